Background: an optimization exercise with open tools, aiming at small area, a short achievable clock period and few clock cycles per item. Do not read the settings as production practice.
Where RTL was checked, it was by simulation tests only, not by an equivalence proof against the original.
Order is by start time. A run may have started before the one above it ended, and the first run may already hold edits.
Not every run is shown, and edits may drop behaviour that the tests do not exercise.
Only the layout flow was run in runs 5 to 8, 13, 14, 16 to 18 and 21; the RTL was not checked for function there.
Power figures rest on the tool's default switching activity, not on a simulated workload.

**flow/run.sh**
```bash
#!/bin/bash
# synth_recipe.tcl (not shown) runs the flow's synth.tcl, then flattens the netlist and writes it again
# the make line also repeats each setting of config.mk as NAME=value (left out here)
make -C /OpenROAD-flow-scripts/flow DESIGN_CONFIG=/design/flow/config.mk WORK_HOME=/design/flow/orfs CLKGATE_MAP_FILE= SYNTH_SCRIPT=/design/flow/synth_recipe.tcl finish
```
**flow/config.mk**
```make
export PLATFORM = sky130hd
export DESIGN_NAME = execute_stage
export DESIGN_NICKNAME = execute_stage
export VERILOG_FILES = /design/flow/design.v
export SDC_FILE = /design/flow/constraint.sdc
export NUM_CORES = 4
export LEC_CHECK = 0
export CAP_MARGIN = 20
export CORE_MARGIN = 2
export CORE_UTILIZATION = 40
export SETUP_SLACK_MARGIN = 0.3
export SLEW_MARGIN = 20
```
**flow/constraint.sdc**
```tcl
create_clock -name core_clock -period 10.0 [get_ports {clk}]
set_input_delay 2.0000 -clock core_clock [delete_from_list [all_inputs] [get_ports {clk}]]
set_output_delay 2.0000 -clock core_clock [all_outputs]
set_load 0.01 [all_outputs]
```
**flow/design.v**
```verilog
`timescale 1ns/1ns
package exec_pkg;
   localparam int GHSR_WIDTH_DEFAULT = 8;
   typedef enum logic [3:0] {
      ALU_ADD   = 4'd0,
      ALU_SUB   = 4'd1,
      ALU_SLL   = 4'd2,
      ALU_SLT   = 4'd3,
      ALU_SLTU  = 4'd4,
      ALU_XOR   = 4'd5,
      ALU_SRL   = 4'd6,
      ALU_SRA   = 4'd7,
      ALU_OR    = 4'd8,
      ALU_AND   = 4'd9,
      ALU_LUI   = 4'd10,  
      ALU_MUL   = 4'd11,
      ALU_MULHU = 4'd12,
      ALU_DIVU  = 4'd13,
      ALU_REMU  = 4'd14
   } alu_op_type;
   typedef enum logic [2:0] {
      BR_EQ  = 3'd0,
      BR_NE  = 3'd1,
      BR_LT  = 3'd2,
      BR_GE  = 3'd3,
      BR_LTU = 3'd4,
      BR_GEU = 3'd5
   } branch_op_type;
   typedef enum logic [1:0] {
      MEM_BYTE = 2'd0,
      MEM_HALF = 2'd1,
      MEM_WORD = 2'd2
   } mem_size_type;
   typedef enum logic [1:0] {
      FWD_NONE   = 2'b00,  
      FWD_MEM_WB = 2'b01,
      FWD_EX_MEM = 2'b10
   } fwd_sel_type;
   typedef struct packed {
      alu_op_type    alu_op;
      logic          alu_src;    
      logic          is_branch;
      branch_op_type branch_op;
      logic          is_jump;    
      logic          is_jumpr;   
      logic          mem_read;
      logic          mem_write;
      mem_size_type  mem_size;
      logic          is_mul;     
   } control_type;
   typedef struct packed {
      logic                          pred_taken;
      logic [31:0]                   pred_target;
      logic [GHSR_WIDTH_DEFAULT-1:0] pred_ghsr;  
   } branch_predict_type;
endpackage
`timescale 1ns/1ns
import exec_pkg::*;
module operand_select (
   input  logic [31:0] data1,
   input  logic [31:0] data2,
   input  logic [31:0] immediate_data,
   input  logic [31:0] pc,
   input  exec_pkg::control_type control_in,
   input  logic [1:0]  fwd_sel_rs1,
   input  logic [1:0]  fwd_sel_rs2,
   input  logic [31:0] fwd_data_ex_mem,
   input  logic [31:0] fwd_data_mem_wb,
   output logic [31:0] ops_rs1,
   output logic [31:0] ops_rs2,
   output logic [31:0] ops_alu_left,
   output logic [31:0] ops_alu_right,
   output logic [31:0] ops_imm,
   output logic [31:0] ops_pc,
   output exec_pkg::control_type ops_ctrl
);
   function automatic logic [31:0] fwd_pick(input logic [1:0] sel, input logic [31:0] rf_data);
      logic [31:0] value;
      case (sel)
         FWD_MEM_WB: value = fwd_data_mem_wb;
         FWD_EX_MEM: value = fwd_data_ex_mem;
         default:    value = rf_data;  
      endcase
      fwd_pick = value;
   endfunction
   always_comb begin
      ops_rs1 = fwd_pick(fwd_sel_rs1, data1);
      ops_rs2 = fwd_pick(fwd_sel_rs2, data2);
      ops_alu_left = ops_rs1;
      if (control_in.alu_src) begin
         ops_alu_right = immediate_data;  
      end else begin
         ops_alu_right = ops_rs2;
      end
   end
   assign ops_imm  = immediate_data;
   assign ops_pc   = pc;
   assign ops_ctrl = control_in;
endmodule
`timescale 1ns/1ns
import exec_pkg::*;
module alu (
   input  logic [31:0] ops_rs1,
   input  logic [31:0] ops_rs2,
   input  logic [31:0] ops_alu_left,
   input  logic [31:0] ops_alu_right,
   input  logic [31:0] ops_imm,
   input  logic [31:0] ops_pc,
   input  exec_pkg::control_type ops_ctrl,
   output logic [31:0] alu_result
);
   logic [4:0]  shamt;
   logic [31:0] left;
   logic [31:0] right;
   assign left  = ops_alu_left;
   assign right = ops_alu_right;
   assign shamt = right[4:0];  
   always_comb begin
      case (ops_ctrl.alu_op)
         ALU_ADD:  alu_result = left + right;
         ALU_SUB:  alu_result = left - right;
         ALU_SLL:  alu_result = left << shamt;
         ALU_SLT: begin
            alu_result = {31'd0, $signed(left) < $signed(right)};
         end
         ALU_SLTU: begin
            alu_result = {31'd0, left < right};
         end
         ALU_XOR:  alu_result = left ^ right;
         ALU_SRL:  alu_result = left >> shamt;
         ALU_SRA: begin
            alu_result = $unsigned($signed(left) >>> shamt);
         end
         ALU_OR:   alu_result = left | right;
         ALU_AND:  alu_result = left & right;
         ALU_LUI:  alu_result = right;  
         default:  alu_result = 32'd0;  
      endcase
   end
endmodule
`timescale 1ns/1ns
import exec_pkg::*;
module branch_unit #(
   parameter int GHSR_WIDTH = exec_pkg::GHSR_WIDTH_DEFAULT
) (
   input  logic [31:0] ops_rs1,
   input  logic [31:0] ops_rs2,
   input  logic [31:0] ops_alu_left,
   input  logic [31:0] ops_alu_right,
   input  logic [31:0] ops_imm,
   input  logic [31:0] ops_pc,
   input  exec_pkg::control_type ops_ctrl,
   input  exec_pkg::branch_predict_type      branch_predict,
   output logic                    branch_taken,
   output logic [31:0]             branch_target_pc,
   output logic [31:0]             link_pc,
   output logic                    branch_flush,
   output logic                    update_ghsr,
   output logic [GHSR_WIDTH-1:0]   ghsr_restore
);
   logic        cond_true;
   logic        is_ctrl_flow;
   logic        dir_wrong;
   logic        target_wrong;
   logic [31:0] jalr_sum;
   always_comb begin
      case (ops_ctrl.branch_op)
         BR_EQ:   cond_true = (ops_rs1 == ops_rs2);
         BR_NE:   cond_true = (ops_rs1 != ops_rs2);
         BR_LT:   cond_true = ($signed(ops_rs1) < $signed(ops_rs2));
         BR_GE:   cond_true = ($signed(ops_rs1) >= $signed(ops_rs2));
         BR_LTU:  cond_true = (ops_rs1 < ops_rs2);
         BR_GEU:  cond_true = (ops_rs1 >= ops_rs2);
         default: cond_true = 1'b0;
      endcase
   end
   assign is_ctrl_flow = ops_ctrl.is_branch | ops_ctrl.is_jump | ops_ctrl.is_jumpr;
   assign branch_taken = ops_ctrl.is_jump | ops_ctrl.is_jumpr
                       | (ops_ctrl.is_branch & cond_true);
   assign jalr_sum = ops_rs1 + ops_imm;
   always_comb begin
      if (ops_ctrl.is_jumpr) begin
         branch_target_pc = {jalr_sum[31:1], 1'b0};  
      end else begin
         branch_target_pc = ops_pc + ops_imm;
      end
   end
   assign link_pc = ops_pc + 32'd4;
   assign dir_wrong    = (branch_taken != branch_predict.pred_taken);
   assign target_wrong = branch_taken & (branch_predict.pred_target != branch_target_pc);
   assign branch_flush = is_ctrl_flow & (dir_wrong | target_wrong);
   assign update_ghsr  = ops_ctrl.is_branch;
   assign ghsr_restore = {branch_predict.pred_ghsr[GHSR_WIDTH-2:0], branch_taken};
endmodule
`timescale 1ns/1ns
import exec_pkg::*;
module mul_div (
   input  logic        clk,
   input  logic        reset,
   input  logic [31:0] ops_rs1,
   input  logic [31:0] ops_rs2,
   input  logic [31:0] ops_alu_left,
   input  logic [31:0] ops_alu_right,
   input  logic [31:0] ops_imm,
   input  logic [31:0] ops_pc,
   input  exec_pkg::control_type ops_ctrl,
   output logic [31:0] muldiv_result,
   output logic        muldiv_ready
);
   typedef enum logic [1:0] {
      IDLE,
      BUSY,
      DONE
   } state_type;
   state_type   state;
   logic [5:0]  step_cnt;     
   exec_pkg::alu_op_type op_q;
   logic        is_div_q;
   logic [31:0] hi_q;         
   logic [31:0] lo_q;         
   logic [31:0] operand_q;    
   logic [31:0] result_q;
   logic [31:0] hi_next;
   logic [31:0] lo_next;
   logic [32:0] mul_sum;
   logic [32:0] div_shift;
   logic [32:0] div_trial;
   always_comb begin
      mul_sum   = {1'b0, hi_q} + (lo_q[0] ? {1'b0, operand_q} : 33'd0);
      div_shift = {hi_q, lo_q[31]};
      div_trial = div_shift - {1'b0, operand_q};
      if (is_div_q) begin
         if (!div_trial[32]) begin
            hi_next = div_trial[31:0];
            lo_next = {lo_q[30:0], 1'b1};
         end else begin
            hi_next = div_shift[31:0];  
            lo_next = {lo_q[30:0], 1'b0};
         end
      end else begin
         hi_next = mul_sum[32:1];
         lo_next = {mul_sum[0], lo_q[31:1]};
      end
   end
   always_ff @(posedge clk) begin
      if (reset) begin
         state    <= IDLE;
         step_cnt <= 6'd0;
      end else begin
         case (state)
            IDLE: if (ops_ctrl.is_mul) begin
               state    <= BUSY;
               step_cnt <= 6'd0;
            end
            BUSY: begin
               if (step_cnt == 6'd32) begin
                  state <= DONE;
               end
               step_cnt <= step_cnt + 6'd1;
            end
            DONE: if (!ops_ctrl.is_mul) begin
               state <= IDLE;  
            end
            default: state <= IDLE;
         endcase
      end
   end
   always_ff @(posedge clk) begin
      if (state == IDLE) begin
         op_q      <= ops_ctrl.alu_op;
         is_div_q  <= (ops_ctrl.alu_op == ALU_DIVU) || (ops_ctrl.alu_op == ALU_REMU);
         hi_q      <= 32'd0;
         lo_q      <= ops_rs1;
         operand_q <= ops_rs2;
      end else if (state == BUSY && step_cnt != 6'd32) begin
         hi_q <= hi_next;
         lo_q <= lo_next;
      end
      if (state == BUSY && step_cnt == 6'd32) begin
         result_q <= (op_q == ALU_MULHU || op_q == ALU_REMU) ? hi_q : lo_q;
      end
   end
   assign muldiv_result = result_q;
   assign muldiv_ready  = (state == DONE);
endmodule
`timescale 1ns/1ns
import exec_pkg::*;
module result_select (
   input  logic [31:0] ops_rs1,
   input  logic [31:0] ops_rs2,
   input  logic [31:0] ops_alu_left,
   input  logic [31:0] ops_alu_right,
   input  logic [31:0] ops_imm,
   input  logic [31:0] ops_pc,
   input  exec_pkg::control_type ops_ctrl,
   input  logic [31:0] alu_result,
   input  logic [31:0] link_pc,
   input  logic [31:0] muldiv_result,
   output logic [31:0] rd_data,
   output logic [31:0] memory_addr,
   output logic [31:0] memory_data
);
   assign memory_addr = ops_rs1 + ops_imm;
   always_comb begin
      case (ops_ctrl.mem_size)
         MEM_BYTE: memory_data = {4{ops_rs2[7:0]}};
         MEM_HALF: memory_data = {2{ops_rs2[15:0]}};
         default:  memory_data = ops_rs2;
      endcase
   end
   always_comb begin
      if (ops_ctrl.is_jump || ops_ctrl.is_jumpr) begin
         rd_data = link_pc;        
      end else if (ops_ctrl.mem_read || ops_ctrl.mem_write) begin
         rd_data = memory_addr;
      end else if (ops_ctrl.is_mul) begin
         rd_data = muldiv_result;
      end else begin
         rd_data = alu_result;
      end
   end
endmodule
`timescale 1ns/1ns
import exec_pkg::*;
module execute_stage #(
   parameter int GHSR_WIDTH = exec_pkg::GHSR_WIDTH_DEFAULT
) (
   input  logic                  clk,
   input  logic                  reset,
   input  logic [31:0]           data1,
   input  logic [31:0]           data2,
   input  logic [31:0]           pc,
   input  logic [31:0]           immediate_data,
   input  logic [15:0]           control_in,      
   input  logic [40:0]           branch_predict,  
   input  logic [1:0]            fwd_sel_rs1,     
   input  logic [1:0]            fwd_sel_rs2,
   input  logic [31:0]           fwd_data_ex_mem,
   input  logic [31:0]           fwd_data_mem_wb,
   output logic [15:0]           control_out,
   output logic [31:0]           rd_data,
   output logic [31:0]           branch_target_pc,
   output logic                  branch_flush,
   output logic [31:0]           memory_data,
   output logic [31:0]           memory_addr,
   output logic                  ex2if_branch_valid,
   output logic                  ex2if_branch_taken,
   output logic [31:0]           ex2if_branch_addr,
   output logic [31:0]           ex2if_branch_target_addr,
   output logic                  ex2if_branch_update_ghsr,
   output logic [GHSR_WIDTH-1:0] ex2if_ghsr_restore,
   output logic                  muldiv_ready
);
   exec_pkg::control_type        ctrl;
   exec_pkg::branch_predict_type bp;
   logic [31:0] alu_result;
   logic [31:0] muldiv_result;
   logic [31:0] link_pc;
   logic [31:0] ops_rs1;
   logic [31:0] ops_rs2;
   logic [31:0] ops_alu_left;
   logic [31:0] ops_alu_right;
   logic [31:0] ops_imm;
   logic [31:0] ops_pc;
   exec_pkg::control_type ops_ctrl;
   operand_select operand_select_i (
      .data1           (data1),
      .data2           (data2),
      .immediate_data  (immediate_data),
      .pc              (pc),
      .control_in      (ctrl),
      .fwd_sel_rs1     (fwd_sel_rs1),
      .fwd_sel_rs2     (fwd_sel_rs2),
      .fwd_data_ex_mem (fwd_data_ex_mem),
      .fwd_data_mem_wb (fwd_data_mem_wb),
      .ops_rs1       (ops_rs1),
      .ops_rs2       (ops_rs2),
      .ops_alu_left  (ops_alu_left),
      .ops_alu_right (ops_alu_right),
      .ops_imm       (ops_imm),
      .ops_pc        (ops_pc),
      .ops_ctrl      (ops_ctrl)
   );
   alu alu_i (
      .ops_rs1       (ops_rs1),
      .ops_rs2       (ops_rs2),
      .ops_alu_left  (ops_alu_left),
      .ops_alu_right (ops_alu_right),
      .ops_imm       (ops_imm),
      .ops_pc        (ops_pc),
      .ops_ctrl      (ops_ctrl),
      .alu_result (alu_result)
   );
   branch_unit #(
      .GHSR_WIDTH (GHSR_WIDTH)
   ) branch_unit_i (
      .ops_rs1       (ops_rs1),
      .ops_rs2       (ops_rs2),
      .ops_alu_left  (ops_alu_left),
      .ops_alu_right (ops_alu_right),
      .ops_imm       (ops_imm),
      .ops_pc        (ops_pc),
      .ops_ctrl      (ops_ctrl),
      .branch_predict   (bp),
      .branch_taken     (ex2if_branch_taken),
      .branch_target_pc (branch_target_pc),
      .link_pc          (link_pc),
      .branch_flush     (branch_flush),
      .update_ghsr      (ex2if_branch_update_ghsr),
      .ghsr_restore     (ex2if_ghsr_restore)
   );
   mul_div mul_div_i (
      .clk           (clk),
      .reset         (reset),
      .ops_rs1       (ops_rs1),
      .ops_rs2       (ops_rs2),
      .ops_alu_left  (ops_alu_left),
      .ops_alu_right (ops_alu_right),
      .ops_imm       (ops_imm),
      .ops_pc        (ops_pc),
      .ops_ctrl      (ops_ctrl),
      .muldiv_result (muldiv_result),
      .muldiv_ready  (muldiv_ready)
   );
   result_select result_select_i (
      .ops_rs1       (ops_rs1),
      .ops_rs2       (ops_rs2),
      .ops_alu_left  (ops_alu_left),
      .ops_alu_right (ops_alu_right),
      .ops_imm       (ops_imm),
      .ops_pc        (ops_pc),
      .ops_ctrl      (ops_ctrl),
      .alu_result    (alu_result),
      .link_pc       (link_pc),
      .muldiv_result (muldiv_result),
      .rd_data       (rd_data),
      .memory_addr   (memory_addr),
      .memory_data   (memory_data)
   );
   assign ctrl = control_in;
   assign bp   = branch_predict;
   assign ex2if_branch_valid       = ctrl.is_branch | ctrl.is_jump | ctrl.is_jumpr;
   assign ex2if_branch_addr        = pc;
   assign ex2if_branch_target_addr = branch_target_pc;
   assign control_out = control_in;
endmodule
```
==> reports/qor.yml, run 1 <==
outcome:
  status: "no timing/DRC/antenna violations"
yosys:
  synth_top_cell_by_area: "ha_1"
  yosysSeqAreaShare_pct: 13.7
  syn_area_per_cell_sq_um: 7.01
  ys.flop_type: "edfxtp_1"
  synth_top_area_share_pct: 11.9
  synthCells: 3970
  ys_types: 99
  synth_nets: 4496
  synth.area.top_cells: "ha_1, edfxtp_1, a21oi_1"
  ys_warn_count: 5
  ys_ff_latch: 140
  netlist_area_sq_mm: 0.0278
  synth_edf_count: 100
  ys_async_sr_fraction_pct: 0
floorplan:
  core_area_sq_mm: 0.0687
  ios: 476
  die_h_microns: 268
  initial_core_util_pct: 40.5
  die_w_microns: 268
  row_count: 96
  die_area_sq_mm: 0.0717
pwr:
  p_per_area_mw_per_mm2: 129
  p_leak_nw: 15.1
  ir_drop_uv: 126
  p_total_mw: 4.63
min_path:
  hold_path.class: "flip-flop to flip-flop"
  hold_depth: 2
  hp-start: "mul_div_i.step_cnt[4]"
sta:
  whs_ns: 0.495
  rsz0062_at_grt: "yes"
  finalHoldViolCount: 0
  fin_crit_ns: 9.67
  setup_viol: 0
  fin_crit_sh_pct: 96.7
  setup_slack_ns: 0.334
  finalSetupTns_ns: 0
  slew_headroom_pct: 28.4
  tightest_slew_ns: 1.07
  drv_slew: 0
  max_clock_freq_mhz: 103
  finClkSkew_ns: 0.0110
final_layout:
  drive_gt1_share_pct: 13.0
  seq_area_sq_mm: 0.00380
  fin_nets: 5026
  fill_cells: 7035
  fin_util_pct: 52.2
  syn_to_final_growth_pct: 28.8
  multi_input_area_sq_mm: 0.0219
drt:
  drt_wl_total_mm: 154
  num_vias: 34216
  via_per_inst: 6.28
  dr.pass1.iters: 7
  wl_per_cell_microns: 28.2
  ant_nets: 0
  dr.first_iter.drc_count: 4544
  drcViolationCount: 0
global_routing:
  grt_overflow: 0
  grt_first_pass_wirelength_mm: 218
  antenna_found_initial: 5
  grt_pass1_vias: 31992
  grtUsageTotal_pct: 41.5
  grt_max_degree: 78
run:
  maxCapViolations: 0
clock_network:
  cts_inserted_buffers: 17
  clock-root-buffer: "clkbuf_16"
  clkTransAtPathRegs_ns: 0.07
  cts_tree: "done"
  clkLatencyLatePin_ns: 0.44
  hold_buffers: 0
  cts.sinks: 140
  cts_buffer_depth: 2
  htree_levels: 4
placed_design:
  port_buffers: 460
  dp_hpwl_mm: 126
  gp_congestion: 1.06
  dp_slack_ns: -0.493
worst_setup_path:
  reg2reg_from: "mul_div_i.lo_q[31]"
  start_kind: "primary input"
  arrival_ns: 7.67
  cp-startpoint: "fwd_sel_rs2[0]"
  slowest_stage: "buf_4"
  crit_path_cell_trace: "clkdlybuf4s50_1 > inv_1 > ha_4 > clkbuf_4 > buf_4 > nor2b_1 > buf_4 > o31a_2 > inv_2 > buf_4 > mux2i_1 > o21ai_0 > nor2_1 > a31oi_1 > a21oi_1 > buf_4 > a221o_1 > a31oi_1 > a221oi_1 > buf_4 > clkdlybuf4s50_1"
  rrSetupSlack_ns: 5.02
  required_ns: 8.00
  criticalPathCategory: "primary input to output port"
  cp_common_cell: "buf_4"
  cp_slowest_stage_delay_ns: 0.62
  crit_path_end_kind: "output port"
  r2r_cells: 15
  path_max_fanout: 68
==> stage by stage <==
step | area, sq um | instances
after floorplan | 27800 | 3970
after global placement | 34900 | 5407
after detailed placement | 34900 | 5407
after CTS | 35600 | 5440
after global routing | 35800 | 5446
final | 35800 | 5448
==> layout by cell type (no fill, tap or decap), drive strengths merged, types with 86 or more instances in the layout <==
cell type,n
edfxtp,100
o21ai,364
xnor2,91
nor2,362
a211oi,86
a22oi,88
clkdlybuf4s50,453
a21oi,408
mux2i,89
buf,389
nand2,443
ha,265
inv,214
==> worst max-delay path: cells and delay by family <==
| family | cells | cell delay [ns] |
|---|---|---|
| AOI/OAI and AO/OA | 7 | 2.22 |
| buffers and inverters | 10 | 2.69 |
| and+or+nand+nor | 2 | 0.20 |
| adders and majority gates | 1 | 0.27 |
| muxes | 1 | 0.25 |
==> cells by family (layout without fill, tap and decap cells) <==
group	Yosys count	in the layout	share of synthesized area [%]
compound gates	1481	1481	34.3
xor+xnor	158	158	5.12
fa+ha+maj	271	271	12.4
buf+inv	545	1088	8.80
flops	140	140	13.7
mux	137	137	5.31
other cells	0	4	0
simple gates	1238	1238	20.5
==> power by group <==
group	total, mW	leakage (nW)	internal [mW]	switching [mW]
clock	0.623	0.272	0.346	0.277
combinational	3.26	13.5	1.33	1.93
sequential	0.752	1.34	0.700	0.0517
==> state kept, by name, indices dropped and copies added (netlist names) <==
register,cells
mul_div_i.result_q,32
mul_div_i.is_div_q,1
mul_div_i.hi_q,32
mul_div_i.operand_q,32
mul_div_i.op_q,3
mul_div_i.state,2
mul_div_i.lo_q,32
mul_div_i.step_cnt,6
==> worst paths after layout <==
check,to
worst max-delay path,rd_data[12]
worst max register to register,mul_div_i.lo_q[0]
worst min register to register,mul_div_i.step_cnt[4]
worst min-delay path,mul_div_i.step_cnt[4]
==> synthesized netlist by cell type (21+ instances only) <==
library cell / count
nand2_1: 443
a21oi_1: 408
nor2_1: 362
o21ai_0: 314
ha_1: 265
inv_1: 204
clkbuf_1: 181
edfxtp_1: 100
buf_4: 98
xnor2_1: 91
mux2i_1: 89
a22oi_1: 88
nand3_1: 85
a211oi_1: 82
a21o_1: 78
xor2_1: 64
o211ai_1: 58
o21ai_1: 50
and2_1: 49
a31oi_1: 47
a221oi_1: 46
nor3_1: 46
mux2_2: 43
dfxtp_1: 40
nor2b_1: 37
and3_1: 36
nand2b_1: 35
nand4_1: 32
o21a_1: 31
o22ai_1: 30
buf_1: 29
o21bai_1: 29
buf_2: 28
o221ai_1: 23
or2_2: 21
==> cell type report <==
type	count	area share (%)
clock buffer	17	1.19
inverter	209	2.19
sequential	140	10.6
multi-input combinational	3285	61.1
timing repair buffer	847	21.3
antenna	4	0.0279
clock inverter	15	0.381
tap	931	3.25
==> routing by layer <==
layer / vias up / global-route usage (%) / wire length, microns
li1: 15664 / - / -
met1: 16339 / 53.9 / 62300
met2: 1884 / 66.0 / 68000
met3: 325 / 7.26 / 14500
met4: 4 / 21.2 / 9050
met5: - / 0 / 22
==> timing repair <==
item | 4_1_cts | 5_1_grt
setup endpoints to repair | 10 | 17
setup buffers | 1 | 4
pin swaps | 1 | 12
resized for setup | 17 | 50
Testbench counts, summed over its fixed seeds: cycles 91,450, instrs 24,164.
==> run 2, diff against run 1 <==
==> flow/design.v (replaced) <==
`timescale 1ns/1ns
package exec_pkg;
   localparam int GHSR_WIDTH_DEFAULT = 8;
   typedef enum logic [3:0] {
      ALU_ADD   = 4'd0,
      ALU_SUB   = 4'd1,
      ALU_SLL   = 4'd2,
      ALU_SLT   = 4'd3,
      ALU_SLTU  = 4'd4,
      ALU_XOR   = 4'd5,
      ALU_SRL   = 4'd6,
      ALU_SRA   = 4'd7,
      ALU_OR    = 4'd8,
      ALU_AND   = 4'd9,
      ALU_LUI   = 4'd10,  
      ALU_MUL   = 4'd11,
      ALU_MULHU = 4'd12,
      ALU_DIVU  = 4'd13,
      ALU_REMU  = 4'd14
   } alu_op_type;
   typedef enum logic [2:0] {
      BR_EQ  = 3'd0,
      BR_NE  = 3'd1,
      BR_LT  = 3'd2,
      BR_GE  = 3'd3,
      BR_LTU = 3'd4,
      BR_GEU = 3'd5
   } branch_op_type;
   typedef enum logic [1:0] {
      MEM_BYTE = 2'd0,
      MEM_HALF = 2'd1,
      MEM_WORD = 2'd2
   } mem_size_type;
   typedef enum logic [1:0] {
      FWD_NONE   = 2'b00,  
      FWD_MEM_WB = 2'b01,
      FWD_EX_MEM = 2'b10
   } fwd_sel_type;
   typedef struct packed {
      alu_op_type    alu_op;
      logic          alu_src;    
      logic          is_branch;
      branch_op_type branch_op;
      logic          is_jump;    
      logic          is_jumpr;   
      logic          mem_read;
      logic          mem_write;
      mem_size_type  mem_size;
      logic          is_mul;     
   } control_type;
   typedef struct packed {
      logic                          pred_taken;
      logic [31:0]                   pred_target;
      logic [GHSR_WIDTH_DEFAULT-1:0] pred_ghsr;  
   } branch_predict_type;
endpackage
`timescale 1ns/1ns
import exec_pkg::*;
module operand_select (
   input  logic [31:0] data1,
   input  logic [31:0] data2,
   input  logic [1:0]  fwd_sel_rs1,
   input  logic [1:0]  fwd_sel_rs2,
   input  logic [31:0] fwd_data_ex_mem,
   input  logic [31:0] fwd_data_mem_wb,
   output logic [31:0] ops_rs1,
   output logic [31:0] ops_rs2
);
   always_comb begin
      case (fwd_sel_rs1)
         2'b01:   ops_rs1 = fwd_data_mem_wb;
         2'b10:   ops_rs1 = fwd_data_ex_mem;
         default: ops_rs1 = data1;
      endcase
      case (fwd_sel_rs2)
         2'b01:   ops_rs2 = fwd_data_mem_wb;
         2'b10:   ops_rs2 = fwd_data_ex_mem;
         default: ops_rs2 = data2;
      endcase
   end
endmodule
`timescale 1ns/1ns
import exec_pkg::*;
module alu (
   input  logic [31:0] left,
   input  logic [31:0] right,
   input  logic [3:0]  alu_op,
   output logic [31:0] alu_result,
   output logic        lt_signed,     
   output logic        lt_unsigned
);
   logic        sub;
   logic [32:0] sum;
   logic [31:0] sh_rev;
   logic [4:0]  sh_amt;
   logic        sh_fill;
   logic [31:0] sh_out;
   logic [31:0] sh_out_rev;
   logic        shift_left;
   assign sub = (alu_op == 4'd1) | (alu_op == 4'd3) | (alu_op == 4'd4);
   assign sum = {1'b0, left} + {1'b0, sub ? ~right : right} + {32'd0, sub};
   assign lt_unsigned = ~sum[32];
   assign lt_signed   = (left[31] ^ right[31]) ? left[31] : sum[31];
   assign shift_left = (alu_op == 4'd2);
   assign sh_amt     = right[4:0];
   assign sh_fill    = (alu_op == 4'd7) & left[31];
   always_comb begin
      for (int i = 0; i < 32; i++) sh_rev[i] = left[31 - i];
   end
   assign sh_out = $unsigned($signed({sh_fill, shift_left ? sh_rev : left}) >>> sh_amt);
   always_comb begin
      for (int i = 0; i < 32; i++) sh_out_rev[i] = sh_out[31 - i];
   end
   always_comb begin
      case (alu_op)
         4'd0, 4'd1: alu_result = sum[31:0];
         4'd2:       alu_result = sh_out_rev;
         4'd3:       alu_result = {31'd0, lt_signed};
         4'd4:       alu_result = {31'd0, lt_unsigned};
         4'd5:       alu_result = left ^ right;
         4'd6, 4'd7: alu_result = sh_out;
         4'd8:       alu_result = left | right;
         4'd9:       alu_result = left & right;
         4'd10:      alu_result = right;
         default:    alu_result = 32'd0;
      endcase
   end
endmodule
`timescale 1ns/1ns
import exec_pkg::*;
module branch_unit #(
   parameter int GHSR_WIDTH = exec_pkg::GHSR_WIDTH_DEFAULT
) (
   input  logic [31:0]           rs1,
   input  logic [31:0]           rs2,
   input  logic [31:0]           imm,
   input  logic [31:0]           pc,
   input  logic [31:0]           rs1_plus_imm,
   input  logic                  lt_signed,     
   input  logic                  lt_unsigned,
   input  exec_pkg::control_type ctrl,
   input  exec_pkg::branch_predict_type branch_predict,
   output logic                  branch_taken,
   output logic [31:0]           branch_target_pc,
   output logic                  branch_flush,
   output logic [GHSR_WIDTH-1:0] ghsr_restore
);
   logic cond_true;
   logic eq;
   assign eq = (rs1 == rs2);
   always_comb begin
      case (ctrl.branch_op)
         BR_EQ:   cond_true = eq;
         BR_NE:   cond_true = ~eq;
         BR_LT:   cond_true = lt_signed;
         BR_GE:   cond_true = ~lt_signed;
         BR_LTU:  cond_true = lt_unsigned;
         BR_GEU:  cond_true = ~lt_unsigned;
         default: cond_true = 1'b0;
      endcase
   end
   assign branch_taken = ctrl.is_jump | ctrl.is_jumpr | (ctrl.is_branch & cond_true);
   assign branch_target_pc = ctrl.is_jumpr ? {rs1_plus_imm[31:1], 1'b0} : pc + imm;
   assign branch_flush = (ctrl.is_branch | ctrl.is_jump | ctrl.is_jumpr)
                       & ((branch_taken != branch_predict.pred_taken)
                          | (branch_taken & (branch_predict.pred_target != branch_target_pc)));
   assign ghsr_restore = {branch_predict.pred_ghsr[GHSR_WIDTH-2:0], branch_taken};
endmodule
`timescale 1ns/1ns
import exec_pkg::*;
module mul_div (
   input  logic        clk,
   input  logic        reset,
   input  logic        is_mul,
   input  logic [3:0]  alu_op,
   input  logic [31:0] a,
   input  logic [31:0] b,
   output logic [31:0] muldiv_result,
   output logic        muldiv_ready
);
   logic        busy_q;
   logic        div_q;    
   logic [4:0]  cnt_q;
   logic [31:0] x_q;      
   logic [63:0] p_q;
   logic        is_div;
   logic        last;
   logic [5:0]  lz_a;
   logic [5:0]  lz_b;
   logic [2:0]  top_a;
   logic [2:0]  top_b;
   logic        swap;
   logic        b_zero;
   logic [31:0] align_value;
   logic [4:0]  align_amount;
   logic [31:0] b_aligned;
   logic [3:0]  digit;
   logic [35:0] row_acc;
   logic [35:0] row0;
   logic [36:0] low_sum;
   logic [27:0] hi_inc;
   logic [63:0] p_mul;
   logic        qbit;
   logic [31:0] rem_next;
   logic [31:0] quo_next;
   function automatic logic [5:0] clz32(input logic [31:0] v);
      logic [5:0] n;
      n = 6'd32;
      for (int i = 0; i < 32; i++) if (v[i]) n = 6'(31 - i);
      clz32 = n;
   endfunction
   function automatic logic [2:0] top_digit(input logic [31:0] v);
      logic [2:0] t;
      t = 3'd0;
      for (int i = 1; i < 8; i++) if (v[4*i +: 4] != 4'd0) t = 3'(i);
      top_digit = t;
   endfunction
   assign is_div = alu_op[2] & (alu_op[1] | alu_op[0]);  
   assign last   = (cnt_q == 5'd0);
   assign lz_a   = clz32(a);
   assign lz_b   = clz32(b);
   assign b_zero = (b == 32'd0);
   assign top_a  = top_digit(a);
   assign top_b  = top_digit(b);
   assign swap   = top_a < top_b;
   assign align_value  = (!is_div && swap) ? a : b;
   assign align_amount = is_div ? ((!b_zero && lz_b >= lz_a) ? 5'(lz_b - lz_a) : 5'd0)
                                : {~(swap ? top_a : top_b), 2'b00};
   assign b_aligned    = align_value << align_amount;
   assign digit   = div_q ? 4'b0001 : p_q[63:60];
   assign row_acc = div_q ? {4'b0000, p_q[31:0]} : {p_q[31:0], 4'b0000};
   assign row0    = {{4{div_q}}, (x_q & {32{digit[0]}}) ^ {32{div_q}}};
   assign low_sum = {1'b0, row_acc} + {1'b0, row0}
                  + {4'b0, x_q & {32{digit[1]}}, 1'b0}
                  + {3'b0, x_q & {32{digit[2]}}, 2'b0}
                  + {2'b0, x_q & {32{digit[3]}}, 3'b0}
                  + {36'd0, div_q};
   assign hi_inc  = p_q[59:32] + 28'd1;
   assign p_mul   = {low_sum[36] ? hi_inc : p_q[59:32], low_sum[35:0]};
   assign qbit     = low_sum[36];
   assign rem_next = qbit ? low_sum[31:0] : p_q[31:0];
   assign quo_next = {p_q[62:32], qbit};
   always_ff @(posedge clk) begin
      if (reset) begin
         busy_q <= 1'b0;
      end else begin
         busy_q <= is_mul & ~(busy_q & last);
      end
   end
   always_ff @(posedge clk) begin
      if (!busy_q) begin
         div_q <= is_div;
         if (is_div) begin
            cnt_q <= align_amount;
            x_q   <= b_aligned;
            p_q   <= {{32{b_zero}}, a};
         end else begin
            cnt_q <= {2'b00, swap ? top_a : top_b};
            x_q   <= swap ? b : a;
            p_q   <= {b_aligned, 32'd0};
         end
      end else begin
         cnt_q <= cnt_q - 5'd1;
         if (div_q) begin
            x_q <= {1'b0, x_q[31:1]};
            p_q <= {quo_next, rem_next};
         end else begin
            p_q <= p_mul;
         end
      end
   end
   always_comb begin
      case (alu_op[1:0])
         2'b11:   muldiv_result = p_mul[31:0];    
         2'b00:   muldiv_result = p_mul[63:32];   
         2'b01:   muldiv_result = quo_next;       
         default: muldiv_result = rem_next;       
      endcase
   end
   assign muldiv_ready = busy_q & last;
endmodule
`timescale 1ns/1ns
import exec_pkg::*;
module result_select (
   input  logic [31:0] rs2,
   input  logic [31:0] pc,
   input  exec_pkg::control_type ctrl,
   input  logic [31:0] alu_result,
   input  logic [31:0] muldiv_result,
   output logic [31:0] rd_data,
   output logic [31:0] memory_data
);
   always_comb begin
      case (ctrl.mem_size)
         MEM_BYTE: memory_data = {4{rs2[7:0]}};
         MEM_HALF: memory_data = {2{rs2[15:0]}};
         default:  memory_data = rs2;
      endcase
   end
   always_comb begin
      if (ctrl.is_jump || ctrl.is_jumpr) begin
         rd_data = {pc[31:2] + 30'd1, pc[1:0]};  
      end else if (ctrl.is_mul) begin
         rd_data = muldiv_result;
      end else begin
         rd_data = alu_result;
      end
   end
endmodule
`timescale 1ns/1ns
import exec_pkg::*;
module execute_stage #(
   parameter int GHSR_WIDTH = exec_pkg::GHSR_WIDTH_DEFAULT
) (
   input  logic                  clk,
   input  logic                  reset,
   input  logic [31:0]           data1,
   input  logic [31:0]           data2,
   input  logic [31:0]           pc,
   input  logic [31:0]           immediate_data,
   input  logic [15:0]           control_in,      
   input  logic [40:0]           branch_predict,  
   input  logic [1:0]            fwd_sel_rs1,     
   input  logic [1:0]            fwd_sel_rs2,
   input  logic [31:0]           fwd_data_ex_mem,
   input  logic [31:0]           fwd_data_mem_wb,
   output logic [15:0]           control_out,
   output logic [31:0]           rd_data,
   output logic [31:0]           branch_target_pc,
   output logic                  branch_flush,
   output logic [31:0]           memory_data,
   output logic [31:0]           memory_addr,
   output logic                  ex2if_branch_valid,
   output logic                  ex2if_branch_taken,
   output logic [31:0]           ex2if_branch_addr,
   output logic [31:0]           ex2if_branch_target_addr,
   output logic                  ex2if_branch_update_ghsr,
   output logic [GHSR_WIDTH-1:0] ex2if_ghsr_restore,
   output logic                  muldiv_ready
);
   exec_pkg::control_type        ctrl;
   exec_pkg::branch_predict_type bp;
   logic [31:0] rs1;
   logic [31:0] rs2;
   logic [31:0] right;
   logic [31:0] alu_result;
   logic        lt_signed;
   logic        lt_unsigned;
   logic [31:0] muldiv_result;
   assign ctrl = control_in;
   assign bp   = branch_predict;
   operand_select operand_select_i (
      .data1           (data1),
      .data2           (data2),
      .fwd_sel_rs1     (fwd_sel_rs1),
      .fwd_sel_rs2     (fwd_sel_rs2),
      .fwd_data_ex_mem (fwd_data_ex_mem),
      .fwd_data_mem_wb (fwd_data_mem_wb),
      .ops_rs1         (rs1),
      .ops_rs2         (rs2)
   );
   assign right = ctrl.alu_src ? immediate_data : rs2;
   assign memory_addr = rs1 + immediate_data;
   alu alu_i (
      .left        (rs1),
      .right       (right),
      .alu_op      (ctrl.alu_op),
      .alu_result  (alu_result),
      .lt_signed   (lt_signed),
      .lt_unsigned (lt_unsigned)
   );
   branch_unit #(
      .GHSR_WIDTH (GHSR_WIDTH)
   ) branch_unit_i (
      .rs1              (rs1),
      .rs2              (rs2),
      .imm              (immediate_data),
      .pc               (pc),
      .rs1_plus_imm     (memory_addr),
      .lt_signed        (lt_signed),
      .lt_unsigned      (lt_unsigned),
      .ctrl             (ctrl),
      .branch_predict   (bp),
      .branch_taken     (ex2if_branch_taken),
      .branch_target_pc (branch_target_pc),
      .branch_flush     (branch_flush),
      .ghsr_restore     (ex2if_ghsr_restore)
   );
   mul_div mul_div_i (
      .clk           (clk),
      .reset         (reset),
      .is_mul        (ctrl.is_mul),
      .alu_op        (ctrl.alu_op),
      .a             (rs1),
      .b             (rs2),
      .muldiv_result (muldiv_result),
      .muldiv_ready  (muldiv_ready)
   );
   result_select result_select_i (
      .rs2           (rs2),
      .pc            (pc),
      .ctrl          (ctrl),
      .alu_result    (alu_result),
      .muldiv_result (muldiv_result),
      .rd_data       (rd_data),
      .memory_data   (memory_data)
   );
   assign ex2if_branch_valid       = ctrl.is_branch | ctrl.is_jump | ctrl.is_jumpr;
   assign ex2if_branch_update_ghsr = ctrl.is_branch;
   assign ex2if_branch_addr        = pc;
   assign ex2if_branch_target_addr = branch_target_pc;
   assign control_out              = control_in;
endmodule
--- a/flow/config.mk
+++ b/flow/config.mk
@@ -10,3 +10,3 @@
 export CORE_UTILIZATION = 40
-export SETUP_SLACK_MARGIN = 0.3
+export SETUP_SLACK_MARGIN = 1.5
 export SLEW_MARGIN = 20
==> run 2 against run 1 <==
Effect of this change: still clean; die area is 10% higher; clock power shrank 38%; setup slack improved by 0.29 ns; sequential share of layout area down 5.0 points; first-iteration DRC count rose by 22%; register-to-register slack worse by 1.4 ns; cell count grew 9.7%; largest cell class unchanged.
==> reports/qor.yml, run 2 <==
final_layout:
  fin_util_pct: 55.9  # +3.7 points
  top_register: "mul_div_i.p_q"
  fin_nets: 5499  # +9.4%
  layout_common_cells: "buf_4, nand2_1, clkdlybuf4s50_1"
  reg.largest.list: "mul_div_i.p_q: 64 flops, mul_div_i.x_q: 32 flops, mul_div_i.cnt_q: 5 flops"
  fin_area_sq_mm: 0.0425  # +19%
  final_common_cell: "buf_4"
  syn_to_final_growth_pct: 38.2
  drive_gt1_share_pct: 23.0  # +10 points
  fill_cells: 7325  # +4.1%
  largest_reg_flops: 64
yosys:
  ys.flop_type: "dfxtp_1"
  ys_warn_count: 5  # unchanged
  synth_edf_count: 33  # -67%
  synth_nets: 4791  # +6.6%
  synth_top_cell_by_area: "mux2i_1"
  synth_top_area_share_pct: 8.75  # -3.2 points
  syn_area_per_cell_sq_um: 7.29  # +4.0%
  yosysSeqAreaShare_pct: 7.77  # -5.9 points
  synthCells: 4221  # +6.3%
  ys_ff_latch: 103  # -26%
  ys_async_sr_fraction_pct: 0  # unchanged
  synth_most_common_cell: "nand2_1"
  netlist_area_sq_mm: 0.0308  # +11%
  synth.area.top_cells: "mux2i_1, ha_1, fa_1"
  synth_common_cells: "nand2_1, nor2_1, o21ai_0"
  ys_types: 101  # +2.0%
sta:
  finalSetupTns_ns: 0  # unchanged
  setup_viol: 0  # unchanged
  slew_headroom_pct: 25.4  # -3.0 points
  fin_crit_ns: 9.38  # -0.287 ns
  drv_slew: 0  # unchanged
  tightest_slew_ns: 1.11  # +0.0394 ns
  finClkSkew_ns: 0.0217  # +0.0107 ns
  rsz0062_at_grt: "yes"
  max_clock_freq_mhz: 107  # +3.1%
  setup_slack_ns: 0.621  # +0.287 ns
  finalHoldViolCount: 0  # unchanged
  fin_crit_sh_pct: 93.8  # -2.9 points
placed_design:
  gp_congestion: 1.11  # +4.6%
  port_buffers: 456  # -0.87%
  dp_hpwl_mm: 146  # +16%
  dp_slack_ns: -0.580  # -0.0862 ns
  dpl_cell_area_sq_mm: 0.0384  # +10%
worst_setup_path:
  slowest_stage: "or4b_4"
  r2r_cells: 23  # +8
  timing.rr.end: "mul_div_i.p_q[7]"
  crit_path_cell_trace: "buf_6 > buf_6 > ha_4 > buf_4 > buf_4 > a221oi_2 > nor2_1 > buf_4 > ha_1 > nand4_1 > o211ai_1 > a2111oi_4 > buf_4 > o2111ai_4 > or4_4 > a2111oi_4 > or4b_4 > nor4b_4 > buf_4 > nand4_1 > or4_4 > a2111oi_4 > a21oi_2 > buf_2"
  start_kind: "primary input"
  cp_slowest_stage_delay_ns: 0.52  # -0.10 ns
  path_max_fanout: 16  # -76%
  cp_top_family: "simple AND/OR/NAND/NOR gates"
  arrival_ns: 7.38  # -0.29 ns
  crit_path_end_kind: "output port"
  cp_common_cell: "buf_4"
  reg2reg_from: "mul_div_i.div_q"
  required_ns: 8.00  # about the same
  criticalPathCategory: "primary input to output port"
  critPathBufInv: 8  # -2
  rrSetupSlack_ns: 3.66  # -1.36 ns
pwr:
  p_leak_nw: 18.0  # +20%
  p_per_area_mw_per_mm2: 227  # +76%
  ir_drop_uv: 183  # +46%
global_routing:
  grt_first_pass_wirelength_mm: 253  # +16%
  antenna_found_initial: 19  # +14
  grt_overflow: 0  # unchanged
  grt_pass1_vias: 35388  # +11%
  grt_max_degree: 58  # -26%
  grtUsageTotal_pct: 43.7  # +2.1 points
floorplan:
  die_w_microns: 281  # +5.1%
  core_area_sq_mm: 0.0761  # +11%
  die_h_microns: 281  # +5.1%
  die_area_sq_mm: 0.0792  # +10%
  ios: 476  # unchanged
  initial_core_util_pct: 40.4  # -0.041 points
  row_count: 101  # +5.2%
drt:
  dr.pass1.iters: 9  # +2
  dr.first_iter.drc_count: 5565  # +22%
  drt_wl_total_mm: 183  # +19%
  num_vias: 39076  # +14%
  via_per_inst: 6.54  # +4.1%
  wl_per_cell_microns: 30.6  # +8.3%
  drcViolationCount: 0  # unchanged
  ant_nets: 0  # unchanged
clock_network:
  cts.sinks: 103  # -26%
  cts_tree: "done"
  cts_inserted_buffers: 9  # -8
  htree_levels: 3  # -1
  clkLatencyLatePin_ns: 0.38  # -0.06 ns
  hold_buffers: 0  # unchanged
  cts_buffer_depth: 2  # unchanged
  clkTransAtPathRegs_ns: 0.08  # about the same
  clock-root-buffer: "clkbuf_16"
min_path:
  hold_path.class: "flip-flop to flip-flop"
  hold_depth: 1  # -1
  min_to: "mul_div_i.cnt_q[0]"
  hp-start: "mul_div_i.cnt_q[0]"
outcome:
  status: "no timing/DRC/antenna violations"
run:
  maxCapViolations: 0  # unchanged
run 2: cell types whose count changed after synthesis, sizes merged, moves of 39 or more:
cell | previous run | this run
mux2i | 89 | 269
a21oi | 408 | 244
fa | 6 | 101
edfxtp | 100 | 33
o21ai | 364 | 298
o22ai | 30 | 87
xnor2 | 91 | 145
ha | 265 | 214
a22oi | 88 | 49
run 2: final cells by class:
cell class                      instances  area (sq um)  share of cell area (%)
Tap cell                             1030          1290                    3.03
Inverter                              222           861                    2.02
Clock buffer                            9           225                   0.530
Timing Repair Buffer                 1060          9630                    22.6
Multi-Input combinational cell       3533         28000                    65.9
Clock inverter                          7          81.3                   0.191
Sequential cell                       103          2390                    5.63
Antenna cell                           11          27.5                  0.0647
run 2: worst max path at each step:
stage	start	endpoint	slack, ns	cells past startpoint
floorplan	fwd_sel_rs1[0]	branch_flush	1.11	22
global placement	fwd_sel_rs1[1]	branch_flush	-0.54	21
detailed placement	fwd_sel_rs1[1]	branch_flush	-0.58	21
CTS	fwd_sel_rs1[1]	branch_flush	0.39	23
global route	fwd_sel_rs1[1]	branch_flush	0.48	21
finish	fwd_sel_rs1[1]	branch_flush	0.62	24
run 2: metrics by stage:
stage	hold slack, ns	std cells	power (mW)
3_5_place_dp	0.466	5778	7.91
4_1_cts	0.475	5875	8.81
3_3_place_gp	0.457	5778	7.88
2_1_floorplan	0.436	4221	5.19
6_report	0.471	5975	9.67
5_1_grt	0.497	5966	10.1
run 2: logic make-up after synthesis:
group | after synthesis | synth area share [%]
xor gates and xnor gates | 245 | 7.25
and+or+nand+nor | 1290 | 19.6
AOI/OAI and AO/OA | 1330 | 29.5
adders and majority gates | 315 | 15.3
buffers and inverters | 586 | 8.48
muxes | 352 | 12.1
DFF | 103 | 7.77
run 2: worst register-to-register path: stages, from the launching register on:
cell and delay (ns):
edfxtp_1 0.43, buf_12 0.18, nor2b_4 0.14, buf_12 0.12, buf_12 0.13, nand2_1 0.08, fa_1 0.50, fa_1 0.51
inv_1 0.06, fa_1 0.44, ha_2 0.40, a21oi_2 0.10, o21a_1 0.21, o211ai_1 0.21, a21oi_2 0.11, or4_4 0.49
a21oi_4 0.22, buf_4 0.15, o211ai_1 0.11, buf_4 0.20, buf_4 0.16, nand2_2 0.80, mux2i_1 0.34, o22ai_1 0.13
run 2: routing by layer:
| layer | vias up | share of wire, % | global-route usage (%) |
|---|---|---|---|
| met4 | 24 | 6.8 | 23.3 |
| met2 | 2757 | 40 | 63.1 |
| met3 | 652 | 13 | 11.9 |
| li1 | 16956 | - | - |
| met1 | 18687 | 40 | 58.8 |
| met5 | - | 0.21 | 0 |
run 2: timing repair:
item                       4_1_cts  5_1_grt
setup endpoints to repair      154      125
pin swaps                       90      120
resized for setup              371      285
gates cloned                     5        6
setup buffers                   76       83
run 2: power breakdown:
| group | internal (mW) | total [mW] | switching [mW] |
|---|---|---|---|
| clock network | 0.181 | 0.385 | 0.204 |
| registers | 0.594 | 0.850 | 0.256 |
| logic | 3.56 | 8.43 | 4.88 |
Testbench counts for the RTL of run 2, summed over its fixed seeds: cycles 34,886, instrs 24,164.
==> run 3, diff against run 2 <==
--- a/flow/config.mk
+++ b/flow/config.mk
@@ -10,3 +10,3 @@
 export CORE_UTILIZATION = 40
-export SETUP_SLACK_MARGIN = 1.5
+export SETUP_SLACK_MARGIN = 0.3
 export SLEW_MARGIN = 20
==> run 3 against run 2 <==
Effect of this change: still clean on timing, DRC and antenna; wire length is 5.4% lower; combinational power down 11%; largest power group unchanged; non-clock buffer count shrank 102.
==> reports/qor.yml, run 3 <==
worst_setup_path:
  path_max_fanout: 2  # -14
  cp_slowest_stage_delay_ns: 0.53  # about the same
  arrival_ns: 7.68  # +0.30 ns
  cp_top_family: "simple AND/OR/NAND/NOR gates"
  required_ns: 8.00  # about the same
  slowest_stage: "or4b_4"
  start_kind: "primary input"
  crit_path_end_kind: "output port"
  critPathBufInv: 8  # unchanged
  criticalPathCategory: "primary input to output port"
final_layout:
  final_cells: 5873  # -1.7%
  syn_to_final_growth_pct: 28.9
  fill_cells: 7656  # +4.5%
  layout_common_cells: "buf_4, clkdlybuf4s50_1, nand2_1"
  top_register: "mul_div_i.p_q"
  largest_reg_flops: 64  # unchanged
  final_common_cell: "buf_4"
  fin_nets: 5396  # -1.9%
  reg.largest.list: "mul_div_i.p_q: 64 flops, mul_div_i.x_q: 32 flops, mul_div_i.cnt_q: 5 flops"
  drive_gt1_share_pct: 15.5  # -7.5 points
clock_network:
  clock-root-buffer: "clkbuf_16"
  cts.sinks: 103  # unchanged
  hold_buffers: 0  # unchanged
  cts_tree: "done"
  cts_inserted_buffers: 9  # unchanged
  clkTransAtPathRegs_ns: 0.07  # about the same
  htree_levels: 3  # unchanged
  cts_buffer_depth: 2  # unchanged
  clkLatencyLatePin_ns: 0.37  # about the same
placed_design:
  dp_cells: 5827  # +0.85%
  port_buffers: 456  # unchanged
  dp_hpwl_mm: 143  # -1.9%
  dp_slack_ns: -1.10  # -0.525 ns
  gp_congestion: 1.09  # -2.0%
sta:
  setup_viol: 0  # unchanged
  finalSetupTns_ns: 0  # unchanged
  slew_headroom_pct: 29.3  # +3.9 points
  rsz0062_at_grt: "yes"
  max_clock_freq_mhz: 103  # -3.1%
  finClkSkew_ns: 0.0117  # -0.00998 ns
  fin_crit_ns: 9.68  # +0.305 ns
  finalHoldViolCount: 0  # unchanged
  tightest_slew_ns: 1.06  # -0.0524 ns
  setup_slack_ns: 0.316  # -0.305 ns
  drv_slew: 0  # unchanged
  whs_ns: 0.473  # +0.00198 ns
  fin_crit_sh_pct: 96.8  # +3.0 points
drt:
  drt_wl_total_mm: 173  # -5.4%
  num_vias: 38229  # -2.2%
  via_per_inst: 6.51  # -0.47%
  ant_nets: 0  # unchanged
  wl_per_cell_microns: 29.4  # -3.8%
  dr.first_iter.drc_count: 5416  # -2.7%
  drcViolationCount: 0  # unchanged
  dr.pass1.iters: 8  # -1
pwr:
  p_leak_nw: 16.9  # -6.0%
  p_per_area_mw_per_mm2: 220  # -3.1%
  ir_drop_uv: 164  # -11%
  p_total_mw: 8.74  # -9.6%
yosys:
  synth.area.top_cells: "mux2i_1, ha_1, fa_1"
  synth_nets: 4791  # unchanged
  yosysSeqAreaShare_pct: 7.77  # unchanged
  synth_top_area_share_pct: 8.75  # unchanged
  ys_warn_count: 5  # unchanged
  synth_most_common_cell: "nand2_1"
  syn_area_per_cell_sq_um: 7.29  # unchanged
  netlist_area_sq_mm: 0.0308  # unchanged
  synth_common_cells: "nand2_1, nor2_1, o21ai_0"
  synth_edf_count: 33  # unchanged
  ys_types: 101  # unchanged
  synth_top_cell_by_area: "mux2i_1"
  ys_async_sr_fraction_pct: 0  # unchanged
  synthCells: 4221  # unchanged
  ys_ff_latch: 103  # unchanged
  ys.flop_type: "dfxtp_1"
floorplan:
  die_h_microns: 281  # unchanged
  die_w_microns: 281  # unchanged
  initial_core_util_pct: 40.4  # unchanged
  row_count: 101  # unchanged
  die_area_sq_mm: 0.0792  # unchanged
  ios: 476  # unchanged
  core_area_sq_mm: 0.0761  # unchanged
min_path:
  hold_path.class: "flip-flop to flip-flop"
global_routing:
  antenna_found_initial: 15  # -4
  grt_first_pass_wirelength_mm: 244  # -3.5%
  grt_max_degree: 72  # +24%
  grt_pass1_vias: 34910  # -1.4%
  grtUsageTotal_pct: 41.8  # -1.9 points
  grt_overflow: 0  # unchanged
outcome:
  status: "no timing/DRC/antenna violations"
run:
  maxCapViolations: 0  # unchanged
==> run 3: cell counts after synthesis <==
Identical to the previous run, type by type.
==> run 3: logic make-up (layout without fill, tap and decap cells) <==
family / after synthesis / after routing / synth area share (%)
xor+xnor: 245 / 245 / 7.25
flops: 103 / 103 / 7.77
compound gates: 1330 / 1330 / 29.5
fa+ha+maj: 315 / 315 / 15.3
other cells: 0 / 12 / 0
mux: 352 / 352 / 12.1
simple gates: 1290 / 1290 / 19.6
buf+inv: 586 / 1196 / 8.48
==> run 3: through the flow <==
stage	instance area, sq um	utilization [%]
floorplan	30800	-
global placement	38700	50.9
detailed placement	38700	50.9
CTS	39300	51.7
global route	39600	52.1
finish	39700	52.1
==> run 3: power breakdown <==
| part | internal, mW | switching [mW] |
|---|---|---|
| clock network | 0.197 | 0.183 |
| logic | 3.04 | 4.48 |
| registers | 0.594 | 0.240 |
| total | 3.83 | 4.91 |
==> run 3: layout make-up <==
cell class / count / area [sq um] / share of cell area [%]
sequential: 103 / 2390 / 6.03
clock inverter: 7 / 80.1 / 0.202
clock buffer: 9 / 225 / 0.568
inverter: 222 / 838 / 2.11
antenna: 12 / 30.0 / 0.0757
tap: 1030 / 1290 / 3.25
timing repair buffer: 958 / 8480 / 21.4
multi-input combinational: 3532 / 26300 / 66.4
==> run 3: final timing paths <==
kind	from	to	slack (ns)	cells after the start
setup / recovery	fwd_sel_rs1[1]	branch_flush	0.32	25
hold / removal	mul_div_i.cnt_q[0]	mul_div_i.cnt_q[0]	0.47	1
setup reg to reg	mul_div_i.div_q	mul_div_i.p_q[2]	3.33	20
hold reg to reg	mul_div_i.cnt_q[0]	mul_div_i.cnt_q[0]	0.47	1
==> run 3: per-layer routing <==
metal  GRT usage (%)  vias up  part of all wire (%)  wire length (microns)
li1                -    16751                     -                      -
met1            56.8    18340                    41                  70900
met2            61.2     2599                    41                  71000
met3            9.82      525                    11                  19700
met4            21.8       14                   6.4                  11000
met5               0        -                 0.054                     94
==> run 3: worst reg2reg max path: stages, from the launching register on <==
cell	delay (ns)
edfxtp_1	0.54
buf_4	0.21
nor2b_2	0.14
buf_4	0.25
nand2_1	0.11
fa_1	0.55
fa_1	0.43
fa_1	0.49
inv_1	0.04
ha_1	0.35
and3_1	0.21
nand4_1	0.19
nor3_1	0.25
a21oi_1	0.17
or4_1	0.57
a211o_1	0.41
o211ai_1	0.18
buf_4	0.25
nand2_2	0.59
mux2i_1	0.45
o22ai_1	0.13
==> run 3: timing repair <==
action                                  in CTS  in global routing
resized for setup                           59                 63
pin swaps                                   18                  9
endpoints found under the setup margin      31                 31
setup buffers                               15                  3
==> run 4, diff against run 3 <==
==> flow/flow/run.sh (new file) <==
#!/bin/bash
# Standard layout, with plain buffers on the ports instead of the delay cells buffer_ports picks
set -euo pipefail
export BUFFER_PORTS_ARGS="-buffer_cell sky130_fd_sc_hd__buf_2"
bash standard.sh > standard.log 2>&1
==> flow/standard.sh (new file) <==
#!/bin/bash
# synth_recipe.tcl (not shown) runs the flow's synth.tcl, then flattens the netlist and writes it again
# the make line also repeats each setting of config.mk as NAME=value (left out here)
make -C /OpenROAD-flow-scripts/flow DESIGN_CONFIG=/design/flow/config.mk WORK_HOME=/design/flow/orfs CLKGATE_MAP_FILE= SYNTH_SCRIPT=/design/flow/synth_recipe.tcl "${@:-finish}"
removed: flow/run.sh
==> run 4 against run 3 <==
Effect of this change: still clean; sequential cell count unchanged; worst hold slack better by 0.0079 ns; synthesized area unchanged; critical path type unchanged; critical endpoint unchanged; largest power group unchanged.
==> reports/qor.yml, run 4 <==
final_layout:
  drive_gt1_share_pct: 20.6  # +5.1 points
  final_common_cell: "buf_2"
  syn_to_final_growth_pct: 15.3
  fill_cells: 7995  # +4.4%
  top_register: "mul_div_i.p_q"
  multi_input_area_sq_mm: 0.0261  # -1.1%
  fin_nets: 5183  # -3.9%
  seq_area_sq_mm: 0.00239  # unchanged
  final_cells: 5656  # -3.7%
  fin_util_pct: 46.6  # -5.5 points
  reg.largest.list: "mul_div_i.p_q: 64 flops, mul_div_i.x_q: 32 flops, mul_div_i.cnt_q: 5 flops"
  largest_reg_flops: 64  # unchanged
  layout_common_cells: "buf_2, nand2_1, nor2_1"
pwr:
  ir_drop_uv: 175  # +6.5%
  power.switching_mw: 4.95  # +0.97%
  p_sw_share_pct: 59.1  # +2.9 points
  intPower_mw: 3.43  # -10%
  p_comb_share_pct: 85.3  # -0.8 points
  pwr-share-seq_pct: 10.0  # +0.5 points
  p_per_area_mw_per_mm2: 237  # +7.4%
  p_clk_share_pct: 4.7  # +0.3 points
  p_leak_nw: 15.9  # -6.4%
floorplan:
  ios: 476  # unchanged
  die_area_sq_mm: 0.0792  # unchanged
  row_count: 101  # unchanged
  die_h_microns: 281  # unchanged
  core_area_sq_mm: 0.0761  # unchanged
  die_w_microns: 281  # unchanged
  initial_core_util_pct: 40.4  # unchanged
placed_design:
  port_buffers: 456  # unchanged
  dp_slack_ns: -0.165  # +0.939 ns
  gp_congestion: 1.05  # -2.9%
  dp_cells: 5630  # -3.4%
  dp_hpwl_mm: 150  # +4.5%
sta:
  finClkSkew_ns: 0.0220  # +0.0103 ns
  finalHoldViolCount: 0  # unchanged
  drv_slew: 0  # unchanged
  fin_crit_sh_pct: 97.1  # +0.24 points
  slew_headroom_pct: 22.0  # -7.2 points
  max_clock_freq_mhz: 103  # -0.25%
  rsz0062_at_grt: "yes"
  setup_viol: 0  # unchanged
  whs_ns: 0.481  # +0.00790 ns
  setup_slack_ns: 0.292  # -0.0239 ns
  fin_crit_ns: 9.71  # +0.0239 ns
  tightest_slew_ns: 1.17  # +0.108 ns
worst_setup_path:
  start_kind: "primary input"
  path_max_fanout: 29  # +27
  cp_top_family: "simple AND/OR/NAND/NOR gates"
  arrival_ns: 7.71  # +0.03 ns
  crit_path_cell_trace: "buf_2 > ha_2 > buf_12 > buf_12 > nor2b_1 > nor2_1 > ha_1 > a21o_1 > a311oi_1 > a21oi_1 > and2_1 > o31a_1 > o211a_1 > or4_1 > a222oi_1 > buf_4 > nand4_1 > or4_4 > a2111oi_4 > a21oi_1 > buf_2"
  slowest_stage: "nor2_1"
  crit_path_end_kind: "output port"
  criticalPathCategory: "primary input to output port"
  cp_slowest_stage_delay_ns: 0.69  # +0.16 ns
  critPathBufInv: 5  # -3
  required_ns: 8.00  # about the same
global_routing:
  grt_pass1_vias: 34118  # -2.3%
  grt_max_degree: 62  # -14%
  grt_overflow: 0  # unchanged
  grt_first_pass_wirelength_mm: 250  # +2.6%
  grtUsageTotal_pct: 43.8  # +2.0 points
  antenna_found_initial: 12  # -3
yosys:
  synth_top_cell_by_area: "mux2i_1"
  syn_area_per_cell_sq_um: 7.29  # unchanged
  synth_most_common_cell: "nand2_1"
  yosysSeqAreaShare_pct: 7.77  # unchanged
  ys_warn_count: 5  # unchanged
  ys.flop_type: "dfxtp_1"
  synth_common_cells: "nand2_1, nor2_1, o21ai_0"
  ys_types: 101  # unchanged
  netlist_area_sq_mm: 0.0308  # unchanged
  ys_async_sr_fraction_pct: 0  # unchanged
  synth_top_area_share_pct: 8.75  # unchanged
  ys_ff_latch: 103  # unchanged
  synth_nets: 4791  # unchanged
  synth.area.top_cells: "mux2i_1, ha_1, fa_1"
  synth_edf_count: 33  # unchanged
  synthCells: 4221  # unchanged
clock_network:
  cts_inserted_buffers: 9  # unchanged
  cts_buffer_depth: 2  # unchanged
  clkLatencyLatePin_ns: 0.39  # +0.02 ns
  cts_tree: "done"
  clock-root-buffer: "clkbuf_16"
  cts.sinks: 103  # unchanged
  clkTransAtPathRegs_ns: 0.07  # about the same
  hold_buffers: 0  # unchanged
  htree_levels: 3  # unchanged
min_path:
  hold_path.class: "flip-flop to flip-flop"
drt:
  ant_nets: 0  # unchanged
  via_per_inst: 6.57  # +0.87%
  wl_per_cell_microns: 31.8  # +8.2%
  drt_wl_total_mm: 180  # +4.2%
  dr.first_iter.drc_count: 4307  # -20%
  dr.pass1.iters: 8  # unchanged
  num_vias: 37135  # -2.9%
  drcViolationCount: 0  # unchanged
outcome:
  status: "no timing/DRC/antenna violations"
run:
  maxCapViolations: 0  # unchanged
==> run 4: cell count changes in the layout (fill, tap and decap cells not counted), moves of 7 or more <==
| cell | delta |
|---|---|
| buf_4 | -205 |
| buf_2 | +451 |
| a221oi_1 | +18 |
| o21ai_1 | -7 |
| o21ai_0 | +7 |
| clkdlybuf4s50_1 | -450 |
| a221oi_2 | -17 |
==> run 4: path summary, 6_finish.rpt <==
kind	slack, ns	endpoint	startpoint	depth (start not counted)
max	0.29	branch_flush	fwd_sel_rs1[1]	21
min	0.48	mul_div_i.cnt_q[0]	mul_div_i.cnt_q[0]	1
max reg2reg	2.85	mul_div_i.p_q[55]	mul_div_i.div_q	22
min reg2reg	0.48	mul_div_i.cnt_q[0]	mul_div_i.cnt_q[0]	1
==> run 4: logic make-up after synthesis <==
family / count (synthesis) / share of synthesized area (%)
compound gates: 1330 / 29.5
xor+xnor: 245 / 7.25
fa+ha+maj: 315 / 15.3
buf+inv: 586 / 8.48
flops: 103 / 7.77
mux: 352 / 12.1
simple gates: 1290 / 19.6
==> run 4: area by class of cell <==
type	count	share of cell area, %
clock inverter	2	0.0494
antenna	8	0.0564
sequential	103	6.75
inverter	222	2.35
timing repair buffer	745	12.9
clock buffer	14	0.868
tap	1030	3.63
multi-input combinational	3532	73.4
==> run 4: layer usage <==
metal	wire length [microns]	vias to the layer above	global-route usage (%)
met5	96	-	0
met4	12000	14	25.0
met3	19200	478	9.97
met2	73200	2336	62.6
met1	75500	18011	60.1
li1	-	16296	-
==> run 4: power groups by stage <==
stage,registers (mW),logic (mW),clock network [mW]
after floorplan,0.722,4.46,0
after global placement,0.834,6.91,0
after detailed placement,0.834,6.91,0
after CTS,0.825,6.97,0.399
after global routing,0.850,7.61,0.413
final,0.838,7.15,0.397
==> run 4: worst register-to-register path: stages (launching register included) <==
cell      delay (ns)
edfxtp_1        0.72
nor2b_2         0.22
buf_4           0.40
nand2_1         0.16
fa_1            0.51
fa_1            0.49
inv_1           0.05
fa_1            0.43
ha_1            0.45
a21oi_1         0.11
o21ai_0         0.18
a31oi_1         0.10
o21ai_0         0.25
a21oi_1         0.16
or4_1           0.55
a21oi_1         0.19
buf_4           0.18
mux2i_1         0.40
buf_4           0.26
nand4_1         0.14
xnor2_1         0.17
mux2i_1         0.69
o22ai_1         0.20
==> run 4: what timing repair did <==
item	CTS	global route
setup endpoints to repair	1	15
pin swaps	8	1
resized for setup	27	18
setup buffers	1	1
cloned	0	0
==> run 4: stage by stage <==
| step | power (mW) | setup TNS (ns) | cell area, sq um |
|---|---|---|---|
| detailed placement | 7.74 | -0.165 | 34900 |
| global placement | 7.74 | -0.133 | 34900 |
| CTS | 8.20 | 0 | 35400 |
| floorplan | 5.18 | 0 | 30800 |
| global route | 8.88 | 0 | 35500 |
| finish | 8.39 | 0 | 35500 |
==> run 5, diff against run 4 <==
--- a/flow/design.v
+++ b/flow/design.v
@@ -147,4 +147,12 @@
 );
-   logic cond_true;
-   logic eq;
+   logic        cond_true;
+   logic        eq;
+   logic [31:0] pred;
+   logic [31:0] pc_x;
+   logic [31:0] pc_k;
+   logic [31:0] rs_x;
+   logic [31:0] rs_k;
+   logic        pc_match;
+   logic        rs_match;
+   logic        target_match;
    assign eq = (rs1 == rs2);
@@ -163,5 +171,20 @@
    assign branch_target_pc = ctrl.is_jumpr ? {rs1_plus_imm[31:1], 1'b0} : pc + imm;
+   assign pred = branch_predict.pred_target;
+   assign pc_x = pc ^ imm;
+   assign rs_x = rs1 ^ imm;
+   always_comb begin
+      pc_k[0] = 1'b0;
+      rs_k[0] = 1'b0;
+      rs_k[1] = rs1[0] & imm[0];        
+      for (int i = 1; i < 32; i++) begin
+         pc_k[i] = (pc[i-1] & imm[i-1]) | (pc_x[i-1] & ~pred[i-1]);
+         if (i > 1) rs_k[i] = (rs1[i-1] & imm[i-1]) | (rs_x[i-1] & ~pred[i-1]);
+      end
+   end
+   assign pc_match     = ((pc_x ^ pred ^ pc_k) == 32'd0);
+   assign rs_match     = ((rs_x[31:1] ^ pred[31:1] ^ rs_k[31:1]) == 31'd0) & ~pred[0];
+   assign target_match = ctrl.is_jumpr ? rs_match : pc_match;
    assign branch_flush = (ctrl.is_branch | ctrl.is_jump | ctrl.is_jumpr)
-                       & ((branch_taken != branch_predict.pred_taken)
-                          | (branch_taken & (branch_predict.pred_target != branch_target_pc)));
+                       & (branch_taken ? (~branch_predict.pred_taken | ~target_match)
+                                       : branch_predict.pred_taken);
    assign ghsr_restore = {branch_predict.pred_ghsr[GHSR_WIDTH-2:0], branch_taken};
==> run 5 against run 4 <==
Effect of this change: setup slack gained 0.31 ns; sequential power grew 6.2%; die area shrank 0.88%; critical endpoint is now branch_target_pc[31].
==> reports/qor.yml, run 5 <==
outcome:
  status: "no timing/DRC/antenna violations"
yosys:
  ys_warn_count: 5  # unchanged
  ys_types: 101  # unchanged
  netlist_area_sq_mm: 0.0305  # -0.89%
  synthCells: 4035  # -4.4%
  ys_async_sr_fraction_pct: 0  # unchanged
  synth_edf_count: 33  # unchanged
  ys_ff_latch: 103  # unchanged
  ys.flop_type: "dfxtp_1"
  synth_common_cells: "nand2_1, o21ai_0, inv_1"
  synth_top_area_share_pct: 10.6  # +1.9 points
  syn_area_per_cell_sq_um: 7.56  # +3.7%
  synth_top_cell_by_area: "fa_1"
  synth_most_common_cell: "nand2_1"
  yosysSeqAreaShare_pct: 7.84  # +0.070 points
  synth.area.top_cells: "fa_1, ha_1, mux2i_1"
  synth_nets: 4664  # -2.7%
final_layout:
  final_cells: 5450  # -3.6%
  top_register: "mul_div_i.p_q"
  drive_gt1_share_pct: 20.6  # about the same
  reg.largest.list: "mul_div_i.p_q: 64 flops, mul_div_i.x_q: 32 flops, mul_div_i.cnt_q: 5 flops"
  fill_cells: 7979  # -0.20%
  multi_input_area_sq_mm: 0.0255  # -2.3%
  layout_common_cells: "buf_2, nand2_1, o21ai_0"
  syn_to_final_growth_pct: 14.4
  largest_reg_flops: 64  # unchanged
  seq_area_sq_mm: 0.00239  # unchanged
  fin_nets: 5090  # -1.8%
  final_common_cell: "buf_2"
drt:
  ant_nets: 0  # unchanged
  dr.pass1.iters: 9  # +1
  num_vias: 35553  # -4.3%
  drt_wl_total_mm: 174  # -3.6%
  dr.first_iter.drc_count: 4805  # +12%
  wl_per_cell_microns: 31.8  # about the same
  via_per_inst: 6.52  # -0.64%
  drcViolationCount: 0  # unchanged
pwr:
  p_total_mw: 8.43  # +0.50%
  p_leak_nw: 15.7  # -0.95%
  p_per_area_mw_per_mm2: 242  # +2.1%
  ir_drop_uv: 178  # +1.8%
clock_network:
  cts_tree: "done"
  hold_buffers: 0  # unchanged
  cts.sinks: 103  # unchanged
  clkTransAtPathRegs_ns: 0.07  # about the same
  clock-root-buffer: "clkbuf_16"
  cts_inserted_buffers: 9  # unchanged
  cts_buffer_depth: 2  # unchanged
  htree_levels: 3  # unchanged
  clkLatencyLatePin_ns: 0.39  # about the same
placed_design:
  dp_hpwl_mm: 143  # -4.2%
  port_buffers: 456  # unchanged
  dp_cells: 5428  # -3.6%
  gp_congestion: 1.06  # +0.89%
run:
  maxCapViolations: 0  # unchanged
floorplan:
  initial_core_util_pct: 40.3  # -0.16 points
  core_area_sq_mm: 0.0757  # -0.50%
  die_h_microns: 280  # -0.44%
  ios: 476  # unchanged
  die_w_microns: 280  # -0.44%
  row_count: 101  # unchanged
  die_area_sq_mm: 0.0785  # -0.88%
global_routing:
  grt_overflow: 0  # unchanged
  grt_pass1_vias: 32934  # -3.5%
  grt_max_degree: 71  # +15%
  grt_first_pass_wirelength_mm: 241  # -3.6%
  antenna_found_initial: 12  # unchanged
  grtUsageTotal_pct: 42.7  # -1.1 points
worst_setup_path:
  arrival_ns: 7.39  # -0.32 ns
  required_ns: 8.00  # about the same
  criticalPathCategory: "primary input to output port"
  path_max_fanout: 23  # -21%
  crit_path_end_kind: "output port"
  crit_path_cell_trace: "buf_2 > inv_1 > ha_1 > buf_12 > a221oi_1 > nor2_1 > buf_4 > ha_1 > o21ai_0 > o31ai_1 > o311ai_0 > a31o_2 > o31a_1 > o21ai_0 > and2_1 > nor4_1 > buf_4 > o31ai_1 > xor2_1 > mux2_2 > buf_2"
  start_kind: "primary input"
  cp_slowest_stage_delay_ns: 0.61  # -0.08 ns
  slowest_stage: "a221oi_1"
sta:
  drv_slew: 0  # unchanged
  max_clock_freq_mhz: 106  # +3.4%
  finalSetupTns_ns: 0  # unchanged
  finClkSkew_ns: 0.00879  # -0.0133 ns
  fin_crit_sh_pct: 93.9  # -3.1 points
  slew_headroom_pct: 27.5  # +5.4 points
  rsz0062_at_grt: "no"
  fin_crit_ns: 9.39  # -0.315 ns
  setup_viol: 0  # unchanged
  tightest_slew_ns: 1.09  # -0.0784 ns
  finalHoldViolCount: 0  # unchanged
min_path:
  hold_path.class: "flip-flop to flip-flop"
-- run 5: changes by cell type in the layout (fill, tap and decap cells not counted), moves of 12 or more --
| cell | before | now |
|---|---|---|
| o211ai_1 | 78 | 42 |
| o22ai_1 | 87 | 68 |
| inv_1 | 210 | 263 |
| and3_1 | 34 | 21 |
| fa_1 | 101 | 162 |
| xnor2_1 | 144 | 202 |
| o21ai_0 | 277 | 294 |
| mux2i_1 | 269 | 251 |
| nand2_1 | 449 | 405 |
| a211o_1 | 18 | 6 |
| nor2_1 | 324 | 248 |
-- run 5: power breakdown --
part | internal (mW) | switching (mW) | total, mW
Clock | 0.175 | 0.195 | 0.369
Sequential | 0.597 | 0.293 | 0.890
Combinational | 2.74 | 4.44 | 7.17
-- run 5: final timing paths --
check	startpoint	to	slack (ns)	depth (start not counted)
worst max register to register	mul_div_i.div_q	mul_div_i.p_q[9]	3.51	20
worst min register to register	mul_div_i.cnt_q[0]	mul_div_i.cnt_q[0]	0.47	1
worst max-delay path	fwd_sel_rs1[1]	branch_target_pc[31]	0.61	21
worst min-delay path	mul_div_i.cnt_q[0]	mul_div_i.cnt_q[0]	0.47	1
-- run 5: repair_timing --
item,CTS,global route
resized for setup,0,7
setup buffers,0,0
setup endpoints to repair,0,12
-- run 5: critical path, delay by kind of cell --
family | cells | cell delay [ns]
buffers and inverters | 6 | 0.96
AO/OA/AOI/OAI | 8 | 2.77
XOR/XNOR | 1 | 0.13
multiplexers | 1 | 0.31
AND/OR/NAND/NOR | 3 | 0.56
adder cells (fa/ha/maj) | 2 | 0.65
-- run 5: cell families after synthesis --
| family | share of synthesized area [%] |
|---|---|
| AO/OA/AOI/OAI | 26.5 |
| AND/OR/NAND/NOR | 17.2 |
| buffers and inverters | 9.16 |
| adder cells (fa/ha/maj) | 19.3 |
| multiplexers | 11.4 |
| XOR/XNOR | 8.53 |
| flip-flops | 7.84 |
-- run 5: layer usage --
metal	global-route usage, %	up-vias	share of wire, %
li1	-	15395	-
met1	56.3	17212	40
met2	64.1	2373	42
met3	8.92	553	11
met4	25.0	20	7.1
met5	0	-	0.086
-- run 5: stage by stage --
step / worst slack (ns) / cell area (sq um) / utilization, % / hold slack [ns]
detailed placement: 0.386 / 34600 / 45.7 / 0.456
global placement: 0.441 / 34600 / 45.7 / 0.459
finish: 0.607 / 34900 / 46.1 / 0.470
floorplan: 0.589 / 30500 / - / 0.433
CTS: 0.377 / 34900 / 46.0 / 0.467
global route: 0.349 / 34900 / 46.1 / 0.501
-- run 5: layout make-up --
type | count | area share (%)
clock inverters | 7 | 0.186
inverters | 274 | 2.95
well taps | 978 | 3.51
repair buffers | 740 | 12.9
flip-flops and latches | 103 | 6.86
multi-input cells | 3333 | 73.0
diodes | 6 | 0.0430
clock buffers | 9 | 0.645
==> run 6, diff against run 5 <==
--- a/flow/design.v
+++ b/flow/design.v
@@ -87,3 +87,4 @@
    input  logic [3:0]  alu_op,
-   output logic [31:0] alu_result,
+   output logic [31:0] sum,           
+   output logic [31:0] other_result,  
    output logic        lt_signed,     
@@ -92,5 +93,4 @@
    logic        sub;
-   logic [32:0] sum;
+   logic [32:0] sum_c;
    logic [31:0] sh_rev;
-   logic [4:0]  sh_amt;
    logic        sh_fill;
@@ -98,10 +98,8 @@
    logic [31:0] sh_out_rev;
-   logic        shift_left;
-   assign sub = (alu_op == 4'd1) | (alu_op == 4'd3) | (alu_op == 4'd4);
-   assign sum = {1'b0, left} + {1'b0, sub ? ~right : right} + {32'd0, sub};
-   assign lt_unsigned = ~sum[32];
-   assign lt_signed   = (left[31] ^ right[31]) ? left[31] : sum[31];
-   assign shift_left = (alu_op == 4'd2);
-   assign sh_amt     = right[4:0];
-   assign sh_fill    = (alu_op == 4'd7) & left[31];
+   assign sub   = (alu_op == 4'd1) | (alu_op == 4'd3) | (alu_op == 4'd4);
+   assign sum_c = {1'b0, left} + {1'b0, sub ? ~right : right} + {32'd0, sub};
+   assign sum   = sum_c[31:0];
+   assign lt_unsigned = ~sum_c[32];
+   assign lt_signed   = (left[31] ^ right[31]) ? left[31] : sum_c[31];
+   assign sh_fill = (alu_op == 4'd7) & left[31];
    always_comb begin
@@ -109,3 +107,3 @@
    end
-   assign sh_out = $unsigned($signed({sh_fill, shift_left ? sh_rev : left}) >>> sh_amt);
+   assign sh_out = $unsigned($signed({sh_fill, (alu_op == 4'd2) ? sh_rev : left}) >>> right[4:0]);
    always_comb begin
@@ -115,12 +113,9 @@
       case (alu_op)
-         4'd0, 4'd1: alu_result = sum[31:0];
-         4'd2:       alu_result = sh_out_rev;
-         4'd3:       alu_result = {31'd0, lt_signed};
-         4'd4:       alu_result = {31'd0, lt_unsigned};
-         4'd5:       alu_result = left ^ right;
-         4'd6, 4'd7: alu_result = sh_out;
-         4'd8:       alu_result = left | right;
-         4'd9:       alu_result = left & right;
-         4'd10:      alu_result = right;
-         default:    alu_result = 32'd0;
+         4'd2:       other_result = sh_out_rev;
+         4'd5:       other_result = left ^ right;
+         4'd6, 4'd7: other_result = sh_out;
+         4'd8:       other_result = left | right;
+         4'd9:       other_result = left & right;
+         4'd10:      other_result = right;
+         default:    other_result = 32'd0;
       endcase
@@ -228,2 +223,3 @@
    logic [31:0] quo_next;
+   logic [63:0] p_step;
    function automatic logic [5:0] clz32(input logic [31:0] v);
@@ -253,3 +249,3 @@
    assign digit   = div_q ? 4'b0001 : p_q[63:60];
-   assign row_acc = div_q ? {4'b0000, p_q[31:0]} : {p_q[31:0], 4'b0000};
+   assign row_acc = div_q ? {4'b0000, p_q[63:32]} : {p_q[31:0], 4'b0000};
    assign row0    = {{4{div_q}}, (x_q & {32{digit[0]}}) ^ {32{div_q}}};
@@ -263,4 +259,5 @@
    assign qbit     = low_sum[36];
-   assign rem_next = qbit ? low_sum[31:0] : p_q[31:0];
-   assign quo_next = {p_q[62:32], qbit};
+   assign rem_next = qbit ? low_sum[31:0] : p_q[63:32];
+   assign p_step   = div_q ? {rem_next, quo_next} : p_mul;
+   assign quo_next = {p_q[30:0], qbit};
    always_ff @(posedge clk) begin
@@ -278,3 +275,3 @@
             x_q   <= b_aligned;
-            p_q   <= {{32{b_zero}}, a};
+            p_q   <= {a, {32{b_zero}}};
          end else begin
@@ -286,18 +283,7 @@
          cnt_q <= cnt_q - 5'd1;
-         if (div_q) begin
-            x_q <= {1'b0, x_q[31:1]};
-            p_q <= {quo_next, rem_next};
-         end else begin
-            p_q <= p_mul;
-         end
+         p_q   <= p_step;
+         if (div_q) x_q <= {1'b0, x_q[31:1]};
       end
    end
-   always_comb begin
-      case (alu_op[1:0])
-         2'b11:   muldiv_result = p_mul[31:0];    
-         2'b00:   muldiv_result = p_mul[63:32];   
-         2'b01:   muldiv_result = quo_next;       
-         default: muldiv_result = rem_next;       
-      endcase
-   end
+   assign muldiv_result = alu_op[0] ? p_step[31:0] : p_step[63:32];
    assign muldiv_ready = busy_q & last;
@@ -310,3 +296,6 @@
    input  exec_pkg::control_type ctrl,
-   input  logic [31:0] alu_result,
+   input  logic [31:0] sum,
+   input  logic [31:0] other_result,
+   input  logic        lt_signed,
+   input  logic        lt_unsigned,
    input  logic [31:0] muldiv_result,
@@ -315,2 +304,7 @@
 );
+   logic        link;
+   logic        use_sum;
+   logic        use_lt;
+   logic        lt;
+   logic [31:0] early;
    always_comb begin
@@ -322,11 +316,16 @@
    end
+   assign link    = ctrl.is_jump | ctrl.is_jumpr;
+   assign use_sum = ~link & (ctrl.alu_op[3:1] == 3'd0);
+   assign use_lt  = ~link & ((ctrl.alu_op == 4'd3) | (ctrl.alu_op == 4'd4));
+   assign lt      = ctrl.alu_op[0] ? lt_signed : lt_unsigned;
    always_comb begin
-      if (ctrl.is_jump || ctrl.is_jumpr) begin
-         rd_data = {pc[31:2] + 30'd1, pc[1:0]};  
+      if (link) begin
+         early = {pc[31:2] + 30'd1, pc[1:0]};  
       end else if (ctrl.is_mul) begin
-         rd_data = muldiv_result;
+         early = muldiv_result;
       end else begin
-         rd_data = alu_result;
+         early = other_result;
       end
    end
+   assign rd_data = early | (sum & {32{use_sum}}) | {31'd0, use_lt & lt};
 endmodule
@@ -368,3 +367,4 @@
    logic [31:0] right;
-   logic [31:0] alu_result;
+   logic [31:0] sum;
+   logic [31:0] other_result;
    logic        lt_signed;
@@ -390,3 +390,4 @@
       .alu_op      (ctrl.alu_op),
-      .alu_result  (alu_result),
+      .sum         (sum),
+      .other_result(other_result),
       .lt_signed   (lt_signed),
@@ -425,3 +426,6 @@
       .ctrl          (ctrl),
-      .alu_result    (alu_result),
+      .sum           (sum),
+      .other_result  (other_result),
+      .lt_signed     (lt_signed),
+      .lt_unsigned   (lt_unsigned),
       .muldiv_result (muldiv_result),
--- a/flow/config.mk
+++ b/flow/config.mk
@@ -7,2 +7,3 @@
 export LEC_CHECK = 0
+export ABC_AREA = 1
 export CAP_MARGIN = 20
==> run 6 against run 5 <==
Effect of this change: clock power is 13% higher; first-iteration DRC count fell by 6.1%; worst hold slack got worse by 0.023 ns; highest routed layer unchanged; die area down 1.4%; total power shrank 12%; critical path depth up 13; critical path type unchanged; wire length is 7.9% lower; non-clock buffer count decreased by 116; global-route usage decreased by 2.5 points; register-to-register slack better by 0.13 ns; clock skew rose by 0.0015 ns; setup slack improved by 0.071 ns.
==> reports/qor.yml, run 6 <==
yosys:
  synth_common_cells: "nand2_1, inv_1, o21ai_0"
  synth.area.top_cells: "nand2_1, fa_1, ha_1"
  synth_top_cell_by_area: "nand2_1"
  synth_nets: 5554  # +19%
  synth_edf_count: 33  # unchanged
  ys_ff_latch: 103  # unchanged
  netlist_area_sq_mm: 0.0301  # -1.4%
  ys.flop_type: "dfxtp_1"
  synth_most_common_cell: "nand2_1"
  synthCells: 4923  # +22%
  ys_warn_count: 5  # unchanged
  synth_top_area_share_pct: 17.9  # +7.3 points
  syn_area_per_cell_sq_um: 6.11  # -19%
  ys_async_sr_fraction_pct: 0  # unchanged
  ys_types: 69  # -32%
  yosysSeqAreaShare_pct: 7.96  # +0.11 points
global_routing:
  grt_pass1_vias: 34812  # +5.7%
  grt_max_degree: 123  # +73%
  grt_first_pass_wirelength_mm: 232  # -3.9%
  grt_overflow: 0  # unchanged
  antenna_found_initial: 11  # -1
  grtUsageTotal_pct: 40.2  # -2.5 points
floorplan:
  die_area_sq_mm: 0.0774  # -1.4%
  initial_core_util_pct: 40.4  # +0.097 points
  row_count: 100  # -0.99%
  die_h_microns: 278  # -0.70%
  die_w_microns: 278  # -0.70%
  ios: 476  # unchanged
  core_area_sq_mm: 0.0744  # -1.7%
final_layout:
  syn_to_final_growth_pct: 11.6
  fin_util_pct: 45.1  # -1.0 points
  top_register: "mul_div_i.p_q"
  reg.largest.list: "mul_div_i.p_q: 64 flops, mul_div_i.x_q: 32 flops, mul_div_i.cnt_q: 5 flops"
  layout_common_cells: "nand2_1, inv_1, o21ai_0"
  fin_nets: 5867  # +15%
  final_common_cell: "nand2_1"
  largest_reg_flops: 64  # unchanged
  drive_gt1_share_pct: 14.5  # -6.1 points
drt:
  num_vias: 36982  # +4.0%
  via_per_inst: 5.95  # -8.8%
  dr.pass1.iters: 6  # -3
  drt_wl_total_mm: 160  # -7.9%
  ant_nets: 0  # unchanged
  wl_per_cell_microns: 25.7  # -19%
  dr.first_iter.drc_count: 4513  # -6.1%
  drcViolationCount: 0  # unchanged
sta:
  finalSetupTns_ns: 0  # unchanged
  finClkSkew_ns: 0.0103  # +0.00153 ns
  slew_headroom_pct: 30.7  # +3.2 points
  tightest_slew_ns: 1.04  # -0.0506 ns
  fin_crit_sh_pct: 93.2  # -0.71 points
  fin_crit_ns: 9.32  # -0.0710 ns
  drv_slew: 0  # unchanged
  max_clock_freq_mhz: 107  # +0.76%
  setup_viol: 0  # unchanged
  finalHoldViolCount: 0  # unchanged
  rsz0062_at_grt: "no"
worst_setup_path:
  criticalPathCategory: "primary input to output port"
  cp_slowest_stage_delay_ns: 0.43  # -0.18 ns
  start_kind: "primary input"
  path_max_fanout: 29  # +26%
  rrSetupSlack_ns: 3.64  # +0.13 ns
  cp-startpoint: "fwd_sel_rs2[0]"
  reg2reg_from: "mul_div_i.p_q[62]"
  cp_top_family: "compound AO/OA/AOI/OAI gates"
  arrival_ns: 7.32  # -0.07 ns
  slowest_stage: "ha_1"
  crit_path_end_kind: "output port"
  required_ns: 8.00  # about the same
  critPathBufInv: 8  # +2
clock_network:
  htree_levels: 3  # unchanged
  post-cts-setup-buffer-count: 0  # unchanged
  cts_buffer_depth: 2  # unchanged
  cts_resized: 0  # unchanged
  clkLatencyLatePin_ns: 0.37  # -0.02 ns
  cts_tree: "done"
  clock-root-buffer: "clkbuf_16"
  clkTransAtPathRegs_ns: 0.07  # about the same
  cts.sinks: 103  # unchanged
  cts_inserted_buffers: 9  # unchanged
  hold_buffers: 0  # unchanged
min_path:
  hold_path.class: "flip-flop to flip-flop"
  hp-start: "mul_div_i.cnt_q[0]"
run:
  maxCapViolations: 0  # unchanged
placed_design:
  dp_hpwl_mm: 128  # -10%
  gp_congestion: 1.04  # -1.8%
  port_buffers: 456  # unchanged
pwr:
  ir_drop_uv: 142  # -20%
  p_total_mw: 7.42  # -12%
  p_leak_nw: 16.3  # +4.0%
  p_per_area_mw_per_mm2: 221  # -8.4%
outcome:
  status: "no timing/DRC/antenna violations"
-- run 6: changes by cell type in the layout (fill, tap and decap cells not counted), moves of 52 or more --
cell      delta
buf_4      -112
inv_1      +214
mux2_2      -73
mux2i_1    -234
nand2_1   +1027
nand2b_1    -53
nand3_1    +309
o21ai_0    +167
o21ai_1     +52
o22ai_1     -57
xnor2_1    -137
-- run 6: layout make-up --
cell class	instances	area (sq um)
fill	8071	40900
multi-input combinational	3996	24100
timing repair buffer	624	3570
sequential	103	2390
inverter	502	1890
tap	969	1210
clock buffer	12	268
clock inverter	4	73.8
antenna	9	22.5
-- run 6: per-layer routing --
layer	track usage [%]	vias to the layer above	routed length, microns
met5	0	-	92
met4	24.8	10	11600
met3	10.1	456	17500
met2	61.3	2165	67400
met1	50.9	17331	63100
li1	-	17020	-
-- run 6: logic make-up (layout without fill, tap and decap cells) --
group / count (synthesis) / after routing / synth area share [%]
AND/OR/NAND/NOR: 2261 / 2261 / 31.1
AO/OA/AOI/OAI: 1137 / 1137 / 22.7
buffers and inverters: 824 / 1142 / 12.1
adder cells (fa/ha/maj): 376 / 376 / 19.7
XOR/XNOR: 205 / 205 / 5.97
flip-flops: 103 / 103 / 7.96
multiplexers: 17 / 17 / 0.566
other: 0 / 9 / 0
-- run 6: worst reg2reg max path: cells and delay by family (launching register included) --
kind,cells,cell delay (ns)
flip-flops,1,0.57
AND/OR/NAND/NOR,18,1.64
AO/OA/AOI/OAI,4,1.05
buffers and inverters,4,0.57
XOR/XNOR,1,0.35
adder cells (fa/ha/maj),5,2.10
-- run 6: final timing paths --
path | to | cells past startpoint
min | mul_div_i.cnt_q[0] | 1
max | branch_flush | 34
max reg2reg | mul_div_i.p_q[63] | 32
min reg2reg | mul_div_i.cnt_q[0] | 1
-- run 6: report_power, final --
part	switching (mW)	total [mW]	internal [mW]	leakage, nW
sequential	0.186	0.771	0.585	0.936
combinational	4.20	6.24	2.03	15.2
clock	0.174	0.416	0.243	0.168
total	4.57	7.42	2.86	16.3
-- run 6: per-stage QoR --
stage                     std cells  worst slack, ns  instance area, sq um  hold WS, ns
after CTS                      6210            0.721                 33500        0.446
after global routing           6211            0.312                 33500        0.476
after floorplan                4923             1.45                 30100        0.411
after global placement         6194            0.729                 33200        0.428
final                          6219            0.678                 33600        0.446
after detailed placement       6194            0.741                 33200        0.438
==> run 7, diff against run 6 <==
--- a/flow/config.mk
+++ b/flow/config.mk
@@ -11,3 +11,3 @@
 export CORE_UTILIZATION = 40
-export SETUP_SLACK_MARGIN = 0.3
+export SETUP_SLACK_MARGIN = 1.5
 export SLEW_MARGIN = 20
==> run 7 against run 6 <==
Effect of this change: sequential power hardly changed; total power grew 8.2%; first-iteration DRC count grew 6.6%; critical path type unchanged; largest cell class unchanged.
==> reports/qor.yml, run 7 <==
final_layout:
  layout_common_cells: "nand2_1, inv_1, buf_2"
  multi_input_area_sq_mm: 0.0252  # +4.3%
  largest_reg_flops: 64  # unchanged
  fin_util_pct: 47.5  # +2.4 points
  reg.largest.list: "mul_div_i.p_q: 64 flops, mul_div_i.x_q: 32 flops, mul_div_i.cnt_q: 5 flops"
  fin_nets: 5942  # +1.3%
  seq_area_sq_mm: 0.00239  # unchanged
  syn_to_final_growth_pct: 17.5
  final_common_cell: "nand2_1"
  top_register: "mul_div_i.p_q"
  drive_gt1_share_pct: 18.8  # +4.3 points
  fill_cells: 8031  # -0.50%
yosys:
  yosysSeqAreaShare_pct: 7.96  # unchanged
  ys.flop_type: "dfxtp_1"
  syn_area_per_cell_sq_um: 6.11  # unchanged
  synth_top_area_share_pct: 17.9  # unchanged
  synth.area.top_cells: "nand2_1, fa_1, ha_1"
  ys_warn_count: 5  # unchanged
  ys_async_sr_fraction_pct: 0  # unchanged
  synth_most_common_cell: "nand2_1"
  synth_nets: 5554  # unchanged
  ys_ff_latch: 103  # unchanged
  synth_common_cells: "nand2_1, inv_1, o21ai_0"
  ys_types: 69  # unchanged
  synth_edf_count: 33  # unchanged
  synthCells: 4923  # unchanged
  netlist_area_sq_mm: 0.0301  # unchanged
  synth_top_cell_by_area: "nand2_1"
clock_network:
  cts_buffer_depth: 2  # unchanged
  cts_inserted_buffers: 9  # unchanged
  clkLatencyLatePin_ns: 0.38  # about the same
  cts.sinks: 103  # unchanged
  clock-root-buffer: "clkbuf_16"
  hold_buffers: 0  # unchanged
  clkTransAtPathRegs_ns: 0.08  # about the same
  cts_tree: "done"
  htree_levels: 3  # unchanged
floorplan:
  row_count: 100  # unchanged
  initial_core_util_pct: 40.4  # unchanged
  die_w_microns: 278  # unchanged
  ios: 476  # unchanged
  die_h_microns: 278  # unchanged
  die_area_sq_mm: 0.0774  # unchanged
  core_area_sq_mm: 0.0744  # unchanged
global_routing:
  grt_pass1_vias: 34675  # -0.39%
  antenna_found_initial: 10  # -1
  grtUsageTotal_pct: 40.3  # +0.11 points
  grt_overflow: 0  # unchanged
  grt_first_pass_wirelength_mm: 232  # about the same
  grt_max_degree: 66  # -46%
worst_setup_path:
  critPathBufInv: 9  # +1
  r2r_cells: 33  # +3.1%
  slowest_stage: "o21ai_2"
  required_ns: 8.00  # about the same
  cp_top_family: "simple AND/OR/NAND/NOR gates"
  start_kind: "primary input"
  crit_path_end_kind: "output port"
  cp-startpoint: "fwd_sel_rs2[0]"
  setup.worst_path.end: "branch_flush"
  criticalPathCategory: "primary input to output port"
  rrSetupSlack_ns: 4.30  # +0.66 ns
  crit_cells: 31  # -8.8%
  arrival_ns: 6.51  # -0.81 ns
  reg2reg_from: "mul_div_i.div_q"
  cp_common_cell: "nand2_1"
  path_max_fanout: 12  # -59%
  cp_slowest_stage_delay_ns: 0.41  # -0.02 ns
  timing.rr.end: "mul_div_i.p_q[61]"
sta:
  fin_crit_ns: 8.51  # -0.808 ns
  setup_viol: 0  # unchanged
  fin_crit_sh_pct: 85.1  # -8.1 points
  max_clock_freq_mhz: 117  # +9.5%
  tightest_slew_ns: 1.02  # -0.0139 ns
  finalHoldViolCount: 0  # unchanged
  slew_headroom_pct: 31.4  # +0.69 points
  finClkSkew_ns: 0.0107  # +0.000384 ns
  finalSetupTns_ns: 0  # unchanged
  drv_slew: 0  # unchanged
  rsz0062_at_grt: "yes"
placed_design:
  dp_hpwl_mm: 130  # +1.7%
  gp_congestion: 1.07  # +2.6%
  port_buffers: 456  # unchanged
min_path:
  hold_path.class: "flip-flop to flip-flop"
drt:
  dr.first_iter.drc_count: 4813  # +6.6%
  dr.pass1.iters: 8  # +2
  num_vias: 37674  # +1.9%
  ant_nets: 0  # unchanged
  drt_wl_total_mm: 162  # +1.7%
  via_per_inst: 5.99  # +0.69%
  wl_per_cell_microns: 25.8  # +0.52%
  drcViolationCount: 0  # unchanged
run:
  maxCapViolations: 0  # unchanged
pwr:
  p_per_area_mw_per_mm2: 227  # +2.8%
  ir_drop_uv: 189  # +33%
  p_total_mw: 8.04  # +8.2%
  p_leak_nw: 16.9  # +3.6%
outcome:
  status: "no timing/DRC/antenna violations"
[run 7: cell count changes in the layout (fill, tap and decap cells not counted), sizes merged]
cell / change
buf: +69
nand2: +1
bufinv: -2
diode: -2
clkinvlp: +4
clkinv: +3
[run 7: cell type report]
cell class,count,share of cell area (%)
antenna,7,0.0496
clock buffer,10,0.648
clock inverter,6,0.124
inverter,502,5.44
multi-input combinational,3997,71.3
sequential,103,6.77
tap,969,3.43
timing repair buffer,695,12.2
timing repair inverter,3,0.0708
[run 7: timing repair]
action / in CTS / in global routing
pin swaps: 6 / 52
setup buffers: 9 / 33
setup endpoints to repair: 72 / 111
cloned: 3 / 5
gates resized for setup: 101 / 229
[run 7: layer usage]
layer / global-route usage (%) / up-vias / wire length (microns)
li1: - / 17198 / -
met5: 0 / - / 18
met2: 62.6 / 2265 / 69900
met1: 51.2 / 17716 / 63200
met4: 24.9 / 2 / 12600
met3: 8.37 / 493 / 16700
[run 7: worst reg2reg max path, delay by kind of cell (launching register included)]
kind | cells | cell delay [ns]
fa+ha+maj | 5 | 1.94
simple gates | 17 | 1.53
buf+inv | 5 | 0.86
compound gates | 5 | 0.68
flops | 1 | 0.37
xor+xnor | 1 | 0.19
[run 7: worst min-delay path by stage]
stage | from | to | slack (ns) | depth (start not counted)
6_report | mul_div_i.cnt_q[0] | mul_div_i.cnt_q[0] | 0.45 | 1
5_1_grt | mul_div_i.cnt_q[0] | mul_div_i.cnt_q[0] | 0.49 | 1
4_1_cts | mul_div_i.cnt_q[0] | mul_div_i.cnt_q[0] | 0.45 | 1
3_5_place_dp | mul_div_i.cnt_q[0] | mul_div_i.cnt_q[0] | 0.44 | 1
3_3_place_gp | mul_div_i.cnt_q[0] | mul_div_i.cnt_q[0] | 0.43 | 1
2_1_floorplan | mul_div_i.cnt_q[0] | mul_div_i.cnt_q[0] | 0.41 | 1
[run 7: cells by family (layout without fill, tap and decap cells)]
group / Yosys count / count (layout) / synth area share, %
AO/OA/AOI/OAI: 1137 / 1137 / 22.7
XOR/XNOR: 205 / 205 / 5.97
adder cells (fa/ha/maj): 376 / 376 / 19.7
buffers and inverters: 824 / 1216 / 12.1
flip-flops: 103 / 103 / 7.96
multiplexers: 17 / 17 / 0.566
other: 0 / 7 / 0
AND/OR/NAND/NOR: 2261 / 2262 / 31.1
[run 7: per-stage QoR]
step	std cells	setup slack [ns]	hold WS [ns]	area (sq um)
2_1_floorplan	4923	1.51	0.411	30100
3_3_place_gp	6219	0.504	0.427	33300
3_5_place_dp	6219	0.529	0.437	33400
4_1_cts	6247	1.40	0.449	34000
5_1_grt	6287	1.33	0.494	35300
6_report	6292	1.49	0.449	35300
[run 7: where the power goes]
group          internal (mW)  switching, mW  leakage, nW  total [mW]
registers              0.584          0.186        0.936       0.771
logic                   2.41           4.50         15.9        6.91
clock network          0.171          0.181        0.138       0.352
==> run 8, diff against run 7 <==
--- a/flow/config.mk
+++ b/flow/config.mk
@@ -11,3 +11,5 @@
 export CORE_UTILIZATION = 40
-export SETUP_SLACK_MARGIN = 1.5
+export SETUP_SLACK_MARGIN = 0.3
 export SLEW_MARGIN = 20
+export SYNTH_HIERARCHICAL = 1
+export SYNTH_MINIMUM_KEEP_SIZE = 0
==> run 8 against run 7 <==
Effect of this change: fmax down 8.5%; non-clock buffer count down 110; sequential cell count unchanged; critical endpoint is now rd_data[14].
==> reports/qor.yml, run 8 <==
outcome:
  status: "no timing/DRC/antenna violations"
yosys:
  synth_most_common_cell: "nand2_1"
  synth_nets: 6421  # +16%
  syn_area_per_cell_sq_um: 5.81  # -4.9%
  netlist_area_sq_mm: 0.0336  # +12%
  yosysSeqAreaShare_pct: 7.12  # -0.84 points
  ys.flop_type: "dfxtp_1"
  synth.area.top_cells: "nand2_1, nand3_1, fa_1"
  synth_top_area_share_pct: 19.9  # +1.9 points
  ys_types: 70  # +1.4%
  synthCells: 5790  # +18%
  ys_async_sr_fraction_pct: 0  # unchanged
  ys_ff_latch: 103  # unchanged
  synth_top_cell_by_area: "nand2_1"
  synth_edf_count: 33  # unchanged
  synth_common_cells: "nand2_1, nand3_1, inv_1"
  ys_warn_count: 11  # +6
min_path:
  hp-start: "mul_div_i.cnt_q[0]"
  hold_path.class: "flip-flop to flip-flop"
  min_to: "mul_div_i.cnt_q[0]"
  hold_depth: 1  # unchanged
sta:
  rsz0062_at_grt: "no"
  drv_slew: 0  # unchanged
  tightest_slew_ns: 1.10  # +0.0741 ns
  finalHoldViolCount: 0  # unchanged
  max_clock_freq_mhz: 107  # -8.5%
  setup_viol: 0  # unchanged
  whs_ns: 0.451  # +0.00237 ns
  slew_headroom_pct: 26.7  # -4.6 points
  finalSetupTns_ns: 0  # unchanged
  fin_crit_ns: 9.31  # +0.792 ns
  finClkSkew_ns: 0.0122  # +0.00146 ns
  fin_crit_sh_pct: 93.1  # +7.9 points
  setup_slack_ns: 0.694  # -0.792 ns
drt:
  drt_wl_total_mm: 179  # +9.9%
  dr.pass1.iters: 9  # +1
  drcViolationCount: 0  # unchanged
  via_per_inst: 5.88  # -1.7%
  wl_per_cell_microns: 25.1  # -2.9%
  ant_nets: 0  # unchanged
  num_vias: 41894  # +11%
  dr.first_iter.drc_count: 5430  # +13%
global_routing:
  grt_max_degree: 70  # +6.1%
  antenna_found_initial: 8  # -2
  grt_pass1_vias: 37804  # +9.0%
  grt_overflow: 0  # unchanged
  grtUsageTotal_pct: 39.9  # -0.44 points
  grt_first_pass_wirelength_mm: 255  # +9.9%
final_layout:
  layout_common_cells: "nand2_1, nand3_1, inv_1"
  final_common_cell: "nand2_1"
  reg.largest.list: "mul_div_i.p_q: 64 flops, mul_div_i.x_q: 32 flops, mul_div_i.cnt_q: 5 flops"
  seq_area_sq_mm: 0.00239  # about the same
  largest_reg_flops: 64  # unchanged
  multi_input_area_sq_mm: 0.0269  # +6.7%
  drive_gt1_share_pct: 12.6  # -6.2 points
  syn_to_final_growth_pct: 8.73
  fin_util_pct: 43.8  # -3.6 points
  fin_area_sq_mm: 0.0366  # +3.5%
  fin_nets: 6660  # +12%
  top_register: "mul_div_i.p_q"
  fill_cells: 9261  # +15%
pwr:
  ir_drop_uv: 178  # -6.0%
  p_leak_nw: 18.8  # +11%
  p_per_area_mw_per_mm2: 214  # -5.9%
clock_network:
  clock-root-buffer: "clkbuf_16"
  cts_tree: "done"
  clkLatencyLatePin_ns: 0.38  # about the same
  cts_inserted_buffers: 9  # unchanged
  htree_levels: 3  # unchanged
  cts_buffer_depth: 2  # unchanged
  clkTransAtPathRegs_ns: 0.08  # about the same
  cts.sinks: 103  # unchanged
worst_setup_path:
  r2r_cells: 29  # -12%
  cp_slowest_stage_delay_ns: 0.55  # +0.14 ns
  slowest_stage: "fa_1"
  crit_path_end_kind: "output port"
  criticalPathCategory: "flip-flop to output port"
  cp_top_family: "simple AND/OR/NAND/NOR gates"
  timing.rr.end: "mul_div_i.p_q[35]"
  arrival_ns: 7.31  # +0.80 ns
  reg2reg_from: "mul_div_i.div_q"
  start_kind: "flip-flop"
  path_max_fanout: 36  # +24
  critPathBufInv: 7  # -2
  cp_common_cell: "nand2_1"
  rrSetupSlack_ns: 3.62  # -0.68 ns
  required_ns: 8.00  # about the same
floorplan:
  die_w_microns: 294  # +5.7%
  die_h_microns: 294  # +5.7%
  core_area_sq_mm: 0.0834  # +12%
  row_count: 106  # +6.0%
  die_area_sq_mm: 0.0864  # +12%
  ios: 476  # unchanged
  initial_core_util_pct: 40.3  # -0.083 points
placed_design:
  port_buffers: 456  # unchanged
  gp_congestion: 1.08  # +0.44%
  dpl_cell_area_sq_mm: 0.0362  # +8.7%
  dp_hpwl_mm: 147  # +12%
  dp_slack_ns: 0.702  # +0.173 ns
run:
  maxCapViolations: 0  # unchanged
[run 8: worst max-delay path by stage]
stage / startpoint / to / slack (ns) / depth (start not counted)
after CTS: mul_div_i.div_q / rd_data[27] / 0.50 / 30
after global routing: mul_div_i.div_q / rd_data[29] / 0.32 / 32
after global placement: mul_div_i.div_q / rd_data[27] / 0.77 / 30
final: mul_div_i.div_q / rd_data[14] / 0.69 / 28
after detailed placement: mul_div_i.div_q / rd_data[27] / 0.70 / 30
after floorplan: mul_div_i.div_q / rd_data[27] / 2.35 / 33
[run 8: report_power, final]
part           total, mW  internal [mW]  switching (mW)
clock              0.352          0.171           0.181
sequential         0.741          0.600           0.141
combinational       6.73           2.11            4.62
total               7.82           2.88            4.94
[run 8: kinds of logic (layout without fill, tap and decap cells)]
| group | after synthesis | after routing | synth area share, % |
|---|---|---|---|
| compound gates | 844 | 844 | 14.6 |
| flops | 103 | 103 | 7.12 |
| buf+inv | 987 | 1231 | 13.1 |
| xor+xnor | 156 | 156 | 4.06 |
| fa+ha+maj | 376 | 376 | 17.5 |
| mux | 42 | 42 | 1.37 |
| other cells | 0 | 7 | 0 |
| simple gates | 3282 | 3282 | 42.2 |
[run 8: cell type report]
cell class	instances	share of cell area (%)
inverters	630	6.49
flip-flops and latches	103	6.54
clock buffers	10	0.626
multi-input cells	4700	73.5
clock inverters	6	0.127
well taps	1080	3.70
diodes	7	0.0479
repair buffers	585	8.95
[run 8: stage by stage]
step	instances	total power [mW]
finish	7121	7.82
global placement	7098	7.22
detailed placement	7098	7.26
floorplan	5790	5.09
global route	7115	8.48
CTS	7114	7.64
[run 8: Yosys stat by module, one instance, submodules excluded, a selection]
module          cells  flip-flops and latches  area [sq um]
operand_select    420                       0          1760
result_select     464                       0          2160
mul_div          2297                     103         14600
alu              1184                       0          6660
execute_stage     612                       0          3350
[run 8: routing by layer]
layer | share of wire [%] | GRT usage, % | wire length (microns) | up-vias
met4 | 6.4 | 20.9 | 11500 | 0
met1 | 40 | 53.4 | 72200 | 19545
met5 | 0 | 0 | 0 | -
met2 | 42 | 60.2 | 75300 | 2429
met3 | 11 | 8.38 | 19700 | 432
li1 | - | - | - | 19488
[run 8: what timing repair did]
item                       4_1_cts  5_1_grt
resized for setup                1        5
hold buffers                     0        0
setup buffers                    0        0
setup endpoints to repair        1        5
==> run 9, diff against run 8 <==
--- a/flow/design.v
+++ b/flow/design.v
@@ -68,14 +68,11 @@
 );
-   always_comb begin
-      case (fwd_sel_rs1)
-         2'b01:   ops_rs1 = fwd_data_mem_wb;
-         2'b10:   ops_rs1 = fwd_data_ex_mem;
-         default: ops_rs1 = data1;
-      endcase
-      case (fwd_sel_rs2)
-         2'b01:   ops_rs2 = fwd_data_mem_wb;
-         2'b10:   ops_rs2 = fwd_data_ex_mem;
-         default: ops_rs2 = data2;
-      endcase
-   end
+   function automatic logic [31:0] fwd_pick(input logic [1:0] sel, input logic [31:0] rf);
+      logic [31:0] low;    
+      logic [31:0] high;   
+      low      = sel[0] ? fwd_data_mem_wb : rf;
+      high     = sel[0] ? rf : fwd_data_ex_mem;
+      fwd_pick = sel[1] ? high : low;
+   endfunction
+   assign ops_rs1 = fwd_pick(fwd_sel_rs1, data1);
+   assign ops_rs2 = fwd_pick(fwd_sel_rs2, data2);
 endmodule
@@ -133,4 +130,2 @@
    input  logic [31:0]           rs1_plus_imm,
-   input  logic                  lt_signed,     
-   input  logic                  lt_unsigned,
    input  exec_pkg::control_type ctrl,
@@ -144,2 +139,4 @@
    logic        eq;
+   logic        lt_unsigned;
+   logic        lt_signed;
    logic [31:0] pred;
@@ -152,3 +149,5 @@
    logic        target_match;
-   assign eq = (rs1 == rs2);
+   assign eq          = (rs1 == rs2);
+   assign lt_unsigned = (rs1 < rs2);
+   assign lt_signed   = (rs1[31] ^ rs2[31]) ? rs1[31] : lt_unsigned;
    always_comb begin
@@ -403,4 +402,2 @@
       .rs1_plus_imm     (memory_addr),
-      .lt_signed        (lt_signed),
-      .lt_unsigned      (lt_unsigned),
       .ctrl             (ctrl),
--- a/flow/config.mk
+++ b/flow/config.mk
@@ -11,5 +11,3 @@
 export CORE_UTILIZATION = 40
-export SETUP_SLACK_MARGIN = 0.3
+export SETUP_SLACK_MARGIN = 1.5
 export SLEW_MARGIN = 20
-export SYNTH_HIERARCHICAL = 1
-export SYNTH_MINIMUM_KEEP_SIZE = 0
==> run 9 against run 8 <==
Effect of this change: combinational power shrank 9.7%; total power shrank 7.8%; largest cell class unchanged; sequential share of layout area grew 0.21 points; global-route usage shrank 0.80 points; non-clock buffer count grew 39; still clean on timing, DRC and antenna; critical path type unchanged; sequential power grew 2%; clock-buffer cell count is the same; clock skew grew 0.0061 ns; utilization grew 2.1 points.
==> reports/qor.yml, run 9 <==
floorplan:
  die_h_microns: 282  # -4.0%
  initial_core_util_pct: 40.2  # -0.12 points
  die_area_sq_mm: 0.0797  # -7.8%
  die_w_microns: 282  # -4.0%
  ios: 476  # unchanged
  row_count: 102  # -3.8%
  core_area_sq_mm: 0.0771  # -7.6%
min_path:
  hold_depth: 1  # unchanged
  hp-start: "mul_div_i.cnt_q[0]"
  min_to: "mul_div_i.cnt_q[0]"
  hold_path.class: "flip-flop to flip-flop"
clock_network:
  clock-root-buffer: "clkbuf_16"
  cts_buffer_depth: 2  # unchanged
  cts_tree: "done"
  hold_buffers: 0  # unchanged
  cts.sinks: 103  # unchanged
  htree_levels: 3  # unchanged
  clkTransAtPathRegs_ns: 0.08  # about the same
  cts_inserted_buffers: 9  # unchanged
  clkLatencyLatePin_ns: 0.39  # about the same
drt:
  drt_wl_total_mm: 163  # -8.8%
  via_per_inst: 5.95  # +1.1%
  drcViolationCount: 0  # unchanged
  num_vias: 38227  # -8.8%
  dr.pass1.iters: 7  # -2
  wl_met3_mm: 16.2  # -18%
  dr.first_iter.drc_count: 4875  # -10%
  met1_length_mm: 66.1  # -8.4%
  ant_nets: 0  # unchanged
  highest_layer: "met5"
  wl_per_cell_microns: 25.4  # +1.1%
  wl_met2_mm: 70.3  # -6.6%
yosys:
  synth_nets: 5735  # -11%
  synth_edf_count: 33  # unchanged
  yosysSeqAreaShare_pct: 7.72  # +0.61 points
  ys_warn_count: 5  # -6
  ys.flop_type: "dfxtp_1"
  ys_async_sr_fraction_pct: 0  # unchanged
  syn_area_per_cell_sq_um: 6.10  # +5.1%
  synth_most_common_cell: "nand2_1"
  synthCells: 5076  # -12%
  synth_top_cell_by_area: "nand2_1"
  synth.area.top_cells: "nand2_1, fa_1, ha_1"
  synth_common_cells: "nand2_1, inv_1, o21ai_0"
  synth_top_area_share_pct: 19.3  # -0.57 points
  ys_ff_latch: 103  # unchanged
  netlist_area_sq_mm: 0.0310  # -7.9%
  ys_types: 73  # +4.3%
sta:
  drv_slew: 0  # unchanged
  fin_crit_sh_pct: 84.4  # -8.7 points
  finalHoldViolCount: 0  # unchanged
  tightest_slew_ns: 1.19  # +0.0945 ns
  whs_ns: 0.506  # +0.0549 ns
  finalSetupTns_ns: 0  # unchanged
  slew_headroom_pct: 20.3  # -6.4 points
  rsz0062_at_grt: "yes"
  fin_crit_ns: 8.44  # -0.866 ns
  finClkSkew_ns: 0.0183  # +0.00612 ns
  max_clock_freq_mhz: 118  # +10%
  setup_viol: 0  # unchanged
worst_setup_path:
  required_ns: 8.00  # about the same
  rrSetupSlack_ns: 4.27  # +0.65 ns
  arrival_ns: 6.44  # -0.87 ns
  crit_path_end_kind: "output port"
  cp-startpoint: "mul_div_i.div_q"
  start_kind: "flip-flop"
  reg2reg_from: "mul_div_i.div_q"
  timing.rr.end: "mul_div_i.p_q[53]"
  path_max_fanout: 12  # -67%
  r2r_cells: 26  # -10%
  criticalPathCategory: "flip-flop to output port"
global_routing:
  antenna_found_initial: 9  # +1
  grt_pass1_vias: 34665  # -8.3%
  grt_first_pass_wirelength_mm: 230  # -9.8%
  grt_overflow: 0  # unchanged
  grtUsageTotal_pct: 39.1  # -0.80 points
  grt_max_degree: 88  # +26%
pwr:
  p_comb_share_pct: 84.4  # -1.6 points
  p_sw_share_pct: 60.5  # -2.7 points
  p_per_area_mw_per_mm2: 204  # -4.8%
  p_leak_nw: 17.1  # -9.1%
  p_clk_share_pct: 5.2  # +0.7 points
  p_total_mw: 7.21  # -7.8%
  ir_drop_uv: 121  # -32%
  power.switching_mw: 4.36  # -12%
  intPower_mw: 2.85  # -1.0%
  pwr-share-seq_pct: 10.4  # +0.9 points
final_layout:
  layout_common_cells: "nand2_1, buf_2, inv_1"
  drive_gt1_share_pct: 16.3  # +3.7 points
  final_cells: 6426  # -9.8%
  fin_nets: 6034  # -9.4%
  top_register: "mul_div_i.p_q"
  final_common_cell: "nand2_1"
  largest_reg_flops: 64  # unchanged
  syn_to_final_growth_pct: 14.3
  reg.largest.list: "mul_div_i.p_q: 64 flops, mul_div_i.x_q: 32 flops, mul_div_i.cnt_q: 5 flops"
  fin_util_pct: 45.9  # +2.1 points
placed_design:
  dp_cells: 6363  # -10%
  dp_hpwl_mm: 127  # -14%
  gp_congestion: 1.03  # -4.6%
  port_buffers: 456  # unchanged
run:
  maxCapViolations: 0  # unchanged
outcome:
  status: "no timing/DRC/antenna violations"
run 9: cell types whose count changed after synthesis, moves of 31 or more:
cell	before	now
a21oi_1	202	245
nand3_1	869	415
a22oi_1	1	36
o21ai_1	13	56
nand2_1	1778	1591
a311oi_1	34	0
nand4_1	78	31
inv_1	609	457
a32oi_1	0	51
nor2_1	382	262
mux2_2	31	0
o21ai_0	368	437
run 9: worst max path at each step:
stage / end / slack [ns]
6_report: rd_data[24] / 1.56
5_1_grt: rd_data[18] / 1.41
4_1_cts: rd_data[30] / 1.50
3_5_place_dp: rd_data[29] / 0.74
3_3_place_gp: rd_data[29] / 0.77
2_1_floorplan: rd_data[28] / 1.73
run 9: through the flow:
step | worst slack (ns) | cell area, sq um
final | 1.56 | 35400
after CTS | 1.50 | 34500
after floorplan | 1.73 | 31000
after detailed placement | 0.738 | 33800
after global placement | 0.774 | 33800
after global routing | 1.41 | 35400
run 9: cell families (layout without fill, tap and decap cells):
| logic type | count (synthesis) | count (layout) | synth area share [%] |
|---|---|---|---|
| simple gates | 2435 | 2435 | 32.6 |
| compound gates | 1104 | 1104 | 21.6 |
| buf+inv | 821 | 1125 | 11.9 |
| fa+ha+maj | 404 | 404 | 20.2 |
| xor+xnor | 183 | 183 | 5.17 |
| flops | 103 | 103 | 7.72 |
| mux | 26 | 26 | 0.840 |
| other cells | 0 | 6 | 0 |
run 9: area by class of cell:
class                      instances  area (sq um)
fill                            8508         41700
multi-input combinational       4152         25500
clock inverter                     6          61.3
timing repair inverter             2          16.3
inverter                         483          1910
timing repair buffer             624          3950
antenna                            6          15.0
clock buffer                      10           229
sequential                       103          2390
tap                             1040          1300
run 9: repair_timing:
item	4_1_cts	5_1_grt
cloned	4	7
pin swaps	3	35
setup endpoints to repair	64	112
setup buffers	8	21
resized for setup	86	160
run 9: power by group through the flow:
stage	clock (mW)	combinational, mW	sequential (mW)
after floorplan	0	3.50	0.670
after global placement	0	5.29	0.750
after detailed placement	0	5.30	0.750
after CTS	0.378	5.47	0.740
after global routing	0.390	6.53	0.762
final	0.375	6.08	0.754
run 9: critical path: stages, from the launching register on:
cell and delay [ns]:
edfxtp_1 0.46, buf_8 0.18, inv_8 0.08, nand2_2 0.08
clkinvlp_4 0.21, buf_8 0.16, nand2_1 0.07, fa_1 0.51
fa_1 0.49, inv_1 0.05, fa_1 0.49, ha_2 0.31
a21oi_2 0.16, nor2_1 0.06, o21ai_1 0.13, o211ai_1 0.12
nand2_1 0.09, nand2_2 0.13, a21oi_2 0.27, inv_1 0.07
a21oi_1 0.15, xor2_1 0.11, o21ai_0 0.72, o21ai_0 0.22
o21ai_1 0.31, nand2_1 0.09, o211ai_1 0.13, buf_2 0.18
run 9: layer usage:
layer | vias to the layer above | global-route usage [%]
met5 | - | 0
met2 | 2300 | 59.8
met3 | 443 | 6.93
li1 | 17534 | -
met4 | 4 | 21.9
met1 | 17946 | 51.9
Testbench counts for the RTL of run 9, summed over its fixed seeds: cycles 34,886, instrs 24,164.
==> run 10, diff against run 9 <==
--- a/flow/config.mk
+++ b/flow/config.mk
@@ -11,3 +11,3 @@
 export CORE_UTILIZATION = 40
-export SETUP_SLACK_MARGIN = 1.5
+export SETUP_SLACK_MARGIN = 2.0
 export SLEW_MARGIN = 20
==> run 10 against run 9 <==
Effect of this change: utilization is 2.8 points higher; setup slack better by 0.26 ns; total power is 13% higher; critical path type unchanged; critical endpoint is now rd_data[28]; largest cell class unchanged.
==> reports/qor.yml, run 10 <==
global_routing:
  grt_pass1_vias: 34682  # +0.049%
  grt_overflow: 0  # unchanged
  grt_first_pass_wirelength_mm: 234  # +1.9%
  antenna_found_initial: 13  # +4
  grtUsageTotal_pct: 40.1  # +0.97 points
  grt_max_degree: 74  # -16%
worst_setup_path:
  cp_common_cell: "nand2_1"
  crit_path_end_kind: "output port"
  path_max_fanout: 9  # -3
  slowest_stage: "fa_2"
  arrival_ns: 6.18  # -0.26 ns
  r2r_cells: 29  # +12%
  criticalPathCategory: "flip-flop to output port"
  cp_slowest_stage_delay_ns: 0.59  # -0.13 ns
  start_kind: "flip-flop"
  required_ns: 8.00  # about the same
floorplan:
  die_h_microns: 282  # unchanged
  die_area_sq_mm: 0.0797  # unchanged
  die_w_microns: 282  # unchanged
  row_count: 102  # unchanged
  ios: 476  # unchanged
  initial_core_util_pct: 40.2  # unchanged
  core_area_sq_mm: 0.0771  # unchanged
final_layout:
  fin_area_sq_mm: 0.0376  # +6.0%
  layout_common_cells: "nand2_1, buf_2, inv_1"
  top_register: "mul_div_i.p_q"
  syn_to_final_growth_pct: 21.2
  drive_gt1_share_pct: 20.8  # +4.4 points
  reg.largest.list: "mul_div_i.p_q: 64 flops, mul_div_i.x_q: 32 flops, mul_div_i.cnt_q: 5 flops"
  fin_nets: 6141  # +1.8%
  largest_reg_flops: 64  # unchanged
  final_common_cell: "nand2_1"
drt:
  drt_wl_total_mm: 169  # +4.0%
  ant_nets: 0  # unchanged
  via_per_inst: 6.03  # +1.4%
  dr.pass1.iters: 6  # -1
  num_vias: 39408  # +3.1%
  drcViolationCount: 0  # unchanged
  wl_per_cell_microns: 25.9  # +2.3%
  dr.first_iter.drc_count: 4913  # +0.78%
min_path:
  hold_depth: 1  # unchanged
  hold_path.class: "flip-flop to flip-flop"
sta:
  fin_crit_sh_pct: 81.8  # -2.6 points
  slew_headroom_pct: 19.2  # -1.2 points
  drv_slew: 0  # unchanged
  max_clock_freq_mhz: 122  # +3.1%
  finalSetupTns_ns: 0  # unchanged
  finalHoldViolCount: 0  # unchanged
  rsz0062_at_grt: "yes"
  fin_crit_ns: 8.18  # -0.256 ns
  setup_viol: 0  # unchanged
  finClkSkew_ns: 0.0136  # -0.00472 ns
  tightest_slew_ns: 1.21  # +0.0175 ns
yosys:
  synth_common_cells: "nand2_1, inv_1, o21ai_0"
  yosysSeqAreaShare_pct: 7.72  # unchanged
  synth_edf_count: 33  # unchanged
  synth_most_common_cell: "nand2_1"
  synth_top_cell_by_area: "nand2_1"
  syn_area_per_cell_sq_um: 6.10  # unchanged
  synthCells: 5076  # unchanged
  ys_warn_count: 5  # unchanged
  synth.area.top_cells: "nand2_1, fa_1, ha_1"
  ys.flop_type: "dfxtp_1"
  synth_nets: 5735  # unchanged
  synth_top_area_share_pct: 19.3  # unchanged
  ys_ff_latch: 103  # unchanged
  ys_async_sr_fraction_pct: 0  # unchanged
  ys_types: 73  # unchanged
  netlist_area_sq_mm: 0.0310  # unchanged
pwr:
  p_total_mw: 8.16  # +13%
  p_leak_nw: 18.0  # +5.4%
  ir_drop_uv: 184  # +52%
  p_per_area_mw_per_mm2: 217  # +6.7%
clock_network:
  clkTransAtPathRegs_ns: 0.09  # about the same
  clkLatencyLatePin_ns: 0.39  # about the same
  cts_buffer_depth: 2  # unchanged
  cts_inserted_buffers: 9  # unchanged
  cts.sinks: 103  # unchanged
  cts_tree: "done"
  clock-root-buffer: "clkbuf_16"
  htree_levels: 3  # unchanged
placed_design:
  gp_congestion: 1.05  # +2.4%
  dp_hpwl_mm: 128  # +0.76%
  dpl_cell_area_sq_mm: 0.0338  # about the same
  port_buffers: 456  # unchanged
run:
  maxCapViolations: 0  # unchanged
outcome:
  status: "no timing/DRC/antenna violations"
run 10: critical path, delay by kind of cell (launching register included):
| kind | cells | cell delay [ns] |
|---|---|---|
| fa+ha+maj | 4 | 1.90 |
| buf+inv | 9 | 1.27 |
| flops | 1 | 0.46 |
| compound gates | 4 | 0.44 |
| simple gates | 12 | 1.71 |
run 10: power by group:
part | switching, mW | internal, mW | leakage (nW) | total, mW
clock | 0.213 | 0.183 | 0.153 | 0.395
sequential | 0.191 | 0.574 | 0.933 | 0.765
combinational | 4.36 | 2.64 | 16.9 | 7.00
total | 4.76 | 3.40 | 18.0 | 8.16
run 10: layout make-up:
class                           instances  area [sq um]
Fill cell                            8213         39500
Multi-Input combinational cell       4154         26400
Timing Repair Buffer                  725          5120
Sequential cell                       103          2390
Inverter                              483          1910
Tap cell                             1040          1300
Clock buffer                            9           225
Clock inverter                          7          88.8
Timing Repair inverter                  6          50.0
Antenna cell                            8          20.0
run 10: per-stage QoR:
stage                     util, %  hold slack, ns  std cells  setup slack [ns]
final                        48.7           0.504       6535              1.82
after CTS                    46.1           0.499       6431              1.89
after global placement       43.8           0.479       6368             0.776
after detailed placement     43.8           0.479       6368             0.816
after global routing         48.7           0.533       6527              1.61
after floorplan                 -           0.450       5076              2.07
run 10: worst paths after layout:
kind | startpoint | to | slack [ns]
hold reg to reg | mul_div_i.cnt_q[0] | mul_div_i.cnt_q[0] | 0.50
setup reg to reg | mul_div_i.div_q | mul_div_i.p_q[54] | 4.41
setup / recovery | mul_div_i.div_q | rd_data[28] | 1.82
hold / removal | mul_div_i.cnt_q[0] | mul_div_i.cnt_q[0] | 0.50
run 10: timing repair:
action,4_1_cts,5_1_grt
hold buffers,0,0
gates cloned,10,19
resized for setup,251,255
endpoints found under the setup margin,142,119
setup buffers,37,76
pin swaps,47,93
run 10: cells by family (layout without fill, tap and decap cells):
kind of cell | Yosys count | after routing | synth area share, %
buf+inv | 821 | 1230 | 11.9
mux | 26 | 26 | 0.840
other cells | 0 | 8 | 0
flops | 103 | 103 | 7.72
fa+ha+maj | 404 | 404 | 20.2
xor+xnor | 183 | 183 | 5.17
compound gates | 1104 | 1105 | 21.6
simple gates | 2435 | 2436 | 32.6
run 10: routing by layer:
layer / vias to the layer above / part of all wire (%) / global-route usage [%]
met5: - / 0.060 / 0
met4: 16 / 6.9 / 21.8
met1: 18489 / 40 / 53.3
met2: 2569 / 43 / 61.4
li1: 17774 / - / -
met3: 560 / 11 / 7.21
==> run 11, diff against run 10 <==
--- a/flow/config.mk
+++ b/flow/config.mk
@@ -7,3 +7,2 @@
 export LEC_CHECK = 0
-export ABC_AREA = 1
 export CAP_MARGIN = 20
@@ -11,3 +10,3 @@
 export CORE_UTILIZATION = 40
-export SETUP_SLACK_MARGIN = 2.0
+export SETUP_SLACK_MARGIN = 1.5
 export SLEW_MARGIN = 20
==> run 11 against run 10 <==
Effect of this change: clock power up 1%; non-clock buffer count is 23 higher; cell count fell by 14%; register-to-register slack lost 3.0 ns; synthesized area rose by 1.9%; total power increased by 21%; clock skew down 0.0038 ns; sequential share of layout area hardly changed; global-route usage is 1.3 points higher; utilization is 0.96 points lower; setup slack got worse by 0.54 ns; via count shrank 7.3%.
==> reports/qor.yml, run 11 <==
pwr:
  p_clk_share_pct: 4.1  # -0.7 points
  p_sw_share_pct: 57.7  # -0.67 points
  ir_drop_uv: 231  # +26%
  power.switching_mw: 5.68  # +19%
  p_per_area_mw_per_mm2: 262  # +21%
  intPower_mw: 4.16  # +23%
  pwr-share-seq_pct: 7.8  # -1.6 points
  p_leak_nw: 17.0  # -5.7%
  p_comb_share_pct: 88.1  # +2.3 points
sta:
  slew_headroom_pct: 21.4  # +2.2 points
  fin_crit_sh_pct: 87.2  # +5.4 points
  drv_slew: 0  # unchanged
  finalHoldViolCount: 0  # unchanged
  max_clock_freq_mhz: 115  # -6.1%
  finClkSkew_ns: 0.00974  # -0.00381 ns
  fin_crit_ns: 8.72  # +0.536 ns
  setup_viol: 0  # unchanged
  rsz0062_at_grt: "yes"
  finalSetupTns_ns: 0  # unchanged
  tightest_slew_ns: 1.16  # -0.0517 ns
final_layout:
  largest_reg_flops: 64  # unchanged
  fin_nets: 5243  # -15%
  fill_cells: 8015  # -2.4%
  top_register: "mul_div_i.p_q"
  syn_to_final_growth_pct: 18.9
  reg.largest.list: "mul_div_i.p_q: 64 flops, mul_div_i.x_q: 32 flops, mul_div_i.cnt_q: 5 flops"
  final_common_cell: "buf_2"
  drive_gt1_share_pct: 24.1  # +3.4 points
  final_cells: 5643  # -14%
  layout_common_cells: "buf_2, nand2_1, mux2i_1"
clock_network:
  cts_tree: "done"
  clkLatencyLatePin_ns: 0.36  # -0.03 ns
  hold_buffers: 0  # unchanged
  cts_inserted_buffers: 9  # unchanged
  htree_levels: 3  # unchanged
  clkTransAtPathRegs_ns: 0.07  # -0.02 ns
  cts_buffer_depth: 2  # unchanged
  cts.sinks: 103  # unchanged
  clock-root-buffer: "clkbuf_16"
worst_setup_path:
  path_max_fanout: 11  # +2
  critPathBufInv: 6  # -3
  arrival_ns: 6.72  # +0.54 ns
  reg2reg_from: "mul_div_i.div_q"
  slowest_stage: "fa_2"
  rrSetupSlack_ns: 1.40  # -3.01 ns
  start_kind: "flip-flop"
  r2r_cells: 48  # +66%
  timing.rr.end: "mul_div_i.p_q[45]"
  crit_path_cell_trace: "nor2_4 > buf_12 > nand2_4 > fa_2 > fa_1 > inv_2 > fa_2 > ha_4 > a211oi_2 > or4_4 > a21oi_4 > o211ai_1 > a211oi_2 > o2111a_1 > a211oi_4 > buf_6 > buf_4 > bufbuf_16 > and2_1 > o21ai_1 > o211ai_1 > a21o_1 > a32oi_2 > buf_2"
  crit_path_end_kind: "output port"
  criticalPathCategory: "flip-flop to output port"
  cp_slowest_stage_delay_ns: 0.59  # about the same
  cp_top_family: "compound AO/OA/AOI/OAI gates"
  required_ns: 8.00  # about the same
floorplan:
  row_count: 103  # +0.98%
  die_area_sq_mm: 0.0812  # +1.9%
  die_w_microns: 285  # +0.95%
  initial_core_util_pct: 40.2  # about the same
  die_h_microns: 285  # +0.95%
  core_area_sq_mm: 0.0786  # +2.0%
  ios: 476  # unchanged
global_routing:
  grt_pass1_vias: 34185  # -1.4%
  grt_overflow: 0  # unchanged
  antenna_found_initial: 5  # -8
  grt_max_degree: 81  # +9.5%
  grt_first_pass_wirelength_mm: 247  # +5.1%
  grtUsageTotal_pct: 41.4  # +1.3 points
min_path:
  hold_depth: 1  # unchanged
  min_to: "mul_div_i.cnt_q[0]"
  hold_path.class: "flip-flop to flip-flop"
  hp-start: "mul_div_i.cnt_q[0]"
placed_design:
  dp_cells: 5520  # -13%
  dp_hpwl_mm: 139  # +8.9%
  gp_congestion: 1.05  # -0.58%
  port_buffers: 456  # unchanged
drt:
  num_vias: 36538  # -7.3%
  wl_per_cell_microns: 31.2  # +20%
  dr.pass1.iters: 6  # unchanged
  via_per_inst: 6.47  # +7.4%
  dr.first_iter.drc_count: 4692  # -4.5%
  drt_wl_total_mm: 176  # +3.9%
  drcViolationCount: 0  # unchanged
  ant_nets: 0  # unchanged
yosys:
  netlist_area_sq_mm: 0.0316  # +1.9%
  syn_area_per_cell_sq_um: 7.58  # +24%
  synth.area.top_cells: "mux2i_1, fa_1, ha_1"
  synth_edf_count: 33  # unchanged
  ys_warn_count: 5  # unchanged
  synth_top_cell_by_area: "mux2i_1"
  ys_ff_latch: 103  # unchanged
  synth_top_area_share_pct: 11.0  # -8.2 points
  ys.flop_type: "dfxtp_1"
  synth_nets: 4825  # -16%
  ys_async_sr_fraction_pct: 0  # unchanged
  synth_common_cells: "nand2_1, mux2i_1, a21oi_1"
  yosysSeqAreaShare_pct: 7.58  # -0.15 points
  synth_most_common_cell: "nand2_1"
  synthCells: 4166  # -18%
  ys_types: 102  # +40%
outcome:
  status: "no timing/DRC/antenna violations"
run:
  maxCapViolations: 0  # unchanged
[run 11: changes by cell type after synthesis, moves of 61 or more]
| cell | before | now |
|---|---|---|
| xnor2_1 | 64 | 125 |
| nand3_1 | 415 | 105 |
| a21o_1 | 7 | 72 |
| inv_1 | 457 | 284 |
| mux2_2 | 0 | 88 |
| o21ai_0 | 437 | 241 |
| a21oi_1 | 245 | 313 |
| nand2_1 | 1591 | 412 |
| mux2i_1 | 26 | 348 |
[run 11: metal layers]
| layer | GRT usage (%) | share of wire (%) | routed length (microns) |
|---|---|---|---|
| met1 | 53.9 | 39 | 68300 |
| met2 | 61.7 | 42 | 73100 |
| met3 | 9.39 | 12 | 20500 |
| met4 | 26.4 | 8.0 | 14100 |
| met5 | 0 | 0.0091 | 16 |
[run 11: cell families after synthesis]
group / share of synthesized area, %
muxes: 15.0
buffers and inverters: 9.21
AOI/OAI and AO/OA: 24.7
DFF: 7.58
adders and majority gates: 19.9
and+or+nand+nor: 16.6
xor gates and xnor gates: 7.07
[run 11: power groups by stage]
stage | sequential (mW) | clock, mW | combinational [mW]
final | 0.770 | 0.399 | 8.68
after global routing | 0.775 | 0.413 | 9.17
after CTS | 0.749 | 0.398 | 8.05
after detailed placement | 0.755 | 0 | 7.10
after global placement | 0.756 | 0 | 7.09
after floorplan | 0.659 | 0 | 4.58
[run 11: metrics by stage]
stage | total power, mW | instance area, sq um | util, % | hold WS [ns] | worst slack [ns]
global route | 10.4 | 37500 | 47.7 | 0.489 | 1.11
CTS | 9.20 | 37000 | 47.0 | 0.475 | 1.35
detailed placement | 7.85 | 35000 | 44.5 | 0.465 | 0.545
floorplan | 5.24 | 31600 | - | 0.435 | 1.47
global placement | 7.85 | 35000 | 44.5 | 0.461 | 0.599
finish | 9.85 | 37500 | 47.8 | 0.469 | 1.28
[run 11: worst reg2reg max path, delay by kind of cell, from the launching register on]
kind,cells,cell delay [ns]
simple gates,3,0.46
mux,2,0.34
flops,1,0.55
buf+inv,31,3.83
fa+ha+maj,4,1.79
compound gates,8,1.53
[run 11: how the worst max path moves through the flow]
| stage | startpoint | to | slack (ns) | depth (start not counted) |
|---|---|---|---|---|
| finish | mul_div_i.div_q | rd_data[20] | 1.28 | 24 |
| global route | mul_div_i.div_q | rd_data[20] | 1.11 | 25 |
| CTS | mul_div_i.div_q | rd_data[6] | 1.35 | 25 |
| detailed placement | fwd_sel_rs2[1] | rd_data[0] | 0.54 | 21 |
| global placement | fwd_sel_rs2[1] | rd_data[0] | 0.60 | 21 |
| floorplan | mul_div_i.div_q | rd_data[31] | 1.47 | 26 |
[run 11: repair_timing]
item / in CTS / in global routing
gates cloned: 9 / 2
setup buffers: 69 / 23
endpoints found under the setup margin: 83 / 121
resized for setup: 192 / 94
pin swaps: 41 / 29
endpoints found under the hold margin: 0 / 0
[run 11: cell type report]
type | count | area (sq um) | area share (%)
antenna | 4 | 10.0 | 0.0267
clock buffer | 11 | 233 | 0.620
clock inverter | 5 | 82.6 | 0.220
inverter | 293 | 1110 | 2.96
multi-input combinational | 3429 | 27400 | 73.0
sequential | 103 | 2400 | 6.38
tap | 1050 | 1310 | 3.50
timing repair buffer | 748 | 4980 | 13.3
==> run 12, diff against run 11 <==
--- a/flow/design.v
+++ b/flow/design.v
@@ -69,7 +69,10 @@
    function automatic logic [31:0] fwd_pick(input logic [1:0] sel, input logic [31:0] rf);
-      logic [31:0] low;    
-      logic [31:0] high;   
-      low      = sel[0] ? fwd_data_mem_wb : rf;
-      high     = sel[0] ? rf : fwd_data_ex_mem;
-      fwd_pick = sel[1] ? high : low;
+      logic s_mw;
+      logic s_em;
+      logic s_rf;
+      s_mw     = ~sel[1] & sel[0];
+      s_em     = sel[1] & ~sel[0];
+      s_rf     = ~(s_mw | s_em);
+      fwd_pick = (rf & {32{s_rf}}) | (fwd_data_mem_wb & {32{s_mw}})
+               | (fwd_data_ex_mem & {32{s_em}});
    endfunction
@@ -108,13 +111,8 @@
    end
-   always_comb begin
-      case (alu_op)
-         4'd2:       other_result = sh_out_rev;
-         4'd5:       other_result = left ^ right;
-         4'd6, 4'd7: other_result = sh_out;
-         4'd8:       other_result = left | right;
-         4'd9:       other_result = left & right;
-         4'd10:      other_result = right;
-         default:    other_result = 32'd0;
-      endcase
-   end
+   assign other_result = (sh_out_rev   & {32{alu_op == 4'd2}})
+                       | ((left ^ right) & {32{alu_op == 4'd5}})
+                       | (sh_out       & {32{alu_op[3:1] == 3'b011}})   
+                       | ((left | right) & {32{alu_op == 4'd8}})
+                       | ((left & right) & {32{alu_op == 4'd9}})
+                       | (right        & {32{alu_op == 4'd10}});
 endmodule
@@ -319,11 +317,5 @@
    assign lt      = ctrl.alu_op[0] ? lt_signed : lt_unsigned;
-   always_comb begin
-      if (link) begin
-         early = {pc[31:2] + 30'd1, pc[1:0]};  
-      end else if (ctrl.is_mul) begin
-         early = muldiv_result;
-      end else begin
-         early = other_result;
-      end
-   end
+   assign early = ({pc[31:2] + 30'd1, pc[1:0]} & {32{link}})  
+                | (muldiv_result & {32{ctrl.is_mul}})
+                | other_result;
    assign rd_data = early | (sum & {32{use_sum}}) | {31'd0, use_lt & lt};
--- a/flow/config.mk
+++ b/flow/config.mk
@@ -7,2 +7,3 @@
 export LEC_CHECK = 0
+export ABC_AREA = 1
 export CAP_MARGIN = 20
==> run 12 against run 11 <==
Effect of this change: register-to-register slack better by 3.0 ns; global-route usage increased by 0.19 points; clock power decreased by 6.8%; worst hold slack improved by 0.020 ns; setup slack improved by 0.18 ns; cell count up 9.4%; critical path type is now primary input to output port.
==> reports/qor.yml, run 12 <==
sta:
  fin_crit_ns: 8.54  # -0.177 ns
  slew_headroom_pct: 11.4  # -10 points
  finClkSkew_ns: 0.0174  # +0.00770 ns
  drv_slew: 0  # unchanged
  finalHoldViolCount: 0  # unchanged
  fin_crit_sh_pct: 85.4  # -1.8 points
  rsz0062_at_grt: "yes"
  setup_viol: 0  # unchanged
  finalSetupTns_ns: 0  # unchanged
  tightest_slew_ns: 1.32  # +0.158 ns
  max_clock_freq_mhz: 117  # +2.1%
final_layout:
  reg.largest.list: "mul_div_i.p_q: 64 flops, mul_div_i.x_q: 32 flops, mul_div_i.cnt_q: 5 flops"
  drive_gt1_share_pct: 16.6  # -7.5 points
  final_common_cell: "nand2_1"
  layout_common_cells: "nand2_1, inv_1, buf_2"
  largest_reg_flops: 64  # unchanged
  syn_to_final_growth_pct: 13.2
  fin_nets: 5846  # +12%
  fin_util_pct: 46.0  # -1.8 points
  top_register: "mul_div_i.p_q"
global_routing:
  top_usage_layer: "met2"
  grt_use_met3_pct: 8.50  # -0.89 points
  antenna_found_initial: 17  # +12
  grt_max_degree: 102  # +26%
  grt_pass1_vias: 34163  # -0.064%
  met2_usage_pct: 61.4  # -0.34 points
  gr-usage-met1_pct: 54.9  # +1.0 points
  grt_overflow: 0  # unchanged
  grt_first_pass_wirelength_mm: 237  # -3.9%
  grtUsageTotal_pct: 41.6  # +0.19 points
drt:
  drcViolationCount: 0  # unchanged
  wl_per_cell_microns: 27.4  # -12%
  drt_wl_total_mm: 169  # -4.0%
  dr.first_iter.drc_count: 4747  # +1.2%
  ant_nets: 0  # unchanged
  num_vias: 37244  # +1.9%
  via_per_inst: 6.03  # -6.8%
  dr.pass1.iters: 6  # unchanged
worst_setup_path:
  path_max_fanout: 7  # -4
  cp_common_cell: "o21ai_0"
  crit_path_end_kind: "output port"
  slowest_stage: "a2111oi_0"
  required_ns: 8.00  # about the same
  arrival_ns: 6.54  # -0.18 ns
  crit_path_cell_trace: "buf_2 > inv_1 > ha_4 > buf_4 > nand2_1 > nand3_2 > inv_1 > o21ai_0 > nand2_1 > o21ai_0 > o21ai_0 > o21ai_0 > o21ai_0 > o22ai_1 > a2111oi_0 > nand3_1 > buf_2"
  criticalPathCategory: "primary input to output port"
  cp_slowest_stage_delay_ns: 0.87  # +0.28 ns
  start_kind: "primary input"
clock_network:
  cts_inserted_buffers: 9  # unchanged
  hold_buffers: 0  # unchanged
  cts.sinks: 103  # unchanged
  clkLatencyLatePin_ns: 0.38  # +0.02 ns
  cts_buffer_depth: 2  # unchanged
  clkTransAtPathRegs_ns: 0.07  # about the same
  cts_tree: "done"
  htree_levels: 3  # unchanged
  clock-root-buffer: "clkbuf_16"
yosys:
  yosysSeqAreaShare_pct: 7.89  # +0.31 points
  ys_warn_count: 5  # unchanged
  ys.flop_type: "dfxtp_1"
  synth_edf_count: 33  # unchanged
  synth_most_common_cell: "nand2_1"
  synth.area.top_cells: "nand2_1, fa_1, ha_1"
  synth_top_area_share_pct: 17.4  # +6.3 points
  ys_types: 74  # -27%
  synthCells: 4868  # +17%
  netlist_area_sq_mm: 0.0303  # -4.0%
  ys_async_sr_fraction_pct: 0  # unchanged
  synth_top_cell_by_area: "nand2_1"
  syn_area_per_cell_sq_um: 6.23  # -18%
  synth_nets: 5531  # +15%
  synth_common_cells: "nand2_1, inv_1, o21ai_0"
  ys_ff_latch: 103  # unchanged
placed_design:
  port_buffers: 456  # unchanged
  gp_congestion: 1.04  # -0.33%
  dp_hpwl_mm: 137  # -1.6%
pwr:
  ir_drop_uv: 182  # -21%
  p_leak_nw: 16.7  # -2.0%
  p_per_area_mw_per_mm2: 236  # -10%
run:
  maxCapViolations: 0  # unchanged
floorplan:
  initial_core_util_pct: 40.6  # +0.44 points
  die_w_microns: 279  # -2.0%
  row_count: 100  # -2.9%
  die_h_microns: 279  # -2.0%
  core_area_sq_mm: 0.0747  # -5.0%
  ios: 476  # unchanged
  die_area_sq_mm: 0.0780  # -3.9%
min_path:
  hold_path.class: "flip-flop to flip-flop"
outcome:
  status: "no timing/DRC/antenna violations"
run 12: cells by family after synthesis:
logic type	Yosys count	synth area share, %
adders and majority gates	408	20.8
and+or+nand+nor	2238	31.5
DFF	103	7.89
AOI/OAI and AO/OA	1070	21.1
muxes	37	1.23
buffers and inverters	831	12.2
xor gates and xnor gates	181	5.23
run 12: final cells by class:
class | count | area (sq um)
clock buffers | 9 | 225
flip-flops and latches | 103 | 2390
repair buffers | 607 | 3620
well taps | 969 | 1210
fillers | 8087 | 40400
clock inverters | 7 | 65.1
diodes | 15 | 37.5
multi-input cells | 3934 | 24800
inverters | 528 | 2020
run 12: path summary, 6_finish.rpt:
kind / slack [ns] / endpoint / cells after the start / startpoint
max: 1.46 / rd_data[21] / 17 / fwd_sel_rs1[0]
min: 0.49 / mul_div_i.cnt_q[0] / 1 / mul_div_i.cnt_q[0]
max reg2reg: 4.37 / mul_div_i.p_q[34] / 27 / mul_div_i.div_q
min reg2reg: 0.49 / mul_div_i.cnt_q[0] / 1 / mul_div_i.cnt_q[0]
run 12: metal layers:
layer	vias up	share of wire, %
met3	481	11
met2	2396	41
met5	-	0.048
met4	12	8.2
li1	16882	-
met1	17473	40
run 12: timing repair:
action                                  in CTS  in global routing
pin swaps                                   11                 27
cloned                                       1                  3
endpoints found under the setup margin      78                116
setup buffers                                7                 23
gates resized for setup                     70                101
run 12: report_power, final:
group	switching [mW]	internal (mW)	total, mW
logic	4.61	2.33	6.93
registers	0.210	0.581	0.791
clock network	0.197	0.175	0.372
total	5.01	3.08	8.09
run 12: critical path: cells and delay by family:
family                   cells  cell delay [ns]
AO/OA/AOI/OAI                7             2.13
adder cells (fa/ha/maj)      1             0.24
buffers and inverters        5             1.29
AND/OR/NAND/NOR              4             0.87
run 12: stage by stage:
stage	cell area, sq um	cells	setup WS (ns)	power, mW	hold slack, ns
after global routing	34300	6166	1.46	8.68	0.533
after floorplan	30300	4868	1.77	4.95	0.450
after detailed placement	33100	6107	0.700	7.10	0.477
after CTS	33700	6131	1.50	7.60	0.487
after global placement	33000	6106	0.716	7.10	0.477
final	34300	6172	1.46	8.09	0.490
Testbench counts for the RTL of run 12, summed over its fixed seeds: cycles 34,886, instrs 24,164.
==> run 13, diff against run 12 <==
--- a/flow/design.v
+++ b/flow/design.v
@@ -89,2 +89,3 @@
    output logic [31:0] other_result,  
+   output logic [31:0] xor_bits,      
    output logic        lt_signed,     
@@ -111,4 +112,5 @@
    end
+   assign xor_bits = left ^ right;
    assign other_result = (sh_out_rev   & {32{alu_op == 4'd2}})
-                       | ((left ^ right) & {32{alu_op == 4'd5}})
+                       | (xor_bits     & {32{alu_op == 4'd5}})
                        | (sh_out       & {32{alu_op[3:1] == 3'b011}})   
@@ -128,2 +130,3 @@
    input  logic [31:0]           rs1_plus_imm,
+   input  logic [31:0]           xor_bits,      
    input  exec_pkg::control_type ctrl,
@@ -147,3 +150,3 @@
    logic        target_match;
-   assign eq          = (rs1 == rs2);
+   assign eq          = (xor_bits == 32'd0);
    assign lt_unsigned = (rs1 < rs2);
@@ -162,3 +165,4 @@
    assign branch_taken = ctrl.is_jump | ctrl.is_jumpr | (ctrl.is_branch & cond_true);
-   assign branch_target_pc = ctrl.is_jumpr ? {rs1_plus_imm[31:1], 1'b0} : pc + imm;
+   assign branch_target_pc = ({rs1_plus_imm[31:1], 1'b0} & {32{ctrl.is_jumpr}})
+                           | ((pc + imm) & {32{~ctrl.is_jumpr}});
    assign pred = branch_predict.pred_target;
@@ -306,9 +310,8 @@
    logic [31:0] early;
-   always_comb begin
-      case (ctrl.mem_size)
-         MEM_BYTE: memory_data = {4{rs2[7:0]}};
-         MEM_HALF: memory_data = {2{rs2[15:0]}};
-         default:  memory_data = rs2;
-      endcase
-   end
+   assign memory_data[7:0]   = rs2[7:0];
+   assign memory_data[15:8]  = (ctrl.mem_size == MEM_BYTE) ? rs2[7:0] : rs2[15:8];
+   assign memory_data[23:16] = (ctrl.mem_size == MEM_BYTE || ctrl.mem_size == MEM_HALF) ? rs2[7:0]
+                                                                                      : rs2[23:16];
+   assign memory_data[31:24] = (ctrl.mem_size == MEM_BYTE) ? rs2[7:0]
+                             : (ctrl.mem_size == MEM_HALF) ? rs2[15:8] : rs2[31:24];
    assign link    = ctrl.is_jump | ctrl.is_jumpr;
@@ -360,2 +363,3 @@
    logic [31:0] other_result;
+   logic [31:0] xor_bits;
    logic        lt_signed;
@@ -383,2 +387,3 @@
       .other_result(other_result),
+      .xor_bits    (xor_bits),
       .lt_signed   (lt_signed),
@@ -394,2 +399,3 @@
       .rs1_plus_imm     (memory_addr),
+      .xor_bits         (xor_bits),
       .ctrl             (ctrl),
==> run 13 against run 12 <==
Effect of this change: still clean; total power up 5.1%; wire length up 3.0%; synthesized area down 0.87%; worst hold slack better by 0.018 ns; sequential cell count unchanged; largest cell class unchanged; largest power group unchanged.
==> reports/qor.yml, run 13 <==
sta:
  whs_ns: 0.507  # +0.0176 ns
  setup_slack_ns: 1.56  # +0.0973 ns
  drv_slew: 0  # unchanged
  tightest_slew_ns: 1.29  # -0.0242 ns
  fin_crit_sh_pct: 84.4  # -0.97 points
  finClkSkew_ns: 0.0193  # +0.00182 ns
  slew_headroom_pct: 13.0  # +1.6 points
  finalHoldViolCount: 0  # unchanged
  finalSetupTns_ns: 0  # unchanged
  max_clock_freq_mhz: 118  # +1.2%
  fin_crit_ns: 8.44  # -0.0973 ns
  setup_viol: 0  # unchanged
  rsz0062_at_grt: "yes"
yosys:
  ys_ff_latch: 103  # unchanged
  synth_nets: 5533  # +0.036%
  ys_warn_count: 4  # -1
  synthCells: 4871  # +0.062%
  synth.area.top_cells: "nand2_1, fa_1, ha_1"
  synth_top_area_share_pct: 18.1  # +0.71 points
  ys_types: 69  # -6.8%
  ys_async_sr_fraction_pct: 0  # unchanged
  synth_most_common_cell: "nand2_1"
  synth_common_cells: "nand2_1, inv_1, o21ai_0"
  netlist_area_sq_mm: 0.0301  # -0.87%
  syn_area_per_cell_sq_um: 6.17  # -0.93%
  ys.flop_type: "dfxtp_1"
  yosysSeqAreaShare_pct: 7.96  # +0.069 points
  synth_edf_count: 33  # unchanged
  synth_top_cell_by_area: "nand2_1"
floorplan:
  initial_core_util_pct: 40.4  # -0.22 points
  core_area_sq_mm: 0.0744  # -0.33%
  die_w_microns: 278  # -0.43%
  die_h_microns: 278  # -0.43%
  row_count: 100  # unchanged
  die_area_sq_mm: 0.0774  # -0.86%
  ios: 476  # unchanged
final_layout:
  final_common_cell: "nand2_1"
  fin_nets: 5863  # +0.29%
  fill_cells: 8110  # +0.28%
  layout_common_cells: "nand2_1, inv_1, buf_2"
  fin_util_pct: 46.7  # +0.71 points
  fin_area_sq_mm: 0.0348  # +1.2%
  syn_to_final_growth_pct: 15.6
  top_register: "mul_div_i.p_q"
  largest_reg_flops: 64  # unchanged
  drive_gt1_share_pct: 17.2  # +0.52 points
  reg.largest.list: "mul_div_i.p_q: 64 flops, mul_div_i.x_q: 32 flops, mul_div_i.cnt_q: 5 flops"
clock_network:
  clkTransAtPathRegs_ns: 0.09  # +0.02 ns
  cts_buffer_depth: 2  # unchanged
  hold_buffers: 0  # unchanged
  clock-root-buffer: "clkbuf_16"
  cts.sinks: 103  # unchanged
  htree_levels: 3  # unchanged
  clkLatencyLatePin_ns: 0.39  # about the same
  cts_inserted_buffers: 9  # unchanged
  cts_tree: "done"
placed_design:
  dp_hpwl_mm: 140  # +2.5%
  dpl_cell_area_sq_mm: 0.0330  # about the same
  dp_slack_ns: 1.02  # +0.324 ns
  gp_congestion: 1.05  # +1.0%
  port_buffers: 456  # unchanged
drt:
  wl_per_cell_microns: 28.1  # +2.6%
  drcViolationCount: 0  # unchanged
  via_per_inst: 6.04  # about the same
  ant_nets: 0  # unchanged
  drt_wl_total_mm: 174  # +3.0%
  num_vias: 37383  # +0.37%
  dr.pass1.iters: 6  # unchanged
  dr.first_iter.drc_count: 4770  # +0.48%
worst_setup_path:
  crit_path_end_kind: "output port"
  required_ns: 8.00  # about the same
  arrival_ns: 6.44  # -0.10 ns
  crit_path_cell_trace: "buf_2 > inv_1 > ha_4 > buf_6 > nand2_1 > nand3_2 > nand2_1 > o21ai_0 > xor2_1 > ha_1 > nand2_1 > nor3_1 > nand3_1 > o21ai_0 > buf_4 > nand2_1 > o311ai_0 > a21oi_1 > o21ai_0 > nand4_1 > buf_2"
  critPathBufInv: 5  # unchanged
  cp-startpoint: "fwd_sel_rs2[0]"
  reg2reg_from: "mul_div_i.div_q"
  slowest_stage: "nor3_1"
  cp_slowest_stage_delay_ns: 0.49  # -0.38 ns
  path_max_fanout: 26  # +19
  criticalPathCategory: "primary input to output port"
  start_kind: "primary input"
  cp_common_cell: "nand2_1"
  cp_top_family: "simple AND/OR/NAND/NOR gates"
pwr:
  ir_drop_uv: 206  # +13%
  p_leak_nw: 16.7  # +0.13%
  p_per_area_mw_per_mm2: 245  # +3.9%
global_routing:
  grt_max_degree: 72  # -29%
  antenna_found_initial: 26  # +9
  grt_pass1_vias: 34054  # -0.32%
  grtUsageTotal_pct: 42.8  # +1.2 points
  grt_first_pass_wirelength_mm: 240  # +1.5%
  grt_overflow: 0  # unchanged
min_path:
  hold_path.class: "flip-flop to flip-flop"
  hp-start: "mul_div_i.cnt_q[0]"
outcome:
  status: "no timing/DRC/antenna violations"
run:
  maxCapViolations: 0  # unchanged
-- run 13: metrics by stage --
step | power, mW | std cells
2_1_floorplan | 4.86 | 4871
3_3_place_gp | 7.09 | 6128
3_5_place_dp | 7.11 | 6128
4_1_cts | 7.61 | 6152
5_1_grt | 9.09 | 6188
6_report | 8.51 | 6194
-- run 13: cells by family after synthesis --
kind of cell	synth area share, %
simple gates	32.3
buf+inv	11.8
flops	7.96
mux	1.30
xor+xnor	5.74
compound gates	19.9
fa+ha+maj	21.0
-- run 13: worst reg2reg max path: cells and delay by family (launching register included) --
family          cells  cell delay [ns]
compound gates      4             0.59
simple gates       10             1.48
fa+ha+maj           4             1.69
flops               1             0.48
buf+inv             8             1.25
-- run 13: worst paths after layout --
path / end / slack (ns) / cells after the start
min reg2reg: mul_div_i.cnt_q[0] / 0.51 / 1
max: rd_data[29] / 1.56 / 21
min: mul_div_i.cnt_q[0] / 0.51 / 1
max reg2reg: mul_div_i.p_q[39] / 4.32 / 26
-- run 13: layer usage --
metal	global-route usage, %	wire length [microns]	vias to the layer above
met4	22.8	11200	4
met2	63.1	71500	2393
li1	-	-	16913
met5	0	23	-
met1	58.2	70500	17682
met3	9.23	20900	391
-- run 13: area by class of cell --
cell class | count | area [sq um] | share of cell area [%]
multi-input cells | 3955 | 25100 | 72.2
flip-flops and latches | 103 | 2390 | 6.89
inverters | 511 | 1950 | 5.61
clock inverters | 6 | 51.3 | 0.148
well taps | 969 | 1210 | 3.49
repair inverters | 2 | 12.5 | 0.0360
repair buffers | 619 | 3770 | 10.9
clock buffers | 10 | 229 | 0.659
diodes | 19 | 47.5 | 0.137
-- run 13: power breakdown --
group	internal [mW]	total (mW)	switching [mW]	leakage [nW]
logic	2.54	7.35	4.81	15.6
registers	0.582	0.786	0.205	0.936
clock network	0.174	0.374	0.200	0.139
-- run 13: repair_timing --
action	4_1_cts	5_1_grt
cloned	2	4
pin swaps	5	45
setup buffers	6	19
setup endpoints to repair	55	103
endpoints found under the hold margin	0	0
resized for setup	72	191
==> run 14, diff against run 13 <==
==> flow/flow/run.sh (replaced) <==
#!/bin/bash
# Standard layout, with plain buffers on the ports instead of the delay cells buffer_ports picks,
# and ORFS's power recovery after global routing (downsizes gates off the critical paths)
set -euo pipefail
export BUFFER_PORTS_ARGS="-buffer_cell sky130_fd_sc_hd__buf_2"
export RECOVER_POWER=100
bash standard.sh > standard.log 2>&1
==> run 14 against run 13 <==
Effect of this change: die area unchanged; largest cell class unchanged; largest power group unchanged; synthesized area unchanged; clock-buffer cell count unchanged; setup slack worse by 0.69 ns; total power down 0.77%; now fails the layout checks on capacitance limit, slew limit; synthesized cell count unchanged.
==> reports/qor.yml, run 14 <==
outcome:
  status: "failed layout checks"
  failed_checks: "capacitance limit, slew limit"
yosys:
  synthCells: 4871  # unchanged
  ys_types: 69  # unchanged
  synth_most_common_cell: "nand2_1"
  synth_edf_count: 33  # unchanged
  synth_common_cells: "nand2_1, inv_1, o21ai_0"
  synth_nets: 5533  # unchanged
  ys.flop_type: "dfxtp_1"
  synth.area.top_cells: "nand2_1, fa_1, ha_1"
  ys_async_sr_fraction_pct: 0  # unchanged
  yosysSeqAreaShare_pct: 7.96  # unchanged
  netlist_area_sq_mm: 0.0301  # unchanged
  syn_area_per_cell_sq_um: 6.17  # unchanged
  synth_top_area_share_pct: 18.1  # unchanged
  ys_warn_count: 4  # unchanged
  ys_ff_latch: 103  # unchanged
  synth_top_cell_by_area: "nand2_1"
drt:
  ant_nets: 0  # unchanged
  num_vias: 37379  # -0.011%
  drcViolationCount: 0  # unchanged
  dr.first_iter.drc_count: 4725  # -0.94%
  via_per_inst: 6.04  # about the same
  dr.pass1.iters: 6  # unchanged
  wl_per_cell_microns: 28.1  # about the same
  drt_wl_total_mm: 174  # about the same
clock_network:
  hold_buffers: 0  # unchanged
  cts.sinks: 103  # unchanged
  clkLatencyLatePin_ns: 0.39  # about the same
  cts_tree: "done"
  cts_inserted_buffers: 9  # unchanged
  htree_levels: 3  # unchanged
  clock-root-buffer: "clkbuf_16"
  cts_buffer_depth: 2  # unchanged
  clkTransAtPathRegs_ns: 0.09  # about the same
worst_setup_path:
  arrival_ns: 7.14  # +0.70 ns
  criticalPathCategory: "primary input to output port"
  path_max_fanout: 23  # -12%
  start_kind: "primary input"
  required_ns: 8.00  # about the same
  crit_path_end_kind: "output port"
pwr:
  p_clk_share_pct: 4.4  # about the same
  pwr-share-seq_pct: 9.3  # about the same
  ir_drop_uv: 205  # -0.76%
  p_leak_nw: 16.2  # -2.6%
  p_comb_share_pct: 86.2  # -0.2 points
  power.switching_mw: 5.19  # -0.50%
  p_total_mw: 8.44  # -0.77%
  intPower_mw: 3.25  # -1.2%
  p_sw_share_pct: 61.5  # +0.17 points
  p_per_area_mw_per_mm2: 245  # +0.16%
final_layout:
  top_register: "mul_div_i.p_q"
  fill_cells: 8208  # +1.2%
  fin_area_sq_mm: 0.0344  # -0.93%
  largest_reg_flops: 64  # unchanged
  drive_gt1_share_pct: 14.1  # -3.0 points
  layout_common_cells: "nand2_1, inv_1, nand3_1"
  syn_to_final_growth_pct: 14.5
  reg.largest.list: "mul_div_i.p_q: 64 flops, mul_div_i.x_q: 32 flops, mul_div_i.cnt_q: 5 flops"
  final_common_cell: "nand2_1"
  fin_nets: 5863  # unchanged
sta:
  fin_crit_ns: 9.14  # +0.691 ns
  finalHoldViolCount: 0  # unchanged
  rsz0062_at_grt: "yes"
  finClkSkew_ns: 0.0205  # +0.00128 ns
  drv_slew: 208  # +208
  slew_headroom_pct: -55.5  # -68 points
  tightest_slew_ns: 2.33  # +1.04 ns
  max_clock_freq_mhz: 109  # -7.6%
  fin_crit_sh_pct: 91.4  # +6.9 points
  setup_viol: 0  # unchanged
  finalSetupTns_ns: 0  # unchanged
global_routing:
  top_usage_layer: "met2"
  grt_use_met3_pct: 9.23  # unchanged
  grt_overflow: 0  # unchanged
  grt_first_pass_wirelength_mm: 240  # unchanged
  gr-usage-met1_pct: 58.2  # unchanged
  grt_pass1_vias: 34054  # unchanged
  antenna_found_initial: 26  # unchanged
  grt_max_degree: 72  # unchanged
  grtUsageTotal_pct: 42.8  # unchanged
  met2_usage_pct: 63.1  # unchanged
placed_design:
  dp_hpwl_mm: 140  # unchanged
  port_buffers: 456  # unchanged
  gp_congestion: 1.05  # unchanged
  dpl_cell_area_sq_mm: 0.0330  # unchanged
floorplan:
  die_h_microns: 278  # unchanged
  die_area_sq_mm: 0.0774  # unchanged
  ios: 476  # unchanged
  initial_core_util_pct: 40.4  # unchanged
  die_w_microns: 278  # unchanged
  row_count: 100  # unchanged
  core_area_sq_mm: 0.0744  # unchanged
run:
  maxCapViolations: 7  # +7
min_path:
  hold_path.class: "flip-flop to flip-flop"
run 14: changes by cell type in the layout (fill, tap and decap cells not counted), sizes merged:
| cell | change |
|---|---|
| clkbuf | +132 |
| diode | -1 |
| buf | -132 |
run 14: cell type report:
type | count | area (sq um) | share of cell area [%]
Timing Repair inverter | 2 | 12.5 | 0.0363
Clock inverter | 6 | 51.3 | 0.149
Timing Repair Buffer | 619 | 3580 | 10.4
Inverter | 511 | 1950 | 5.66
Tap cell | 969 | 1210 | 3.52
Sequential cell | 103 | 2390 | 6.95
Clock buffer | 10 | 229 | 0.665
Antenna cell | 18 | 45.0 | 0.131
Multi-Input combinational cell | 3955 | 25000 | 72.5
run 14: through the flow:
step | std cells | util [%] | hold WS (ns) | worst slack, ns
2_1_floorplan | 4871 | - | 0.450 | 1.90
3_3_place_gp | 6128 | 44.4 | 0.484 | 1.06
3_5_place_dp | 6128 | 44.4 | 0.481 | 1.02
4_1_cts | 6152 | 45.2 | 0.493 | 1.44
5_1_grt | 6188 | 46.2 | 0.529 | 0.691
6_report | 6193 | 46.3 | 0.511 | 0.865
run 14: cell families (layout without fill, tap and decap cells):
group | Yosys count | count (layout) | share of synthesized area (%)
buffers and inverters | 813 | 1148 | 11.8
AOI/OAI and AO/OA | 1006 | 1006 | 19.9
and+or+nand+nor | 2306 | 2306 | 32.3
muxes | 39 | 39 | 1.30
xor gates and xnor gates | 197 | 197 | 5.74
other | 0 | 18 | 0
adders and majority gates | 407 | 407 | 21.0
DFF | 103 | 103 | 7.96
run 14: worst paths after layout:
path                                          from                  to  slack [ns]  depth (start not counted)
worst max-delay path                fwd_sel_rs2[0]         rd_data[29]        0.86                         21
worst min-delay path            mul_div_i.cnt_q[0]  mul_div_i.cnt_q[0]        0.51                          1
worst max register to register     mul_div_i.div_q   mul_div_i.p_q[33]        3.73                         27
worst min register to register  mul_div_i.cnt_q[0]  mul_div_i.cnt_q[0]        0.51                          1
run 14: power by group through the flow:
stage                     clock (mW)  sequential (mW)  combinational, mW
after floorplan                    0            0.678               4.18
after global placement             0            0.779               6.31
after detailed placement           0            0.780               6.33
after CTS                      0.371            0.771               6.47
after global routing           0.384            0.794               7.85
final                          0.375            0.786               7.28
run 14: worst max-delay path, cell delays in order:
cell      delay (ns)
buf_2           0.12
inv_1           0.09
ha_4            0.22
clkbuf_1        0.84
nand2_1         0.11
nand3_1         0.44
nand2_1         0.16
o21ai_0         0.41
xor2_1          0.16
ha_1            0.46
nand2_1         0.18
nor3_1          0.47
nand3_1         0.13
o21ai_0         0.20
buf_4           0.16
nand2_1         0.05
o311ai_0        0.12
a21oi_1         0.10
o21ai_0         0.18
nand4_1         0.25
buf_2           0.22
run 14: what timing repair did:
action / CTS / global route
setup buffers: 6 / 19
pin swaps: 5 / 45
resized for setup: 72 / 191
cloned: 2 / 4
setup endpoints to repair: 55 / 103
run 14: layer usage:
layer	vias up	wire, microns	part of all wire (%)
met5	-	23	0.013
met4	4	11800	6.8
met3	417	20600	12
met2	2396	71100	41
met1	17665	70500	40
li1	16897	-	-
==> run 15, diff against run 14 <==
--- a/flow/design.v
+++ b/flow/design.v
@@ -89,3 +89,2 @@
    output logic [31:0] other_result,  
-   output logic [31:0] xor_bits,      
    output logic        lt_signed,     
@@ -112,5 +111,4 @@
    end
-   assign xor_bits = left ^ right;
    assign other_result = (sh_out_rev   & {32{alu_op == 4'd2}})
-                       | (xor_bits     & {32{alu_op == 4'd5}})
+                       | ((left ^ right) & {32{alu_op == 4'd5}})
                        | (sh_out       & {32{alu_op[3:1] == 3'b011}})   
@@ -130,3 +128,2 @@
    input  logic [31:0]           rs1_plus_imm,
-   input  logic [31:0]           xor_bits,      
    input  exec_pkg::control_type ctrl,
@@ -150,3 +147,3 @@
    logic        target_match;
-   assign eq          = (xor_bits == 32'd0);
+   assign eq          = (rs1 == rs2);
    assign lt_unsigned = (rs1 < rs2);
@@ -165,4 +162,3 @@
    assign branch_taken = ctrl.is_jump | ctrl.is_jumpr | (ctrl.is_branch & cond_true);
-   assign branch_target_pc = ({rs1_plus_imm[31:1], 1'b0} & {32{ctrl.is_jumpr}})
-                           | ((pc + imm) & {32{~ctrl.is_jumpr}});
+   assign branch_target_pc = ctrl.is_jumpr ? {rs1_plus_imm[31:1], 1'b0} : pc + imm;
    assign pred = branch_predict.pred_target;
@@ -310,8 +306,9 @@
    logic [31:0] early;
-   assign memory_data[7:0]   = rs2[7:0];
-   assign memory_data[15:8]  = (ctrl.mem_size == MEM_BYTE) ? rs2[7:0] : rs2[15:8];
-   assign memory_data[23:16] = (ctrl.mem_size == MEM_BYTE || ctrl.mem_size == MEM_HALF) ? rs2[7:0]
-                                                                                      : rs2[23:16];
-   assign memory_data[31:24] = (ctrl.mem_size == MEM_BYTE) ? rs2[7:0]
-                             : (ctrl.mem_size == MEM_HALF) ? rs2[15:8] : rs2[31:24];
+   always_comb begin
+      case (ctrl.mem_size)
+         MEM_BYTE: memory_data = {4{rs2[7:0]}};
+         MEM_HALF: memory_data = {2{rs2[15:0]}};
+         default:  memory_data = rs2;
+      endcase
+   end
    assign link    = ctrl.is_jump | ctrl.is_jumpr;
@@ -363,3 +360,2 @@
    logic [31:0] other_result;
-   logic [31:0] xor_bits;
    logic        lt_signed;
@@ -387,3 +383,2 @@
       .other_result(other_result),
-      .xor_bits    (xor_bits),
       .lt_signed   (lt_signed),
@@ -399,3 +394,2 @@
       .rs1_plus_imm     (memory_addr),
-      .xor_bits         (xor_bits),
       .ctrl             (ctrl),
==> flow/flow/run.sh (replaced) <==
#!/bin/bash
# Standard layout, with plain buffers on the ports instead of the delay cells buffer_ports picks
set -euo pipefail
export BUFFER_PORTS_ARGS="-buffer_cell sky130_fd_sc_hd__buf_1"
bash standard.sh > standard.log 2>&1
==> run 15 against run 14 <==
Effect of this change: synthesized cell count is essentially flat; wire length is 5.0% lower; now clean on timing, DRC and antenna; global-route usage is 2.1 points lower; sequential power is 0.8% higher; worst hold slack got worse by 0.020 ns; cell count barely moved; clock skew up 0.00076 ns.
==> reports/qor.yml, run 15 <==
global_routing:
  grtUsageTotal_pct: 40.7  # -2.1 points
  grt_first_pass_wirelength_mm: 232  # -3.4%
  antenna_found_initial: 15  # -42%
  grt_overflow: 0  # unchanged
  grt_max_degree: 69  # -4.2%
  grt_pass1_vias: 33974  # -0.23%
min_path:
  hold_path.class: "flip-flop to flip-flop"
clock_network:
  cts.sinks: 103  # unchanged
  htree_levels: 3  # unchanged
  cts_buffer_depth: 2  # unchanged
  clkTransAtPathRegs_ns: 0.06  # -0.03 ns
  cts_tree: "done"
  cts_inserted_buffers: 9  # unchanged
  clkLatencyLatePin_ns: 0.37  # -0.02 ns
  clock-root-buffer: "clkbuf_16"
final_layout:
  drive_gt1_share_pct: 9.01  # -5.1 points
  multi_input_area_sq_mm: 0.0249  # -0.15%
  seq_area_sq_mm: 0.00239  # about the same
  fill_cells: 8064  # -1.8%
  fin_nets: 5865  # +0.034%
  top_register: "mul_div_i.p_q"
  syn_to_final_growth_pct: 12.8
  reg.largest.list: "mul_div_i.p_q: 64 flops, mul_div_i.x_q: 32 flops, mul_div_i.cnt_q: 5 flops"
  layout_common_cells: "nand2_1, inv_1, buf_1"
  final_common_cell: "nand2_1"
  largest_reg_flops: 64  # unchanged
pwr:
  pwr-share-seq_pct: 9.6  # +0.3 points
  intPower_mw: 3.19  # -2.1%
  p_total_mw: 8.22  # -2.7%
  p_clk_share_pct: 4.5  # about the same
  ir_drop_uv: 202  # -1.3%
  p_per_area_mw_per_mm2: 240  # -2.0%
  p_comb_share_pct: 85.9  # -0.3 points
  p_leak_nw: 15.6  # -4.0%
  power.switching_mw: 5.03  # -3.0%
  p_sw_share_pct: 61.2  # -0.24 points
sta:
  finalSetupTns_ns: 0  # unchanged
  tightest_slew_ns: 1.32  # -1.02 ns
  fin_crit_ns: 8.45  # -0.690 ns
  max_clock_freq_mhz: 118  # +8.2%
  whs_ns: 0.491  # -0.0201 ns
  setup_slack_ns: 1.55  # +0.690 ns
  finClkSkew_ns: 0.0213  # +0.000757 ns
  slew_headroom_pct: 11.4  # +67 points
  setup_viol: 0  # unchanged
  fin_crit_sh_pct: 84.5  # -6.9 points
  rsz0062_at_grt: "yes"
  finalHoldViolCount: 0  # unchanged
  drv_slew: 0  # -100%
yosys:
  netlist_area_sq_mm: 0.0303  # +0.88%
  synthCells: 4868  # -0.062%
  synth_edf_count: 33  # unchanged
  ys_async_sr_fraction_pct: 0  # unchanged
  ys_types: 74  # +7.2%
  synth_top_area_share_pct: 17.4  # -0.71 points
  synth_common_cells: "nand2_1, inv_1, o21ai_0"
  ys_warn_count: 5  # +1
  yosysSeqAreaShare_pct: 7.89  # -0.069 points
  syn_area_per_cell_sq_um: 6.23  # +0.94%
  ys.flop_type: "dfxtp_1"
  ys_ff_latch: 103  # unchanged
  synth_top_cell_by_area: "nand2_1"
  synth_nets: 5531  # -0.036%
  synth.area.top_cells: "nand2_1, fa_1, ha_1"
  synth_most_common_cell: "nand2_1"
drt:
  drcViolationCount: 0  # unchanged
  dr.first_iter.drc_count: 5095  # +7.8%
  via_per_inst: 6.06  # +0.45%
  num_vias: 37528  # +0.40%
  drt_wl_total_mm: 165  # -5.0%
  ant_nets: 0  # unchanged
  dr.pass1.iters: 7  # +1
  wl_per_cell_microns: 26.7  # -4.9%
worst_setup_path:
  arrival_ns: 6.45  # -0.69 ns
  path_max_fanout: 15  # -35%
  crit_path_end_kind: "output port"
  required_ns: 8.00  # about the same
  rrSetupSlack_ns: 4.37  # +0.64 ns
  start_kind: "primary input"
  criticalPathCategory: "primary input to output port"
outcome:
  status: "no timing/DRC/antenna violations"
floorplan:
  row_count: 100  # unchanged
  core_area_sq_mm: 0.0747  # +0.34%
  die_area_sq_mm: 0.0780  # +0.86%
  die_h_microns: 279  # +0.43%
  ios: 476  # unchanged
  die_w_microns: 279  # +0.43%
  initial_core_util_pct: 40.6  # +0.22 points
placed_design:
  dp_slack_ns: 0.757  # -0.267 ns
  gp_congestion: 1.09  # +3.1%
  dp_hpwl_mm: 132  # -6.1%
  port_buffers: 456  # unchanged
run:
  maxCapViolations: 0  # -7
-- run 15: cell families after synthesis --
| kind of cell | after synthesis | synth area share (%) |
|---|---|---|
| AOI/OAI and AO/OA | 1070 | 21.1 |
| and+or+nand+nor | 2238 | 31.5 |
| muxes | 37 | 1.23 |
| DFF | 103 | 7.89 |
| adders and majority gates | 408 | 20.8 |
| buffers and inverters | 831 | 12.2 |
| xor gates and xnor gates | 181 | 5.23 |
-- run 15: path summary, 6_finish.rpt --
check | end | cells after the start | start
setup reg to reg | mul_div_i.p_q[38] | 26 | mul_div_i.div_q
setup / recovery | branch_flush | 17 | fwd_sel_rs1[0]
hold / removal | mul_div_i.cnt_q[0] | 1 | mul_div_i.cnt_q[0]
hold reg to reg | mul_div_i.cnt_q[0] | 1 | mul_div_i.cnt_q[0]
-- run 15: per-stage QoR --
stage	cell area, sq um	utilization [%]	instances
floorplan	30300	-	4868
global placement	32500	43.5	6105
detailed placement	32500	43.5	6105
CTS	33200	44.5	6138
finish	34200	45.8	6190
global route	34200	45.8	6186
-- run 15: power groups by stage --
stage | clock network, mW | registers (mW) | logic [mW]
2_1_floorplan | 0 | 0.681 | 4.27
3_3_place_gp | 0 | 0.787 | 6.15
3_5_place_dp | 0 | 0.787 | 6.18
4_1_cts | 0.369 | 0.777 | 6.39
5_1_grt | 0.385 | 0.801 | 7.66
6_report | 0.370 | 0.792 | 7.06
-- run 15: timing repair --
item | CTS | global route
setup endpoints to repair | 72 | 116
gates resized for setup | 81 | 145
gates cloned | 4 | 2
pin swaps | 20 | 48
setup buffers | 13 | 34
hold buffers | 0 | 0
-- run 15: final cells by class --
| cell class | count | share of cell area (%) |
|---|---|---|
| sequential | 103 | 7.00 |
| multi-input combinational | 3934 | 72.9 |
| tap | 969 | 3.55 |
| clock inverter | 3 | 0.0622 |
| clock buffer | 13 | 0.794 |
| antenna | 14 | 0.102 |
| timing repair inverter | 1 | 0.0220 |
| timing repair buffer | 625 | 9.69 |
| inverter | 528 | 5.90 |
-- run 15: worst max-delay path, cell delays in order --
cell,delay (ns)
buf_1,0.10
inv_1,0.05
ha_2,0.37
buf_4,0.22
nand2_1,0.09
nand3_2,0.41
clkinvlp_4,0.60
fa_1,0.66
o21ai_0,0.09
a211oi_1,0.19
o2111ai_1,0.15
nor4_1,0.55
nand3_1,0.12
o21ai_0,0.36
and3_1,0.24
a21oi_1,0.09
buf_1,0.15
-- run 15: routing by layer --
layer | wire length (microns) | GRT usage (%) | share of wire [%] | vias up
met5 | 11 | 0 | 0.0067 | -
met4 | 13300 | 27.1 | 8.1 | 2
met3 | 20300 | 9.38 | 12 | 523
met2 | 67200 | 58.7 | 41 | 2550
met1 | 64500 | 53.9 | 39 | 17526
li1 | - | - | - | 16927
Testbench counts for the RTL of run 15, summed over its fixed seeds: cycles 34,886, instrs 24,164.
==> run 16, diff against run 15 <==
--- a/flow/design.v
+++ b/flow/design.v
@@ -89,2 +89,3 @@
    output logic [31:0] other_result,  
+   output logic [31:0] xor_bits,      
    output logic        lt_signed,     
@@ -111,4 +112,5 @@
    end
+   assign xor_bits = left ^ right;
    assign other_result = (sh_out_rev   & {32{alu_op == 4'd2}})
-                       | ((left ^ right) & {32{alu_op == 4'd5}})
+                       | (xor_bits     & {32{alu_op == 4'd5}})
                        | (sh_out       & {32{alu_op[3:1] == 3'b011}})   
@@ -128,2 +130,3 @@
    input  logic [31:0]           rs1_plus_imm,
+   input  logic [31:0]           xor_bits,      
    input  exec_pkg::control_type ctrl,
@@ -147,3 +150,3 @@
    logic        target_match;
-   assign eq          = (rs1 == rs2);
+   assign eq          = (xor_bits == 32'd0);
    assign lt_unsigned = (rs1 < rs2);
@@ -162,3 +165,4 @@
    assign branch_taken = ctrl.is_jump | ctrl.is_jumpr | (ctrl.is_branch & cond_true);
-   assign branch_target_pc = ctrl.is_jumpr ? {rs1_plus_imm[31:1], 1'b0} : pc + imm;
+   assign branch_target_pc = ({rs1_plus_imm[31:1], 1'b0} & {32{ctrl.is_jumpr}})
+                           | ((pc + imm) & {32{~ctrl.is_jumpr}});
    assign pred = branch_predict.pred_target;
@@ -306,9 +310,8 @@
    logic [31:0] early;
-   always_comb begin
-      case (ctrl.mem_size)
-         MEM_BYTE: memory_data = {4{rs2[7:0]}};
-         MEM_HALF: memory_data = {2{rs2[15:0]}};
-         default:  memory_data = rs2;
-      endcase
-   end
+   assign memory_data[7:0]   = rs2[7:0];
+   assign memory_data[15:8]  = (ctrl.mem_size == MEM_BYTE) ? rs2[7:0] : rs2[15:8];
+   assign memory_data[23:16] = (ctrl.mem_size == MEM_BYTE || ctrl.mem_size == MEM_HALF) ? rs2[7:0]
+                                                                                      : rs2[23:16];
+   assign memory_data[31:24] = (ctrl.mem_size == MEM_BYTE) ? rs2[7:0]
+                             : (ctrl.mem_size == MEM_HALF) ? rs2[15:8] : rs2[31:24];
    assign link    = ctrl.is_jump | ctrl.is_jumpr;
@@ -360,2 +363,3 @@
    logic [31:0] other_result;
+   logic [31:0] xor_bits;
    logic        lt_signed;
@@ -383,2 +387,3 @@
       .other_result(other_result),
+      .xor_bits    (xor_bits),
       .lt_signed   (lt_signed),
@@ -394,2 +399,3 @@
       .rs1_plus_imm     (memory_addr),
+      .xor_bits         (xor_bits),
       .ctrl             (ctrl),
--- a/flow/config.mk
+++ b/flow/config.mk
@@ -11,3 +11,4 @@
 export CORE_UTILIZATION = 40
-export SETUP_SLACK_MARGIN = 1.5
+export SETUP_SLACK_MARGIN = 1.8
 export SLEW_MARGIN = 20
+export TNS_END_PERCENT = 20
==> run 16 against run 15 <==
Effect of this change: critical path depth up 4; combinational power up 3.3%; wire length up 2.2%; register-to-register slack better by 0.03 ns; highest routed layer unchanged; clock skew down 0.0052 ns; worst hold slack better by 0.018 ns; sequential cell count unchanged; clock power down 2%; non-clock buffer count up 26; cell area up 1.0%; total power up 2.7%.
==> reports/qor.yml, run 16 <==
yosys:
  yosysSeqAreaShare_pct: 7.96  # +0.069 points
  synth_xor_area_share_pct: 5.74  # +0.51 points
  synth_top_area_share_pct: 18.1  # +0.71 points
  synthSimpleGateAreaFrac_pct: 32.3  # +0.81 points
  synth.area.mux_share_pct: 1.30  # +0.077 points
  ys_async_sr_fraction_pct: 0  # unchanged
  ys_types: 69  # -6.8%
  synth_nets: 5533  # +0.036%
  netlist_area_sq_mm: 0.0301  # -0.87%
  synth_edf_count: 33  # unchanged
  synth_comb_area_leader: "simple AND/OR/NAND/NOR gates"
  syn_area_per_cell_sq_um: 6.17  # -0.93%
  ys_warn_count: 4  # -1
  synth_most_common_cell: "nand2_1"
  synth_common_cells: "nand2_1, inv_1, o21ai_0"
  synth.area.top_cells: "nand2_1, fa_1, ha_1"
  synth_top_cell_by_area: "nand2_1"
  ys.flop_type: "dfxtp_1"
  synth_compound_area_share_pct: 19.9  # -1.2 points
  synthCells: 4871  # +0.062%
  ys_ff_latch: 103  # unchanged
  synthAdderAreaFrac_pct: 21.0  # +0.14 points
final_layout:
  reg.largest.list: "mul_div_i.p_q: 64 flops, mul_div_i.x_q: 32 flops, mul_div_i.cnt_q: 5 flops"
  top_register: "mul_div_i.p_q"
  drive_gt1_share_pct: 9.24  # +0.23 points
  syn_to_final_growth_pct: 14.9
  largest_reg_flops: 64  # unchanged
  layout_common_cells: "nand2_1, inv_1, buf_1"
  final_common_cell: "nand2_1"
  fill_cells: 8099  # +0.43%
  fin_util_pct: 46.4  # +0.63 points
  fin_nets: 5895  # +0.51%
floorplan:
  row_count: 100  # unchanged
  ios: 476  # unchanged
  die_h_microns: 278  # -0.43%
  die_w_microns: 278  # -0.43%
  die_area_sq_mm: 0.0774  # -0.86%
  core_area_sq_mm: 0.0744  # -0.33%
  initial_core_util_pct: 40.4  # -0.22 points
min_path:
  min_to: "mul_div_i.cnt_q[0]"
  hold_depth: 1  # unchanged
  hp-start: "mul_div_i.cnt_q[0]"
  hold_path.class: "flip-flop to flip-flop"
worst_setup_path:
  cp_slowest_stage_delay_ns: 0.47  # -0.19 ns
  crit_path_end_kind: "output port"
  crit_path_cell_trace: "buf_1 > inv_1 > ha_4 > buf_4 > buf_4 > nand2_1 > nand3_1 > nand2_1 > o21ai_2 > ha_1 > nor4_2 > nand4_1 > or2_2 > nor2_1 > a211oi_1 > inv_1 > nand2_1 > o21ai_1 > a21oi_1 > nor2_1 > buf_1"
  slowest_stage: "or2_2"
  r2r_cells: 29  # +12%
  required_ns: 8.00  # about the same
  arrival_ns: 6.37  # -0.08 ns
  criticalPathCategory: "primary input to output port"
  start_kind: "primary input"
  cp_common_cell: "nand2_1"
  path_max_fanout: 12  # -3
  reg2reg_from: "mul_div_i.div_q"
  rrSetupSlack_ns: 4.40  # +0.03 ns
  timing.rr.end: "mul_div_i.p_q[33]"
clock_network:
  htree_levels: 3  # unchanged
  cts_inserted_buffers: 9  # unchanged
  hold_buffers: 0  # unchanged
  cts.sinks: 103  # unchanged
  clkLatencyLatePin_ns: 0.37  # about the same
  cts_tree: "done"
  clock-root-buffer: "clkbuf_16"
  cts_buffer_depth: 2  # unchanged
  clkTransAtPathRegs_ns: 0.08  # +0.02 ns
drt:
  dr.first_iter.drc_count: 4870  # -4.4%
  dr.pass1.iters: 6  # -1
  drcViolationCount: 0  # unchanged
  via_per_inst: 6.05  # -0.18%
  num_vias: 37671  # +0.38%
  wl_per_cell_microns: 27.1  # +1.6%
  ant_nets: 0  # unchanged
  drt_wl_total_mm: 169  # +2.2%
global_routing:
  grt_overflow: 0  # unchanged
  grt_first_pass_wirelength_mm: 238  # +2.4%
  grt_pass1_vias: 34715  # +2.2%
  grt_max_degree: 72  # +4.3%
  antenna_found_initial: 24  # +9
  grtUsageTotal_pct: 42.1  # +1.4 points
placed_design:
  port_buffers: 456  # unchanged
  gp_congestion: 1.08  # -0.21%
  dp_hpwl_mm: 135  # +2.8%
pwr:
  p_comb_share_pct: 86.5  # +0.6 points
  p_leak_nw: 15.7  # +0.61%
  power.switching_mw: 5.18  # +3.0%
  p_per_area_mw_per_mm2: 244  # +1.6%
  ir_drop_uv: 212  # +5.0%
  p_clk_share_pct: 4.3  # -0.2 points
  intPower_mw: 3.25  # +2.0%
  p_sw_share_pct: 61.5  # +0.23 points
  pwr-share-seq_pct: 9.2  # -0.4 points
sta:
  finalSetupTns_ns: 0  # unchanged
  drv_slew: 0  # unchanged
  fin_crit_ns: 8.37  # -0.0758 ns
  rsz0062_at_grt: "yes"
  max_clock_freq_mhz: 119  # +0.91%
  slew_headroom_pct: 29.6  # +18 points
  tightest_slew_ns: 1.03  # -0.286 ns
  setup_viol: 0  # unchanged
  finalHoldViolCount: 0  # unchanged
  finClkSkew_ns: 0.0161  # -0.00520 ns
  fin_crit_sh_pct: 83.7  # -0.76 points
outcome:
  status: "no timing/DRC/antenna violations"
run:
  maxCapViolations: 0  # unchanged
## run 16: cells by family after synthesis
group | after synthesis
muxes | 39
AOI/OAI and AO/OA | 1006
DFF | 103
and+or+nand+nor | 2306
buffers and inverters | 813
adders and majority gates | 407
xor gates and xnor gates | 197
## run 16: worst max-delay path by stage
stage          slack (ns)  cells after the start                            to            start
6_report             1.63                     21                  branch_flush   fwd_sel_rs2[1]
5_1_grt              1.50                     27                   rd_data[23]  mul_div_i.div_q
4_1_cts              1.74                     20                  branch_flush   fwd_sel_rs2[0]
3_5_place_dp         0.98                     28  ex2if_branch_target_addr[28]   fwd_sel_rs1[0]
3_3_place_gp         1.01                     28  ex2if_branch_target_addr[28]   fwd_sel_rs1[0]
2_1_floorplan        1.90                     28  ex2if_branch_target_addr[30]   fwd_sel_rs1[0]
## run 16: layout make-up
| type | count | area, sq um | area share (%) |
|---|---|---|---|
| clock buffer | 9 | 225 | 0.652 |
| sequential | 103 | 2390 | 6.93 |
| timing repair inverter | 2 | 12.5 | 0.0362 |
| timing repair buffer | 651 | 3560 | 10.3 |
| clock inverter | 7 | 56.3 | 0.163 |
| inverter | 511 | 1950 | 5.65 |
| antenna | 18 | 45.0 | 0.130 |
| tap | 969 | 1210 | 3.51 |
| multi-input combinational | 3955 | 25100 | 72.6 |
## run 16: routing by layer
metal  vias to the layer above  track usage, %  wire [microns]
met1                     17690            56.1           66300
met2                      2533            60.2           67700
met5                         -               0              26
met4                         4            27.7           13600
met3                       475            9.86           21300
li1                      16969               -               -
## run 16: worst max-delay path: cells and delay by family
family / cells / cell delay (ns)
simple gates: 9 / 2.30
fa+ha+maj: 2 / 0.57
compound gates: 4 / 0.59
buf+inv: 6 / 0.87
## run 16: stage by stage
stage          cells  hold WS (ns)  setup slack [ns]  area (sq um)  power, mW
3_5_place_dp    6140         0.489             0.977         32600       7.00
3_3_place_gp    6139         0.477              1.01         32500       6.99
5_1_grt         6221         0.558              1.50         34500       9.03
6_report        6225         0.509              1.63         34500       8.44
4_1_cts         6188         0.498              1.74         34000       8.02
2_1_floorplan   4871         0.450              1.90         30100       4.86
## run 16: power groups by stage
stage / clock [mW] / combinational, mW / sequential (mW)
after floorplan: 0 / 4.18 / 0.678
after global placement: 0 / 6.21 / 0.774
after detailed placement: 0 / 6.23 / 0.773
after CTS: 0.361 / 6.90 / 0.763
after global routing: 0.375 / 7.87 / 0.788
final: 0.362 / 7.29 / 0.780
## run 16: what timing repair did
item,CTS,global route
endpoints found under the setup margin,104,130
pin swaps,39,32
cloned,8,2
setup buffers,24,15
resized for setup,192,84
==> run 17, diff against run 16 <==
--- a/flow/config.mk
+++ b/flow/config.mk
@@ -11,4 +11,3 @@
 export CORE_UTILIZATION = 40
-export SETUP_SLACK_MARGIN = 1.8
+export SETUP_SLACK_MARGIN = 1.2
 export SLEW_MARGIN = 20
-export TNS_END_PERCENT = 20
==> run 17 against run 16 <==
Effect of this change: clock power is essentially flat; critical endpoint is now rd_data[0]; cell area shrank 3.8%; highest routed layer unchanged; combinational power shrank 11%; sequential power is essentially flat; synthesized area is the same.
==> reports/qor.yml, run 17 <==
placed_design:
  dpl_cell_area_sq_mm: 0.0326  # unchanged
  dp_slack_ns: 0.977  # unchanged
  dp_cells: 6140  # unchanged
  port_buffers: 456  # unchanged
  gp_congestion: 1.08  # unchanged
  dp_hpwl_mm: 135  # unchanged
yosys:
  synth_common_cells: "nand2_1, inv_1, o21ai_0"
  synth_top_cell_by_area: "nand2_1"
  ys_async_sr_fraction_pct: 0  # unchanged
  synth_edf_count: 33  # unchanged
  ys.flop_type: "dfxtp_1"
  synth_most_common_cell: "nand2_1"
  synth_top_area_share_pct: 18.1  # unchanged
  synthCells: 4871  # unchanged
  yosysSeqAreaShare_pct: 7.96  # unchanged
  syn_area_per_cell_sq_um: 6.17  # unchanged
  ys_types: 69  # unchanged
  synth.area.top_cells: "nand2_1, fa_1, ha_1"
  ys_warn_count: 4  # unchanged
  ys_ff_latch: 103  # unchanged
  synth_nets: 5533  # unchanged
  netlist_area_sq_mm: 0.0301  # unchanged
worst_setup_path:
  r2r_cells: 27  # -6.9%
  crit_path_cell_trace: "buf_1 > inv_1 > ha_4 > nand2_1 > nand3_2 > inv_1 > o21ai_0 > nand2_1 > nand3_1 > o21ai_0 > inv_1 > nand2_1 > o21ai_0 > nand2_1 > nand2_1 > nand2_1 > o21ai_0 > nand2_1 > o2111ai_1 > a221oi_1 > nand2_1 > buf_1"
  slowest_stage: "inv_1"
  path_max_fanout: 8  # -4
  required_ns: 8.00  # about the same
  start_kind: "primary input"
  cp_slowest_stage_delay_ns: 0.91  # +0.44 ns
  arrival_ns: 6.70  # +0.33 ns
  criticalPathCategory: "primary input to output port"
  cp_common_cell: "nand2_1"
  crit_path_end_kind: "output port"
global_routing:
  grt_first_pass_wirelength_mm: 234  # -1.5%
  antenna_found_initial: 26  # +8.3%
  grt_pass1_vias: 34162  # -1.6%
  grtUsageTotal_pct: 41.4  # -0.66 points
  grt_overflow: 0  # unchanged
  grt_max_degree: 72  # unchanged
pwr:
  ir_drop_uv: 181  # -15%
  p_leak_nw: 15.3  # -2.7%
  p_total_mw: 7.66  # -9.2%
  p_per_area_mw_per_mm2: 230  # -5.7%
drt:
  dr.first_iter.drc_count: 5288  # +8.6%
  dr.pass1.iters: 10  # +4
  via_per_inst: 6.00  # -0.88%
  num_vias: 37107  # -1.5%
  ant_nets: 0  # unchanged
  drt_wl_total_mm: 166  # -1.6%
  wl_per_cell_microns: 26.9  # -0.96%
  drcViolationCount: 0  # unchanged
final_layout:
  final_common_cell: "nand2_1"
  seq_area_sq_mm: 0.00239  # unchanged
  fin_area_sq_mm: 0.0332  # -3.8%
  top_register: "mul_div_i.p_q"
  syn_to_final_growth_pct: 10.6
  largest_reg_flops: 64  # unchanged
  fin_util_pct: 44.7  # -1.8 points
  multi_input_area_sq_mm: 0.0244  # -2.9%
  fill_cells: 8250  # +1.9%
  drive_gt1_share_pct: 6.17  # -3.1 points
  reg.largest.list: "mul_div_i.p_q: 64 flops, mul_div_i.x_q: 32 flops, mul_div_i.cnt_q: 5 flops"
  layout_common_cells: "nand2_1, inv_1, buf_1"
  fin_nets: 5856  # -0.66%
  final_cells: 6186  # -0.63%
sta:
  tightest_slew_ns: 1.21  # +0.179 ns
  finalHoldViolCount: 0  # unchanged
  slew_headroom_pct: 18.6  # -11 points
  fin_crit_sh_pct: 87.0  # +3.3 points
  whs_ns: 0.505  # -0.00421 ns
  rsz0062_at_grt: "yes"
  max_clock_freq_mhz: 115  # -3.8%
  finClkSkew_ns: 0.0166  # +0.000483 ns
  setup_viol: 0  # unchanged
  fin_crit_ns: 8.70  # +0.333 ns
  finalSetupTns_ns: 0  # unchanged
  drv_slew: 0  # unchanged
  setup_slack_ns: 1.30  # -0.333 ns
floorplan:
  die_area_sq_mm: 0.0774  # unchanged
  ios: 476  # unchanged
  core_area_sq_mm: 0.0744  # unchanged
  row_count: 100  # unchanged
  die_w_microns: 278  # unchanged
  initial_core_util_pct: 40.4  # unchanged
  die_h_microns: 278  # unchanged
clock_network:
  cts.sinks: 103  # unchanged
  clkLatencyLatePin_ns: 0.37  # about the same
  cts_tree: "done"
  cts_inserted_buffers: 9  # unchanged
  htree_levels: 3  # unchanged
  cts_buffer_depth: 2  # unchanged
  clock-root-buffer: "clkbuf_16"
  clkTransAtPathRegs_ns: 0.08  # about the same
outcome:
  status: "no timing/DRC/antenna violations"
run:
  maxCapViolations: 0  # unchanged
min_path:
  hold_depth: 1  # unchanged
  hold_path.class: "flip-flop to flip-flop"
-- run 17: cell count changes in the layout (fill, tap and decap cells not counted), moves of 14 or more --
cell,delta
o21ai_0,+15
buf_4,-20
ha_4,-24
ha_1,+23
nand2_1,+16
buf_1,+17
o21ai_2,-16
nand2_2,-14
-- run 17: layout make-up --
type / count / area share (%)
Tap cell: 969 / 3.65
Timing Repair Buffer: 613 / 9.04
Inverter: 511 / 5.81
Clock inverter: 7 / 0.169
Timing Repair inverter: 1 / 0.0226
Sequential cell: 103 / 7.20
Multi-Input combinational cell: 3955 / 73.3
Antenna cell: 18 / 0.136
Clock buffer: 9 / 0.678
-- run 17: cells by family (layout without fill, tap and decap cells) --
| group | count (synthesis) | count (layout) | share of synthesized area (%) |
|---|---|---|---|
| XOR/XNOR | 197 | 197 | 5.74 |
| multiplexers | 39 | 39 | 1.30 |
| AND/OR/NAND/NOR | 2306 | 2306 | 32.3 |
| buffers and inverters | 813 | 1141 | 11.8 |
| flip-flops | 103 | 103 | 7.96 |
| other | 0 | 18 | 0 |
| adder cells (fa/ha/maj) | 407 | 407 | 21.0 |
| AO/OA/AOI/OAI | 1006 | 1006 | 19.9 |
-- run 17: report_power, final --
group / switching [mW] / total [mW] / internal (mW)
logic: 4.45 / 6.52 / 2.07
registers: 0.195 / 0.777 / 0.582
clock network: 0.189 / 0.362 / 0.173
total: 4.84 / 7.66 / 2.82
-- run 17: per-layer routing --
layer | global-route usage, % | wire length [microns]
met2 | 59.6 | 67200
met5 | 0 | 62
met4 | 26.0 | 12800
met1 | 55.8 | 66400
met3 | 9.13 | 19800
-- run 17: worst paths after layout --
path / start / slack [ns] / to
worst max-delay path: fwd_sel_rs1[0] / 1.30 / rd_data[0]
worst min-delay path: mul_div_i.cnt_q[0] / 0.50 / mul_div_i.cnt_q[0]
worst max register to register: mul_div_i.div_q / 4.15 / mul_div_i.p_q[33]
worst min register to register: mul_div_i.cnt_q[0] / 0.50 / mul_div_i.cnt_q[0]
-- run 17: worst max-delay path: cells and delay by family --
kind            cells  cell delay (ns)
compound gates      6             1.42
fa+ha+maj           1             0.28
buf+inv             5             1.44
simple gates       10             1.55
-- run 17: what timing repair did --
| item | 4_1_cts | 5_1_grt |
|---|---|---|
| hold buffers | 0 | 0 |
| setup buffers | 1 | 6 |
| resized for setup | 18 | 73 |
| setup endpoints to repair | 31 | 74 |
| pin swaps | 5 | 7 |
| gates cloned | 1 | 2 |
==> run 18, diff against run 17 <==
--- a/flow/design.v
+++ b/flow/design.v
@@ -131,2 +131,4 @@
    input  logic [31:0]           xor_bits,      
+   input  logic                  alu_lt_signed,    
+   input  logic                  alu_lt_unsigned,
    input  exec_pkg::control_type ctrl,
@@ -151,4 +153,4 @@
    assign eq          = (xor_bits == 32'd0);
-   assign lt_unsigned = (rs1 < rs2);
-   assign lt_signed   = (rs1[31] ^ rs2[31]) ? rs1[31] : lt_unsigned;
+   assign lt_unsigned = alu_lt_unsigned;
+   assign lt_signed   = alu_lt_signed;
    always_comb begin
@@ -400,2 +402,4 @@
       .xor_bits         (xor_bits),
+      .alu_lt_signed    (lt_signed),
+      .alu_lt_unsigned  (lt_unsigned),
       .ctrl             (ctrl),
--- a/flow/config.mk
+++ b/flow/config.mk
@@ -11,3 +11,3 @@
 export CORE_UTILIZATION = 40
-export SETUP_SLACK_MARGIN = 1.2
+export SETUP_SLACK_MARGIN = 1.5
 export SLEW_MARGIN = 20
==> run 18 against run 17 <==
Effect of this change: still clean on timing, DRC and antenna; cell count increased by 0.32%; utilization increased by 1.2 points; die area shrank 1.0%; setup slack better by 0.26 ns; first-iteration DRC count is 24% lower; non-clock buffer count rose by 28; synthesized cell count hardly changed; worst hold slack got worse by 0.018 ns; critical path depth is 7 higher.
==> reports/qor.yml, run 18 <==
run:
  maxCapViolations: 0  # unchanged
yosys:
  synth_common_cells: "nand2_1, inv_1, o21ai_0"
  synthCells: 4867  # -0.082%
  netlist_area_sq_mm: 0.0298  # -1.0%
  synth_edf_count: 33  # unchanged
  ys.flop_type: "dfxtp_1"
  ys_types: 70  # +1.4%
  synth_top_cell_by_area: "nand2_1"
  ys_warn_count: 4  # unchanged
  syn_area_per_cell_sq_um: 6.11  # -0.94%
  ys_async_sr_fraction_pct: 0  # unchanged
  synth_top_area_share_pct: 18.0  # -0.079 points
  yosysSeqAreaShare_pct: 8.04  # +0.082 points
  synth_most_common_cell: "nand2_1"
  synth_nets: 5498  # -0.63%
  synth.area.top_cells: "nand2_1, fa_1, ha_1"
  ys_ff_latch: 103  # unchanged
clock_network:
  cts_inserted_buffers: 9  # unchanged
  cts_buffer_depth: 2  # unchanged
  htree_levels: 3  # unchanged
  cts_tree: "done"
  hold_buffers: 0  # unchanged
  clkLatencyLatePin_ns: 0.37  # about the same
  cts.sinks: 103  # unchanged
  clkTransAtPathRegs_ns: 0.07  # about the same
  clock-root-buffer: "clkbuf_16"
floorplan:
  die_area_sq_mm: 0.0766  # -1.0%
  die_w_microns: 277  # -0.50%
  core_area_sq_mm: 0.0741  # -0.50%
  initial_core_util_pct: 40.2  # -0.21 points
  ios: 476  # unchanged
  row_count: 100  # unchanged
  die_h_microns: 277  # -0.50%
final_layout:
  fill_cells: 8193  # -0.69%
  layout_common_cells: "nand2_1, inv_1, buf_1"
  top_register: "mul_div_i.p_q"
  reg.largest.list: "mul_div_i.p_q: 64 flops, mul_div_i.x_q: 32 flops, mul_div_i.cnt_q: 5 flops"
  fin_area_sq_mm: 0.0339  # +2.1%
  multi_input_area_sq_mm: 0.0246  # +0.96%
  final_cells: 6206  # +0.32%
  final_common_cell: "nand2_1"
  drive_gt1_share_pct: 9.33  # +3.2 points
  largest_reg_flops: 64  # unchanged
  syn_to_final_growth_pct: 14.1
  fin_nets: 5843  # -0.22%
  seq_area_sq_mm: 0.00239  # unchanged
worst_setup_path:
  cp_slowest_stage_delay_ns: 0.57  # -0.34 ns
  slowest_stage: "fa_1"
  arrival_ns: 6.44  # -0.26 ns
  criticalPathCategory: "flip-flop to output port"
  start_kind: "flip-flop"
  cp_common_cell: "nand2_1"
  crit_path_end_kind: "output port"
  path_max_fanout: 9  # +1
  required_ns: 8.00  # about the same
global_routing:
  grt_pass1_vias: 33885  # -0.81%
  grt_overflow: 0  # unchanged
  antenna_found_initial: 20  # -23%
  grt_max_degree: 77  # +6.9%
  grt_first_pass_wirelength_mm: 228  # -2.5%
  grtUsageTotal_pct: 40.5  # -0.89 points
drt:
  ant_nets: 0  # unchanged
  num_vias: 36450  # -1.8%
  drt_wl_total_mm: 163  # -2.3%
  wl_per_cell_microns: 26.2  # -2.6%
  dr.first_iter.drc_count: 4001  # -24%
  via_per_inst: 5.87  # -2.1%
  drcViolationCount: 0  # unchanged
  dr.pass1.iters: 7  # -3
pwr:
  p_per_area_mw_per_mm2: 234  # +1.4%
  p_leak_nw: 15.6  # +1.9%
  ir_drop_uv: 150  # -17%
sta:
  finalSetupTns_ns: 0  # unchanged
  rsz0062_at_grt: "yes"
  fin_crit_sh_pct: 84.4  # -2.6 points
  max_clock_freq_mhz: 118  # +3.1%
  setup_slack_ns: 1.56  # +0.263 ns
  tightest_slew_ns: 1.05  # -0.157 ns
  fin_crit_ns: 8.44  # -0.263 ns
  whs_ns: 0.486  # -0.0184 ns
  slew_headroom_pct: 29.1  # +11 points
  drv_slew: 0  # unchanged
  setup_viol: 0  # unchanged
  finalHoldViolCount: 0  # unchanged
  finClkSkew_ns: 0.00880  # -0.00778 ns
min_path:
  hold_path.class: "flip-flop to flip-flop"
placed_design:
  dp_slack_ns: 0.719  # -0.257 ns
  port_buffers: 456  # unchanged
  gp_congestion: 1.07  # -1.3%
  dp_hpwl_mm: 134  # -1.1%
  dp_cells: 6120  # -0.33%
  dpl_cell_area_sq_mm: 0.0321  # -1.4%
outcome:
  status: "no timing/DRC/antenna violations"
## run 18: changes by cell type after synthesis, sizes merged, moves of 10 or more
cell | before | now
nand4 | 48 | 31
a32oi | 26 | 1
a31oi | 28 | 43
o2111ai | 24 | 11
inv | 503 | 546
o31ai | 20 | 8
nand3 | 410 | 395
ha | 245 | 214
mux2i | 38 | 48
nor2 | 273 | 299
a221oi | 19 | 29
a21oi | 247 | 231
nand2 | 1453 | 1431
o21ai | 456 | 497
## run 18: cells by family (layout without fill, tap and decap cells)
kind of cell	Yosys count	after routing	share of synthesized area (%)
multiplexers	48	48	1.61
flip-flops	103	103	8.04
buffers and inverters	857	1207	12.6
AND/OR/NAND/NOR	2274	2274	32.3
other	0	20	0
XOR/XNOR	191	191	5.62
AO/OA/AOI/OAI	1018	1018	20.0
adder cells (fa/ha/maj)	376	376	19.9
## run 18: final timing paths
kind                      startpoint                 end  slack (ns)  depth (start not counted)
hold / removal    mul_div_i.cnt_q[0]  mul_div_i.cnt_q[0]        0.49                          1
hold reg to reg   mul_div_i.cnt_q[0]  mul_div_i.cnt_q[0]        0.49                          1
setup / recovery     mul_div_i.div_q         rd_data[31]        1.56                         29
setup reg to reg     mul_div_i.div_q   mul_div_i.p_q[36]        4.17                         28
## run 18: layer usage
layer / routed length (microns) / vias to the layer above / track usage, %
met3: 14400 / 458 / 6.55
met1: 61600 / 17172 / 49.6
li1: - / 16776 / -
met4: 16300 / 2 / 34.0
met5: 13 / - / 0
met2: 70200 / 2042 / 62.4
## run 18: repair_timing
action / CTS / global route
gates cloned: 1 / 1
gates resized for setup: 99 / 188
pin swaps: 15 / 44
setup buffers: 14 / 34
setup endpoints to repair: 89 / 117
## run 18: power breakdown
group / switching, mW / internal, mW
clock network: 0.172 / 0.197
logic: 4.53 / 2.31
registers: 0.154 / 0.566
total: 4.85 / 3.07
## run 18: final cells by class
cell class	instances	share of cell area (%)
repair buffers	641	9.73
diodes	20	0.147
well taps	969	3.57
multi-input cells	3907	72.5
clock buffers	9	0.663
flip-flops and latches	103	7.05
clock inverters	7	0.229
inverters	550	6.15
## run 18: stage by stage
stage	total power [mW]	utilization, %
4_1_cts	7.18	44.4
5_1_grt	8.53	45.8
2_1_floorplan	4.65	-
3_3_place_gp	6.65	43.3
3_5_place_dp	6.66	43.3
6_report	7.93	45.8
## run 18: critical path, delay by kind of cell, from the launching register on
kind / cells / cell delay, ns
adders and majority gates: 4 / 1.73
buffers and inverters: 10 / 1.68
and+or+nand+nor: 10 / 1.44
AOI/OAI and AO/OA: 5 / 0.82
DFF: 1 / 0.38
==> run 19, diff against run 18 <==
--- a/flow/design.v
+++ b/flow/design.v
@@ -131,4 +131,2 @@
    input  logic [31:0]           xor_bits,      
-   input  logic                  alu_lt_signed,    
-   input  logic                  alu_lt_unsigned,
    input  exec_pkg::control_type ctrl,
@@ -153,4 +151,4 @@
    assign eq          = (xor_bits == 32'd0);
-   assign lt_unsigned = alu_lt_unsigned;
-   assign lt_signed   = alu_lt_signed;
+   assign lt_unsigned = (rs1 < rs2);
+   assign lt_signed   = (rs1[31] ^ rs2[31]) ? rs1[31] : lt_unsigned;
    always_comb begin
@@ -246,3 +244,3 @@
    assign top_b  = top_digit(b);
-   assign swap   = top_a < top_b;
+   assign swap   = 1'b0;
    assign align_value  = (!is_div && swap) ? a : b;
@@ -402,4 +400,2 @@
       .xor_bits         (xor_bits),
-      .alu_lt_signed    (lt_signed),
-      .alu_lt_unsigned  (lt_unsigned),
       .ctrl             (ctrl),
==> run 19 against run 18 <==
Effect of this change: fmax increased by 1.0%; wire length is 7.8% lower; synthesized cell count fell by 4.3%; sequential cell count stayed put; highest routed layer unchanged; still clean.
==> reports/qor.yml, run 19 <==
floorplan:
  core_area_sq_mm: 0.0727  # -1.8%
  ios: 476  # unchanged
  die_area_sq_mm: 0.0753  # -1.7%
  die_w_microns: 274  # -0.83%
  initial_core_util_pct: 40.2  # +0.065 points
  row_count: 99  # -1.0%
  die_h_microns: 274  # -0.83%
drt:
  drt_wl_total_mm: 150  # -7.8%
  drcViolationCount: 0  # unchanged
  wl_per_cell_microns: 25.1  # -4.2%
  num_vias: 34334  # -5.8%
  dr.pass1.iters: 6  # -1
  dr.first_iter.drc_count: 3385  # -15%
  ant_nets: 0  # unchanged
  via_per_inst: 5.75  # -2.1%
global_routing:
  antenna_found_initial: 7  # -65%
  grt_pass1_vias: 32857  # -3.0%
  grt_overflow: 0  # unchanged
  grt_max_degree: 83  # +7.8%
  grtUsageTotal_pct: 38.5  # -2.0 points
  grt_first_pass_wirelength_mm: 213  # -6.5%
clock_network:
  htree_levels: 3  # unchanged
  clock-root-buffer: "clkbuf_16"
  cts.sinks: 103  # unchanged
  hold_buffers: 0  # unchanged
  cts_tree: "done"
  clkTransAtPathRegs_ns: 0.08  # about the same
  cts_buffer_depth: 2  # unchanged
  cts_inserted_buffers: 9  # unchanged
  clkLatencyLatePin_ns: 0.37  # about the same
final_layout:
  reg.largest.list: "mul_div_i.p_q: 64 flops, mul_div_i.x_q: 32 flops, mul_div_i.cnt_q: 5 flops"
  multi_input_area_sq_mm: 0.0238  # -3.3%
  layout_common_cells: "nand2_1, inv_1, buf_1"
  largest_reg_flops: 64  # unchanged
  seq_area_sq_mm: 0.00239  # about the same
  drive_gt1_share_pct: 8.99  # -0.35 points
  final_cells: 5970  # -3.8%
  syn_to_final_growth_pct: 12.5
  fill_cells: 7999  # -2.4%
  final_common_cell: "nand2_1"
  fin_area_sq_mm: 0.0329  # -3.0%
  fin_nets: 5660  # -3.1%
  top_register: "mul_div_i.p_q"
min_path:
  hold_path.class: "flip-flop to flip-flop"
  hold_depth: 1  # unchanged
  min_to: "mul_div_i.cnt_q[0]"
  hp-start: "mul_div_i.cnt_q[0]"
yosys:
  ys_async_sr_fraction_pct: 0  # unchanged
  yosysSeqAreaShare_pct: 8.18  # +0.14 points
  syn_area_per_cell_sq_um: 6.28  # +2.8%
  synth_top_area_share_pct: 17.0  # -1.0 points
  synth.area.top_cells: "nand2_1, fa_1, ha_1"
  netlist_area_sq_mm: 0.0293  # -1.7%
  ys_warn_count: 4  # unchanged
  synthCells: 4656  # -4.3%
  synth_top_cell_by_area: "nand2_1"
  synth_most_common_cell: "nand2_1"
  synth_nets: 5313  # -3.4%
  ys.flop_type: "dfxtp_1"
  ys_types: 75  # +7.1%
  synth_common_cells: "nand2_1, inv_1, o21ai_0"
  synth_edf_count: 33  # unchanged
  ys_ff_latch: 103  # unchanged
sta:
  whs_ns: 0.461  # -0.0257 ns
  finalSetupTns_ns: 0  # unchanged
  max_clock_freq_mhz: 120  # +1.0%
  finalHoldViolCount: 0  # unchanged
  fin_crit_sh_pct: 83.5  # -0.86 points
  setup_viol: 0  # unchanged
  fin_crit_ns: 8.35  # -0.0861 ns
  rsz0062_at_grt: "yes"
  tightest_slew_ns: 1.07  # +0.0165 ns
  setup_slack_ns: 1.65  # +0.0861 ns
  slew_headroom_pct: 28.6  # -0.53 points
  finClkSkew_ns: 0.0147  # +0.00593 ns
  drv_slew: 0  # unchanged
worst_setup_path:
  required_ns: 8.00  # about the same
  start_kind: "primary input"
  rrSetupSlack_ns: 4.44  # +0.27 ns
  timing.rr.end: "mul_div_i.p_q[35]"
  crit_path_end_kind: "output port"
  arrival_ns: 6.35  # -0.09 ns
  path_max_fanout: 26  # +17
  reg2reg_from: "mul_div_i.div_q"
  criticalPathCategory: "primary input to output port"
  r2r_cells: 32  # +14%
placed_design:
  dp_hpwl_mm: 124  # -7.1%
  gp_congestion: 1.06  # -1.1%
  dpl_cell_area_sq_mm: 0.0316  # -1.4%
  port_buffers: 456  # unchanged
  dp_slack_ns: 0.887  # +0.167 ns
  dp_cells: 5914  # -3.4%
pwr:
  ir_drop_uv: 310  # +110%
  pwr-share-seq_pct: 9.8  # +0.7 points
  p_leak_nw: 14.9  # -4.2%
  power.switching_mw: 4.53  # -6.7%
  intPower_mw: 2.82  # -8.4%
  p_clk_share_pct: 4.9  # +0.2 points
  p_per_area_mw_per_mm2: 223  # -4.5%
  p_sw_share_pct: 61.7  # +0.44 points
  p_comb_share_pct: 85.3  # -1.0 points
outcome:
  status: "no timing/DRC/antenna violations"
run:
  maxCapViolations: 0  # unchanged
==> run 19: cell count changes after synthesis, moves of 18 or more <==
cell      before   now
nand2_1     1426  1323
o21ai_1       43    77
and3_1         6    24
ha_1         214   240
o21ai_0      452   416
o221ai_1      42    62
inv_1        532   490
nand3_1      359   174
nand2_2        2    21
nand3_2       35     7
==> run 19: power by group through the flow <==
stage	clock (mW)	combinational (mW)	sequential, mW
after detailed placement	0	5.70	0.725
after global routing	0.375	6.83	0.734
after CTS	0.361	5.84	0.713
after floorplan	0	3.84	0.660
after global placement	0	5.69	0.725
final	0.359	6.27	0.720
==> run 19: kinds of logic (layout without fill, tap and decap cells) <==
family,after synthesis,count (layout),share of synthesized area (%)
AND/OR/NAND/NOR,2014,2014,28.7
multiplexers,46,46,1.58
XOR/XNOR,191,191,5.72
AO/OA/AOI/OAI,1079,1079,22.1
flip-flops,103,103,8.18
buffers and inverters,821,1173,12.5
other,0,3,0
adder cells (fa/ha/maj),402,402,21.3
==> run 19: how the worst max path moves through the flow <==
stage	from	to	slack (ns)
CTS	mul_div_i.div_q	rd_data[1]	1.42
global route	control_in[12]	rd_data[24]	1.40
detailed placement	mul_div_i.div_q	rd_data[1]	0.89
finish	fwd_sel_rs1[0]	branch_flush	1.65
global placement	mul_div_i.div_q	rd_data[1]	0.94
floorplan	fwd_sel_rs2[0]	rd_data[24]	1.74
==> run 19: critical path, cell delays in order <==
cell and delay [ns]:
buf_1 0.16, inv_1 0.10, ha_4 0.35, buf_8 0.21
nand2_1 0.07, nand3_1 0.10, buf_4 0.28, inv_1 0.12
fa_1 0.48, nand2_1 0.10, o21ai_0 0.07, a211oi_1 0.48
o2111ai_1 0.21, nor4_1 0.44, nand3_1 0.11, nor2_1 0.40
o211ai_1 0.20, a21oi_1 0.19, nor2_2 0.11, buf_1 0.14
==> run 19: routing by layer <==
layer / track usage (%) / routed length [microns] / vias up
met5: 0 / 29 / -
met4: 23.3 / 10600 / 4
met3: 7.52 / 13100 / 337
met2: 60.8 / 65600 / 1627
met1: 48.4 / 60400 / 16221
li1: - / - / 16145
==> run 19: cell type report <==
cell class	instances	area share, %
multi-input cells	3732	72.2
repair buffers	642	10.0
flip-flops and latches	103	7.27
inverters	515	5.94
well taps	959	3.64
clock buffers	9	0.684
clock inverters	7	0.182
diodes	3	0.0228
==> run 19: through the flow <==
step / power (mW) / utilization (%)
floorplan: 4.50 / -
detailed placement: 6.43 / 43.5
finish: 7.35 / 45.3
CTS: 6.91 / 44.3
global placement: 6.42 / 43.5
global route: 7.94 / 45.3
==> run 19: repair_timing <==
action / in CTS / in global routing
gates resized for setup: 61 / 119
setup buffers: 8 / 25
endpoints found under the setup margin: 48 / 108
cloned: 0 / 4
pin swaps: 11 / 29
Testbench counts for the RTL of run 19, summed over its fixed seeds: cycles 35,945, instrs 24,164.
==> run 20, diff against run 19 <==
--- a/flow/design.v
+++ b/flow/design.v
@@ -131,2 +131,4 @@
    input  logic [31:0]           xor_bits,      
+   input  logic                  alu_lt_signed,    
+   input  logic                  alu_lt_unsigned,
    input  exec_pkg::control_type ctrl,
@@ -151,4 +153,4 @@
    assign eq          = (xor_bits == 32'd0);
-   assign lt_unsigned = (rs1 < rs2);
-   assign lt_signed   = (rs1[31] ^ rs2[31]) ? rs1[31] : lt_unsigned;
+   assign lt_unsigned = alu_lt_unsigned;
+   assign lt_signed   = alu_lt_signed;
    always_comb begin
@@ -208,5 +210,3 @@
    logic [5:0]  lz_b;
-   logic [2:0]  top_a;
    logic [2:0]  top_b;
-   logic        swap;
    logic        b_zero;
@@ -242,8 +242,6 @@
    assign b_zero = (b == 32'd0);
-   assign top_a  = top_digit(a);
    assign top_b  = top_digit(b);
-   assign swap   = 1'b0;
-   assign align_value  = (!is_div && swap) ? a : b;
+   assign align_value  = b;
    assign align_amount = is_div ? ((!b_zero && lz_b >= lz_a) ? 5'(lz_b - lz_a) : 5'd0)
-                                : {~(swap ? top_a : top_b), 2'b00};
+                                : {~top_b, 2'b00};
    assign b_aligned    = align_value << align_amount;
@@ -278,4 +276,4 @@
          end else begin
-            cnt_q <= {2'b00, swap ? top_a : top_b};
-            x_q   <= swap ? b : a;
+            cnt_q <= {2'b00, top_b};
+            x_q   <= a;
             p_q   <= {b_aligned, 32'd0};
@@ -400,2 +398,4 @@
       .xor_bits         (xor_bits),
+      .alu_lt_signed    (lt_signed),
+      .alu_lt_unsigned  (lt_unsigned),
       .ctrl             (ctrl),
==> run 20 against run 19 <==
Effect of this change: still clean on timing, DRC and antenna; first-iteration DRC count decreased by 7.5%; clock power rose by 2%; wire length is 5.6% lower; via count is 1.3% lower; global-route usage decreased by 1.7 points; clock-buffer cell count increased by 1; fmax shrank 1.2%; synthesized cell count down 1.6%; sequential cell count unchanged; total power fell by 1.3%; non-clock buffer count is 26 lower.
==> reports/qor.yml, run 20 <==
placed_design:
  gp_congestion: 1.04  # -1.9%
  dp_cells: 5824  # -1.5%
  dp_hpwl_mm: 119  # -4.1%
  port_buffers: 456  # unchanged
  dpl_cell_area_sq_mm: 0.0310  # -2.1%
yosys:
  ys_warn_count: 4  # unchanged
  ys_async_sr_fraction_pct: 0  # unchanged
  syn_area_per_cell_sq_um: 6.26  # -0.44%
  synth_nets: 5208  # -2.0%
  synth_top_area_share_pct: 17.2  # +0.20 points
  synth_common_cells: "nand2_1, inv_1, o21ai_0"
  ys_ff_latch: 103  # unchanged
  ys_types: 68  # -9.3%
  ys.flop_type: "dfxtp_1"
  synth_most_common_cell: "nand2_1"
  netlist_area_sq_mm: 0.0287  # -2.1%
  synth_top_cell_by_area: "nand2_1"
  yosysSeqAreaShare_pct: 8.35  # +0.17 points
  synth.area.top_cells: "nand2_1, fa_1, ha_1"
  synthCells: 4580  # -1.6%
  synth_edf_count: 33  # unchanged
worst_setup_path:
  required_ns: 8.00  # about the same
  crit_path_end_kind: "output port"
  start_kind: "primary input"
  rrSetupSlack_ns: 4.34  # -0.10 ns
  arrival_ns: 6.45  # +0.10 ns
  criticalPathCategory: "primary input to output port"
  path_max_fanout: 15  # -42%
global_routing:
  grt_first_pass_wirelength_mm: 204  # -4.4%
  antenna_found_initial: 7  # unchanged
  grt_max_degree: 61  # -27%
  grtUsageTotal_pct: 36.8  # -1.7 points
  grt_overflow: 0  # unchanged
  grt_pass1_vias: 32067  # -2.4%
floorplan:
  initial_core_util_pct: 40.2  # about the same
  die_area_sq_mm: 0.0738  # -2.0%
  row_count: 98  # -1.0%
  core_area_sq_mm: 0.0712  # -2.0%
  ios: 476  # unchanged
  die_w_microns: 272  # -1.0%
  die_h_microns: 272  # -1.0%
sta:
  finalHoldViolCount: 0  # unchanged
  finClkSkew_ns: 0.00634  # -0.00839 ns
  rsz0062_at_grt: "yes"
  max_clock_freq_mhz: 118  # -1.2%
  fin_crit_ns: 8.45  # +0.101 ns
  setup_viol: 0  # unchanged
  tightest_slew_ns: 1.11  # +0.0462 ns
  slew_headroom_pct: 25.2  # -3.4 points
  drv_slew: 0  # unchanged
  finalSetupTns_ns: 0  # unchanged
  fin_crit_sh_pct: 84.5  # +1.0 points
min_path:
  hold_path.class: "flip-flop to flip-flop"
clock_network:
  clkTransAtPathRegs_ns: 0.07  # about the same
  cts_tree: "done"
  htree_levels: 3  # unchanged
  cts_buffer_depth: 2  # unchanged
  cts.sinks: 103  # unchanged
  clock-root-buffer: "clkbuf_16"
  clkLatencyLatePin_ns: 0.37  # about the same
  cts_inserted_buffers: 9  # unchanged
final_layout:
  layout_common_cells: "nand2_1, inv_1, buf_1"
  syn_to_final_growth_pct: 12.0
  final_cells: 5879  # -1.5%
  fill_cells: 7956  # -0.54%
  largest_reg_flops: 64  # unchanged
  drive_gt1_share_pct: 8.14  # -0.84 points
  top_register: "mul_div_i.p_q"
  reg.largest.list: "mul_div_i.p_q: 64 flops, mul_div_i.x_q: 32 flops, mul_div_i.cnt_q: 5 flops"
  fin_area_sq_mm: 0.0321  # -2.5%
  fin_nets: 5547  # -2.0%
  final_common_cell: "nand2_1"
outcome:
  status: "no timing/DRC/antenna violations"
drt:
  ant_nets: 0  # unchanged
  drt_wl_total_mm: 141  # -5.6%
  drcViolationCount: 0  # unchanged
  via_per_inst: 5.77  # +0.28%
  num_vias: 33904  # -1.3%
  dr.pass1.iters: 6  # unchanged
  wl_per_cell_microns: 24.1  # -4.2%
  dr.first_iter.drc_count: 3132  # -7.5%
pwr:
  p_leak_nw: 14.7  # -1.6%
  ir_drop_uv: 270  # -13%
  p_per_area_mw_per_mm2: 226  # +1.3%
run:
  maxCapViolations: 0  # unchanged
-- run 20: area by class of cell --
| class | instances | area (sq um) | share of cell area, % |
|---|---|---|---|
| Tap cell | 950 | 1190 | 3.70 |
| Clock inverter | 6 | 63.8 | 0.199 |
| Clock buffer | 10 | 239 | 0.745 |
| Multi-Input combinational cell | 3658 | 23100 | 72.1 |
| Sequential cell | 103 | 2390 | 7.46 |
| Inverter | 530 | 2010 | 6.25 |
| Timing Repair Buffer | 616 | 3050 | 9.50 |
| Timing Repair inverter | 1 | 5.00 | 0.0156 |
| Antenna cell | 5 | 12.5 | 0.0390 |
-- run 20: path summary, 6_finish.rpt --
check | from | end | cells after the start
worst min-delay path | mul_div_i.cnt_q[0] | mul_div_i.cnt_q[0] | 1
worst max register to register | mul_div_i.div_q | mul_div_i.p_q[32] | 25
worst min register to register | mul_div_i.cnt_q[0] | mul_div_i.cnt_q[0] | 1
worst max-delay path | fwd_sel_rs1[0] | branch_flush | 20
-- run 20: what timing repair did --
item | CTS | global route
pin swaps | 5 | 37
gates cloned | 1 | 2
hold buffers | 0 | 0
gates resized for setup | 42 | 97
setup buffers | 11 | 20
setup endpoints to repair | 86 | 97
-- run 20: cell families after synthesis --
kind of cell,after synthesis,share of synthesized area [%]
mux,51,1.78
buf+inv,820,12.6
xor+xnor,188,5.75
simple gates,1968,28.6
compound gates,1077,22.4
flops,103,8.35
fa+ha+maj,373,20.5
-- run 20: power breakdown --
group,internal [mW],total (mW),switching (mW)
clock,0.183,0.366,0.183
combinational,2.04,6.17,4.12
sequential,0.567,0.718,0.151
-- run 20: critical path, stage by stage --
cell	delay (ns)
buf_1	0.17
inv_1	0.11
ha_4	0.34
buf_4	0.25
nand2_1	0.08
nand3_1	0.48
inv_1	0.38
fa_1	0.48
xor2_1	0.15
nand2_1	0.07
a2111oi_0	0.28
buf_4	0.20
nand4_1	0.08
nor2_1	0.11
nand2_1	0.06
o41ai_1	0.70
nand3_1	0.14
a21oi_1	0.17
nor2_1	0.06
clkbuf_2	0.12
-- run 20: layer usage --
layer	vias up	GRT usage (%)	share of wire [%]
met5	-	0	0.0057
met4	2	22.5	7.0
met3	301	3.33	7.2
met2	1676	59.3	45
li1	15842	-	-
met1	16083	47.8	41
-- run 20: through the flow --
stage	power (mW)	hold WS (ns)	setup slack, ns	util [%]
2_1_floorplan	4.51	0.427	2.00	-
3_5_place_dp	6.43	0.447	0.844	43.5
4_1_cts	6.90	0.459	1.50	44.3
6_report	7.25	0.456	1.55	45.0
3_3_place_gp	6.42	0.440	0.847	43.5
5_1_grt	7.85	0.467	1.40	45.0
Testbench counts for the RTL of run 20, summed over its fixed seeds: cycles 35,945, instrs 24,164.
==> run 21, diff against run 20 <==
--- a/flow/design.v
+++ b/flow/design.v
@@ -219,3 +219,2 @@
    logic [36:0] low_sum;
-   logic [27:0] hi_inc;
    logic [63:0] p_mul;
@@ -255,4 +254,3 @@
                   + {36'd0, div_q};
-   assign hi_inc  = p_q[59:32] + 28'd1;
-   assign p_mul   = {low_sum[36] ? hi_inc : p_q[59:32], low_sum[35:0]};
+   assign p_mul   = {p_q[59:32] + {27'd0, low_sum[36]}, low_sum[35:0]};
    assign qbit     = low_sum[36];
==> run 21 against run 20 <==
Effect of this change: synthesized cell count down 0.72%; fmax down 14%; sequential share of layout area down 0.43 points; cell count up 2.3%; wire length up 4.5%; largest power group unchanged; worst hold slack worse by 0.0020 ns; highest routed layer unchanged; clock skew up 0.0033 ns; setup slack worse by 1.3 ns.
==> reports/qor.yml, run 21 <==
final_layout:
  fin_nets: 5691  # +2.6%
  drive_gt1_share_pct: 13.5  # +5.3 points
  seq_area_sq_mm: 0.00239  # unchanged
  fin_area_sq_mm: 0.0340  # +6.1%
  largest_reg_flops: 64  # unchanged
  multi_input_area_sq_mm: 0.0236  # +1.9%
  syn_to_final_growth_pct: 20.9
  final_common_cell: "nand2_1"
  top_register: "mul_div_i.p_q"
  fill_cells: 7386  # -7.2%
  reg.largest.list: "mul_div_i.p_q: 64 flops, mul_div_i.x_q: 32 flops, mul_div_i.cnt_q: 5 flops"
  layout_common_cells: "nand2_1, inv_1, buf_1"
yosys:
  synth_most_common_cell: "nand2_1"
  synth_nets: 5176  # -0.61%
  synth_top_area_share_pct: 17.7  # +0.49 points
  ys_async_sr_fraction_pct: 0  # unchanged
  netlist_area_sq_mm: 0.0281  # -1.8%
  synth.area.top_cells: "nand2_1, fa_1, ha_1"
  syn_area_per_cell_sq_um: 6.19  # -1.1%
  yosysSeqAreaShare_pct: 8.50  # +0.15 points
  ys_warn_count: 4  # unchanged
  ys.flop_type: "dfxtp_1"
  synthCells: 4547  # -0.72%
  ys_ff_latch: 103  # unchanged
  synth_top_cell_by_area: "nand2_1"
  synth_edf_count: 33  # unchanged
  ys_types: 75  # +10%
  synth_common_cells: "nand2_1, inv_1, o21ai_0"
drt:
  met1_length_mm: 55.6  # -4.6%
  wl_met3_mm: 13.1  # +28%
  drcViolationCount: 0  # unchanged
  highest_layer: "met5"
  wl_per_cell_microns: 24.6  # +2.2%
  drt_wl_total_mm: 148  # +4.5%
  via_per_inst: 5.77  # about the same
  wl_met2_mm: 66.8  # +6.1%
  num_vias: 34698  # +2.3%
  ant_nets: 0  # unchanged
  dr.first_iter.drc_count: 4118  # +31%
  dr.pass1.iters: 6  # unchanged
clock_network:
  clkLatencyLatePin_ns: 0.38  # about the same
  clock-root-buffer: "clkbuf_16"
  cts_buffer_depth: 2  # unchanged
  clkTransAtPathRegs_ns: 0.08  # about the same
  cts_tree: "done"
  htree_levels: 3  # unchanged
  cts.sinks: 103  # unchanged
  cts_inserted_buffers: 9  # unchanged
floorplan:
  core_area_sq_mm: 0.0698  # -2.0%
  row_count: 97  # -1.0%
  die_area_sq_mm: 0.0725  # -1.8%
  initial_core_util_pct: 40.3  # +0.11 points
  ios: 476  # unchanged
  die_w_microns: 269  # -0.88%
  die_h_microns: 269  # -0.88%
worst_setup_path:
  start_kind: "flip-flop"
  timing.rr.end: "mul_div_i.p_q[62]"
  cp_top_family: "simple AND/OR/NAND/NOR gates"
  rrSetupSlack_ns: 0.35  # -3.99 ns
  criticalPathCategory: "flip-flop to output port"
  required_ns: 8.00  # about the same
  r2r_cells: 66  # +160%
  cp_slowest_stage_delay_ns: 0.56  # -0.14 ns
  arrival_ns: 7.80  # +1.35 ns
  path_max_fanout: 8  # -7
  reg2reg_from: "mul_div_i.div_q"
  critPathBufInv: 10  # +4
  crit_path_end_kind: "output port"
  cp_common_cell: "nor2_4"
  slowest_stage: "fa_2"
global_routing:
  grt_first_pass_wirelength_mm: 209  # +2.6%
  grt_pass1_vias: 32180  # +0.35%
  antenna_found_initial: 14  # +7
  grt_overflow: 0  # unchanged
  grt_max_degree: 67  # +9.8%
  grtUsageTotal_pct: 38.4  # +1.6 points
placed_design:
  gp_congestion: 1.06  # +2.4%
  dp_hpwl_mm: 119  # -0.49%
  port_buffers: 456  # unchanged
  dpl_cell_area_sq_mm: 0.0308  # -0.57%
sta:
  tightest_slew_ns: 1.13  # +0.0129 ns
  whs_ns: 0.454  # -0.00198 ns
  fin_crit_ns: 9.80  # +1.34 ns
  rsz0062_at_grt: "yes"
  slew_headroom_pct: 24.4  # -0.77 points
  fin_crit_sh_pct: 98.0  # +13 points
  max_clock_freq_mhz: 102  # -14%
  drv_slew: 0  # unchanged
  finalHoldViolCount: 0  # unchanged
  setup_viol: 0  # unchanged
  finClkSkew_ns: 0.00959  # +0.00325 ns
min_path:
  hold_depth: 1  # unchanged
  hold_path.class: "flip-flop to flip-flop"
  hp-start: "mul_div_i.cnt_q[0]"
  min_to: "mul_div_i.cnt_q[0]"
pwr:
  p_per_area_mw_per_mm2: 230  # +1.9%
  pwr-share-seq_pct: 9.2  # -0.7 points
  p_comb_share_pct: 86.1  # +1.1 points
  ir_drop_uv: 261  # -3.3%
  p_clk_share_pct: 4.7  # -0.3 points
  power.switching_mw: 4.57  # +2.4%
  p_sw_share_pct: 58.3  # -3.2 points
  intPower_mw: 3.27  # +17%
  p_leak_nw: 15.7  # +7.0%
outcome:
  status: "no timing/DRC/antenna violations"
run:
  maxCapViolations: 0  # unchanged
run 21: cell count changes after synthesis, moves of 8 or more:
| cell | previous run | this run |
|---|---|---|
| nand2_1 | 1311 | 1324 |
| a31oi_1 | 31 | 21 |
| o21a_1 | 14 | 22 |
| nand3_2 | 18 | 8 |
| nor2_1 | 285 | 311 |
| clkbuf_1 | 119 | 129 |
| xor2_1 | 142 | 132 |
| nand4_1 | 36 | 21 |
| nand3_1 | 183 | 198 |
| o21ai_2 | 23 | 7 |
| nand2_2 | 16 | 5 |
run 21: logic make-up (layout without fill, tap and decap cells):
group,count (synthesis),count (layout),share of synthesized area (%)
compound gates,1063,1063,22.3
xor+xnor,173,173,5.38
fa+ha+maj,374,374,20.9
buf+inv,808,1324,12.4
flops,103,103,8.50
mux,51,51,1.81
other cells,0,6,0
simple gates,1975,1979,28.6
run 21: final cells by class:
| class | count | share of cell area, % |
|---|---|---|
| multi-input combinational | 3640 | 69.3 |
| tap | 940 | 3.46 |
| antenna | 6 | 0.0441 |
| clock inverter | 6 | 0.151 |
| timing repair buffer | 786 | 13.5 |
| clock buffer | 10 | 0.702 |
| sequential | 103 | 7.03 |
| inverter | 522 | 5.85 |
run 21: worst register-to-register path, delay by kind of cell (launching register included):
family          cells  cell delay, ns
fa+ha+maj           6            1.93
compound gates      9            1.44
buf+inv            31            3.45
simple gates       20            2.34
flops               1            0.43
run 21: worst max path at each step:
stage	startpoint	to	slack, ns	cells after the start
floorplan	mul_div_i.div_q	rd_data[30]	1.15	53
global placement	mul_div_i.div_q	rd_data[28]	0.33	50
detailed placement	mul_div_i.div_q	rd_data[28]	0.28	44
CTS	mul_div_i.div_q	rd_data[28]	0.42	50
global route	mul_div_i.div_q	rd_data[28]	-0.22	51
finish	mul_div_i.div_q	rd_data[26]	0.20	45
run 21: what timing repair did:
| item | in CTS | in global routing |
|---|---|---|
| hold buffers | 0 | 0 |
| gates cloned | 2 | 4 |
| pin swaps | 53 | 80 |
| setup endpoints to repair | 90 | 124 |
| setup buffers | 147 | 46 |
| resized for setup | 130 | 253 |
run 21: power groups by stage:
stage | combinational, mW | clock, mW | sequential (mW)
global route | 7.31 | 0.378 | 0.735
global placement | 5.53 | 0 | 0.717
finish | 6.75 | 0.365 | 0.724
CTS | 6.20 | 0.367 | 0.708
detailed placement | 5.52 | 0 | 0.718
floorplan | 3.78 | 0 | 0.659
run 21: stage by stage:
stage	power, mW	setup slack, ns	TNS (ns)	utilization [%]	instances
6_report	7.84	0.200	0	48.8	6013
5_1_grt	8.43	-0.220	-0.927	48.8	6013
4_1_cts	7.27	0.423	0	47.0	5957
3_5_place_dp	6.24	0.281	0	44.1	5792
3_3_place_gp	6.24	0.329	0	44.1	5792
2_1_floorplan	4.44	1.15	0	-	4547
run 21: metal layers:
metal	up-vias	global-route usage [%]
li1	16069	-
met1	16202	47.0
met2	1961	62.7
met3	460	5.17
met4	6	26.7
met5	-	0
==> run 22, diff against run 21 <==
--- a/flow/design.v
+++ b/flow/design.v
@@ -219,2 +219,3 @@
    logic [36:0] low_sum;
+   logic [27:0] hi_inc;
    logic [63:0] p_mul;
@@ -254,3 +255,4 @@
                   + {36'd0, div_q};
-   assign p_mul   = {p_q[59:32] + {27'd0, low_sum[36]}, low_sum[35:0]};
+   assign hi_inc  = p_q[59:32] + 28'd1;
+   assign p_mul   = {low_sum[36] ? hi_inc : p_q[59:32], low_sum[35:0]};
    assign qbit     = low_sum[36];
--- a/flow/config.mk
+++ b/flow/config.mk
@@ -11,3 +11,3 @@
 export CORE_UTILIZATION = 40
-export SETUP_SLACK_MARGIN = 1.5
+export SETUP_SLACK_MARGIN = 1.3
 export SLEW_MARGIN = 20
==> run 22 against run 21 <==
Effect of this change: cell count shrank 2.4%; worst hold slack gained 0.0021 ns; largest cell class unchanged; non-clock buffer count shrank 181; wire length shrank 5.0%; largest power group unchanged; critical path type is now primary input to output port; critical endpoint is now branch_flush.
==> reports/qor.yml, run 22 <==
final_layout:
  top_register: "mul_div_i.p_q"
  fin_util_pct: 44.6  # -4.2 points
  layout_common_cells: "nand2_1, inv_1, buf_1"
  fin_nets: 5535  # -2.7%
  final_common_cell: "nand2_1"
  fin_area_sq_mm: 0.0317  # -6.7%
  syn_to_final_growth_pct: 10.8
  largest_reg_flops: 64  # unchanged
  drive_gt1_share_pct: 7.08  # -6.4 points
  reg.largest.list: "mul_div_i.p_q: 64 flops, mul_div_i.x_q: 32 flops, mul_div_i.cnt_q: 5 flops"
clock_network:
  hold_buffers: 0  # unchanged
  clkLatencyLatePin_ns: 0.37  # about the same
  htree_levels: 3  # unchanged
  cts.sinks: 103  # unchanged
  cts_tree: "done"
  cts_buffer_depth: 2  # unchanged
  cts_inserted_buffers: 9  # unchanged
  clock-root-buffer: "clkbuf_16"
  clkTransAtPathRegs_ns: 0.07  # about the same
sta:
  finClkSkew_ns: 0.0135  # +0.00387 ns
  drv_slew: 0  # unchanged
  finalHoldViolCount: 0  # unchanged
  slew_headroom_pct: 27.1  # +2.7 points
  setup_slack_ns: 1.33  # +1.13 ns
  fin_crit_ns: 8.67  # -1.13 ns
  tightest_slew_ns: 1.09  # -0.0419 ns
  rsz0062_at_grt: "no"
  setup_viol: 0  # unchanged
  fin_crit_sh_pct: 86.7  # -11 points
  max_clock_freq_mhz: 115  # +13%
  finalSetupTns_ns: 0  # unchanged
yosys:
  ys_warn_count: 4  # unchanged
  synth.area.top_cells: "nand2_1, fa_1, ha_1"
  yosysSeqAreaShare_pct: 8.35  # -0.15 points
  ys_types: 68  # -9.3%
  ys.flop_type: "dfxtp_1"
  ys_ff_latch: 103  # unchanged
  netlist_area_sq_mm: 0.0287  # +1.8%
  synthCells: 4580  # +0.73%
  synth_edf_count: 33  # unchanged
  synth_most_common_cell: "nand2_1"
  synth_top_cell_by_area: "nand2_1"
  ys_async_sr_fraction_pct: 0  # unchanged
  synth_top_area_share_pct: 17.2  # -0.49 points
  synth_common_cells: "nand2_1, inv_1, o21ai_0"
  synth_nets: 5208  # +0.62%
  syn_area_per_cell_sq_um: 6.26  # +1.1%
global_routing:
  top_usage_layer: "met2"
  grt_use_met3_pct: 3.43  # -1.7 points
  grtUsageTotal_pct: 36.7  # -1.8 points
  grt_max_degree: 61  # -9.0%
  met2_usage_pct: 59.1  # -3.6 points
  grt_first_pass_wirelength_mm: 203  # -3.0%
  gr-usage-met1_pct: 47.5  # +0.52 points
  grt_pass1_vias: 31937  # -0.76%
  antenna_found_initial: 7  # -7
  grt_overflow: 0  # unchanged
worst_setup_path:
  arrival_ns: 6.67  # -1.13 ns
  crit_path_end_kind: "output port"
  required_ns: 8.00  # about the same
  criticalPathCategory: "primary input to output port"
  path_max_fanout: 15  # +7
  r2r_cells: 23  # -65%
  start_kind: "primary input"
pwr:
  power.switching_mw: 4.37  # -4.2%
  ir_drop_uv: 267  # +2.3%
  pwr-share-seq_pct: 10.1  # +0.9 points
  p_comb_share_pct: 84.7  # -1.4 points
  p_clk_share_pct: 5.2  # +0.5 points
  intPower_mw: 2.71  # -17%
  p_total_mw: 7.09  # -9.6%
  p_sw_share_pct: 61.7  # +3.5 points
  p_per_area_mw_per_mm2: 223  # -3.1%
  p_leak_nw: 14.6  # -7.1%
floorplan:
  die_area_sq_mm: 0.0738  # +1.8%
  core_area_sq_mm: 0.0712  # +2.1%
  initial_core_util_pct: 40.2  # -0.11 points
  die_w_microns: 272  # +0.89%
  row_count: 98  # +1.0%
  die_h_microns: 272  # +0.89%
  ios: 476  # unchanged
min_path:
  hold_path.class: "flip-flop to flip-flop"
  hold_depth: 1  # unchanged
drt:
  wl_per_cell_microns: 23.9  # -2.6%
  drcViolationCount: 0  # unchanged
  dr.pass1.iters: 6  # unchanged
  dr.first_iter.drc_count: 3036  # -26%
  ant_nets: 0  # unchanged
  via_per_inst: 5.71  # -1.0%
  num_vias: 33515  # -3.4%
  drt_wl_total_mm: 140  # -5.0%
run:
  maxCapViolations: 0  # unchanged
placed_design:
  dpl_cell_area_sq_mm: 0.0310  # +0.57%
  port_buffers: 456  # unchanged
  dp_slack_ns: 0.844  # +0.563 ns
  dp_hpwl_mm: 119  # +0.49%
  gp_congestion: 1.04  # -2.3%
outcome:
  status: "no timing/DRC/antenna violations"
## run 22: cell types whose count changed after synthesis, sizes merged, moves of 5 or more
| cell | change |
|---|---|
| o21a | -8 |
| a211oi | +7 |
| buf | +14 |
| a21oi | -7 |
| inv | +9 |
| nor2 | -17 |
| nand4 | +15 |
| clkbuf | -10 |
| xnor2 | +5 |
| o21ai | +11 |
| xor2 | +10 |
| o2111ai | +5 |
| a31oi | +9 |
## run 22: cell type report
class,count,area (sq um)
Tap cell,950,1190
Multi-Input combinational cell,3657,22900
Timing Repair inverter,1,5.00
Clock inverter,6,63.8
Antenna cell,5,12.5
Inverter,530,2000
Fill cell,7978,39500
Sequential cell,103,2390
Clock buffer,10,239
Timing Repair Buffer,605,2920
## run 22: logic make-up (layout without fill, tap and decap cells)
family | Yosys count | after routing | share of synthesized area [%]
xor+xnor | 188 | 188 | 5.75
buf+inv | 820 | 1152 | 12.6
mux | 51 | 51 | 1.78
fa+ha+maj | 373 | 373 | 20.5
compound gates | 1077 | 1077 | 22.4
flops | 103 | 103 | 8.35
other cells | 0 | 5 | 0
simple gates | 1968 | 1968 | 28.6
## run 22: what timing repair did
action | 4_1_cts | 5_1_grt
resized for setup | 21 | 52
pin swaps | 0 | 17
gates cloned | 0 | 1
setup endpoints to repair | 46 | 54
setup buffers | 3 | 18
## run 22: stage by stage
step                      cells  hold WS [ns]
final                      5867         0.456
after floorplan            4580         0.427
after global routing       5867         0.467
after detailed placement   5824         0.447
after CTS                  5843         0.459
after global placement     5824         0.440
## run 22: power by group through the flow
stage | sequential [mW] | clock (mW) | combinational [mW]
floorplan | 0.656 | 0 | 3.85
global placement | 0.722 | 0 | 5.70
detailed placement | 0.723 | 0 | 5.71
CTS | 0.712 | 0.371 | 5.77
global route | 0.730 | 0.382 | 6.57
finish | 0.719 | 0.367 | 6.00
## run 22: final timing paths
check,startpoint,endpoint,slack (ns)
max,fwd_sel_rs1[0],branch_flush,1.33
min,mul_div_i.cnt_q[0],mul_div_i.cnt_q[0],0.46
max reg2reg,mul_div_i.div_q,mul_div_i.p_q[32],4.22
min reg2reg,mul_div_i.cnt_q[0],mul_div_i.cnt_q[0],0.46
## run 22: critical path: stages
cell and delay [ns]:
buf_1 0.18, inv_1 0.10, ha_4 0.27, buf_4 0.14
buf_4 0.19, nand2_1 0.11, nand3_1 0.58, inv_1 0.55
fa_1 0.50, a2111oi_0 0.37, buf_4 0.20, nand4_1 0.08
nor2_1 0.11, nand2_1 0.06, o41ai_1 0.70, nand3_1 0.14
a21oi_1 0.17, nor2_1 0.06, clkbuf_2 0.12
## run 22: per-layer routing
metal,wire [microns],vias up,part of all wire [%]
li1,-,15807,-
met1,58500,15854,42
met2,62400,1552,44
met3,9760,302,6.9
met4,9760,0,7.0
met5,0,-,0
Testbench counts for the RTL of run 22, summed over its fixed seeds: cycles 35,945, instrs 24,164.
==> run 23, diff against run 22 <==
--- a/flow/config.mk
+++ b/flow/config.mk
@@ -11,3 +11,3 @@
 export CORE_UTILIZATION = 40
-export SETUP_SLACK_MARGIN = 1.3
+export SETUP_SLACK_MARGIN = 1.7
 export SLEW_MARGIN = 20
==> run 23 against run 22 <==
Effect of this change: still clean on timing, DRC and antenna; first-iteration DRC count is 3.1% higher; cell area rose by 3.0%; clock power barely moved; critical path depth stayed put; non-clock buffer count is 34 higher; total power up 5.2%; cell count up 0.63%; die area did not move; fmax up 5.0%; wire length increased by 1.4%; synthesized cell count unchanged; clock-buffer cell count stayed put; critical path type unchanged; highest routed layer is now met5.
==> reports/qor.yml, run 23 <==
sta:
  finClkSkew_ns: 0.00738  # -0.00608 ns
  rsz0062_at_grt: "yes"
  max_clock_freq_mhz: 121  # +5.0%
  slew_headroom_pct: 27.0  # -0.17 points
  setup_viol: 0  # unchanged
  finalSetupTns_ns: 0  # unchanged
  drv_slew: 0  # unchanged
  tightest_slew_ns: 1.09  # +0.00251 ns
  fin_crit_sh_pct: 82.6  # -4.1 points
  finalHoldViolCount: 0  # unchanged
  fin_crit_ns: 8.26  # -0.410 ns
pwr:
  ir_drop_uv: 256  # -4.0%
  pwr-share-seq_pct: 9.6  # -0.5 points
  p_sw_share_pct: 61.0  # -0.72 points
  power.switching_mw: 4.55  # +4.0%
  p_comb_share_pct: 85.4  # +0.7 points
  intPower_mw: 2.91  # +7.2%
  p_per_area_mw_per_mm2: 228  # +2.2%
  p_total_mw: 7.46  # +5.2%
  p_leak_nw: 14.9  # +2.1%
  p_clk_share_pct: 4.9  # -0.3 points
floorplan:
  initial_core_util_pct: 40.2  # unchanged
  core_area_sq_mm: 0.0712  # unchanged
  die_w_microns: 272  # unchanged
  die_h_microns: 272  # unchanged
  ios: 476  # unchanged
  die_area_sq_mm: 0.0738  # unchanged
  row_count: 98  # unchanged
global_routing:
  antenna_found_initial: 8  # +1
  grt_overflow: 0  # unchanged
  grt_first_pass_wirelength_mm: 205  # +0.70%
  grt_max_degree: 61  # unchanged
  grt_pass1_vias: 32155  # +0.68%
  grtUsageTotal_pct: 36.9  # +0.21 points
yosys:
  synth_top_area_share_pct: 17.2  # unchanged
  synth.area.top_cells: "nand2_1, fa_1, ha_1"
  synth_top_cell_by_area: "nand2_1"
  ys_async_sr_fraction_pct: 0  # unchanged
  ys_warn_count: 4  # unchanged
  ys.flop_type: "dfxtp_1"
  synth_most_common_cell: "nand2_1"
  ys_ff_latch: 103  # unchanged
  synthCells: 4580  # unchanged
  syn_area_per_cell_sq_um: 6.26  # unchanged
  netlist_area_sq_mm: 0.0287  # unchanged
  synth_common_cells: "nand2_1, inv_1, o21ai_0"
  ys_types: 68  # unchanged
  yosysSeqAreaShare_pct: 8.35  # unchanged
  synth_nets: 5208  # unchanged
  synth_edf_count: 33  # unchanged
worst_setup_path:
  r2r_cells: 24  # +4.3%
  timing.rr.end: "mul_div_i.p_q[32]"
  reg2reg_from: "mul_div_i.div_q"
  cp_top_family: "compound AO/OA/AOI/OAI gates"
  rrSetupSlack_ns: 4.42  # +0.20 ns
  start_kind: "primary input"
  slowest_stage: "o311ai_0"
  crit_path_cell_trace: "clkbuf_2 > inv_1 > ha_4 > buf_4 > nand2_1 > nand3_1 > inv_1 > o21ai_0 > nand2_1 > o21ai_0 > nand2_1 > o21ai_0 > nor2_1 > o311ai_0 > o21ai_0 > nor2_1 > nor3_1 > nand2_1 > buf_1"
  criticalPathCategory: "primary input to output port"
  arrival_ns: 6.26  # -0.41 ns
  crit_path_end_kind: "output port"
  critPathBufInv: 5  # -2
  required_ns: 8.00  # about the same
  cp_slowest_stage_delay_ns: 0.52  # -0.18 ns
  path_max_fanout: 20  # +5
clock_network:
  clkTransAtPathRegs_ns: 0.07  # about the same
  cts_tree: "done"
  cts_inserted_buffers: 9  # unchanged
  clock-root-buffer: "clkbuf_16"
  cts.sinks: 103  # unchanged
  cts_buffer_depth: 2  # unchanged
  clkLatencyLatePin_ns: 0.37  # about the same
  htree_levels: 3  # unchanged
min_path:
  hold_depth: 1  # unchanged
  hp-start: "mul_div_i.cnt_q[0]"
  hold_path.class: "flip-flop to flip-flop"
  min_to: "mul_div_i.cnt_q[0]"
final_layout:
  fill_cells: 7889  # -1.1%
  top_register: "mul_div_i.p_q"
  multi_input_area_sq_mm: 0.0234  # +2.2%
  seq_area_sq_mm: 0.00239  # about the same
  fin_nets: 5571  # +0.65%
  largest_reg_flops: 64  # unchanged
  drive_gt1_share_pct: 9.78  # +2.7 points
  syn_to_final_growth_pct: 14.1
  final_common_cell: "nand2_1"
  layout_common_cells: "nand2_1, inv_1, buf_1"
  reg.largest.list: "mul_div_i.p_q: 64 flops, mul_div_i.x_q: 32 flops, mul_div_i.cnt_q: 5 flops"
placed_design:
  dp_hpwl_mm: 119  # unchanged
  gp_congestion: 1.04  # unchanged
  port_buffers: 456  # unchanged
drt:
  wl_per_cell_microns: 24.1  # +0.77%
  ant_nets: 0  # unchanged
  via_per_inst: 5.75  # +0.63%
  num_vias: 33938  # +1.3%
  drt_wl_total_mm: 142  # +1.4%
  dr.first_iter.drc_count: 3129  # +3.1%
  dr.pass1.iters: 6  # unchanged
  drcViolationCount: 0  # unchanged
run:
  maxCapViolations: 0  # unchanged
outcome:
  status: "no timing/DRC/antenna violations"
## run 23: cell counts after synthesis
Identical to the previous run, type by type.
## run 23: metal layers
| layer | GRT usage (%) | vias to the layer above | routed length [microns] |
|---|---|---|---|
| li1 | - | 15900 | - |
| met1 | 47.7 | 16157 | 58800 |
| met2 | 59.6 | 1566 | 63300 |
| met3 | 3.44 | 313 | 10100 |
| met4 | 22.2 | 2 | 10200 |
| met5 | 0 | - | 8 |
## run 23: layout make-up
cell class / instances / share of cell area [%]
repair inverters: 1 / 0.0153
flip-flops and latches: 103 / 7.33
clock inverters: 6 / 0.195
multi-input cells: 3659 / 71.7
clock buffers: 10 / 0.731
well taps: 950 / 3.64
inverters: 530 / 6.16
repair buffers: 639 / 10.2
diodes: 6 / 0.0459
## run 23: worst max-delay path by stage
stage                     from               endpoint  slack (ns)  cells past startpoint
6_report        fwd_sel_rs1[0]             rd_data[4]        1.74                     19
5_1_grt        mul_div_i.div_q            rd_data[20]        1.59                     27
4_1_cts        mul_div_i.div_q             rd_data[3]        1.67                     29
3_5_place_dp    fwd_sel_rs1[0]            rd_data[28]        0.84                     30
3_3_place_gp    fwd_sel_rs1[0]            rd_data[28]        0.85                     30
2_1_floorplan   fwd_sel_rs2[0]  ex2if_ghsr_restore[0]        2.00                     35
## run 23: power by group through the flow
| stage | Combinational, mW | Sequential, mW | Clock (mW) |
|---|---|---|---|
| finish | 6.37 | 0.719 | 0.367 |
| global route | 6.92 | 0.731 | 0.383 |
| CTS | 5.87 | 0.712 | 0.371 |
| detailed placement | 5.71 | 0.723 | 0 |
| global placement | 5.70 | 0.722 | 0 |
| floorplan | 3.85 | 0.656 | 0 |
## run 23: timing repair
action | CTS | global route
pin swaps | 21 | 56
hold buffers | 0 | 0
cloned | 1 | 5
setup buffers | 23 | 29
endpoints found under the setup margin | 130 | 116
gates resized for setup | 80 | 166
## run 23: metrics by stage
stage                     util (%)  hold slack (ns)  worst slack (ns)  area [sq um]  std cells
final                         45.9            0.456              1.74         32700       5904
after global routing          45.9            0.467              1.59         32700       5903
after CTS                     44.6            0.459              1.67         31800       5864
after detailed placement      43.5            0.447             0.844         31000       5824
after global placement        43.5            0.440             0.847         31000       5824
after floorplan                  -            0.427              2.00         28700       4580
## run 23: cell families after synthesis
| group | after synthesis | share of synthesized area, % |
|---|---|---|
| adders and majority gates | 373 | 20.5 |
| DFF | 103 | 8.35 |
| xor gates and xnor gates | 188 | 5.75 |
| buffers and inverters | 820 | 12.6 |
| muxes | 51 | 1.78 |
| AOI/OAI and AO/OA | 1077 | 22.4 |
| and+or+nand+nor | 1968 | 28.6 |

[separate check: timing with driven ports]
How much do the figures lean on ideal ports? The routed layouts below were timed once more, with nothing changed but the port constraints.
Step 1, drivers: a clkbuf_16 drives clk and a buf_2 each remaining input, both assumed.
Step 2 times the ports against the registers' clock, not the clock port: input delays grow and output delays shrink by t, the midpoint of the rising clock arrivals with the driver on.
Slacks: ideal ports / drivers / drivers and shift; pairs: ideal ports / drivers.
run	t, ns	setup slack, ns	slew violations	cell pins on the clock port's net
run 1	0.482	0.334 / 0.275 / 0.275	0 / 0	1
run 2	0.419	0.621 / 0.590 / 0.590	0 / 0	1
run 3	0.414	0.316 / 0.293 / 0.266	0 / 0	1
run 4	0.434	0.292 / 0.270 / 0.270	0 / 0	1
run 5	0.432	0.607 / 0.586 / 0.586	0 / 0	1
run 6	0.412	0.678 / 0.650 / 0.650	0 / 0	1
run 7	0.426	1.486 / 1.455 / 1.455	0 / 0	1
run 8	0.422	0.694 / 0.641 / 0.761	0 / 0	1
run 9	0.431	1.560 / 1.507 / 1.461	0 / 0	1
run 10	0.443	1.816 / 1.760 / 1.748	0 / 0	1
run 11	0.409	1.281 / 1.228 / 1.056	0 / 0	1
run 12	0.420	1.458 / 1.377 / 1.377	0 / 0	1
run 13	0.430	1.555 / 1.522 / 1.525	0 / 0	1
run 14	0.430	0.865 / 0.846 / 0.820	208 / 233	1
run 15	0.413	1.555 / 1.455 / 1.455	0 / 0	1
run 16	0.411	1.630 / 1.601 / 1.608	0 / 0	1
run 17	0.410	1.297 / 1.275 / 1.275	0 / 0	1
run 18	0.414	1.560 / 1.511 / 1.389	0 / 0	1
run 19	0.419	1.646 / 1.605 / 1.434	0 / 0	1
run 20	0.414	1.545 / 1.522 / 1.463	0 / 0	1
run 21	0.428	0.200 / 0.148 / 0.346	0 / 0	1
run 22	0.417	1.327 / 1.304 / 1.193	0 / 0	1
run 23	0.422	1.737 / 1.715 / 1.715	0 / 0	1
With drivers on, slew violations rise in run 14. The setup slack of run 11, which loses most, moves by -0.053 ns with the drivers and by -0.225 ns with both steps.
